What follows belongs to an exercise in optimizing a design on an open flow for small area; a production flow would make more cautious choices.
RTL that was checked went through simulation tests only; none was proved equivalent to the original.
The runs stand in the order in which they began. Some may have run side by side, so a run need not build on the results above it, and the first need not be the original design.
The series may have gaps, and a smaller design here may also do less where the tests do not look.
Function not checked in run 8: the RTL went through the layout flow alone.
Power and IR drop assume default switching activity.

[flow/design.v]
`default_nettype none
package ehc_pkg;
    localparam int unsigned NUM_CAP  = 20;
    localparam int unsigned NUM_ICMP = 4;
    localparam int unsigned Q_DEPTH  = 2;
    localparam int unsigned CMP_W    = 17;
    localparam int unsigned CAP_ET_HI = 0;
    localparam int unsigned CAP_ET_LO = 1;
    localparam int unsigned CAP_B14   = 2;
    localparam int unsigned CAP_B15   = 3;
    localparam int unsigned CAP_B16   = 4;
    localparam int unsigned CAP_B17   = 5;
    localparam int unsigned CAP_B18   = 6;
    localparam int unsigned CAP_B19   = 7;
    localparam int unsigned CAP_B20   = 8;
    localparam int unsigned CAP_B21   = 9;
    localparam int unsigned CAP_B22   = 10;
    localparam int unsigned CAP_B23   = 11;
    localparam int unsigned CAP_SPA   = 12;
    localparam int unsigned CAP_TPA   = 16;
    localparam int unsigned IP_HDR_POS = 14;
    localparam logic [15:0] ETH_IPV4   = 16'h0800;
    localparam logic [15:0] ETH_ARP    = 16'h0806;
    localparam logic [15:0] ETH_MACSEC = 16'h88E5;
    localparam logic [15:0] ARP_HTYPE_ETH = 16'h0001;
    localparam logic [15:0] ARP_OP_REQ    = 16'h0001;
    localparam logic [15:0] ARP_OP_REPLY  = 16'h0002;
    localparam logic [7:0]  ARP_HLEN      = 8'd6;
    localparam logic [7:0]  ARP_PLEN      = 8'd4;
    localparam logic [7:0]  IP_PROTO_ICMP = 8'd1;
    localparam logic [7:0]  SHORT_LEN_MASK = 8'h3F;
    localparam logic [CMP_W-1:0] MIN_ETH    = CMP_W'(14);
    localparam logic [CMP_W-1:0] MIN_ARP    = CMP_W'(42);
    localparam logic [CMP_W-1:0] MIN_IPV4   = CMP_W'(34);
    localparam logic [CMP_W-1:0] MIN_ICMP   = CMP_W'(42);
    localparam logic [CMP_W-1:0] MIN_MACSEC = CMP_W'(36);
    localparam logic [CMP_W-1:0] MIN_IHL    = CMP_W'(20);
    localparam logic [CMP_W-1:0] IHL_SPAN   = CMP_W'(22);
    localparam logic [2:0] ST_OK        = 3'd0;
    localparam logic [2:0] ST_MALFORMED = 3'd1;
    localparam logic [2:0] ST_TRUNC     = 3'd2;
    localparam logic [2:0] ST_UNKNOWN   = 3'd3;
    localparam logic [2:0] ST_UNSUP     = 3'd4;
    localparam logic [2:0] PR_UNKNOWN = 3'd0;
    localparam logic [2:0] PR_ARP     = 3'd1;
    localparam logic [2:0] PR_ICMP    = 3'd2;
    localparam logic [2:0] PR_MACSEC  = 3'd3;
    localparam logic [2:0] PR_IPV4    = 3'd4;
    typedef struct packed {
        logic [NUM_CAP-1:0][7:0]  cap;
        logic [NUM_ICMP-1:0][7:0] icmp;
    } t_frame_rec;
    typedef struct packed {
        logic [2:0]  status;
        logic [2:0]  protocol;
        logic [31:0] word_a;
        logic [31:0] word_b;
        logic [15:0] half_a;
        logic [15:0] half_b;
        logic [7:0]  byte_a;
        logic [7:0]  byte_b;
        logic [7:0]  byte_c;
    } t_verdict;
    function automatic logic [6:0] cap_pos(input int unsigned k);
        if (k < 12) begin
            cap_pos = 7'(12 + k);
        end else if (k < 16) begin
            cap_pos = 7'(16 + k);
        end else begin
            cap_pos = 7'(22 + k);
        end
    endfunction
endpackage
`default_nettype wire
`default_nettype none
module ethernet_arp_icmp_macsec_classifier_core #(
    parameter int unsigned LENGTH_BITS = 14
) (
    input  wire logic                   i_clk,
    input  wire logic                   i_rst_n,
    input  wire logic                   i_in_valid,
    output logic                        o_in_stall,
    input  wire logic [7:0]             i_data_byte,
    input  wire logic                   i_last_byte,
    output logic                        o_out_valid,
    input  wire logic                   i_out_stall,
    output logic [2:0]                  o_status,
    output logic [2:0]                  o_protocol,
    output logic [LENGTH_BITS-1:0]      o_frame_length,
    output logic [31:0]                 o_word_a,
    output logic [31:0]                 o_word_b,
    output logic [15:0]                 o_half_a,
    output logic [15:0]                 o_half_b,
    output logic [7:0]                  o_byte_a,
    output logic [7:0]                  o_byte_b,
    output logic [7:0]                  o_byte_c
);
    localparam logic [LENGTH_BITS-1:0] COUNT_MAX = {LENGTH_BITS{1'b1}};
    localparam logic [1:0] PC_OTHER = 2'd0;
    localparam logic [1:0] PC_ARP   = 2'd1;
    localparam logic [1:0] PC_IPV4  = 2'd2;
    localparam logic [1:0] PC_MAC   = 2'd3;
    logic                   r_pend;    
    logic                   r_hb;      
    logic                   r_ov;      
    logic                   r_osel;    
    logic [LENGTH_BITS-1:0] r_count;   
    logic accept, push, pop, xfer, tgt;
    assign o_in_stall  = r_hb && r_pend;
    assign o_out_valid = r_ov;
    assign accept      = i_in_valid && !o_in_stall;
    assign push        = accept && i_last_byte;
    assign pop         = (r_hb || r_pend) && (!r_ov || !i_out_stall);
    assign xfer        = r_pend && (!r_hb || pop);
    assign tgt         = r_hb ? r_osel : !r_osel;
    always_ff @(posedge i_clk) begin
        if (!i_rst_n) begin
            r_pend <= 1'b0;
            r_hb   <= 1'b0;
            r_ov   <= 1'b0;
            r_osel <= 1'b0;
        end else begin
            r_pend <= push || (r_pend && !xfer);
            r_hb   <= r_hb ? (!pop || r_pend) : (r_pend && !pop);
            r_ov   <= pop || (r_ov && i_out_stall);
            r_osel <= r_osel ^ pop;
        end
    end
    logic [LENGTH_BITS-1:0] base;
    logic [LENGTH_BITS-1:0] inc_count;
    assign base      = r_pend ? '0 : r_count;
    assign inc_count = (base != COUNT_MAX) ? base + LENGTH_BITS'(1) : base;
    always_ff @(posedge i_clk) begin
        if (!i_rst_n) begin
            r_count <= '0;
        end else if (accept) begin
            r_count <= inc_count;
        end else if (xfer) begin
            r_count <= '0;
        end
    end
    logic [31:0] f_wa;    
    logic [31:0] f_wb;    
    logic [15:0] f_ha;    
    logic [7:0]  f_ba;    
    logic [7:0]  f_bb;    
    logic [1:0]  f_pc;
    logic        f_k1;    
    logic        f_k2;    
    logic        cap;
    logic [LENGTH_BITS-1:0] p;
    logic        arp, ip4, mac;
    logic [LENGTH_BITS:0]   d;       
    logic [7:0]  db;
    logic        db_z;
    assign cap  = accept && !r_pend;
    assign p    = r_count;
    assign arp  = (f_pc == PC_ARP);
    assign ip4  = (f_pc == PC_IPV4);
    assign mac  = (f_pc == PC_MAC);
    assign d    = {1'b0, r_count} - (LENGTH_BITS+1)'({f_wa[3:0], 2'b00});
    assign db   = i_data_byte;
    assign db_z = (db == 8'd0);
    function automatic logic at(input logic [LENGTH_BITS-1:0] pos, input int unsigned k);
        at = (pos == LENGTH_BITS'(k));
    endfunction
    logic icmp0, icmp1, icmp2, icmp3;
    assign icmp0 = ip4 && (d == (LENGTH_BITS+1)'(14));
    assign icmp1 = ip4 && (d == (LENGTH_BITS+1)'(15));
    assign icmp2 = ip4 && (d == (LENGTH_BITS+1)'(16));
    assign icmp3 = ip4 && (d == (LENGTH_BITS+1)'(17));
    always_ff @(posedge i_clk) begin
        if (cap) begin
            if ((arp && at(p, 28)) || (mac && at(p, 16))) f_wa[31:24] <= db;
            if ((arp && at(p, 29)) || (mac && at(p, 17))) f_wa[23:16] <= db;
            if ((arp && at(p, 30)) || (mac && at(p, 18))) f_wa[15:8]  <= db;
            if ((arp && at(p, 31)) || (mac && at(p, 19)) || (ip4 && at(p, 14))) f_wa[7:0] <= db;
            if (arp && at(p, 38)) f_wb[31:24] <= db;
            if ((arp && at(p, 39)) || (ip4 && at(p, 22))) f_wb[23:16] <= db;
            if ((arp && at(p, 40)) || (ip4 && at(p, 16))) f_wb[15:8]  <= db;
            if ((arp && at(p, 41)) || (ip4 && at(p, 17))) f_wb[7:0]   <= db;
            if ((arp && at(p, 20)) || icmp2) f_ha[15:8] <= db;
            if ((arp && at(p, 21)) || icmp3) f_ha[7:0]  <= db;
            if (at(p, 12) || (arp && at(p, 18)) || icmp0 || (mac && at(p, 14))) f_ba <= db;
            if ((arp && at(p, 19)) || icmp1 || (mac && at(p, 15))) f_bb <= db;
            if (at(p, 13)) begin
                case ({f_ba, db})
                    ehc_pkg::ETH_ARP:    f_pc <= PC_ARP;
                    ehc_pkg::ETH_IPV4:   f_pc <= PC_IPV4;
                    ehc_pkg::ETH_MACSEC: f_pc <= PC_MAC;
                    default:             f_pc <= PC_OTHER;
                endcase
            end
            if (arp) begin
                if (at(p, 14)) f_k1 <= db_z;
                if (at(p, 15)) f_k1 <= f_k1 && (db == 8'h01);
                if (at(p, 16)) f_k1 <= f_k1 && (db == 8'h08);
                if (at(p, 17)) f_k1 <= f_k1 && db_z;
            end
            if (ip4) begin
                if (at(p, 23)) f_k1 <= (db == ehc_pkg::IP_PROTO_ICMP);
                if (at(p, 22)) f_k2 <= db_z;
                else if (icmp0 && db >= 8'd19 && db <= 8'd29) f_k2 <= 1'b1;
            end
            if (mac) begin
                if (at(p, 16)) f_k1 <= db_z;
                if (at(p, 17) || at(p, 18) || at(p, 19)) f_k1 <= f_k1 && db_z;
            end
        end
    end
    logic [2:0] n_st;
    logic [1:0] n_pr;    
    logic       n_fv;    
    logic [LENGTH_BITS-1:0] L;
    assign L = r_count;
    always_comb begin
        n_st = ehc_pkg::ST_OK;
        n_pr = 2'd0;
        n_fv = 1'b0;
        if (L < LENGTH_BITS'(14)) begin
            n_st = ehc_pkg::ST_TRUNC;
        end else begin
            case (f_pc)
                PC_ARP: begin
                    n_pr = 2'd1;
                    if (L < LENGTH_BITS'(42)) begin
                        n_st = ehc_pkg::ST_TRUNC;
                    end else begin
                        n_fv = 1'b1;
                        if (!f_k1 || f_ba != ehc_pkg::ARP_HLEN || f_bb != ehc_pkg::ARP_PLEN ||
                            (f_ha != ehc_pkg::ARP_OP_REQ && f_ha != ehc_pkg::ARP_OP_REPLY))
                            n_st = ehc_pkg::ST_MALFORMED;
                    end
                end
                PC_IPV4: begin
                    if (L < LENGTH_BITS'(34) || !f_k1) begin
                        n_st = ehc_pkg::ST_UNSUP;
                        n_pr = 2'd0;
                    end else begin
                        n_pr = 2'd2;
                        if (L < LENGTH_BITS'(42)) begin
                            n_st = ehc_pkg::ST_TRUNC;
                        end else if (f_wa[3:0] < 4'd5 || d[LENGTH_BITS] ||
                                     d[LENGTH_BITS-1:0] < LENGTH_BITS'(22)) begin
                            n_st = ehc_pkg::ST_MALFORMED;
                        end else begin
                            n_fv = 1'b1;
                            if (f_k2) n_st = ehc_pkg::ST_MALFORMED;
                        end
                    end
                end
                PC_MAC: begin
                    n_pr = 2'd3;
                    if (L < LENGTH_BITS'(36)) begin
                        n_st = ehc_pkg::ST_TRUNC;
                    end else begin
                        n_fv = 1'b1;
                        if (f_ba[7] || f_k1) n_st = ehc_pkg::ST_MALFORMED;
                    end
                end
                default: begin
                    n_st = ehc_pkg::ST_UNKNOWN;
                end
            endcase
        end
    end
    logic [31:0]            b_wa [2];
    logic [31:0]            b_wb [2];
    logic [15:0]            b_ha [2];
    logic [7:0]             b_ba [2];
    logic [7:0]             b_bb [2];
    logic [LENGTH_BITS-1:0] b_len[2];
    logic [2:0]             b_st [2];
    logic [1:0]             b_pr [2];
    logic                   b_fv [2];
    for (genvar i = 0; i < 2; i++) begin : g_buf
        always_ff @(posedge i_clk) begin
            if (xfer && (tgt == 1'(i))) begin
                b_wa[i]  <= f_wa;
                b_wb[i]  <= f_wb;
                b_ha[i]  <= f_ha;
                b_ba[i]  <= f_ba;
                b_bb[i]  <= f_bb;
                b_len[i] <= r_count;
                b_st[i]  <= n_st;
                b_pr[i]  <= n_pr;
                b_fv[i]  <= n_fv;
            end
        end
    end
    logic [31:0] s_wa [2];
    logic [31:0] s_wb [2];
    logic [15:0] s_ha [2];
    logic [15:0] s_hb [2];
    logic [7:0]  s_ba [2];
    logic [7:0]  s_bb [2];
    logic [7:0]  s_bc [2];
    for (genvar i = 0; i < 2; i++) begin : g_out
        logic sel, e_arp, e_icmp, e_mac;
        assign sel    = (r_osel == 1'(i)) && b_fv[i];
        assign e_arp  = sel && (b_pr[i] == 2'd1);
        assign e_icmp = sel && (b_pr[i] == 2'd2);
        assign e_mac  = sel && (b_pr[i] == 2'd3);
        assign s_wa[i] = b_wa[i] & {32{e_arp || e_mac}};
        assign s_wb[i] = b_wb[i] & {32{e_arp}};
        assign s_ha[i] = b_ha[i] & {16{e_arp || e_icmp}};
        assign s_hb[i] = b_wb[i][15:0] & {16{e_icmp}};
        assign s_ba[i] = b_ba[i] & {8{sel}};
        assign s_bb[i] = b_bb[i] & {{2{sel && !e_mac}}, {6{sel}}};
        assign s_bc[i] = (b_wb[i][23:16] & {8{e_icmp}}) | {7'd0, e_mac && b_ba[i][5]};
    end
    assign o_word_a       = s_wa[0] | s_wa[1];
    assign o_word_b       = s_wb[0] | s_wb[1];
    assign o_half_a       = s_ha[0] | s_ha[1];
    assign o_half_b       = s_hb[0] | s_hb[1];
    assign o_byte_a       = s_ba[0] | s_ba[1];
    assign o_byte_b       = s_bb[0] | s_bb[1];
    assign o_byte_c       = s_bc[0] | s_bc[1];
    assign o_status       = r_osel ? b_st[1] : b_st[0];
    assign o_protocol     = {o_status[2], (r_osel ? b_pr[1] : b_pr[0])};
    assign o_frame_length = r_osel ? b_len[1] : b_len[0];
endmodule
`default_nettype wire
[flow/config.mk]
export PLATFORM = sky130hd
export DESIGN_NAME = ethernet_arp_icmp_macsec_classifier_core
export DESIGN_NICKNAME = ethernet_arp_icmp_macsec_classifier_core
export VERILOG_FILES = /design/flow/design.v
export SDC_FILE = /design/flow/constraint.sdc
export NUM_CORES = 4
export LEC_CHECK = 0
export CAP_MARGIN = 20
export CORE_MARGIN = 2
export CORE_UTILIZATION = 40
export SLEW_MARGIN = 20
[flow/constraint.sdc]
create_clock -name core_clock -period 5.0 [get_ports {i_clk}]
set_input_delay 1.0000 -clock core_clock [delete_from_list [all_inputs] [get_ports {i_clk}]]
set_output_delay 1.0000 -clock core_clock [all_outputs]
set_load 0.01 [all_outputs]
[flow/run.sh]
#!/bin/bash
# synth_recipe.tcl (not shown) runs the flow's synth.tcl, then flattens the netlist and writes it again
# the make line also repeats each setting of config.mk as NAME=value (left out here)
make -C /OpenROAD-flow-scripts/flow DESIGN_CONFIG=/design/flow/config.mk WORK_HOME=/design/flow/orfs CLKGATE_MAP_FILE= SYNTH_SCRIPT=/design/flow/synth_recipe.tcl finish
==> impl_metrics.py, run 1 <==
metrics = {
    "critical_path": {
        "end_kind": "primary output",
        "worst-endpoint-arrival_ns": 3.09,
        "cp_max_fo": 33,
        "cp_cell_sequence": "nor2b_1 > buf_4 > and2_1 > nor2b_2 > buf_4 > or2_2 > a22o_1 > clkdlybuf4s50_1",
        "cp_slowest_stage_delay_ns": 0.55,
        "path_class": "reg2out",
        "cp.required_ns": 4.00,
        "path_buf_inv": 3,
        "startpoint_type": "flip-flop",
        "worstSetupStartpoint": "r_osel",
        "path_delay_family": "buffers and inverters",
        "reg2reg_from": "r_count[2]",
        "crit_path_frequent_cell": "buf_4",
        "slowest_stage": "clkdlybuf4s50_1",
    },
    "sta": {
        "clock_skew_ns": 0.02114,
        "max_slew_margin_pct": 33.99,
        "tightest_slew_ns": 0.9870,
        "rsz0062_at_grt": "false",
        "setup_viol": 0,
        "slew_violations": 0,
        "fin_tns_setup_ns": 0,
        "hold_viol": 0,
        "clock.fmax_mhz": 244.5,
        "min_period_ns": 4.089,
        "finalCritPeriodShare_pct": 81.79,
    },
    "route": {
        "wl_met3_mm": 1.723,
        "first_iter_violations": 627,
        "route.detailed.drc": 0,
        "highest_layer": "met4",
        "drt-met1-wl_mm": 13.70,
        "wl_met2_mm": 14.70,
        "vias": 7973,
        "postRouteWirelength_mm": 30.66,
        "wl_per_cell_um": 20.66,
        "viasPerCell": 5.373,
        "drt.antenna.violating_nets": 0,
        "dr.pass1.iters": 4,
    },
    "cts": {
        "cts_resized": 0,
        "clk_pin_slew_ns": 0.06,
        "hold_buffers": 0,
        "cts_made_buffers": 36,
        "cts_tree": "done",
        "cts_sinks": 350,
        "cts_max_level": 2,
        "clock-root-buffer": "clkbuf_16",
        "clk_latency_ns": 0.52,
        "clockBufferDepth": 3,
        "post_cts_buffers": 0,
    },
    "placed_design": {
        "io_buffer_count": 154,
        "hpwl_mm": 19.89,
        "globalplace.congestion": 0.8734,
        "place_area_um2": 15710,
    },
    "synthesis": {
        "synthMuxAreaShare_pct": 2.119,
        "synth_cells": 843,
        "ys.flop_type": "edfxtp_1",
        "synth_comb_area_leader": "compound AO/OA/AOI/OAI gates",
        "synth_compound_area_share_pct": 11.55,
        "synthSimpleGateAreaFrac_pct": 7.307,
        "syn_nets": 862,
        "synthAdderAreaFrac_pct": 0.6081,
        "synth_xor_area_share_pct": 0.3225,
        "yosys_warnings": 17,
        "async_reset_ff_share_pct": 0,
        "syn_avg_cell_area_um2": 16.11,
        "yosysUniqueCellTypes": 62,
        "synth_seq_cells": 350,
        "syn_area_um2": 13580,
        "yosysSeqAreaShare_pct": 76.07,
        "synth_edf_count": 332,
    },
    "floorplanning": {
        "fp.coreArea_um2": 33450,
        "die_h_um": 188.3,
        "die_area_um2": 35440,
        "die_w_um": 188.3,
        "start_util_pct": 40.60,
        "ios": 155,
        "std_cell_rows": 67,
    },
    "cells_and_area": {
        "drive_gt1_share_pct": 10.81,
        "final_cell_mix": "edfxtp_1, clkdlybuf4s50_1, a22o_1",
        "area_growth_pct": 24.64,
        "antenna_cells": 0,
        "fin_area_um2": 16930,
        "final_nets": 1031,
        "final_common_cell": "edfxtp_1",
    },
    "global_routing": {
        "antenna_found_initial": 0,
        "grt_pass1_wl_mm": 46.68,
        "grt.overflow.total": 0,
        "grt_use_total_pct": 17.23,
        "grt_pass1_vias": 7803,
        "grt_max_degree": 65,
    },
    "power": {
        "pwr-share-comb_pct": 3.1,
        "power_frac_seq_pct": 52.4,
        "ir_drop_v": 0.0002192,
        "swShare_pct": 19.41,
        "clock_power_share_pct": 44.5,
        "power_density_nw_per_um2": 364.8,
        "p_leak_nw": 5.504,
        "switching_power_w": 0.001199,
        "p_int_w": 0.004976,
    },
    "run_status": {
        "status": "no timing/DRC/antenna violations",
    },
    "hold_path": {
        "holdCritStartpoint": "f_wb[24]",
        "hold_path.class": "reg2reg",
    },
    "job": {
        "maxCapViolations": 0,
    },
}
==> synthesized netlist by cell type, drive strengths merged, types with 2 or more instances <==
| cell type | count | share of area, % |
|---|---|---|
| or2 | 3 | 0.14 |
| nor3 | 15 | 0.55 |
| nor4b | 3 | 0.19 |
| a21boi | 2 | 0.11 |
| and4b | 2 | 0.15 |
| nand4 | 9 | 0.41 |
| or4 | 3 | 0.17 |
| and3 | 10 | 0.46 |
| clkbuf | 45 | 1.3 |
| a21o | 2 | 0.11 |
| a31oi | 10 | 0.46 |
| ha | 5 | 0.46 |
| a22o | 119 | 7.7 |
| inv | 18 | 0.50 |
| a21oi | 21 | 0.77 |
| nand3 | 26 | 0.96 |
| nor3b | 3 | 0.17 |
| o21bai | 2 | 0.11 |
| o21ai | 18 | 0.66 |
| or3 | 7 | 0.40 |
| nand2 | 39 | 1.1 |
| o21a | 2 | 0.11 |
| mux2 | 22 | 1.8 |
| nand4b | 2 | 0.13 |
| nor2b | 4 | 0.18 |
| mux2i | 4 | 0.29 |
| nand2b | 6 | 0.28 |
| nor4 | 12 | 0.60 |
| buf | 6 | 0.28 |
| a211oi | 7 | 0.39 |
| o2111ai | 3 | 0.19 |
| xnor2 | 3 | 0.19 |
| nand3b | 2 | 0.11 |
| xor2 | 2 | 0.13 |
| nor2 | 32 | 0.88 |
| dfxtp | 18 | 2.7 |
| and2 | 5 | 0.23 |
| o32ai | 2 | 0.13 |
| edfxtp | 332 | 73 |
==> registers in the layout, summed over array words and instances (netlist names), 8 cells and up <==
register,cells
f_bb,8
b_len,28
b_ba,16
b_ha,32
f_wb,32
f_wa,32
b_wa,64
b_bb,16
b_wb,64
r_count,14
f_ha,16
f_ba,8
==> layout make-up <==
| type | instances | area (um^2) |
|---|---|---|
| Clock buffer | 40 | 915.9 |
| Clock inverter | 22 | 300.3 |
| Fill cell | 2771 | 16520 |
| Inverter | 18 | 67.56 |
| Multi-Input combinational cell | 424 | 2999 |
| Sequential cell | 350 | 10330 |
| Tap cell | 448 | 560.5 |
| Timing Repair Buffer | 182 | 1752 |
==> routing by layer <==
layer / GRT usage [%] / vias up
li1: - / 3710
met1: 23.97 / 3994
met2: 28.12 / 229
met3: 3.241 / 40
met4: 4.240 / 0
met5: 0 / -
==> final timing paths <==
path / end / slack [ns] / depth (start not counted)
setup / recovery: o_half_a[11] / 0.91 / 8
hold / removal: b_wb[0][24] / 0.44 / 0
setup reg to reg: f_ba[0] / 1.39 / 10
hold reg to reg: b_wb[0][24] / 0.44 / 0
==> logic make-up after synthesis <==
| family | Yosys count |
|---|---|
| AOI/OAI and AO/OA | 201 |
| muxes | 26 |
| DFF | 350 |
| adders and majority gates | 6 |
| and+or+nand+nor | 186 |
| xor gates and xnor gates | 5 |
| buffers and inverters | 69 |
==> power groups by stage <==
stage | registers, W | logic [W] | clock network (W)
floorplan | 0.00329 | 0.0000893 | 0
global placement | 0.00330 | 0.000196 | 0
detailed placement | 0.00330 | 0.000196 | 0
CTS | 0.00324 | 0.000197 | 0.00280
global route | 0.00324 | 0.000208 | 0.00292
finish | 0.00324 | 0.000193 | 0.00275
==> metrics by stage <==
step	worst slack (ns)	total power (W)	util (%)	std cells	hold WS (ns)
floorplan	0.1930	0.003380	-	843	0.4202
CTS	0.8332	0.006234	50.60	1484	0.4411
detailed placement	1.375	0.003494	46.96	1422	0.4306
global route	0.6901	0.006370	50.60	1484	0.4524
finish	0.9105	0.006175	50.60	1484	0.4419
global placement	1.419	0.003493	46.96	1422	0.4224
==> run 2: changes to the inputs <==
--- a/flow/config.mk
+++ b/flow/config.mk
@@ -8,4 +8,7 @@
 export CAP_MARGIN = 20
 export CORE_MARGIN = 2
 export CORE_UTILIZATION = 40
+export CTS_BUF_LIST = sky130_fd_sc_hd__clkbuf_8
+export CTS_CLUSTER_DIAMETER = 50
+export CTS_CLUSTER_SIZE = 16
 export SLEW_MARGIN = 20
==> run 2 against run 1 <==
- still clean
- critical path depth unchanged
- register-to-register slack worse by 0.06 ns
- final cell count decreased by 0.74%
- sequential power about the same
- sequential share of layout area is 2.3 points higher
- total power shrank 18%
- routed wire length shrank 0.90%
- die area did not move
- non-clock buffer count did not move
- critical endpoint unchanged
- largest cell class unchanged
==> impl_metrics.py, run 2 <==
metrics = {
    "run_status": {
        "status": "no timing/DRC/antenna violations",
    },
    "cells_and_area": {
        "final_common_cell": "edfxtp_1",
        "top_regs": "b_wa x64, b_wb x64",
        "drive_gt1_share_pct": 10.63,
        "final_cell_mix": "edfxtp_1, clkdlybuf4s50_1, a22o_1",
        "final_nets": 1025,
        "fin_util_pct": 48.75,
        "antenna_cells": 0,
        "area_growth_pct": 20.08,
    },
    "synthesis": {
        "syn_avg_cell_area_um2": 16.11,
        "netlist_top_cells_area": "edfxtp_1, a22o_1, dfxtp_1",
        "synth_edf_count": 332,
        "yosysUniqueCellTypes": 62,
        "syn_nets": 862,
        "syn_area_um2": 13580,
        "synth_seq_cells": 350,
        "yosys.area.top_type": "edfxtp_1",
        "synth_cells": 843,
        "yosys.cell_count.top_type": "edfxtp_1",
        "yosys_warnings": 17,
        "yosysSeqAreaShare_pct": 76.07,
        "synth_commonest_cells": "edfxtp_1, a22o_1, clkbuf_1",
        "async_reset_ff_share_pct": 0,
        "synth_top_area_share_pct": 73.42,
        "ys.flop_type": "edfxtp_1",
    },
    "floorplanning": {
        "fp.coreArea_um2": 33450,
        "die_h_um": 188.3,
        "die_w_um": 188.3,
        "die_area_um2": 35440,
        "start_util_pct": 40.60,
        "ios": 155,
        "std_cell_rows": 67,
    },
    "cts": {
        "hold_buffers": 0,
        "cts_made_buffers": 30,
        "clock-root-buffer": "clkbuf_8",
        "clk_pin_slew_ns": 0.09,
        "clockBufferDepth": 3,
        "cts_resized": 0,
        "clk_latency_ns": 0.60,
        "post_cts_buffers": 0,
        "cts_tree": "done",
        "cts_sinks": 350,
        "cts_max_level": 1,
    },
    "sta": {
        "min_period_ns": 4.172,
        "hold_viol": 0,
        "setup_viol": 0,
        "tightest_slew_ns": 0.9821,
        "clock.fmax_mhz": 239.7,
        "slew_violations": 0,
        "max_slew_margin_pct": 34.32,
        "rsz0062_at_grt": "false",
        "finalCritPeriodShare_pct": 83.43,
        "fin_tns_setup_ns": 0,
        "fin_ws_ns": 0.8283,
        "clock_skew_ns": 0.02701,
    },
    "placed_design": {
        "io_buffer_count": 154,
        "place_ws_ns": 1.375,
        "globalplace.congestion": 0.8734,
        "hpwl_mm": 19.89,
    },
    "power": {
        "p_int_w": 0.003985,
        "power_frac_seq_pct": 64.0,
        "p_leak_nw": 5.228,
        "switching_power_w": 0.001058,
        "pwr-share-comb_pct": 3.8,
        "power_w": 0.005043,
        "swShare_pct": 20.98,
        "clock_power_share_pct": 32.1,
        "power_density_nw_per_um2": 309.3,
        "ir_drop_v": 0.0002017,
    },
    "route": {
        "vias": 7890,
        "wl_met3_mm": 1.955,
        "postRouteWirelength_mm": 30.39,
        "wl_per_cell_um": 20.63,
        "wl_met2_mm": 14.35,
        "dr.pass1.iters": 5,
        "route.detailed.drc": 0,
        "drt-met1-wl_mm": 13.38,
        "first_iter_violations": 651,
        "drt.antenna.violating_nets": 0,
        "viasPerCell": 5.356,
        "highest_layer": "met4",
    },
    "global_routing": {
        "antenna_found_initial": 1,
        "grt_pass1_vias": 7691,
        "grt.overflow.total": 0,
        "grt_use_total_pct": 16.98,
        "grt_max_degree": 65,
        "grt_pass1_wl_mm": 46.18,
    },
    "critical_path": {
        "r2r-end": "f_ba[4]",
        "reg2reg_depth": 10,
        "cp_slowest_stage_delay_ns": 0.56,
        "cp_max_fo": 33,
        "startpoint_type": "flip-flop",
        "path_delay_family": "buffers and inverters",
        "crit_path_frequent_cell": "buf_4",
        "worst-endpoint-arrival_ns": 3.17,
        "path_class": "reg2out",
        "reg2reg_from": "r_count[2]",
        "slowest_stage": "clkdlybuf4s50_1",
        "end_kind": "primary output",
        "path_buf_inv": 3,
        "cp.required_ns": 4.00,
        "cp_cell_sequence": "nor2b_1 > buf_4 > and2_1 > nor2b_2 > buf_4 > or2_2 > a22o_1 > clkdlybuf4s50_1",
        "ff2ff_setup_slack_ns": 1.33,
        "cp.depth": 8,
    },
    "job": {
        "maxCapViolations": 0,
    },
    "hold_path": {
        "hold_depth": 0,
        "worstHoldEndpoint": "b_wb[0][23]",
        "holdCritStartpoint": "f_wb[23]",
        "hold_path.class": "reg2reg",
    },
}
run 2: cell counts after synthesis:
No cell type changed its count.
run 2: kinds of logic (layout without fill, tap and decap cells):
kind of cell	Yosys count	in the layout	synth area share, %
AND/OR/NAND/NOR	186	186	7.307
multiplexers	26	26	2.119
buffers and inverters	69	251	2.027
XOR/XNOR	5	5	0.3226
flip-flops	350	350	76.07
adder cells (fa/ha/maj)	6	6	0.6081
AO/OA/AOI/OAI	201	201	11.55
run 2: worst max-delay path by stage:
stage | startpoint | endpoint | slack (ns)
after CTS | r_osel | o_half_a[11] | 0.73
after detailed placement | r_count[2] | f_ba[4] | 1.37
after floorplan | i_out_stall | b_ba[1][0] | 0.19
after global routing | r_osel | o_half_a[11] | 0.60
final | r_osel | o_half_a[11] | 0.83
after global placement | r_osel | o_half_a[11] | 1.42
run 2: through the flow:
stage,std cells,cell area (um^2),hold slack [ns]
after floorplan,843,13600,0.4202
after global placement,1422,15710,0.4224
after detailed placement,1422,15710,0.4306
after CTS,1473,16310,0.4495
after global routing,1473,16310,0.4608
final,1473,16310,0.4476
run 2: final cells by class:
cell class / count / area, um^2
Sequential cell: 350 / 10330
Inverter: 18 / 67.56
Tap cell: 448 / 560.5
Clock inverter: 20 / 170.2
Multi-Input combinational cell: 424 / 2999
Timing Repair Buffer: 182 / 1752
Fill cell: 2822 / 17140
Clock buffer: 31 / 426.7
run 2: power groups by stage:
| stage | combinational (W) | clock, W | sequential [W] |
|---|---|---|---|
| 3_5_place_dp | 0.000196 | 0 | 0.00330 |
| 5_1_grt | 0.000209 | 0.00179 | 0.00323 |
| 4_1_cts | 0.000197 | 0.00168 | 0.00323 |
| 6_report | 0.000193 | 0.00162 | 0.00323 |
| 2_1_floorplan | 0.0000893 | 0 | 0.00329 |
| 3_3_place_gp | 0.000196 | 0 | 0.00330 |
run 2: per-layer routing:
metal	global-route usage, %	up-vias
met4	4.331	0
met1	24.11	3905
met3	2.850	47
met2	27.36	258
met5	0	-
li1	-	3680
==> run 3: changes to the inputs <==
--- a/flow/design.v
+++ b/flow/design.v
@@ -208,58 +208,51 @@
             end
         end
     end
-    logic [2:0] n_st;
-    logic [1:0] n_pr;    
-    logic       n_fv;    
+    logic       n_fv;
+    logic       n_x;
+    logic [1:0] n_pr;
     logic [LENGTH_BITS-1:0] L;
     assign L = r_count;
     always_comb begin
-        n_st = ehc_pkg::ST_OK;
-        n_pr = 2'd0;
         n_fv = 1'b0;
-        if (L < LENGTH_BITS'(14)) begin
-            n_st = ehc_pkg::ST_TRUNC;
-        end else begin
+        n_x  = 1'b0;
+        n_pr = 2'd0;
+        if (L >= LENGTH_BITS'(14)) begin
             case (f_pc)
                 PC_ARP: begin
                     n_pr = 2'd1;
-                    if (L < LENGTH_BITS'(42)) begin
-                        n_st = ehc_pkg::ST_TRUNC;
-                    end else begin
+                    if (L >= LENGTH_BITS'(42)) begin
                         n_fv = 1'b1;
-                        if (!f_k1 || f_ba != ehc_pkg::ARP_HLEN || f_bb != ehc_pkg::ARP_PLEN ||
-                            (f_ha != ehc_pkg::ARP_OP_REQ && f_ha != ehc_pkg::ARP_OP_REPLY))
-                            n_st = ehc_pkg::ST_MALFORMED;
+                        n_x  = !f_k1 || f_ba != ehc_pkg::ARP_HLEN || f_bb != ehc_pkg::ARP_PLEN ||
+                               (f_ha != ehc_pkg::ARP_OP_REQ && f_ha != ehc_pkg::ARP_OP_REPLY);
                     end
                 end
                 PC_IPV4: begin
                     if (L < LENGTH_BITS'(34) || !f_k1) begin
-                        n_st = ehc_pkg::ST_UNSUP;
-                        n_pr = 2'd0;
+                        n_fv = 1'b1;
+                        n_x  = 1'b1;
                     end else begin
                         n_pr = 2'd2;
-                        if (L < LENGTH_BITS'(42)) begin
-                            n_st = ehc_pkg::ST_TRUNC;
-                        end else if (f_wa[3:0] < 4'd5 || d[LENGTH_BITS] ||
-                                     d[LENGTH_BITS-1:0] < LENGTH_BITS'(22)) begin
-                            n_st = ehc_pkg::ST_MALFORMED;
-                        end else begin
-                            n_fv = 1'b1;
-                            if (f_k2) n_st = ehc_pkg::ST_MALFORMED;
+                        if (L >= LENGTH_BITS'(42)) begin
+                            if (f_wa[3:0] < 4'd5 || d[LENGTH_BITS] ||
+                                d[LENGTH_BITS-1:0] < LENGTH_BITS'(22)) begin
+                                n_x = 1'b1;
+                            end else begin
+                                n_fv = 1'b1;
+                                n_x  = f_k2;
+                            end
                         end
                     end
                 end
                 PC_MAC: begin
                     n_pr = 2'd3;
-                    if (L < LENGTH_BITS'(36)) begin
-                        n_st = ehc_pkg::ST_TRUNC;
-                    end else begin
+                    if (L >= LENGTH_BITS'(36)) begin
                         n_fv = 1'b1;
-                        if (f_ba[7] || f_k1) n_st = ehc_pkg::ST_MALFORMED;
+                        n_x  = f_ba[7] || f_k1;
                     end
                 end
                 default: begin
-                    n_st = ehc_pkg::ST_UNKNOWN;
+                    n_fv = 1'b1;
                 end
             endcase
         end
@@ -270,8 +263,8 @@
     logic [7:0]             b_ba [2];
     logic [7:0]             b_bb [2];
     logic [LENGTH_BITS-1:0] b_len[2];
-    logic [2:0]             b_st [2];
     logic [1:0]             b_pr [2];
+    logic                   b_x  [2];
     logic                   b_fv [2];
     for (genvar i = 0; i < 2; i++) begin : g_buf
         always_ff @(posedge i_clk) begin
@@ -282,8 +275,8 @@
                 b_ba[i]  <= f_ba;
                 b_bb[i]  <= f_bb;
                 b_len[i] <= r_count;
-                b_st[i]  <= n_st;
                 b_pr[i]  <= n_pr;
+                b_x[i]   <= n_x;
                 b_fv[i]  <= n_fv;
             end
         end
@@ -297,7 +290,7 @@
     logic [7:0]  s_bc [2];
     for (genvar i = 0; i < 2; i++) begin : g_out
         logic sel, e_arp, e_icmp, e_mac;
-        assign sel    = (r_osel == 1'(i)) && b_fv[i];
+        assign sel    = (r_osel == 1'(i)) && b_fv[i] && (b_pr[i] != 2'd0);
         assign e_arp  = sel && (b_pr[i] == 2'd1);
         assign e_icmp = sel && (b_pr[i] == 2'd2);
         assign e_mac  = sel && (b_pr[i] == 2'd3);
@@ -309,6 +302,21 @@
         assign s_bb[i] = b_bb[i] & {{2{sel && !e_mac}}, {6{sel}}};
         assign s_bc[i] = (b_wb[i][23:16] & {8{e_icmp}}) | {7'd0, e_mac && b_ba[i][5]};
     end
+    logic       o_fv;
+    logic       o_x;
+    logic [1:0] o_pr;
+    assign o_fv = r_osel ? b_fv[1] : b_fv[0];
+    assign o_x  = r_osel ? b_x[1]  : b_x[0];
+    assign o_pr = r_osel ? b_pr[1] : b_pr[0];
+    always_comb begin
+        if (!o_fv) begin
+            o_status = o_x ? ehc_pkg::ST_MALFORMED : ehc_pkg::ST_TRUNC;
+        end else if (o_pr != 2'd0) begin
+            o_status = {2'b00, o_x};
+        end else begin
+            o_status = o_x ? ehc_pkg::ST_UNSUP : ehc_pkg::ST_UNKNOWN;
+        end
+    end
     assign o_word_a       = s_wa[0] | s_wa[1];
     assign o_word_b       = s_wb[0] | s_wb[1];
     assign o_half_a       = s_ha[0] | s_ha[1];
@@ -316,8 +324,7 @@
     assign o_byte_a       = s_ba[0] | s_ba[1];
     assign o_byte_b       = s_bb[0] | s_bb[1];
     assign o_byte_c       = s_bc[0] | s_bc[1];
-    assign o_status       = r_osel ? b_st[1] : b_st[0];
-    assign o_protocol     = {o_status[2], (r_osel ? b_pr[1] : b_pr[0])};
+    assign o_protocol     = {o_fv && o_x && (o_pr == 2'd0), o_pr};
     assign o_frame_length = r_osel ? b_len[1] : b_len[0];
 endmodule
 `default_nettype wire
==> flow/flow/run.sh (new file) <==
#!/bin/bash
# layout flow: the standard flow (standard.sh, unchanged synthesis) with
#  - port buffers made of the smallest buffer cell, sky130_fd_sc_hd__buf_1
#  - clock tree of clkbuf_8 with sink clusters of at most 16 flip-flops, no dummy loads
# each tool's output goes to standard.log here and to ORFS's own logs under orfs/logs
set -euo pipefail
export BUFFER_PORTS_ARGS="-buffer_cell sky130_fd_sc_hd__buf_1"
export CTS_ARGS="-sink_clustering_enable -repair_clock_nets -sink_clustering_size 16 -sink_clustering_max_diameter 50 -buf_list sky130_fd_sc_hd__clkbuf_8 -dont_use_dummy_load"
bash standard.sh > standard.log 2>&1
==> flow/standard.sh (new file) <==
#!/bin/bash
# synth_recipe.tcl (not shown) runs the flow's synth.tcl, then flattens the netlist and writes it again
# the make line also repeats each setting of config.mk as NAME=value (left out here)
make -C /OpenROAD-flow-scripts/flow DESIGN_CONFIG=/design/flow/config.mk WORK_HOME=/design/flow/orfs CLKGATE_MAP_FILE= SYNTH_SCRIPT=/design/flow/synth_recipe.tcl "${@:-finish}"
--- a/flow/config.mk
+++ b/flow/config.mk
@@ -8,7 +8,4 @@
 export CAP_MARGIN = 20
 export CORE_MARGIN = 2
 export CORE_UTILIZATION = 40
-export CTS_BUF_LIST = sky130_fd_sc_hd__clkbuf_8
-export CTS_CLUSTER_DIAMETER = 50
-export CTS_CLUSTER_SIZE = 16
 export SLEW_MARGIN = 20
removed: flow/run.sh
==> run 3 against run 2 <==
- register-to-register slack got worse by 0.12 ns
- final cell count fell by 1.2%
- clock skew rose by 0.053 ns
- die area fell by 0.55%
- highest routed layer unchanged
- flip-flop and latch count fell by 4
- global-route usage rose by 0.094 points
- total power fell by 3.6%
- clock power fell by 8%
- maximum frequency rose by 10%
- cell area fell by 6.8%
- sequential power barely moved
==> impl_metrics.py, run 3 <==
metrics = {
    "route": {
        "postRouteWirelength_mm": 31.09,
        "wl_per_cell_um": 21.35,
        "vias": 8046,
        "viasPerCell": 5.526,
        "first_iter_violations": 574,
        "dr.pass1.iters": 5,
        "drt.antenna.violating_nets": 0,
        "route.detailed.drc": 0,
    },
    "cts": {
        "cts_tree": "done",
        "cts_sinks": 346,
        "hold_buffers": 0,
        "clockBufferDepth": 3,
        "cts_made_buffers": 35,
        "clk_latency_ns": 0.55,
        "clk_pin_slew_ns": 0.09,
        "clock-root-buffer": "clkbuf_8",
        "post_cts_buffers": 0,
        "cts_resized": 0,
        "cts_max_level": 2,
    },
    "sta": {
        "hold_viol": 0,
        "rsz0062_at_grt": "false",
        "clock_skew_ns": 0.08010,
        "max_slew_margin_pct": 32.72,
        "clock.fmax_mhz": 264.0,
        "tightest_slew_ns": 1.001,
        "min_period_ns": 3.788,
        "fin_tns_setup_ns": 0,
        "finalCritPeriodShare_pct": 75.75,
        "slew_violations": 0,
        "setup_viol": 0,
    },
    "synthesis": {
        "syn_nets": 856,
        "synth_commonest_cells": "edfxtp_1, a22o_1, clkbuf_1",
        "yosysSeqAreaShare_pct": 75.61,
        "netlist_top_cells_area": "edfxtp_1, a22o_1, dfxtp_1",
        "yosys_warnings": 17,
        "synth_seq_cells": 346,
        "syn_avg_cell_area_um2": 16.17,
        "async_reset_ff_share_pct": 0,
        "synth_edf_count": 328,
        "yosys.area.top_type": "edfxtp_1",
        "synth_cells": 835,
        "ys.flop_type": "edfxtp_1",
        "syn_area_um2": 13500,
        "synth_top_area_share_pct": 72.94,
        "yosysUniqueCellTypes": 64,
        "yosys.cell_count.top_type": "edfxtp_1",
    },
    "critical_path": {
        "cp.required_ns": 5.13,
        "reg2reg_depth": 10,
        "cp_slowest_stage_delay_ns": 0.79,
        "path_class": "reg2reg",
        "worst-endpoint-arrival_ns": 3.92,
        "cp_cell_sequence": "inv_1 > ha_1 > fa_1 > nor2b_1 > o21ai_0 > nor3_1 > a211oi_1 > o41ai_1 > mux2i_1 > nor3_1",
        "slowest_stage": "nor3_1",
        "startpoint_type": "flip-flop",
        "end_kind": "flip-flop",
        "cp_max_fo": 8,
        "crit_path_frequent_cell": "nor3_1",
    },
    "global_routing": {
        "grt_use_total_pct": 17.07,
        "gr-usage-met3_pct": 3.107,
        "grt_pass1_vias": 7697,
        "antenna_found_initial": 0,
        "use_met1_pct": 23.52,
        "met2_usage_pct": 27.79,
        "grt_pass1_wl_mm": 46.20,
        "gr-max-usage-layer": "met2",
        "grt.overflow.total": 0,
        "grt_max_degree": 63,
    },
    "cells_and_area": {
        "final_nets": 1031,
        "finalNonFillerCells": 1456,
        "area_growth_pct": 12.57,
        "final_common_cell": "edfxtp_1",
        "antenna_cells": 0,
        "drive_gt1_share_pct": 9.226,
        "top_regs": "b_wa x64, b_wb x64",
        "final_cell_mix": "edfxtp_1, buf_1, a22o_1",
        "fin_util_pct": 45.56,
        "fill_cells": 3023,
    },
    "floorplanning": {
        "die_area_um2": 35240,
        "die_h_um": 187.7,
        "fp.coreArea_um2": 33360,
        "die_w_um": 187.7,
        "ios": 155,
        "start_util_pct": 40.47,
        "std_cell_rows": 67,
    },
    "hold_path": {
        "hold_depth": 0,
        "hold_path.class": "reg2reg",
    },
    "power": {
        "power_density_nw_per_um2": 319.9,
        "ir_drop_v": 0.0001524,
        "power_w": 0.004862,
        "p_leak_nw": 4.873,
    },
    "job": {
        "maxCapViolations": 0,
    },
    "run_status": {
        "status": "no timing/DRC/antenna violations",
    },
    "placed_design": {
        "globalplace.congestion": 0.8941,
        "hpwl_mm": 20.19,
        "dp.cells": 1421,
        "io_buffer_count": 154,
    },
}
[run 3: cell types whose count changed in the layout (fill, tap and decap cells not counted), moves of 5 or more]
| cell | change |
|---|---|
| o21ai_0 | +14 |
| nor3b_2 | +5 |
| buf_1 | +154 |
| inv_1 | -7 |
| a31oi_1 | -7 |
| nand2_1 | -9 |
| clkdlybuf4s50_1 | -154 |
| clkinv_2 | -8 |
| buf_4 | -6 |
[run 3: final timing paths]
path	start	to	slack, ns
worst max-delay path	r_count[2]	f_ba[1]	1.21
worst min-delay path	f_wa[16]	b_wa[1][16]	0.40
worst max register to register	r_count[2]	f_ba[1]	1.21
worst min register to register	f_wa[16]	b_wa[1][16]	0.40
[run 3: power breakdown]
group	total, W	leakage (nW)	internal, W	switching [W]
clock	0.00149	0.252	0.000626	0.000865
combinational	0.000174	1.48	0.0000514	0.000123
sequential	0.00320	3.14	0.00317	0.0000211
total	0.00486	4.87	0.00385	0.00101
[run 3: cell families (layout without fill, tap and decap cells)]
logic type	Yosys count	after routing	synth area share, %
buffers and inverters	54	227	1.603
flip-flops	346	346	75.61
AND/OR/NAND/NOR	191	191	7.941
adder cells (fa/ha/maj)	8	8	0.7969
multiplexers	23	23	1.872
XOR/XNOR	5	5	0.3244
AO/OA/AOI/OAI	208	208	11.85
[run 3: stage by stage]
| step | hold WS [ns] | instance area (um^2) | setup WS, ns |
|---|---|---|---|
| floorplan | 0.4215 | 13500 | 0.6189 |
| global placement | 0.4223 | 14710 | 1.264 |
| detailed placement | 0.4296 | 14710 | 1.202 |
| CTS | 0.4038 | 15200 | 1.198 |
| global route | 0.4105 | 15200 | 0.7899 |
| finish | 0.4014 | 15200 | 1.212 |
[run 3: worst max-delay path, delay by kind of cell, from the launching register on]
kind            cells  cell delay (ns)
buf+inv             1             0.19
mux                 1             0.14
simple gates        3             1.17
compound gates      3             0.82
fa+ha+maj           2             0.68
flops               1             0.44
[run 3: area by class of cell]
cell class | instances | area [um^2] | area share [%]
Sequential cell | 346 | 10210 | 67.17
Multi-Input combinational cell | 435 | 3113 | 20.48
Timing Repair Buffer | 178 | 783.3 | 5.153
Tap cell | 448 | 560.5 | 3.688
Clock buffer | 35 | 481.7 | 3.169
Inverter | 14 | 52.55 | 0.3457
[run 3: metal layers]
layer | up-vias | routed length (um)
li1 | 3680 | -
met1 | 4043 | 13690
met2 | 275 | 14820
met3 | 48 | 1834
met4 | 0 | 750
met5 | - | 0
==> run 4: changes to the inputs <==
--- a/flow/flow/run.sh
+++ b/flow/flow/run.sh
@@ -5,5 +5,5 @@
 # each tool's output goes to standard.log here and to ORFS's own logs under orfs/logs
 set -euo pipefail
 export BUFFER_PORTS_ARGS="-buffer_cell sky130_fd_sc_hd__buf_1"
-export CTS_ARGS="-sink_clustering_enable -repair_clock_nets -sink_clustering_size 16 -sink_clustering_max_diameter 50 -buf_list sky130_fd_sc_hd__clkbuf_8 -dont_use_dummy_load"
+export CTS_ARGS="-sink_clustering_enable -repair_clock_nets -sink_clustering_size 32 -sink_clustering_max_diameter 60 -buf_list sky130_fd_sc_hd__clkbuf_16 -dont_use_dummy_load"
 bash standard.sh > standard.log 2>&1
==> run 4 against run 3 <==
- register-to-register slack barely moved
- synthesized cell count did not move
- clock skew fell by 0.029 ns
- worst setup slack got worse by 0.0088 ns
- still clean
- final cell count fell by 0.62%
- count of clock-buffer cells in the layout fell by 9
- clock power rose by about 20%
- via count fell by 0.53%
- first-iteration DRC count rose by 4.7%
- utilization rose by 0.51 points
- combinational power barely moved
==> impl_metrics.py, run 4 <==
metrics = {
    "cts": {
        "cts_max_level": 1,
        "cts_sinks": 346,
        "cts_resized": 0,
        "clk_latency_ns": 0.54,
        "post_cts_buffers": 0,
        "clk_pin_slew_ns": 0.08,
        "cts_made_buffers": 26,
        "clock-root-buffer": "clkbuf_16",
        "cts_tree": "done",
        "clockBufferDepth": 3,
        "hold_buffers": 0,
    },
    "global_routing": {
        "grt_pass1_wl_mm": 45.63,
        "antenna_found_initial": 0,
        "grt_max_degree": 63,
        "grt_use_total_pct": 16.74,
        "grt.overflow.total": 0,
        "grt_pass1_vias": 7591,
    },
    "sta": {
        "min_period_ns": 3.796,
        "clock_skew_ns": 0.05099,
        "hold_viol": 0,
        "finalCritPeriodShare_pct": 75.93,
        "rsz0062_at_grt": "false",
        "setup_viol": 0,
        "clock.fmax_mhz": 263.4,
        "max_slew_margin_pct": 32.13,
        "tightest_slew_ns": 1.010,
        "slew_violations": 0,
        "fin_ws_ns": 1.204,
        "fin_tns_setup_ns": 0,
    },
    "synthesis": {
        "synth_commonest_cells": "edfxtp_1, a22o_1, clkbuf_1",
        "ys.flop_type": "edfxtp_1",
        "synth_cells": 835,
        "synth_edf_count": 328,
        "syn_avg_cell_area_um2": 16.17,
        "yosys_warnings": 17,
        "yosysUniqueCellTypes": 64,
        "yosys.cell_count.top_type": "edfxtp_1",
        "yosys.area.top_type": "edfxtp_1",
        "async_reset_ff_share_pct": 0,
        "yosysSeqAreaShare_pct": 75.61,
        "synth_seq_cells": 346,
        "syn_area_um2": 13500,
        "synth_top_area_share_pct": 72.94,
        "netlist_top_cells_area": "edfxtp_1, a22o_1, dfxtp_1",
        "syn_nets": 856,
    },
    "floorplanning": {
        "std_cell_rows": 67,
        "fp.coreArea_um2": 33360,
        "die_w_um": 187.7,
        "die_area_um2": 35240,
        "ios": 155,
        "start_util_pct": 40.47,
        "die_h_um": 187.7,
    },
    "power": {
        "p_leak_nw": 4.942,
        "power_density_nw_per_um2": 335.7,
        "ir_drop_v": 0.0002119,
    },
    "critical_path": {
        "path_buf_inv": 1,
        "cp_slowest_stage_delay_ns": 0.79,
        "crit_path_frequent_cell": "nor3_1",
        "end_kind": "flip-flop",
        "ff2ff_setup_slack_ns": 1.20,
        "cp_max_fo": 8,
        "cp.required_ns": 5.12,
        "path_class": "reg2reg",
        "r2r-end": "f_ba[7]",
        "startpoint_type": "flip-flop",
        "reg2reg_depth": 10,
        "slowest_stage": "nor3_1",
        "reg2reg_from": "r_count[2]",
        "cp_cell_sequence": "inv_1 > ha_1 > fa_1 > nor2b_1 > o21ai_0 > nor3_1 > a211oi_1 > o41ai_1 > mux2i_1 > nor3_1",
        "path_delay_family": "simple AND/OR/NAND/NOR gates",
        "worst-endpoint-arrival_ns": 3.92,
    },
    "cells_and_area": {
        "top_regs": "b_wa x64, b_wb x64",
        "final_nets": 1022,
        "final_common_cell": "edfxtp_1",
        "antenna_cells": 0,
        "drive_gt1_share_pct": 8.408,
        "area_growth_pct": 13.82,
        "fill_cells": 2999,
        "final_cell_mix": "edfxtp_1, buf_1, a22o_1",
    },
    "job": {
        "maxCapViolations": 0,
    },
    "hold_path": {
        "hold_depth": 0,
        "holdCritStartpoint": "f_wb[14]",
        "worstHoldEndpoint": "b_wb[0][14]",
        "hold_path.class": "reg2reg",
    },
    "placed_design": {
        "place_ws_ns": 1.202,
        "io_buffer_count": 154,
        "hpwl_mm": 20.19,
        "globalplace.congestion": 0.8941,
    },
    "route": {
        "postRouteWirelength_mm": 30.65,
        "dr.pass1.iters": 5,
        "first_iter_violations": 601,
        "wl_per_cell_um": 21.18,
        "vias": 8003,
        "viasPerCell": 5.531,
        "drt.antenna.violating_nets": 0,
        "route.detailed.drc": 0,
    },
    "run_status": {
        "status": "no timing/DRC/antenna violations",
    },
}
## run 4: cell count changes in the layout (fill, tap and decap cells not counted), sizes merged
cell,before,now
clkbuf,35,26
## run 4: worst max path at each step
stage | from | endpoint | slack (ns) | depth (start not counted)
after floorplan | i_out_stall | b_ba[1][0] | 0.62 | 4
after global placement | r_count[2] | f_bb[3] | 1.26 | 9
after detailed placement | r_count[2] | f_bb[7] | 1.20 | 9
after CTS | r_count[2] | f_ba[7] | 1.18 | 10
after global routing | r_count[2] | f_ba[7] | 0.73 | 10
final | r_count[2] | f_ba[7] | 1.20 | 10
## run 4: worst reg2reg max path: stages, from the launching register on
cell and delay (ns):
dfxtp_1 0.44, inv_1 0.19, ha_1 0.27, fa_1 0.40, nor2b_1 0.16, o21ai_0 0.14, nor3_1 0.21, a211oi_1 0.11
o41ai_1 0.54, mux2i_1 0.14, nor3_1 0.79
## run 4: final cells by class
class	count	area (um^2)	area share (%)
flip-flops and latches	346	10210	66.43
repair buffers	178	783.3	5.096
inverters	14	52.55	0.3419
clock buffers	26	650.6	4.233
well taps	448	560.5	3.647
multi-input cells	435	3113	20.25
## run 4: metrics by stage
step / power (W) / area (um^2) / hold WS, ns / instances / utilization (%)
final: 0.005159 / 15370 / 0.4089 / 1447 / 46.07
after global routing: 0.005319 / 15370 / 0.4163 / 1447 / 46.07
after CTS: 0.005205 / 15360 / 0.4140 / 1447 / 46.05
after detailed placement: 0.003437 / 14710 / 0.4296 / 1421 / 44.10
after global placement: 0.003435 / 14710 / 0.4223 / 1421 / 44.10
after floorplan: 0.003348 / 13500 / 0.4215 / 835 / -
## run 4: logic make-up (layout without fill, tap and decap cells)
kind of cell	count (synthesis)	count (layout)	synth area share [%]
multiplexers	23	23	1.872
XOR/XNOR	5	5	0.3244
flip-flops	346	346	75.61
AO/OA/AOI/OAI	208	208	11.85
adder cells (fa/ha/maj)	8	8	0.7969
buffers and inverters	54	218	1.603
AND/OR/NAND/NOR	191	191	7.941
## run 4: where the power goes
| group | internal (W) | total, W | leakage (nW) | switching [W] |
|---|---|---|---|---|
| Combinational | 0.0000513 | 0.000174 | 1.48 | 0.000122 |
| Sequential | 0.00318 | 0.00320 | 3.14 | 0.0000210 |
| Clock | 0.000914 | 0.00179 | 0.320 | 0.000875 |
## run 4: metal layers
metal	vias up	wire length, um	GRT usage [%]	part of all wire, %
met2	270	14600	27.44	48
met4	0	657	4.240	2.1
met5	-	0	0	0
met3	46	1953	2.676	6.4
met1	4012	13440	23.43	44
li1	3675	-	-	-
==> run 5: changes to the inputs <==
--- a/flow/flow/run.sh
+++ b/flow/flow/run.sh
@@ -5,5 +5,5 @@
 # each tool's output goes to standard.log here and to ORFS's own logs under orfs/logs
 set -euo pipefail
 export BUFFER_PORTS_ARGS="-buffer_cell sky130_fd_sc_hd__buf_1"
-export CTS_ARGS="-sink_clustering_enable -repair_clock_nets -sink_clustering_size 32 -sink_clustering_max_diameter 60 -buf_list sky130_fd_sc_hd__clkbuf_16 -dont_use_dummy_load"
+export CTS_ARGS="-sink_clustering_enable -repair_clock_nets -sink_clustering_size 22 -sink_clustering_max_diameter 60 -buf_list sky130_fd_sc_hd__clkbuf_8 -dont_use_dummy_load"
 bash standard.sh > standard.log 2>&1
--- a/flow/config.mk
+++ b/flow/config.mk
@@ -7,5 +7,5 @@
 export LEC_CHECK = 0
 export CAP_MARGIN = 20
 export CORE_MARGIN = 2
-export CORE_UTILIZATION = 40
+export CORE_UTILIZATION = 65
 export SLEW_MARGIN = 20
==> run 5 against run 4 <==
- first-iteration DRC count rose by 18%
- die area fell by 38%
- synthesized area did not move
- largest power group unchanged
- flip-flop and latch count did not move
- critical endpoint is now f_ba[1]
- count of clock-buffer cells in the layout fell by 4
- utilization rose by 27 points
==> impl_metrics.py, run 5 <==
metrics = {
    "power": {
        "ir_drop_v": 0.0002886,
        "p_leak_nw": 4.783,
        "power_density_nw_per_um2": 306.0,
        "power_w": 0.004531,
    },
    "sta": {
        "tightest_slew_ns": 1.052,
        "finalCritPeriodShare_pct": 78.73,
        "min_period_ns": 3.937,
        "clock_skew_ns": 0.07360,
        "fin_tns_setup_ns": 0,
        "hold_viol": 0,
        "rsz0062_at_grt": "false",
        "slew_violations": 0,
        "setup_viol": 0,
        "clock.fmax_mhz": 254.0,
        "max_slew_margin_pct": 29.30,
    },
    "critical_path": {
        "reg2reg_depth": 10,
        "ff2ff_setup_slack_ns": 1.06,
        "startpoint_type": "flip-flop",
        "cp_slowest_stage_delay_ns": 0.82,
        "slowest_stage": "nor3_1",
        "cp.required_ns": 5.20,
        "path_class": "reg2reg",
        "worstSetupStartpoint": "r_count[2]",
        "cp_cell_sequence": "inv_1 > ha_1 > fa_1 > nor2b_1 > o21ai_0 > o21ai_0 > a211oi_1 > o41ai_1 > mux2i_1 > nor3_1",
        "cp_max_fo": 8,
        "r2r-end": "f_ba[1]",
        "critPathCapture": "f_ba[1]",
        "end_kind": "flip-flop",
        "crit_path_frequent_cell": "o21ai_0",
        "worst-endpoint-arrival_ns": 4.14,
        "reg2reg_from": "r_count[2]",
    },
    "route": {
        "route.detailed.drc": 0,
        "postRouteWirelength_mm": 29.09,
        "viasPerCell": 6.431,
        "dr.pass1.iters": 5,
        "first_iter_violations": 708,
        "wl_per_cell_um": 23.00,
        "vias": 8135,
        "drt.antenna.violating_nets": 0,
    },
    "placed_design": {
        "dp.cells": 1242,
        "globalplace.congestion": 0.9411,
        "io_buffer_count": 154,
        "hpwl_mm": 18.53,
    },
    "cells_and_area": {
        "drive_gt1_share_pct": 7.940,
        "final_common_cell": "edfxtp_1",
        "finalNonFillerCells": 1265,
        "top_regs": "b_wa x64, b_wb x64",
        "area_growth_pct": 9.655,
        "antenna_cells": 0,
        "final_cell_mix": "edfxtp_1, buf_1, a22o_1",
        "final_nets": 1018,
        "fill_cells": 1314,
    },
    "synthesis": {
        "synth_seq_cells": 346,
        "synth_cells": 835,
        "async_reset_ff_share_pct": 0,
        "netlist_top_cells_area": "edfxtp_1, a22o_1, dfxtp_1",
        "yosys.area.top_type": "edfxtp_1",
        "synth_commonest_cells": "edfxtp_1, a22o_1, clkbuf_1",
        "yosysUniqueCellTypes": 64,
        "synth_edf_count": 328,
        "syn_area_um2": 13500,
        "synth_top_area_share_pct": 72.94,
        "yosys_warnings": 17,
        "syn_avg_cell_area_um2": 16.17,
        "yosysSeqAreaShare_pct": 75.61,
        "ys.flop_type": "edfxtp_1",
        "yosys.cell_count.top_type": "edfxtp_1",
        "syn_nets": 856,
    },
    "cts": {
        "hold_buffers": 0,
        "cts_resized": 0,
        "clk_latency_ns": 0.57,
        "clk_pin_slew_ns": 0.12,
        "cts_sinks": 346,
        "cts_tree": "done",
        "clockBufferDepth": 3,
        "post_cts_buffers": 0,
        "cts_max_level": 1,
        "clock-root-buffer": "clkbuf_8",
        "cts_made_buffers": 22,
    },
    "hold_path": {
        "holdCritStartpoint": "f_wa[20]",
        "hold_path.class": "reg2reg",
    },
    "floorplanning": {
        "std_cell_rows": 52,
        "die_w_um": 148.1,
        "die_h_um": 148.1,
        "start_util_pct": 66.52,
        "die_area_um2": 21940,
        "ios": 155,
        "fp.coreArea_um2": 20300,
    },
    "run_status": {
        "status": "no timing/DRC/antenna violations",
    },
    "global_routing": {
        "grt_max_degree": 75,
        "grt_pass1_vias": 7756,
        "grt_use_total_pct": 26.09,
        "grt.overflow.total": 0,
        "grt_pass1_wl_mm": 43.24,
        "antenna_found_initial": 0,
    },
    "job": {
        "maxCapViolations": 0,
    },
}
==> run 5: cell counts after synthesis <==
Identical to the previous run, type by type.
==> run 5: final cells by class <==
class / instances / area [um^2] / share of cell area (%)
multi-input combinational: 435 / 3108 / 20.99
clock buffer: 22 / 302.8 / 2.045
inverter: 14 / 52.55 / 0.3549
timing repair buffer: 178 / 795.8 / 5.374
sequential: 346 / 10210 / 68.95
tap: 270 / 337.8 / 2.282
==> run 5: critical path, delay by kind of cell, from the launching register on <==
family | cells | cell delay (ns)
fa+ha+maj | 2 | 0.68
buf+inv | 1 | 0.20
simple gates | 2 | 1.00
mux | 1 | 0.15
compound gates | 4 | 1.07
flops | 1 | 0.47
==> run 5: cell families after synthesis <==
family                   count (synthesis)  share of synthesized area (%)
flip-flops                             346                          75.61
AO/OA/AOI/OAI                          208                          11.85
AND/OR/NAND/NOR                        191                          7.941
buffers and inverters                   54                          1.603
multiplexers                            23                          1.872
adder cells (fa/ha/maj)                  8                         0.7969
XOR/XNOR                                 5                         0.3244
==> run 5: metrics by stage <==
stage / setup WS, ns / cell area (um^2) / util [%] / hold WS, ns
2_1_floorplan: 0.6189 / 13500 / - / 0.4215
3_3_place_gp: 1.293 / 14480 / 71.35 / 0.4229
3_5_place_dp: 1.080 / 14480 / 71.35 / 0.4290
4_1_cts: 1.088 / 14790 / 72.84 / 0.4156
5_1_grt: 0.7249 / 14810 / 72.94 / 0.4161
6_report: 1.063 / 14810 / 72.94 / 0.4269
==> run 5: power breakdown <==
part / switching (W) / internal, W / total (W)
clock: 0.000768 / 0.000397 / 0.00116
sequential: 0.0000204 / 0.00317 / 0.00319
combinational: 0.000121 / 0.0000512 / 0.000173
==> run 5: worst min path at each step <==
| stage | end | slack, ns | cells after the start |
|---|---|---|---|
| 4_1_cts | b_wa[0][20] | 0.42 | 0 |
| 5_1_grt | b_wa[1][20] | 0.42 | 0 |
| 6_report | b_wa[0][20] | 0.43 | 0 |
| 3_3_place_gp | b_wb[1][16] | 0.42 | 0 |
| 2_1_floorplan | b_wa[0][10] | 0.42 | 0 |
| 3_5_place_dp | b_wb[1][0] | 0.43 | 0 |
==> run 5: layer usage <==
metal / vias up / part of all wire, % / track usage (%)
met1: 4020 / 41 / 37.61
met3: 67 / 7.3 / 2.883
met4: 0 / 3.0 / 7.524
li1: 3662 / - / -
met2: 386 / 48 / 43.26
met5: - / 0 / 0
==> run 6: changes to the inputs <==
--- a/flow/design.v
+++ b/flow/design.v
@@ -158,7 +158,7 @@
     assign arp  = (f_pc == PC_ARP);
     assign ip4  = (f_pc == PC_IPV4);
     assign mac  = (f_pc == PC_MAC);
-    assign d    = {1'b0, r_count} - (LENGTH_BITS+1)'({f_wa[3:0], 2'b00});
+    assign d    = {1'b0, r_count} - (LENGTH_BITS+1)'({~f_wa[3:0], 2'b00});
     assign db   = i_data_byte;
     assign db_z = (db == 8'd0);
     function automatic logic at(input logic [LENGTH_BITS-1:0] pos, input int unsigned k);
@@ -171,20 +171,20 @@
     assign icmp3 = ip4 && (d == (LENGTH_BITS+1)'(17));
     always_ff @(posedge i_clk) begin
         if (cap) begin
-            if ((arp && at(p, 28)) || (mac && at(p, 16))) f_wa[31:24] <= db;
-            if ((arp && at(p, 29)) || (mac && at(p, 17))) f_wa[23:16] <= db;
-            if ((arp && at(p, 30)) || (mac && at(p, 18))) f_wa[15:8]  <= db;
-            if ((arp && at(p, 31)) || (mac && at(p, 19)) || (ip4 && at(p, 14))) f_wa[7:0] <= db;
-            if (arp && at(p, 38)) f_wb[31:24] <= db;
-            if ((arp && at(p, 39)) || (ip4 && at(p, 22))) f_wb[23:16] <= db;
-            if ((arp && at(p, 40)) || (ip4 && at(p, 16))) f_wb[15:8]  <= db;
-            if ((arp && at(p, 41)) || (ip4 && at(p, 17))) f_wb[7:0]   <= db;
-            if ((arp && at(p, 20)) || icmp2) f_ha[15:8] <= db;
-            if ((arp && at(p, 21)) || icmp3) f_ha[7:0]  <= db;
-            if (at(p, 12) || (arp && at(p, 18)) || icmp0 || (mac && at(p, 14))) f_ba <= db;
-            if ((arp && at(p, 19)) || icmp1 || (mac && at(p, 15))) f_bb <= db;
+            if ((arp && at(p, 28)) || (mac && at(p, 16))) f_wa[31:24] <= ~db;
+            if ((arp && at(p, 29)) || (mac && at(p, 17))) f_wa[23:16] <= ~db;
+            if ((arp && at(p, 30)) || (mac && at(p, 18))) f_wa[15:8]  <= ~db;
+            if ((arp && at(p, 31)) || (mac && at(p, 19)) || (ip4 && at(p, 14))) f_wa[7:0] <= ~db;
+            if (arp && at(p, 38)) f_wb[31:24] <= ~db;
+            if ((arp && at(p, 39)) || (ip4 && at(p, 22))) f_wb[23:16] <= ~db;
+            if ((arp && at(p, 40)) || (ip4 && at(p, 16))) f_wb[15:8]  <= ~db;
+            if ((arp && at(p, 41)) || (ip4 && at(p, 17))) f_wb[7:0]   <= ~db;
+            if ((arp && at(p, 20)) || icmp2) f_ha[15:8] <= ~db;
+            if ((arp && at(p, 21)) || icmp3) f_ha[7:0]  <= ~db;
+            if (at(p, 12) || (arp && at(p, 18)) || icmp0 || (mac && at(p, 14))) f_ba <= ~db;
+            if ((arp && at(p, 19)) || icmp1 || (mac && at(p, 15))) f_bb <= ~db;
             if (at(p, 13)) begin
-                case ({f_ba, db})
+                case ({~f_ba, db})
                     ehc_pkg::ETH_ARP:    f_pc <= PC_ARP;
                     ehc_pkg::ETH_IPV4:   f_pc <= PC_IPV4;
                     ehc_pkg::ETH_MACSEC: f_pc <= PC_MAC;
@@ -223,8 +223,8 @@
                     n_pr = 2'd1;
                     if (L >= LENGTH_BITS'(42)) begin
                         n_fv = 1'b1;
-                        n_x  = !f_k1 || f_ba != ehc_pkg::ARP_HLEN || f_bb != ehc_pkg::ARP_PLEN ||
-                               (f_ha != ehc_pkg::ARP_OP_REQ && f_ha != ehc_pkg::ARP_OP_REPLY);
+                        n_x  = !f_k1 || (~f_ba) != ehc_pkg::ARP_HLEN || (~f_bb) != ehc_pkg::ARP_PLEN ||
+                               ((~f_ha) != ehc_pkg::ARP_OP_REQ && (~f_ha) != ehc_pkg::ARP_OP_REPLY);
                     end
                 end
                 PC_IPV4: begin
@@ -234,7 +234,7 @@
                     end else begin
                         n_pr = 2'd2;
                         if (L >= LENGTH_BITS'(42)) begin
-                            if (f_wa[3:0] < 4'd5 || d[LENGTH_BITS] ||
+                            if ((~f_wa[3:0]) < 4'd5 || d[LENGTH_BITS] ||
                                 d[LENGTH_BITS-1:0] < LENGTH_BITS'(22)) begin
                                 n_x = 1'b1;
                             end else begin
@@ -248,7 +248,7 @@
                     n_pr = 2'd3;
                     if (L >= LENGTH_BITS'(36)) begin
                         n_fv = 1'b1;
-                        n_x  = f_ba[7] || f_k1;
+                        n_x  = !f_ba[7] || f_k1;
                     end
                 end
                 default: begin
@@ -274,7 +274,7 @@
                 b_ha[i]  <= f_ha;
                 b_ba[i]  <= f_ba;
                 b_bb[i]  <= f_bb;
-                b_len[i] <= r_count;
+                b_len[i] <= ~r_count;
                 b_pr[i]  <= n_pr;
                 b_x[i]   <= n_x;
                 b_fv[i]  <= n_fv;
@@ -294,13 +294,13 @@
         assign e_arp  = sel && (b_pr[i] == 2'd1);
         assign e_icmp = sel && (b_pr[i] == 2'd2);
         assign e_mac  = sel && (b_pr[i] == 2'd3);
-        assign s_wa[i] = b_wa[i] & {32{e_arp || e_mac}};
-        assign s_wb[i] = b_wb[i] & {32{e_arp}};
-        assign s_ha[i] = b_ha[i] & {16{e_arp || e_icmp}};
-        assign s_hb[i] = b_wb[i][15:0] & {16{e_icmp}};
-        assign s_ba[i] = b_ba[i] & {8{sel}};
-        assign s_bb[i] = b_bb[i] & {{2{sel && !e_mac}}, {6{sel}}};
-        assign s_bc[i] = (b_wb[i][23:16] & {8{e_icmp}}) | {7'd0, e_mac && b_ba[i][5]};
+        assign s_wa[i] = ~b_wa[i] & {32{e_arp || e_mac}};
+        assign s_wb[i] = ~b_wb[i] & {32{e_arp}};
+        assign s_ha[i] = ~b_ha[i] & {16{e_arp || e_icmp}};
+        assign s_hb[i] = ~b_wb[i][15:0] & {16{e_icmp}};
+        assign s_ba[i] = ~b_ba[i] & {8{sel}};
+        assign s_bb[i] = ~b_bb[i] & {{2{sel && !e_mac}}, {6{sel}}};
+        assign s_bc[i] = (~b_wb[i][23:16] & {8{e_icmp}}) | {7'd0, e_mac && ~b_ba[i][5]};
     end
     logic       o_fv;
     logic       o_x;
@@ -325,6 +325,6 @@
     assign o_byte_b       = s_bb[0] | s_bb[1];
     assign o_byte_c       = s_bc[0] | s_bc[1];
     assign o_protocol     = {o_fv && o_x && (o_pr == 2'd0), o_pr};
-    assign o_frame_length = r_osel ? b_len[1] : b_len[0];
+    assign o_frame_length = ~(r_osel ? b_len[1] : b_len[0]);
 endmodule
 `default_nettype wire
==> flow/flow/run.sh (replaced) <==
#!/bin/bash
# layout flow: the standard flow (standard.sh, unchanged synthesis) with
#  - port buffers made of the smallest buffer cell, sky130_fd_sc_hd__buf_1
#  - clock tree of clkbuf_8 with sink clusters of at most 20 flip-flops, no dummy loads
# each tool's output goes to standard.log here and to ORFS's own logs under orfs/logs
set -euo pipefail
export BUFFER_PORTS_ARGS="-buffer_cell sky130_fd_sc_hd__buf_1"
export CTS_ARGS="-sink_clustering_enable -repair_clock_nets -sink_clustering_size 20 -sink_clustering_max_diameter 60 -buf_list sky130_fd_sc_hd__clkbuf_8 -dont_use_dummy_load"
bash standard.sh > standard.log 2>&1
==> run 6 against run 5 <==
- synthesized cell count up 0.36%
- flip-flop and latch count unchanged
- routed wire length down 0.99%
- worst hold slack better by 0.024 ns
- global-route usage up 0.43 points
- largest power group unchanged
- worst setup slack better by 0.021 ns
- synthesized area down 1.9%
- register-to-register slack better by 0.02 ns
==> impl_metrics.py, run 6 <==
metrics = {
    "critical_path": {
        "cp_max_fo": 15,
        "crit_path_frequent_cell": "inv_1",
        "end_kind": "flip-flop",
        "startpoint_type": "flip-flop",
        "slowest_stage": "nor3_1",
        "path_class": "reg2reg",
        "cp_slowest_stage_delay_ns": 0.83,
        "reg2reg_depth": 10,
        "worst-endpoint-arrival_ns": 4.08,
        "cp_cell_sequence": "inv_1 > ha_1 > inv_1 > fa_1 > a21o_1 > a21oi_1 > xnor2_1 > a2111oi_4 > a22oi_1 > nor3_1",
        "cp.required_ns": 5.17,
    },
    "synthesis": {
        "syn_nets": 859,
        "synth_cells": 838,
        "yosys_warnings": 17,
        "synth_commonest_cells": "edfxtp_1, o22ai_1, clkbuf_1",
        "synth_top_area_share_pct": 74.33,
        "synth_seq_cells": 346,
        "yosys.area.top_type": "edfxtp_1",
        "async_reset_ff_share_pct": 0,
        "ys.flop_type": "edfxtp_1",
        "syn_avg_cell_area_um2": 15.81,
        "yosys.cell_count.top_type": "edfxtp_1",
        "yosysSeqAreaShare_pct": 77.05,
        "synth_edf_count": 328,
        "syn_area_um2": 13250,
        "netlist_top_cells_area": "edfxtp_1, o22ai_1, dfxtp_1",
        "yosysUniqueCellTypes": 70,
    },
    "cells_and_area": {
        "antenna_cells": 0,
        "multi_input_area_um2": 2748,
        "drive_gt1_share_pct": 5.482,
        "final_nets": 1008,
        "area_growth_pct": 8.980,
        "final_common_cell": "edfxtp_1",
        "fill_cells": 1316,
        "top_regs": "b_wa x64, b_wb x64",
        "register_area_um2": 10210,
        "final_cell_mix": "edfxtp_1, buf_1, o22ai_1",
        "fin_area_um2": 14440,
    },
    "placed_design": {
        "hpwl_mm": 18.53,
        "place_area_um2": 14090,
        "io_buffer_count": 154,
        "globalplace.congestion": 0.8876,
    },
    "cts": {
        "cts_resized": 0,
        "clockBufferDepth": 3,
        "clock-root-buffer": "clkbuf_8",
        "cts_tree": "done",
        "cts_max_level": 1,
        "hold_buffers": 0,
        "post_cts_buffers": 0,
        "clk_latency_ns": 0.56,
        "cts_made_buffers": 22,
        "clk_pin_slew_ns": 0.11,
        "cts_sinks": 346,
    },
    "global_routing": {
        "grt_use_total_pct": 26.52,
        "grt_pass1_vias": 7868,
        "grt.overflow.total": 0,
        "grt_pass1_wl_mm": 44.31,
        "grt_max_degree": 80,
        "antenna_found_initial": 0,
    },
    "floorplanning": {
        "std_cell_rows": 52,
        "die_w_um": 146.8,
        "die_h_um": 146.8,
        "die_area_um2": 21540,
        "fp.coreArea_um2": 20100,
        "ios": 155,
        "start_util_pct": 65.91,
    },
    "sta": {
        "min_period_ns": 3.916,
        "tightest_slew_ns": 1.052,
        "hold_viol": 0,
        "rsz0062_at_grt": "false",
        "clock.fmax_mhz": 255.4,
        "slew_violations": 0,
        "setup_viol": 0,
        "clock_skew_ns": 0.05520,
        "fin_tns_setup_ns": 0,
        "finalCritPeriodShare_pct": 78.32,
        "max_slew_margin_pct": 29.35,
    },
    "route": {
        "dr.pass1.iters": 6,
        "viasPerCell": 6.440,
        "postRouteWirelength_mm": 28.80,
        "first_iter_violations": 842,
        "vias": 8082,
        "wl_per_cell_um": 22.95,
        "drt.antenna.violating_nets": 0,
        "route.detailed.drc": 0,
    },
    "power": {
        "ir_drop_v": 0.0003451,
        "power_density_nw_per_um2": 313.4,
        "p_leak_nw": 4.326,
    },
    "job": {
        "maxCapViolations": 0,
    },
    "run_status": {
        "status": "no timing/DRC/antenna violations",
    },
    "hold_path": {
        "hold_depth": 0,
        "hold_path.class": "reg2reg",
    },
}
run 6: changes by cell type after synthesis, sizes merged, moves of 11 or more:
cell   previous run  this run
inv              13        31
mux2             18         2
mux2i             5        16
a22o            119         0
o22ai             2       121
a21oi            20         9
run 6: final cells by class:
class / count / area share, %
Clock buffer: 22 / 2.097
Tap cell: 270 / 2.339
Sequential cell: 346 / 70.70
Multi-Input combinational cell: 418 / 19.03
Inverter: 31 / 0.8058
Timing Repair Buffer: 168 / 5.034
run 6: logic make-up after synthesis:
| family | count (synthesis) | share of synthesized area (%) |
|---|---|---|
| flops | 346 | 77.05 |
| compound gates | 224 | 11.10 |
| simple gates | 164 | 7.100 |
| buf+inv | 74 | 2.294 |
| mux | 18 | 1.378 |
| fa+ha+maj | 8 | 0.8120 |
| xor+xnor | 4 | 0.2644 |
run 6: where the power goes:
group	switching, W	total, W	leakage (nW)	internal [W]
Combinational	0.000117	0.000158	1.13	0.0000408
Clock	0.000779	0.00118	0.158	0.000398
Sequential	0.0000196	0.00319	3.04	0.00317
run 6: per-stage QoR:
stage / power [W] / hold slack, ns / cells / utilization, % / setup slack, ns
6_report: 0.004525 / 0.4511 / 1255 / 71.83 / 1.084
5_1_grt: 0.004643 / 0.4621 / 1255 / 71.83 / 0.8250
4_1_cts: 0.004533 / 0.4510 / 1253 / 71.61 / 1.013
3_5_place_dp: 0.003411 / 0.4296 / 1231 / 70.11 / 1.121
3_3_place_gp: 0.003405 / 0.4221 / 1230 / 70.03 / 1.297
2_1_floorplan: 0.003346 / 0.4215 / 838 / - / 0.6151
run 6: final timing paths:
check                                start     endpoint  slack, ns
worst max-delay path            r_count[2]      f_bb[7]       1.08
worst min-delay path              f_wa[28]  b_wa[0][28]       0.45
worst max register to register  r_count[2]      f_bb[7]       1.08
worst min register to register    f_wa[28]  b_wa[0][28]       0.45
run 6: metal layers:
metal | vias up | global-route usage (%) | wire, um
met3 | 49 | 3.913 | 2022
met5 | - | 0 | 0
li1 | 3666 | - | -
met4 | 0 | 6.359 | 584
met1 | 4010 | 37.74 | 12230
met2 | 357 | 44.37 | 13960
run 6: worst max-delay path, delay by kind of cell, from the launching register on:
kind                       cells  cell delay, ns
adders and majority gates      2            0.62
and+or+nand+nor                1            0.83
xor gates and xnor gates       1            0.15
AOI/OAI and AO/OA              4            1.16
DFF                            1            0.47
buffers and inverters          2            0.30
==> run 7: changes to the inputs <==
--- a/flow/config.mk
+++ b/flow/config.mk
@@ -7,5 +7,5 @@
 export LEC_CHECK = 0
 export CAP_MARGIN = 20
 export CORE_MARGIN = 2
-export CORE_UTILIZATION = 65
+export CORE_UTILIZATION = 75
 export SLEW_MARGIN = 20
==> run 7 against run 6 <==
- synthesized cell count stayed put
- largest power group unchanged
- sequential power barely moved
- critical path depth did not move
- clock power decreased by 3%
- non-clock buffer count decreased by 3
- sequential share of layout area is 0.62 points higher
- register-to-register slack got worse by 0.34 ns
- maximum frequency shrank 8.0%
- flip-flop and latch count stayed put
- global-route usage grew 5.7 points
- count of clock-buffer cells in the layout fell by 1
- still clean
- final cell count is 3.9% lower
==> impl_metrics.py, run 7 <==
metrics = {
    "sta": {
        "slew_violations": 0,
        "setup_viol": 0,
        "clock_skew_ns": 0.05213,
        "max_slew_margin_pct": 29.23,
        "tightest_slew_ns": 1.058,
        "rsz0062_at_grt": "false",
        "fin_ws_ns": 0.7420,
        "finalCritPeriodShare_pct": 85.16,
        "fin_tns_setup_ns": 0,
        "hold_viol": 0,
        "clock.fmax_mhz": 234.9,
        "min_period_ns": 4.258,
    },
    "global_routing": {
        "grt_pass1_vias": 8016,
        "grt.overflow.total": 0,
        "antenna_found_initial": 0,
        "grt_use_total_pct": 32.21,
        "grt_pass1_wl_mm": 44.97,
        "grt_max_degree": 55,
    },
    "synthesis": {
        "synth_cells": 838,
        "yosysSeqAreaShare_pct": 77.05,
        "synthMuxAreaShare_pct": 1.379,
        "ys.flop_type": "edfxtp_1",
        "async_reset_ff_share_pct": 0,
        "synthAdderAreaFrac_pct": 0.8120,
        "yosys.cell_count.top_type": "edfxtp_1",
        "synth_comb_area_leader": "compound AO/OA/AOI/OAI gates",
        "synth_top_area_share_pct": 74.33,
        "syn_nets": 859,
        "synth_seq_cells": 346,
        "yosysUniqueCellTypes": 70,
        "synth_commonest_cells": "edfxtp_1, o22ai_1, clkbuf_1",
        "synthSimpleGateAreaFrac_pct": 7.100,
        "yosys.area.top_type": "edfxtp_1",
        "synth_compound_area_share_pct": 11.10,
        "synth_xor_area_share_pct": 0.2644,
        "syn_avg_cell_area_um2": 15.81,
        "syn_area_um2": 13250,
        "synth_edf_count": 328,
        "yosys_warnings": 17,
        "netlist_top_cells_area": "edfxtp_1, o22ai_1, dfxtp_1",
    },
    "floorplanning": {
        "fp.coreArea_um2": 17300,
        "std_cell_rows": 48,
        "die_h_um": 136.9,
        "die_area_um2": 18750,
        "ios": 155,
        "start_util_pct": 76.61,
        "die_w_um": 136.9,
    },
    "cells_and_area": {
        "register_area_um2": 10210,
        "final_cell_mix": "edfxtp_1, buf_1, o22ai_1",
        "drive_gt1_share_pct": 5.301,
        "final_common_cell": "edfxtp_1",
        "antenna_cells": 0,
        "multi_input_area_um2": 2755,
        "top_regs": "b_wa x64, b_wb x64",
        "fill_cells": 813,
        "final_nets": 1004,
        "area_growth_pct": 8.035,
    },
    "route": {
        "viasPerCell": 7.085,
        "wl_per_cell_um": 25.27,
        "vias": 8544,
        "drt.antenna.violating_nets": 0,
        "postRouteWirelength_mm": 30.48,
        "route.detailed.drc": 0,
        "dr.pass1.iters": 5,
        "first_iter_violations": 1068,
    },
    "critical_path": {
        "path_class": "reg2reg",
        "end_kind": "flip-flop",
        "cp.required_ns": 5.17,
        "reg2reg_from": "r_count[2]",
        "worstSetupStartpoint": "r_count[2]",
        "cp_max_fo": 15,
        "worst-endpoint-arrival_ns": 4.43,
        "startpoint_type": "flip-flop",
    },
    "placed_design": {
        "io_buffer_count": 154,
        "place_ws_ns": 0.9073,
        "globalplace.congestion": 0.9136,
        "hpwl_mm": 19.94,
    },
    "run_status": {
        "status": "no timing/DRC/antenna violations",
    },
    "cts": {
        "cts_max_level": 1,
        "clock-root-buffer": "clkbuf_8",
        "cts_tree": "done",
        "hold_buffers": 0,
        "cts_resized": 0,
        "clockBufferDepth": 3,
        "clk_pin_slew_ns": 0.12,
        "clk_latency_ns": 0.55,
        "cts_sinks": 346,
        "cts_made_buffers": 21,
        "post_cts_buffers": 0,
    },
    "hold_path": {
        "holdCritStartpoint": "f_wa[4]",
        "hold_path.class": "reg2reg",
    },
    "power": {
        "power_density_nw_per_um2": 313.7,
        "p_leak_nw": 4.294,
        "ir_drop_v": 0.0002618,
    },
    "job": {
        "maxCapViolations": 0,
    },
}
-- run 7: cell types whose count changed in the layout (fill, tap and decap cells not counted), sizes merged --
cell	change
clkbuf	-1
buf	-3
-- run 7: through the flow --
stage / std cells / hold slack, ns / power, W / utilization, % / instance area, um^2
detailed placement: 1184 / 0.4290 / 0.003412 / 80.96 / 14000
finish: 1206 / 0.4347 / 0.004491 / 82.77 / 14320
floorplan: 838 / 0.4215 / 0.003346 / - / 13250
global route: 1206 / 0.4366 / 0.004590 / 82.77 / 14320
global placement: 1184 / 0.4224 / 0.003403 / 80.96 / 14000
CTS: 1205 / 0.4336 / 0.004484 / 82.63 / 14290
-- run 7: routing by layer --
| layer | vias up | GRT usage, % | share of wire (%) | wire (um) |
|---|---|---|---|---|
| met1 | 4141 | 44.92 | 37 | 11330 |
| met4 | 0 | 8.419 | 2.8 | 843 |
| met2 | 665 | 53.90 | 50 | 15130 |
| met5 | - | 0 | 0 | 0 |
| li1 | 3650 | - | - | - |
| met3 | 88 | 5.556 | 10 | 3180 |
-- run 7: path summary, 6_finish.rpt --
path,to,slack (ns),depth (start not counted)
max reg2reg,f_ha[1],0.74,10
min,b_wa[0][4],0.43,0
max,f_ha[1],0.74,10
min reg2reg,b_wa[0][4],0.43,0
-- run 7: power breakdown --
part	total, W	switching (W)	internal, W	leakage [nW]
combinational	0.000160	0.000121	0.0000383	1.11
clock	0.00114	0.000758	0.000381	0.151
sequential	0.00319	0.0000214	0.00317	3.04
total	0.00449	0.000901	0.00359	4.29
-- run 7: cell type report --
| cell class | instances | area share [%] |
|---|---|---|
| Sequential cell | 346 | 71.32 |
| Multi-Input combinational cell | 418 | 19.24 |
| Clock buffer | 21 | 2.019 |
| Inverter | 31 | 0.8128 |
| Timing Repair Buffer | 165 | 4.641 |
| Tap cell | 225 | 1.966 |
-- run 7: critical path: stages (launching register included) --
cell and delay (ns):
dfxtp_1 0.49, inv_1 0.30, ha_1 0.25, inv_1 0.06
fa_1 0.40, a21o_1 0.18, a21oi_1 0.30, xnor2_1 0.17
a2111oi_4 0.60, a32oi_1 0.31, nor3_1 0.80
-- run 7: logic make-up after synthesis --
logic type | Yosys count
muxes | 18
and+or+nand+nor | 164
buffers and inverters | 74
AOI/OAI and AO/OA | 224
DFF | 346
xor gates and xnor gates | 4
adders and majority gates | 8
==> run 8: changes to the inputs <==
--- a/flow/design.v
+++ b/flow/design.v
@@ -104,7 +104,8 @@
     logic                   r_hb;      
     logic                   r_ov;      
     logic                   r_osel;    
-    logic [LENGTH_BITS-1:0] r_count;   
+    logic [LENGTH_BITS-1:0] r_count_n;  
+    logic [LENGTH_BITS-1:0] r_count;
     logic accept, push, pop, xfer, tgt;
     assign o_in_stall  = r_hb && r_pend;
     assign o_out_valid = r_ov;
@@ -128,15 +129,16 @@
     end
     logic [LENGTH_BITS-1:0] base;
     logic [LENGTH_BITS-1:0] inc_count;
+    assign r_count   = ~r_count_n;
     assign base      = r_pend ? '0 : r_count;
     assign inc_count = (base != COUNT_MAX) ? base + LENGTH_BITS'(1) : base;
     always_ff @(posedge i_clk) begin
         if (!i_rst_n) begin
-            r_count <= '0;
+            r_count_n <= '1;
         end else if (accept) begin
-            r_count <= inc_count;
+            r_count_n <= ~inc_count;
         end else if (xfer) begin
-            r_count <= '0;
+            r_count_n <= '1;
         end
     end
     logic [31:0] f_wa;    
@@ -146,7 +148,6 @@
     logic [7:0]  f_bb;    
     logic [1:0]  f_pc;
     logic        f_k1;    
-    logic        f_k2;    
     logic        cap;
     logic [LENGTH_BITS-1:0] p;
     logic        arp, ip4, mac;
@@ -199,8 +200,6 @@
             end
             if (ip4) begin
                 if (at(p, 23)) f_k1 <= (db == ehc_pkg::IP_PROTO_ICMP);
-                if (at(p, 22)) f_k2 <= db_z;
-                else if (icmp0 && db >= 8'd19 && db <= 8'd29) f_k2 <= 1'b1;
             end
             if (mac) begin
                 if (at(p, 16)) f_k1 <= db_z;
@@ -239,7 +238,8 @@
                                 n_x = 1'b1;
                             end else begin
                                 n_fv = 1'b1;
-                                n_x  = f_k2;
+                                n_x  = (~f_wb[23:16]) == 8'd0 ||
+                                       ((~f_ba) >= 8'd19 && (~f_ba) <= 8'd29);
                             end
                         end
                     end
@@ -274,7 +274,7 @@
                 b_ha[i]  <= f_ha;
                 b_ba[i]  <= f_ba;
                 b_bb[i]  <= f_bb;
-                b_len[i] <= ~r_count;
+                b_len[i] <= r_count_n;
                 b_pr[i]  <= n_pr;
                 b_x[i]   <= n_x;
                 b_fv[i]  <= n_fv;
==> run 8 against run 7 <==
- still clean on timing, DRC and antenna
- flip-flop and latch count down 1
- count of clock-buffer cells in the layout stayed put
- register-to-register slack improved by 0.58 ns
- maximum frequency increased by 10%
- utilization rose by 0.27 points
- via count fell by 0.19%
- first-iteration DRC count shrank 11%
- combinational power shrank 3%
- critical endpoint is now o_byte_c[0]
- highest routed layer unchanged
==> impl_metrics.py, run 8 <==
metrics = {
    "route": {
        "wl_per_cell_um": 24.50,
        "dr.pass1.iters": 6,
        "viasPerCell": 7.025,
        "drt.antenna.violating_nets": 0,
        "postRouteWirelength_mm": 29.74,
        "first_iter_violations": 947,
        "route.detailed.drc": 0,
        "vias": 8528,
    },
    "placed_design": {
        "io_buffer_count": 154,
        "globalplace.congestion": 0.9041,
        "place_area_um2": 14050,
        "hpwl_mm": 19.30,
    },
    "floorplanning": {
        "ios": 155,
        "std_cell_rows": 48,
        "die_h_um": 136.9,
        "die_area_um2": 18740,
        "die_w_um": 136.9,
        "fp.coreArea_um2": 17300,
        "start_util_pct": 76.57,
    },
    "power": {
        "p_leak_nw": 4.433,
        "ir_drop_v": 0.0002765,
        "switching_power_w": 0.0008911,
        "power_frac_seq_pct": 71.1,
        "swShare_pct": 19.92,
        "p_int_w": 0.003582,
        "clock_power_share_pct": 25.4,
        "power_density_nw_per_um2": 311.5,
        "pwr-share-comb_pct": 3.5,
    },
    "synthesis": {
        "yosys.area.top_type": "edfxtp_1",
        "yosys_warnings": 17,
        "synth_commonest_cells": "edfxtp_1, o22ai_1, clkbuf_1",
        "synth_edf_count": 327,
        "syn_area_um2": 13240,
        "ys.flop_type": "edfxtp_1",
        "async_reset_ff_share_pct": 0,
        "syn_avg_cell_area_um2": 15.71,
        "yosysUniqueCellTypes": 68,
        "syn_nets": 864,
        "synth_cells": 843,
        "yosysSeqAreaShare_pct": 76.86,
        "synth_seq_cells": 345,
        "netlist_top_cells_area": "edfxtp_1, o22ai_1, dfxtp_1",
        "synth_top_area_share_pct": 74.14,
        "yosys.cell_count.top_type": "edfxtp_1",
    },
    "cts": {
        "clockBufferDepth": 3,
        "cts_max_level": 1,
        "hold_buffers": 0,
        "cts_tree": "done",
        "clk_latency_ns": 0.55,
        "post_cts_buffers": 0,
        "cts_sinks": 345,
        "cts_resized": 0,
        "clock-root-buffer": "clkbuf_8",
        "cts_made_buffers": 21,
        "clk_pin_slew_ns": 0.12,
    },
    "sta": {
        "hold_viol": 0,
        "rsz0062_at_grt": "false",
        "fin_tns_setup_ns": 0,
        "min_period_ns": 3.864,
        "tightest_slew_ns": 0.9839,
        "hold_slack_ns": 0.4450,
        "finalCritPeriodShare_pct": 77.27,
        "clock_skew_ns": 0.03963,
        "clock.fmax_mhz": 258.8,
        "setup_viol": 0,
        "slew_violations": 0,
        "max_slew_margin_pct": 34.21,
    },
    "hold_path": {
        "hold_depth": 0,
        "hold_path.class": "reg2reg",
        "worstHoldEndpoint": "b_wb[0][29]",
        "holdCritStartpoint": "f_wb[29]",
    },
    "cells_and_area": {
        "top_regs": "b_wa x64, b_wb x64",
        "fin_util_pct": 83.04,
        "fill_cells": 841,
        "fin_area_um2": 14360,
        "drive_gt1_share_pct": 5.258,
        "final_common_cell": "edfxtp_1",
        "final_nets": 1012,
        "area_growth_pct": 8.446,
        "antenna_cells": 0,
        "final_cell_mix": "edfxtp_1, buf_1, o22ai_1",
    },
    "global_routing": {
        "grt_pass1_vias": 7989,
        "grt_pass1_wl_mm": 44.21,
        "grt_max_degree": 79,
        "grt.overflow.total": 0,
        "antenna_found_initial": 0,
        "grt_use_total_pct": 31.55,
    },
    "critical_path": {
        "reg2reg_depth": 8,
        "end_kind": "primary output",
        "worst-endpoint-arrival_ns": 2.86,
        "cp_cell_sequence": "nor2b_1 > nand3b_1 > o221ai_1 > buf_1",
        "startpoint_type": "flip-flop",
        "path_class": "reg2out",
        "reg2reg_from": "r_count_n[4]",
        "path_buf_inv": 1,
        "slowest_stage": "nand3b_1",
        "path_delay_family": "simple AND/OR/NAND/NOR gates",
        "ff2ff_setup_slack_ns": 1.32,
        "r2r-end": "f_ha[0]",
        "cp.required_ns": 4.00,
        "cp_max_fo": 24,
        "cp_slowest_stage_delay_ns": 0.76,
    },
    "run_status": {
        "status": "no timing/DRC/antenna violations",
    },
    "job": {
        "maxCapViolations": 0,
    },
}
-- run 8: cell count changes in the layout (fill, tap and decap cells not counted), moves of 4 or more --
cell      delta
nand2b_1     +8
inv_1       -11
a31oi_1      -5
nor2_1      +12
nor4_1       +4
or4_1        +6
o21ai_0     -20
or3_1        +4
o21a_1       -4
a21oi_1      +5
o21ai_1      +5
o22ai_1      +4
-- run 8: cell type report --
type	instances	area, um^2	share of cell area [%]
timing repair buffer	170	725.7	5.053
tap	225	281.5	1.960
sequential	345	10180	70.88
inverter	19	71.32	0.4966
multi-input combinational	434	2815	19.60
clock buffer	21	289.0	2.012
-- run 8: kinds of logic after synthesis --
logic type | synth area share, %
flip-flops | 76.86
XOR/XNOR | 0.2646
AO/OA/AOI/OAI | 10.46
multiplexers | 1.625
AND/OR/NAND/NOR | 7.945
buffers and inverters | 1.956
adder cells (fa/ha/maj) | 0.8880
-- run 8: per-stage QoR --
| step | power, W | setup WS, ns | std cells |
|---|---|---|---|
| finish | 0.004474 | 1.136 | 1214 |
| global route | 0.004573 | 0.9466 | 1214 |
| detailed placement | 0.003397 | 1.043 | 1191 |
| CTS | 0.004462 | 0.9640 | 1212 |
| floorplan | 0.003332 | 0.6151 | 843 |
| global placement | 0.003388 | 1.311 | 1190 |
-- run 8: how the worst max path moves through the flow --
stage / from / end / slack [ns] / cells after the start
after floorplan: i_out_stall / b_ba[1][0] / 0.62 / 4
after global placement: r_count_n[4] / f_ha[3] / 1.31 / 8
final: b_fv[0] / o_byte_c[0] / 1.14 / 4
after global routing: b_fv[0] / o_byte_c[0] / 0.95 / 4
after detailed placement: r_count_n[4] / f_ha[2] / 1.04 / 8
after CTS: b_pr[1][0] / o_half_a[7] / 0.96 / 4
-- run 8: routing by layer --
layer	share of wire [%]	up-vias	global-route usage, %
met3	8.9	117	4.333
met5	0	-	0
met2	51	584	53.44
met4	3.5	0	10.71
li1	-	3684	-
met1	37	4143	43.16
-- run 8: power groups by stage --
stage | Clock [W] | Combinational [W] | Sequential [W]
after floorplan | 0 | 0.0000924 | 0.00324
after global placement | 0 | 0.000146 | 0.00324
after detailed placement | 0 | 0.000152 | 0.00325
after CTS | 0.00113 | 0.000153 | 0.00318
after global routing | 0.00122 | 0.000167 | 0.00318
final | 0.00114 | 0.000156 | 0.00318
==> run 9: changes to the inputs <==
--- a/flow/design.v
+++ b/flow/design.v
@@ -127,11 +127,10 @@
             r_osel <= r_osel ^ pop;
         end
     end
-    logic [LENGTH_BITS-1:0] base;
     logic [LENGTH_BITS-1:0] inc_count;
     assign r_count   = ~r_count_n;
-    assign base      = r_pend ? '0 : r_count;
-    assign inc_count = (base != COUNT_MAX) ? base + LENGTH_BITS'(1) : base;
+    assign inc_count = r_pend ? LENGTH_BITS'(1) :
+                       (r_count != COUNT_MAX) ? r_count + LENGTH_BITS'(1) : r_count;
     always_ff @(posedge i_clk) begin
         if (!i_rst_n) begin
             r_count_n <= '1;
@@ -170,6 +169,14 @@
     assign icmp1 = ip4 && (d == (LENGTH_BITS+1)'(15));
     assign icmp2 = ip4 && (d == (LENGTH_BITS+1)'(16));
     assign icmp3 = ip4 && (d == (LENGTH_BITS+1)'(17));
+    logic k_upd, k_first, k_e0, k_e3, k_match;
+    assign k_upd   = (arp && (at(p, 14) || at(p, 15) || at(p, 16) || at(p, 17))) ||
+                     (ip4 && at(p, 23)) ||
+                     (mac && (at(p, 16) || at(p, 17) || at(p, 18) || at(p, 19)));
+    assign k_first = (arp && at(p, 14)) || (ip4 && at(p, 23)) || (mac && at(p, 16));
+    assign k_e0    = (arp && at(p, 15)) || ip4;
+    assign k_e3    = arp && at(p, 16);
+    assign k_match = (db[7:4] == 4'd0) && (db[2:1] == 2'd0) && (db[0] == k_e0) && (db[3] == k_e3);
     always_ff @(posedge i_clk) begin
         if (cap) begin
             if ((arp && at(p, 28)) || (mac && at(p, 16))) f_wa[31:24] <= ~db;
@@ -192,19 +199,7 @@
                     default:             f_pc <= PC_OTHER;
                 endcase
             end
-            if (arp) begin
-                if (at(p, 14)) f_k1 <= db_z;
-                if (at(p, 15)) f_k1 <= f_k1 && (db == 8'h01);
-                if (at(p, 16)) f_k1 <= f_k1 && (db == 8'h08);
-                if (at(p, 17)) f_k1 <= f_k1 && db_z;
-            end
-            if (ip4) begin
-                if (at(p, 23)) f_k1 <= (db == ehc_pkg::IP_PROTO_ICMP);
-            end
-            if (mac) begin
-                if (at(p, 16)) f_k1 <= db_z;
-                if (at(p, 17) || at(p, 18) || at(p, 19)) f_k1 <= f_k1 && db_z;
-            end
+            if (k_upd) f_k1 <= k_match && (k_first || f_k1);
         end
     end
     logic       n_fv;
==> flow/flow/run.sh (replaced) <==
#!/bin/bash
# layout flow: the standard flow (standard.sh, unchanged synthesis) with
#  - port buffers made of the smallest buffer cell, sky130_fd_sc_hd__buf_1
#  - clock tree of clkbuf_8 with sink clusters of at most 16 flip-flops, no dummy loads
# each tool's output goes to standard.log here and to ORFS's own logs under orfs/logs
set -euo pipefail
export BUFFER_PORTS_ARGS="-buffer_cell sky130_fd_sc_hd__buf_1"
export CTS_ARGS="-sink_clustering_enable -repair_clock_nets -sink_clustering_size 16 -sink_clustering_max_diameter 40 -buf_list sky130_fd_sc_hd__clkbuf_8 -dont_use_dummy_load"
bash standard.sh > standard.log 2>&1
==> run 9 against run 8 <==
- utilization increased by 0.80 points
- sequential power about the same
- synthesized cell count decreased by 2.4%
- non-clock buffer count decreased by 2
- global-route usage decreased by 0.28 points
- register-to-register slack got worse by 0.11 ns
- die area decreased by 1.1%
- worst setup slack got worse by 0.20 ns
- critical endpoint is now o_word_b[16]
==> impl_metrics.py, run 9 <==
metrics = {
    "run_status": {
        "status": "no timing/DRC/antenna violations",
    },
    "synthesis": {
        "synth_seq_cells": 345,
        "netlist_top_cells_area": "edfxtp_1, o22ai_1, dfxtp_1",
        "yosys.cell_count.top_type": "edfxtp_1",
        "synth_cells": 823,
        "syn_avg_cell_area_um2": 15.91,
        "yosys_warnings": 17,
        "yosys.area.top_type": "edfxtp_1",
        "synth_edf_count": 327,
        "synth_top_area_share_pct": 75.01,
        "syn_nets": 847,
        "yosysUniqueCellTypes": 61,
        "synth_commonest_cells": "edfxtp_1, o22ai_1, clkbuf_1",
        "ys.flop_type": "edfxtp_1",
        "yosysSeqAreaShare_pct": 77.77,
        "syn_area_um2": 13090,
        "async_reset_ff_share_pct": 0,
    },
    "sta": {
        "rsz0062_at_grt": "false",
        "fin_tns_setup_ns": 0,
        "finalCritPeriodShare_pct": 81.21,
        "fin_ws_ns": 0.9394,
        "slew_violations": 0,
        "max_slew_margin_pct": 28.91,
        "tightest_slew_ns": 1.066,
        "clock.fmax_mhz": 246.3,
        "min_period_ns": 4.061,
        "hold_viol": 0,
        "clock_skew_ns": 0.05831,
        "setup_viol": 0,
    },
    "route": {
        "first_iter_violations": 864,
        "postRouteWirelength_mm": 28.89,
        "vias": 8209,
        "wl_per_cell_um": 23.88,
        "highest_layer": "met4",
        "drt-met1-wl_mm": 10.68,
        "viasPerCell": 6.784,
        "wl_met2_mm": 14.73,
        "dr.pass1.iters": 6,
        "drt.antenna.violating_nets": 0,
        "wl_met3_mm": 2.533,
        "route.detailed.drc": 0,
    },
    "placed_design": {
        "dp.cells": 1173,
        "hpwl_mm": 18.15,
        "io_buffer_count": 154,
        "place_ws_ns": 1.320,
        "globalplace.congestion": 0.9460,
    },
    "floorplanning": {
        "ios": 155,
        "die_h_um": 136.1,
        "fp.coreArea_um2": 17180,
        "std_cell_rows": 48,
        "die_w_um": 136.1,
        "die_area_um2": 18530,
        "start_util_pct": 76.21,
    },
    "critical_path": {
        "cp_cell_sequence": "buf_4 > nor2b_1 > nand2_1 > buf_4 > or2_2 > o22ai_1 > buf_1",
        "end_kind": "primary output",
        "cp_max_fo": 33,
        "slowest_stage": "or2_2",
        "crit_path_frequent_cell": "buf_4",
        "path_class": "reg2out",
        "worst-endpoint-arrival_ns": 3.06,
        "reg2reg_depth": 9,
        "r2r-end": "f_bb[7]",
        "ff2ff_setup_slack_ns": 1.21,
        "reg2reg_from": "r_count_n[3]",
        "cp.required_ns": 4.00,
        "startpoint_type": "flip-flop",
        "cp_slowest_stage_delay_ns": 0.60,
    },
    "cells_and_area": {
        "final_cell_mix": "edfxtp_1, buf_1, o22ai_1",
        "drive_gt1_share_pct": 6.497,
        "area_growth_pct": 10.01,
        "antenna_cells": 0,
        "top_regs": "b_wa x64, b_wb x64",
        "finalNonFillerCells": 1210,
        "final_nets": 1011,
        "final_common_cell": "edfxtp_1",
    },
    "hold_path": {
        "hold_depth": 0,
        "holdCritStartpoint": "f_wb[0]",
        "hold_path.class": "reg2reg",
        "worstHoldEndpoint": "b_wb[0][0]",
    },
    "cts": {
        "clk_pin_slew_ns": 0.09,
        "cts_max_level": 2,
        "post_cts_buffers": 0,
        "clockBufferDepth": 3,
        "clock-root-buffer": "clkbuf_8",
        "cts_sinks": 345,
        "cts_made_buffers": 35,
        "cts_resized": 0,
        "cts_tree": "done",
        "clk_latency_ns": 0.54,
        "hold_buffers": 0,
    },
    "global_routing": {
        "grt_pass1_wl_mm": 42.59,
        "grt.overflow.total": 0,
        "grt_pass1_vias": 7782,
        "grt_max_degree": 76,
        "antenna_found_initial": 0,
        "grt_use_total_pct": 31.27,
    },
    "power": {
        "ir_drop_v": 0.0002709,
        "power_density_nw_per_um2": 333.8,
        "p_leak_nw": 4.496,
    },
    "job": {
        "maxCapViolations": 0,
    },
}
## run 9: final cells by class
| cell class | count | area [um^2] |
|---|---|---|
| Sequential cell | 345 | 10180 |
| Clock buffer | 35 | 481.7 |
| Timing Repair Buffer | 168 | 699.4 |
| Fill cell | 815 | 2776 |
| Inverter | 26 | 97.59 |
| Tap cell | 225 | 281.5 |
| Multi-Input combinational cell | 411 | 2660 |
## run 9: where the power goes
group          total (W)  switching (W)  leakage (nW)  internal, W
Sequential       0.00318      0.0000165          3.05      0.00316
Clock            0.00147       0.000841         0.252     0.000625
Combinational   0.000159       0.000118          1.19    0.0000408
## run 9: metrics by stage
stage | hold WS [ns] | power, W | utilization, % | cell area, um^2
2_1_floorplan | 0.4202 | 0.003334 | - | 13090
3_3_place_gp | 0.4218 | 0.003393 | 80.89 | 13890
3_5_place_dp | 0.4290 | 0.003400 | 80.89 | 13890
4_1_cts | 0.4232 | 0.004812 | 83.70 | 14380
5_1_grt | 0.4329 | 0.004917 | 83.84 | 14400
6_report | 0.4263 | 0.004807 | 83.84 | 14400
## run 9: worst max-delay path, delay by kind of cell, from the launching register on
kind / cells / cell delay (ns)
flops: 1 / 0.29
simple gates: 3 / 1.15
buf+inv: 3 / 0.72
compound gates: 1 / 0.34
## run 9: per-layer routing
metal,track usage [%],vias to the layer above
met5,0,-
li1,-,3578
met3,6.003,83
met4,12.85,0
met1,40.97,4012
met2,52.40,536
## run 9: worst max path at each step
stage / start / endpoint / cells past startpoint
2_1_floorplan: i_out_stall / b_ba[1][0] / 4
3_3_place_gp: r_count_n[3] / f_bb[2] / 9
3_5_place_dp: r_count_n[3] / f_bb[3] / 9
4_1_cts: r_osel / o_word_b[16] / 7
5_1_grt: r_osel / o_word_b[16] / 7
6_report: r_osel / o_word_b[16] / 7
## run 9: cell families after synthesis
family                   synth area share, %
multiplexers                           1.634
AO/OA/AOI/OAI                          9.568
adder cells (fa/ha/maj)                1.185
XOR/XNOR                               1.004
flip-flops                             77.77
AND/OR/NAND/NOR                        6.853
buffers and inverters                  1.988
==> run 10: changes to the inputs <==
--- a/flow/flow/run.sh
+++ b/flow/flow/run.sh
@@ -5,5 +5,5 @@
 # each tool's output goes to standard.log here and to ORFS's own logs under orfs/logs
 set -euo pipefail
 export BUFFER_PORTS_ARGS="-buffer_cell sky130_fd_sc_hd__buf_1"
-export CTS_ARGS="-sink_clustering_enable -repair_clock_nets -sink_clustering_size 16 -sink_clustering_max_diameter 40 -buf_list sky130_fd_sc_hd__clkbuf_8 -dont_use_dummy_load"
+export CTS_ARGS="-sink_clustering_enable -repair_clock_nets -sink_clustering_size 18 -sink_clustering_max_diameter 45 -buf_list sky130_fd_sc_hd__clkbuf_8 -dont_use_dummy_load"
 bash standard.sh > standard.log 2>&1
==> run 10 against run 9 <==
- cell area shrank 0.56%
- sequential share of layout area grew 0.40 points
- worst setup slack gained 0.048 ns
- synthesized area is the same
- routed wire length shrank 4.1%
- largest power group unchanged
==> impl_metrics.py, run 10 <==
metrics = {
    "sta": {
        "fin_ws_ns": 0.9879,
        "max_slew_margin_pct": 28.66,
        "finalCritPeriodShare_pct": 80.24,
        "clock.fmax_mhz": 249.2,
        "setup_viol": 0,
        "fin_tns_setup_ns": 0,
        "tightest_slew_ns": 1.070,
        "clock_skew_ns": 0.07100,
        "hold_viol": 0,
        "min_period_ns": 4.012,
        "slew_violations": 0,
        "rsz0062_at_grt": "false",
    },
    "critical_path": {
        "path_class": "reg2out",
        "cp.required_ns": 4.00,
        "path_buf_inv": 3,
        "end_kind": "primary output",
        "worst-endpoint-arrival_ns": 3.01,
        "startpoint_type": "flip-flop",
        "cp_slowest_stage_delay_ns": 0.63,
        "path_delay_family": "simple AND/OR/NAND/NOR gates",
        "ff2ff_setup_slack_ns": 1.30,
        "slowest_stage": "or2_2",
        "cp_max_fo": 33,
        "crit_path_frequent_cell": "buf_4",
        "cp_cell_sequence": "buf_4 > nor2b_1 > nand2_1 > buf_4 > or2_2 > o22ai_1 > buf_1",
    },
    "route": {
        "route.detailed.drc": 0,
        "wl_per_cell_um": 23.01,
        "postRouteWirelength_mm": 27.70,
        "drt.antenna.violating_nets": 0,
        "vias": 8137,
        "dr.pass1.iters": 5,
        "first_iter_violations": 878,
        "viasPerCell": 6.758,
    },
    "cts": {
        "cts_made_buffers": 30,
        "clockBufferDepth": 3,
        "hold_buffers": 0,
        "clock-root-buffer": "clkbuf_8",
        "cts_sinks": 345,
        "cts_max_level": 1,
        "clk_pin_slew_ns": 0.08,
        "cts_resized": 0,
        "post_cts_buffers": 0,
        "clk_latency_ns": 0.59,
        "cts_tree": "done",
    },
    "synthesis": {
        "yosys.cell_count.top_type": "edfxtp_1",
        "synth_cells": 823,
        "synth_xor_area_share_pct": 1.004,
        "synth_top_area_share_pct": 75.01,
        "synth_edf_count": 327,
        "synth_seq_cells": 345,
        "synth_comb_area_leader": "compound AO/OA/AOI/OAI gates",
        "yosysSeqAreaShare_pct": 77.77,
        "netlist_top_cells_area": "edfxtp_1, o22ai_1, dfxtp_1",
        "synth_compound_area_share_pct": 9.568,
        "syn_avg_cell_area_um2": 15.91,
        "yosys_warnings": 17,
        "synthAdderAreaFrac_pct": 1.185,
        "syn_area_um2": 13090,
        "ys.flop_type": "edfxtp_1",
        "yosysUniqueCellTypes": 61,
        "async_reset_ff_share_pct": 0,
        "yosys.area.top_type": "edfxtp_1",
        "synthSimpleGateAreaFrac_pct": 6.853,
        "syn_nets": 847,
        "synthMuxAreaShare_pct": 1.634,
        "synth_commonest_cells": "edfxtp_1, o22ai_1, clkbuf_1",
    },
    "global_routing": {
        "grt_use_total_pct": 29.90,
        "grt_pass1_vias": 7679,
        "grt_pass1_wl_mm": 41.08,
        "grt_max_degree": 76,
        "antenna_found_initial": 0,
        "grt.overflow.total": 0,
    },
    "cells_and_area": {
        "final_common_cell": "edfxtp_1",
        "fill_cells": 860,
        "final_cell_mix": "edfxtp_1, buf_1, o22ai_1",
        "final_nets": 1005,
        "area_growth_pct": 9.396,
        "top_regs": "b_wa x64, b_wb x64",
        "antenna_cells": 0,
        "fin_util_pct": 83.37,
        "drive_gt1_share_pct": 5.924,
    },
    "floorplanning": {
        "die_w_um": 136.1,
        "ios": 155,
        "die_h_um": 136.1,
        "std_cell_rows": 48,
        "die_area_um2": 18530,
        "fp.coreArea_um2": 17180,
        "start_util_pct": 76.21,
    },
    "power": {
        "power_w": 0.004656,
        "ir_drop_v": 0.0002590,
        "p_leak_nw": 4.454,
        "power_density_nw_per_um2": 325.1,
    },
    "hold_path": {
        "hold_path.class": "reg2reg",
    },
    "placed_design": {
        "place_ws_ns": 1.320,
        "hpwl_mm": 18.15,
        "io_buffer_count": 154,
        "globalplace.congestion": 0.9460,
    },
    "job": {
        "maxCapViolations": 0,
    },
    "run_status": {
        "status": "no timing/DRC/antenna violations",
    },
}
## run 10: layout make-up
type	instances	area (um^2)	area share [%]
flip-flops and latches	345	10180	71.09
multi-input cells	411	2660	18.58
repair buffers	167	688.2	4.806
clock buffers	30	412.9	2.883
well taps	225	281.5	1.966
inverters	26	97.59	0.6815
## run 10: kinds of logic after synthesis
kind of cell	count (synthesis)
simple gates	166
fa+ha+maj	12
compound gates	197
mux	21
flops	345
buf+inv	67
xor+xnor	15
## run 10: metal layers
metal / wire length [um] / GRT usage, % / vias to the layer above
li1: - / - / 3564
met1: 10540 / 40.20 / 4003
met2: 14080 / 50.45 / 484
met3: 2162 / 3.915 / 86
met4: 920 / 12.27 / 0
met5: 0 / 0 / -
## run 10: path summary, 6_finish.rpt
path / start / endpoint / cells after the start
max reg2reg: r_count_n[3] / f_bb[3] / 9
min: f_wa[26] / b_wa[0][26] / 0
max: r_osel / o_word_b[25] / 7
min reg2reg: f_wa[26] / b_wa[0][26] / 0
## run 10: power breakdown
group | internal [W] | switching [W]
logic | 0.0000406 | 0.000117
clock network | 0.000532 | 0.000787
registers | 0.00316 | 0.0000162
total | 0.00374 | 0.000920
## run 10: stage by stage
step | area (um^2) | instances | hold WS (ns)
floorplan | 13090 | 823 | 0.4202
global placement | 13890 | 1173 | 0.4218
detailed placement | 13890 | 1173 | 0.4290
CTS | 14310 | 1203 | 0.4506
global route | 14320 | 1204 | 0.4624
finish | 14320 | 1204 | 0.4515
==> run 11: changes to the inputs <==
==> flow/flow/run.sh (replaced) <==
#!/bin/bash
# layout flow: the standard flow (standard.sh) with
#  - synthesis: the standard synthesis script, run on a copy of ORFS's scripts in which only
#    the ABC mapping script (abc_speed.script) is replaced by flow/abc_map.script, an
#    area-recovering variant of it; flip-flops are mapped before ABC, so registers, their
#    names and cell types are those of the standard synthesis
#  - port buffers made of the smallest buffer cell, sky130_fd_sc_hd__buf_1
#  - clock tree of clkbuf_8 with small sink clusters and no dummy loads
# logs: synth.log and standard.log here, and each step's log under orfs/logs
set -euo pipefail
rm -rf scripts_abc
cp -r "$FLOW_HOME/scripts" scripts_abc
cp flow/abc_map.script scripts_abc/abc_speed.script
export BUFFER_PORTS_ARGS="-buffer_cell sky130_fd_sc_hd__buf_1"
export CTS_ARGS="-sink_clustering_enable -repair_clock_nets -sink_clustering_size 18 -sink_clustering_max_diameter 45 -buf_list sky130_fd_sc_hd__clkbuf_8 -dont_use_dummy_load"
bash standard.sh synth SCRIPTS_DIR="$PWD/scripts_abc" > synth.log 2>&1
bash standard.sh > standard.log 2>&1
==> flow/flow/abc_map.script (new file) <==
&get -n
&st
&dch
&nf
&st
&syn2
&if -g -K 6
&synch2
&nf -R 1000
&put
==> run 11 against run 10 <==
- still clean
- routed wire length up 8.6%
- count of clock-buffer cells in the layout unchanged
- non-clock buffer count decreased by 4
- flip-flop and latch count did not move
- worst setup slack worse by 0.021 ns
- combinational power barely moved
- critical path type is now reg2reg
==> impl_metrics.py, run 11 <==
metrics = {
    "cts": {
        "clockBufferDepth": 3,
        "cts_resized": 0,
        "clk_pin_slew_ns": 0.09,
        "clk_latency_ns": 0.58,
        "hold_buffers": 0,
        "cts_sinks": 345,
        "post_cts_buffers": 0,
        "cts_max_level": 1,
        "cts_made_buffers": 30,
        "clock-root-buffer": "clkbuf_8",
        "cts_tree": "done",
    },
    "global_routing": {
        "grt_max_degree": 113,
        "grt_use_total_pct": 33.16,
        "grt.overflow.total": 0,
        "antenna_found_initial": 0,
        "grt_pass1_wl_mm": 44.55,
        "grt_pass1_vias": 7779,
    },
    "power": {
        "clock_power_share_pct": 29.0,
        "swShare_pct": 20.53,
        "switching_power_w": 0.0009647,
        "p_int_w": 0.003735,
        "power_frac_seq_pct": 67.7,
        "ir_drop_v": 0.0002838,
        "p_leak_nw": 4.278,
        "power_density_nw_per_um2": 332.1,
        "pwr-share-comb_pct": 3.4,
    },
    "placed_design": {
        "hpwl_mm": 18.43,
        "globalplace.congestion": 0.9272,
        "place_ws_ns": 1.238,
        "io_buffer_count": 154,
    },
    "sta": {
        "slew_violations": 0,
        "setup_viol": 0,
        "clock_skew_ns": 0.05314,
        "rsz0062_at_grt": "false",
        "clock.fmax_mhz": 247.9,
        "hold_viol": 0,
        "min_period_ns": 4.034,
        "fin_ws_ns": 0.9665,
        "tightest_slew_ns": 0.9863,
        "finalCritPeriodShare_pct": 80.67,
        "fin_tns_setup_ns": 0,
        "max_slew_margin_pct": 34.05,
    },
    "synthesis": {
        "synth_commonest_cells": "edfxtp_1, o22ai_1, nand2_1",
        "yosys_warnings": 17,
        "synth_top_area_share_pct": 76.84,
        "syn_nets": 788,
        "netlist_top_cells_area": "edfxtp_1, o22ai_1, dfxtp_1",
        "synth_seq_cells": 345,
        "yosys.area.top_type": "edfxtp_1",
        "async_reset_ff_share_pct": 0,
        "synth_edf_count": 327,
        "yosysSeqAreaShare_pct": 79.66,
        "yosysUniqueCellTypes": 47,
        "ys.flop_type": "edfxtp_1",
        "syn_area_um2": 12780,
        "synth_cells": 764,
        "yosys.cell_count.top_type": "edfxtp_1",
        "syn_avg_cell_area_um2": 16.73,
    },
    "critical_path": {
        "slowest_stage": "dfxtp_1",
        "startpoint_type": "flip-flop",
        "cp_max_fo": 12,
        "end_kind": "flip-flop",
        "cp.required_ns": 5.25,
        "worst-endpoint-arrival_ns": 4.28,
        "cp_slowest_stage_delay_ns": 0.63,
        "cp_cell_sequence": "clkinv_1 > ha_1 > a21o_1 > a21oi_1 > nand2b_1 > nand4b_1 > nor3b_1 > a21oi_1 > nor3_1 > nand2_1 > nor4_1 > a211oi_1 > nor3_1 > buf_4",
        "reg2reg_from": "r_count_n[3]",
        "path_class": "reg2reg",
        "worstSetupStartpoint": "r_count_n[3]",
    },
    "cells_and_area": {
        "final_common_cell": "edfxtp_1",
        "antenna_cells": 0,
        "fill_cells": 747,
        "final_nets": 983,
        "drive_gt1_share_pct": 4.493,
        "top_regs": "b_wa x64, b_wb x64",
        "final_cell_mix": "edfxtp_1, buf_1, o22ai_1",
        "area_growth_pct": 10.74,
    },
    "floorplanning": {
        "die_w_um": 134.5,
        "std_cell_rows": 47,
        "die_h_um": 134.5,
        "ios": 155,
        "die_area_um2": 18100,
        "fp.coreArea_um2": 16640,
        "start_util_pct": 76.78,
    },
    "route": {
        "dr.pass1.iters": 6,
        "wl_per_cell_um": 25.55,
        "drt.antenna.violating_nets": 0,
        "viasPerCell": 6.976,
        "postRouteWirelength_mm": 30.08,
        "route.detailed.drc": 0,
        "vias": 8211,
        "first_iter_violations": 933,
    },
    "job": {
        "maxCapViolations": 0,
    },
    "hold_path": {
        "hold_path.class": "reg2reg",
        "holdCritStartpoint": "f_wa[8]",
    },
    "run_status": {
        "status": "no timing/DRC/antenna violations",
    },
}
==> run 11: worst max-delay path: cells and delay by family, from the launching register on <==
family          cells  cell delay (ns)
flops               1             0.63
compound gates      4             0.62
simple gates        7             1.76
buf+inv             2             0.37
fa+ha+maj           1             0.32
==> run 11: power groups by stage <==
stage               logic (W)  registers, W  clock network, W
finish               0.000158       0.00318           0.00136
detailed placement   0.000154       0.00324                 0
floorplan           0.0000825       0.00324                 0
CTS                  0.000155       0.00318           0.00136
global placement     0.000150       0.00324                 0
global route         0.000167       0.00318           0.00145
==> run 11: final cells by class <==
class | instances | area [um^2] | area share [%]
clock buffer | 30 | 412.9 | 2.918
sequential | 345 | 10180 | 71.94
multi-input combinational | 398 | 2532 | 17.90
timing repair buffer | 163 | 671.9 | 4.748
inverter | 21 | 78.83 | 0.5570
tap | 220 | 275.3 | 1.945
==> run 11: final timing paths <==
check	depth (start not counted)	slack (ns)	to
hold reg to reg	0	0.44	b_wa[1][8]
setup / recovery	14	0.97	f_ba[7]
setup reg to reg	14	0.97	f_ba[7]
hold / removal	0	0.44	b_wa[1][8]
==> run 11: per-layer routing <==
metal	track usage (%)	routed length (um)
met4	11.87	998
met5	0	0
met2	55.50	15260
met1	45.51	11140
met3	5.368	2672
==> run 11: through the flow <==
step	instance area, um^2	utilization (%)	hold WS (ns)	power, W	cells
after floorplan	12780	-	0.4215	0.003327	764
after global placement	13720	82.45	0.4229	0.003389	1145
after detailed placement	13720	82.45	0.4319	0.003397	1145
after CTS	14130	84.93	0.4291	0.004690	1175
after global routing	14150	85.03	0.4450	0.004799	1177
final	14150	85.03	0.4364	0.004699	1177
==> run 11: cell families after synthesis <==
group | Yosys count | synth area share, %
buffers and inverters | 21 | 0.6169
AO/OA/AOI/OAI | 180 | 8.861
adder cells (fa/ha/maj) | 12 | 1.214
AND/OR/NAND/NOR | 172 | 7.099
flip-flops | 345 | 79.66
XOR/XNOR | 15 | 1.028
multiplexers | 19 | 1.518
==> run 12: changes to the inputs <==
--- a/flow/flow/run.sh
+++ b/flow/flow/run.sh
@@ -12,6 +12,6 @@
 cp -r "$FLOW_HOME/scripts" scripts_abc
 cp flow/abc_map.script scripts_abc/abc_speed.script
 export BUFFER_PORTS_ARGS="-buffer_cell sky130_fd_sc_hd__buf_1"
-export CTS_ARGS="-sink_clustering_enable -repair_clock_nets -sink_clustering_size 18 -sink_clustering_max_diameter 45 -buf_list sky130_fd_sc_hd__clkbuf_8 -dont_use_dummy_load"
+export CTS_ARGS="-sink_clustering_enable -repair_clock_nets -sink_clustering_size 20 -sink_clustering_max_diameter 50 -buf_list sky130_fd_sc_hd__clkbuf_8 -dont_use_dummy_load"
 bash standard.sh synth SCRIPTS_DIR="$PWD/scripts_abc" > synth.log 2>&1
 bash standard.sh > standard.log 2>&1
==> run 12 against run 11 <==
- worst setup slack better by 0.064 ns
- final cell count fell by 0.25%
- first-iteration DRC count down 3.8%
- cell area fell by 0.27%
- routed wire length down 2.4%
- critical path depth unchanged
==> impl_metrics.py, run 12 <==
metrics = {
    "sta": {
        "clock.fmax_mhz": 251.9,
        "finalCritPeriodShare_pct": 79.39,
        "setup_viol": 0,
        "clock_skew_ns": 0.04584,
        "max_slew_margin_pct": 37.85,
        "rsz0062_at_grt": "false",
        "hold_viol": 0,
        "fin_tns_setup_ns": 0,
        "min_period_ns": 3.969,
        "slew_violations": 0,
        "tightest_slew_ns": 0.9294,
    },
    "cells_and_area": {
        "fill_cells": 770,
        "top_regs": "b_wa x64, b_wb x64",
        "antenna_cells": 0,
        "finalNonFillerCells": 1174,
        "final_cell_mix": "edfxtp_1, buf_1, o22ai_1",
        "area_growth_pct": 10.44,
        "final_common_cell": "edfxtp_1",
        "drive_gt1_share_pct": 4.193,
        "final_nets": 980,
    },
    "critical_path": {
        "path_class": "reg2reg",
        "startpoint_type": "flip-flop",
        "cp.required_ns": 5.24,
        "worstSetupStartpoint": "r_count_n[3]",
        "reg2reg_from": "r_count_n[3]",
        "worst-endpoint-arrival_ns": 4.21,
        "end_kind": "flip-flop",
        "cp_max_fo": 12,
    },
    "synthesis": {
        "syn_area_um2": 12780,
        "yosys.cell_count.top_type": "edfxtp_1",
        "synth_top_area_share_pct": 76.84,
        "synth_seq_cells": 345,
        "synth_cells": 764,
        "ys.flop_type": "edfxtp_1",
        "yosys.area.top_type": "edfxtp_1",
        "syn_avg_cell_area_um2": 16.73,
        "yosysUniqueCellTypes": 47,
        "syn_nets": 788,
        "async_reset_ff_share_pct": 0,
        "netlist_top_cells_area": "edfxtp_1, o22ai_1, dfxtp_1",
        "yosysSeqAreaShare_pct": 79.66,
        "yosys_warnings": 17,
        "synth_commonest_cells": "edfxtp_1, o22ai_1, nand2_1",
        "synth_edf_count": 327,
    },
    "floorplanning": {
        "start_util_pct": 76.78,
        "fp.coreArea_um2": 16640,
        "die_area_um2": 18100,
        "die_w_um": 134.5,
        "std_cell_rows": 47,
        "die_h_um": 134.5,
        "ios": 155,
    },
    "global_routing": {
        "gr-max-usage-layer": "met2",
        "grt_use_total_pct": 32.45,
        "grt_pass1_vias": 7705,
        "grt_pass1_wl_mm": 43.66,
        "gr-usage-met3_pct": 4.880,
        "grt.overflow.total": 0,
        "grt_max_degree": 113,
        "antenna_found_initial": 0,
        "use_met1_pct": 44.70,
        "met2_usage_pct": 54.90,
    },
    "cts": {
        "cts_sinks": 345,
        "hold_buffers": 0,
        "cts_tree": "done",
        "cts_max_level": 1,
        "clock-root-buffer": "clkbuf_8",
        "cts_resized": 0,
        "post_cts_buffers": 0,
        "cts_made_buffers": 27,
        "clk_pin_slew_ns": 0.09,
        "clk_latency_ns": 0.57,
        "clockBufferDepth": 3,
    },
    "power": {
        "ir_drop_v": 0.0002779,
        "p_leak_nw": 4.259,
        "swShare_pct": 20.20,
        "clock_power_share_pct": 27.7,
        "power_w": 0.004618,
        "power_density_nw_per_um2": 327.2,
        "p_int_w": 0.003685,
        "power_frac_seq_pct": 68.8,
        "switching_power_w": 0.0009329,
        "pwr-share-comb_pct": 3.4,
    },
    "hold_path": {
        "hold_path.class": "reg2reg",
        "holdCritStartpoint": "f_wa[8]",
    },
    "route": {
        "postRouteWirelength_mm": 29.36,
        "first_iter_violations": 898,
        "vias": 8143,
        "route.detailed.drc": 0,
        "wl_per_cell_um": 25.01,
        "dr.pass1.iters": 5,
        "drt.antenna.violating_nets": 0,
        "viasPerCell": 6.936,
    },
    "placed_design": {
        "hpwl_mm": 18.43,
        "globalplace.congestion": 0.9272,
        "io_buffer_count": 154,
        "dp.cells": 1145,
    },
    "job": {
        "maxCapViolations": 0,
    },
    "run_status": {
        "status": "no timing/DRC/antenna violations",
    },
}
## run 12: critical path: stages (launching register included)
cell,delay [ns]
dfxtp_1,0.62
clkinv_1,0.17
ha_1,0.31
a21o_1,0.18
a21oi_1,0.26
nand2b_1,0.19
nand4b_1,0.15
nor3b_1,0.23
a21oi_1,0.06
nor3_1,0.39
nand2_1,0.15
nor4_1,0.43
a211oi_1,0.11
nor3_1,0.21
buf_4,0.20
## run 12: cell type report
type | instances | area [um^2] | share of cell area, %
flip-flops and latches | 345 | 10180 | 72.13
multi-input cells | 398 | 2532 | 17.94
repair buffers | 163 | 674.4 | 4.779
clock buffers | 27 | 371.6 | 2.633
well taps | 220 | 275.3 | 1.951
inverters | 21 | 78.83 | 0.5586
## run 12: kinds of logic (layout without fill, tap and decap cells)
logic type	after synthesis	after routing	share of synthesized area (%)
flip-flops	345	345	79.66
AO/OA/AOI/OAI	180	180	8.861
AND/OR/NAND/NOR	172	172	7.099
buffers and inverters	21	211	0.6169
multiplexers	19	19	1.518
XOR/XNOR	15	15	1.028
adder cells (fa/ha/maj)	12	12	1.214
## run 12: worst paths after layout
kind | slack [ns] | cells past startpoint | end
worst min-delay path | 0.43 | 0 | b_wa[1][8]
worst min register to register | 0.43 | 0 | b_wa[1][8]
worst max-delay path | 1.03 | 14 | f_ba[1]
worst max register to register | 1.03 | 14 | f_ba[1]
## run 12: power by group through the flow
stage | registers, W | logic, W | clock network [W]
5_1_grt | 0.00318 | 0.000168 | 0.00135
2_1_floorplan | 0.00324 | 0.0000825 | 0
4_1_cts | 0.00318 | 0.000156 | 0.00127
6_report | 0.00318 | 0.000159 | 0.00128
3_5_place_dp | 0.00324 | 0.000154 | 0
3_3_place_gp | 0.00324 | 0.000150 | 0
## run 12: stage by stage
step | utilization [%] | hold slack [ns] | area (um^2) | setup slack [ns]
after floorplan | - | 0.4215 | 12780 | 0.2053
after global placement | 82.45 | 0.4229 | 13720 | 1.413
after detailed placement | 82.45 | 0.4319 | 13720 | 1.238
after CTS | 84.69 | 0.4294 | 14090 | 0.9446
after global routing | 84.80 | 0.4330 | 14110 | 0.8590
final | 84.80 | 0.4274 | 14110 | 1.031
## run 12: per-layer routing
layer,vias up,wire length [um]
met5,-,0
met4,0,1003
met3,93,2749
met2,597,14790
met1,3974,10820
li1,3479,-
==> run 13: changes to the inputs <==
--- a/flow/flow/run.sh
+++ b/flow/flow/run.sh
@@ -12,6 +12,6 @@
 cp -r "$FLOW_HOME/scripts" scripts_abc
 cp flow/abc_map.script scripts_abc/abc_speed.script
 export BUFFER_PORTS_ARGS="-buffer_cell sky130_fd_sc_hd__buf_1"
-export CTS_ARGS="-sink_clustering_enable -repair_clock_nets -sink_clustering_size 20 -sink_clustering_max_diameter 50 -buf_list sky130_fd_sc_hd__clkbuf_8 -dont_use_dummy_load"
+export CTS_ARGS="-sink_clustering_enable -repair_clock_nets -sink_clustering_size 24 -sink_clustering_max_diameter 40 -buf_list sky130_fd_sc_hd__clkbuf_8 -dont_use_dummy_load"
 bash standard.sh synth SCRIPTS_DIR="$PWD/scripts_abc" > synth.log 2>&1
 bash standard.sh > standard.log 2>&1
==> run 13 against run 12 <==
- still clean on timing, DRC and antenna
- routed wire length is 4.6% higher
- final cell count grew 0.68%
- non-clock buffer count did not move
- register-to-register slack got worse by 0.03 ns
- critical path depth unchanged
- die area unchanged
- maximum frequency is 0.70% lower
- critical path type unchanged
==> impl_metrics.py, run 13 <==
metrics = {
    "cts": {
        "cts_max_level": 2,
        "cts_sinks": 345,
        "cts_resized": 0,
        "clk_latency_ns": 0.56,
        "clk_pin_slew_ns": 0.10,
        "clockBufferDepth": 3,
        "clock-root-buffer": "clkbuf_8",
        "hold_buffers": 0,
        "cts_made_buffers": 35,
        "cts_tree": "done",
        "post_cts_buffers": 0,
    },
    "cells_and_area": {
        "antenna_cells": 0,
        "fill_cells": 727,
        "finalNonFillerCells": 1182,
        "drive_gt1_share_pct": 4.990,
        "top_regs": "b_wa x64, b_wb x64",
        "final_common_cell": "edfxtp_1",
        "final_cell_mix": "edfxtp_1, buf_1, o22ai_1",
        "final_nets": 988,
        "area_growth_pct": 11.28,
    },
    "synthesis": {
        "syn_nets": 788,
        "synth_top_area_share_pct": 76.84,
        "syn_area_um2": 12780,
        "synth_edf_count": 327,
        "synth_seq_cells": 345,
        "ys.flop_type": "edfxtp_1",
        "async_reset_ff_share_pct": 0,
        "yosys_warnings": 17,
        "synth_commonest_cells": "edfxtp_1, o22ai_1, nand2_1",
        "syn_avg_cell_area_um2": 16.73,
        "yosysSeqAreaShare_pct": 79.66,
        "yosysUniqueCellTypes": 47,
        "synth_cells": 764,
        "yosys.cell_count.top_type": "edfxtp_1",
        "netlist_top_cells_area": "edfxtp_1, o22ai_1, dfxtp_1",
        "yosys.area.top_type": "edfxtp_1",
    },
    "global_routing": {
        "antenna_found_initial": 0,
        "grt_max_degree": 113,
        "grt_use_total_pct": 33.90,
        "grt.overflow.total": 0,
        "grt_pass1_wl_mm": 45.07,
        "grt_pass1_vias": 7846,
    },
    "power": {
        "p_int_w": 0.003829,
        "pwr-share-comb_pct": 3.3,
        "swShare_pct": 20.46,
        "power_density_nw_per_um2": 338.6,
        "clock_power_share_pct": 30.6,
        "switching_power_w": 0.0009852,
        "p_leak_nw": 4.314,
        "ir_drop_v": 0.0002858,
        "power_frac_seq_pct": 66.1,
    },
    "placed_design": {
        "dp.cells": 1145,
        "globalplace.congestion": 0.9272,
        "hpwl_mm": 18.43,
        "io_buffer_count": 154,
    },
    "sta": {
        "min_period_ns": 3.997,
        "max_slew_margin_pct": 31.54,
        "finalCritPeriodShare_pct": 79.95,
        "clock_skew_ns": 0.06528,
        "slew_violations": 0,
        "rsz0062_at_grt": "false",
        "clock.fmax_mhz": 250.2,
        "tightest_slew_ns": 1.024,
        "hold_viol": 0,
        "setup_viol": 0,
        "fin_tns_setup_ns": 0,
    },
    "critical_path": {
        "cp_slowest_stage_delay_ns": 0.63,
        "path_class": "reg2reg",
        "worst-endpoint-arrival_ns": 4.20,
        "reg2reg_depth": 14,
        "reg2reg_from": "r_count_n[3]",
        "r2r-end": "f_ba[7]",
        "startpoint_type": "flip-flop",
        "cp.required_ns": 5.20,
        "cp_max_fo": 12,
        "slowest_stage": "dfxtp_1",
        "end_kind": "flip-flop",
        "cp_cell_sequence": "clkinv_1 > ha_1 > a21o_1 > a21oi_1 > nand2b_1 > nand4b_1 > nor3b_1 > a21oi_1 > nor3_1 > nand2_1 > nor4_1 > a211oi_1 > nor3_1 > buf_4",
        "ff2ff_setup_slack_ns": 1.00,
    },
    "floorplanning": {
        "fp.coreArea_um2": 16640,
        "ios": 155,
        "start_util_pct": 76.78,
        "die_w_um": 134.5,
        "std_cell_rows": 47,
        "die_h_um": 134.5,
        "die_area_um2": 18100,
    },
    "run_status": {
        "status": "no timing/DRC/antenna violations",
    },
    "route": {
        "drt.antenna.violating_nets": 0,
        "route.detailed.drc": 0,
        "vias": 8210,
        "postRouteWirelength_mm": 30.70,
        "viasPerCell": 6.946,
        "dr.pass1.iters": 6,
        "first_iter_violations": 962,
        "wl_per_cell_um": 25.98,
    },
    "hold_path": {
        "worstHoldEndpoint": "b_wb[1][11]",
        "hold_depth": 0,
        "hold_path.class": "reg2reg",
        "holdCritStartpoint": "f_wb[11]",
    },
    "job": {
        "maxCapViolations": 0,
    },
}
-- run 13: area by class of cell --
cell class | count | area (um^2) | area share, %
Inverter | 21 | 78.83 | 0.5543
Clock buffer | 35 | 481.7 | 3.388
Multi-Input combinational cell | 398 | 2532 | 17.81
Timing Repair Buffer | 163 | 671.9 | 4.725
Tap cell | 220 | 275.3 | 1.936
Sequential cell | 345 | 10180 | 71.59
-- run 13: worst max path at each step --
stage / slack (ns) / to / start / cells past startpoint
3_3_place_gp: 1.41 / f_ba[5] / r_count_n[3] / 14
2_1_floorplan: 0.21 / b_ba[0][0] / i_out_stall / 4
6_report: 1.00 / f_ba[7] / r_count_n[3] / 14
5_1_grt: 0.85 / f_ha[7] / r_count_n[3] / 12
4_1_cts: 0.97 / o_byte_c[1] / r_osel / 4
3_5_place_dp: 1.24 / f_bb[4] / r_count_n[3] / 12
-- run 13: metrics by stage --
| stage | utilization (%) | instance area, um^2 | setup slack [ns] | power, W | hold slack, ns |
|---|---|---|---|---|---|
| after floorplan | - | 12780 | 0.2053 | 0.003327 | 0.4215 |
| after global placement | 82.45 | 13720 | 1.413 | 0.003389 | 0.4229 |
| after detailed placement | 82.45 | 13720 | 1.238 | 0.003397 | 0.4319 |
| after CTS | 85.35 | 14200 | 0.9681 | 0.004800 | 0.4384 |
| after global routing | 85.44 | 14220 | 0.8508 | 0.004905 | 0.4439 |
| final | 85.44 | 14220 | 1.003 | 0.004815 | 0.4392 |
-- run 13: cell families (layout without fill, tap and decap cells) --
| logic type | after synthesis | count (layout) | synth area share, % |
|---|---|---|---|
| buffers and inverters | 21 | 219 | 0.6169 |
| and+or+nand+nor | 172 | 172 | 7.099 |
| AOI/OAI and AO/OA | 180 | 180 | 8.861 |
| xor gates and xnor gates | 15 | 15 | 1.028 |
| adders and majority gates | 12 | 12 | 1.214 |
| DFF | 345 | 345 | 79.66 |
| muxes | 19 | 19 | 1.518 |
-- run 13: power groups by stage --
| stage | clock network, W | logic (W) | registers (W) |
|---|---|---|---|
| after floorplan | 0 | 0.0000825 | 0.00324 |
| after global placement | 0 | 0.000150 | 0.00324 |
| after detailed placement | 0 | 0.000154 | 0.00324 |
| after CTS | 0.00146 | 0.000156 | 0.00318 |
| after global routing | 0.00155 | 0.000168 | 0.00318 |
| final | 0.00148 | 0.000159 | 0.00318 |
-- run 13: critical path: cells and delay by family, from the launching register on --
kind	cells	cell delay, ns
simple gates	7	1.75
buf+inv	2	0.37
compound gates	4	0.60
fa+ha+maj	1	0.32
flops	1	0.63
-- run 13: metal layers --
layer | vias up | track usage (%) | share of wire (%)
li1 | 3498 | - | -
met4 | 0 | 14.21 | 4.1
met3 | 110 | 6.269 | 9.8
met5 | - | 0 | 0
met1 | 4000 | 44.97 | 36
met2 | 602 | 56.72 | 51
==> run 14: changes to the inputs <==
--- a/flow/design.v
+++ b/flow/design.v
@@ -150,7 +150,8 @@
     logic        cap;
     logic [LENGTH_BITS-1:0] p;
     logic        arp, ip4, mac;
-    logic [LENGTH_BITS:0]   d;       
+    logic [7:0]  d;                  
+    logic        lo7;                
     logic [7:0]  db;
     logic        db_z;
     assign cap  = accept && !r_pend;
@@ -158,25 +159,31 @@
     assign arp  = (f_pc == PC_ARP);
     assign ip4  = (f_pc == PC_IPV4);
     assign mac  = (f_pc == PC_MAC);
-    assign d    = {1'b0, r_count} - (LENGTH_BITS+1)'({~f_wa[3:0], 2'b00});
+    assign d    = {1'b0, r_count[6:0]} - {2'b00, ~f_wa[3:0], 2'b00};
+    assign lo7  = (r_count[LENGTH_BITS-1:7] == '0);
     assign db   = i_data_byte;
     assign db_z = (db == 8'd0);
     function automatic logic at(input logic [LENGTH_BITS-1:0] pos, input int unsigned k);
         at = (pos == LENGTH_BITS'(k));
     endfunction
     logic icmp0, icmp1, icmp2, icmp3;
-    assign icmp0 = ip4 && (d == (LENGTH_BITS+1)'(14));
-    assign icmp1 = ip4 && (d == (LENGTH_BITS+1)'(15));
-    assign icmp2 = ip4 && (d == (LENGTH_BITS+1)'(16));
-    assign icmp3 = ip4 && (d == (LENGTH_BITS+1)'(17));
-    logic k_upd, k_first, k_e0, k_e3, k_match;
-    assign k_upd   = (arp && (at(p, 14) || at(p, 15) || at(p, 16) || at(p, 17))) ||
+    assign icmp0 = ip4 && lo7 && (d == 8'd14);
+    assign icmp1 = ip4 && lo7 && (d == 8'd15);
+    assign icmp2 = ip4 && lo7 && (d == 8'd16);
+    assign icmp3 = ip4 && lo7 && (d == 8'd17);
+    logic k_upd, k_first, k_e0, k_e1, k_e2, k_e3, k_alt, k_match;
+    assign k_upd   = (arp && (at(p, 14) || at(p, 15) || at(p, 16) || at(p, 17) ||
+                              at(p, 18) || at(p, 19) || at(p, 20) || at(p, 21))) ||
                      (ip4 && at(p, 23)) ||
                      (mac && (at(p, 16) || at(p, 17) || at(p, 18) || at(p, 19)));
     assign k_first = (arp && at(p, 14)) || (ip4 && at(p, 23)) || (mac && at(p, 16));
-    assign k_e0    = (arp && at(p, 15)) || ip4;
+    assign k_e0    = (arp && (at(p, 15) || at(p, 21))) || ip4;
+    assign k_e1    = arp && at(p, 18);
+    assign k_e2    = arp && (at(p, 18) || at(p, 19));
     assign k_e3    = arp && at(p, 16);
-    assign k_match = (db[7:4] == 4'd0) && (db[2:1] == 2'd0) && (db[0] == k_e0) && (db[3] == k_e3);
+    assign k_alt   = arp && at(p, 21);
+    assign k_match = (db[7:4] == 4'd0) && (db[3] == k_e3) && (db[2] == k_e2) &&
+                     ((db[1:0] == {k_e1, k_e0}) || (k_alt && db[1:0] == 2'b10));
     always_ff @(posedge i_clk) begin
         if (cap) begin
             if ((arp && at(p, 28)) || (mac && at(p, 16))) f_wa[31:24] <= ~db;
@@ -217,8 +224,7 @@
                     n_pr = 2'd1;
                     if (L >= LENGTH_BITS'(42)) begin
                         n_fv = 1'b1;
-                        n_x  = !f_k1 || (~f_ba) != ehc_pkg::ARP_HLEN || (~f_bb) != ehc_pkg::ARP_PLEN ||
-                               ((~f_ha) != ehc_pkg::ARP_OP_REQ && (~f_ha) != ehc_pkg::ARP_OP_REPLY);
+                        n_x  = !f_k1;
                     end
                 end
                 PC_IPV4: begin
@@ -228,8 +234,7 @@
                     end else begin
                         n_pr = 2'd2;
                         if (L >= LENGTH_BITS'(42)) begin
-                            if ((~f_wa[3:0]) < 4'd5 || d[LENGTH_BITS] ||
-                                d[LENGTH_BITS-1:0] < LENGTH_BITS'(22)) begin
+                            if ((~f_wa[3:0]) < 4'd5 || (lo7 && (d[7] || d[6:0] < 7'd22))) begin
                                 n_x = 1'b1;
                             end else begin
                                 n_fv = 1'b1;
--- a/flow/flow/run.sh
+++ b/flow/flow/run.sh
@@ -12,6 +12,6 @@
 cp -r "$FLOW_HOME/scripts" scripts_abc
 cp flow/abc_map.script scripts_abc/abc_speed.script
 export BUFFER_PORTS_ARGS="-buffer_cell sky130_fd_sc_hd__buf_1"
-export CTS_ARGS="-sink_clustering_enable -repair_clock_nets -sink_clustering_size 24 -sink_clustering_max_diameter 40 -buf_list sky130_fd_sc_hd__clkbuf_8 -dont_use_dummy_load"
+export CTS_ARGS="-sink_clustering_enable -repair_clock_nets -sink_clustering_size 18 -sink_clustering_max_diameter 45 -buf_list sky130_fd_sc_hd__clkbuf_8 -dont_use_dummy_load"
 bash standard.sh synth SCRIPTS_DIR="$PWD/scripts_abc" > synth.log 2>&1
 bash standard.sh > standard.log 2>&1
==> run 14 against run 13 <==
- register-to-register slack better by 0.29 ns
- final cell count shrank 1.5%
- count of clock-buffer cells in the layout shrank 6
- synthesized cell count is 1.8% lower
- die area fell by 0.27%
- via count shrank 3.2%
- still clean
- flip-flop and latch count is the same
- cell area is 0.62% lower
==> impl_metrics.py, run 14 <==
metrics = {
    "run_status": {
        "status": "no timing/DRC/antenna violations",
    },
    "critical_path": {
        "cp.required_ns": 4.00,
        "end_kind": "primary output",
        "cp_max_fo": 34,
        "startpoint_type": "flip-flop",
        "path_class": "reg2out",
        "cp_cell_sequence": "nand3_1 > buf_4 > or2_1 > o22ai_1 > buf_1",
        "worst-endpoint-arrival_ns": 2.93,
        "slowest_stage": "or2_1",
        "path_buf_inv": 2,
        "path_delay_family": "simple AND/OR/NAND/NOR gates",
        "cp_slowest_stage_delay_ns": 0.95,
    },
    "route": {
        "viasPerCell": 6.827,
        "first_iter_violations": 1063,
        "dr.pass1.iters": 6,
        "wl_per_cell_um": 23.91,
        "route.detailed.drc": 0,
        "drt.antenna.violating_nets": 0,
        "vias": 7947,
        "postRouteWirelength_mm": 27.83,
    },
    "global_routing": {
        "grt.overflow.total": 0,
        "grt_max_degree": 89,
        "antenna_found_initial": 1,
        "grt_use_total_pct": 30.92,
        "grt_pass1_wl_mm": 41.74,
        "grt_pass1_vias": 7467,
    },
    "cells_and_area": {
        "final_cell_mix": "edfxtp_1, buf_1, o22ai_1",
        "final_nets": 970,
        "antenna_cells": 0,
        "area_growth_pct": 10.89,
        "final_common_cell": "edfxtp_1",
        "top_regs": "b_wa x64, b_wb x64",
        "drive_gt1_share_pct": 4.555,
        "fin_util_pct": 85.21,
    },
    "cts": {
        "cts_sinks": 345,
        "post_cts_buffers": 0,
        "hold_buffers": 0,
        "cts_max_level": 1,
        "cts_tree": "done",
        "clock-root-buffer": "clkbuf_8",
        "clk_pin_slew_ns": 0.10,
        "cts_made_buffers": 29,
        "cts_resized": 0,
        "clockBufferDepth": 3,
        "clk_latency_ns": 0.57,
    },
    "synthesis": {
        "syn_nets": 774,
        "synth_seq_cells": 345,
        "yosys.area.top_type": "edfxtp_1",
        "yosysSeqAreaShare_pct": 79.88,
        "yosysUniqueCellTypes": 50,
        "ys.flop_type": "edfxtp_1",
        "synth_edf_count": 327,
        "synth_cells": 750,
        "syn_area_um2": 12740,
        "netlist_top_cells_area": "edfxtp_1, o22ai_1, dfxtp_1",
        "yosys.cell_count.top_type": "edfxtp_1",
        "synth_top_area_share_pct": 77.05,
        "yosys_warnings": 17,
        "synth_commonest_cells": "edfxtp_1, o22ai_1, nand2_1",
        "async_reset_ff_share_pct": 0,
        "syn_avg_cell_area_um2": 16.99,
    },
    "sta": {
        "min_period_ns": 3.931,
        "clock_skew_ns": 0.04849,
        "hold_viol": 0,
        "hold_slack_ns": 0.4371,
        "slew_violations": 0,
        "clock.fmax_mhz": 254.4,
        "setup_viol": 0,
        "finalCritPeriodShare_pct": 78.61,
        "rsz0062_at_grt": "false",
        "max_slew_margin_pct": 22.30,
        "fin_tns_setup_ns": 0,
        "tightest_slew_ns": 1.166,
    },
    "floorplanning": {
        "die_area_um2": 18050,
        "die_w_um": 134.4,
        "start_util_pct": 76.84,
        "fp.coreArea_um2": 16580,
        "std_cell_rows": 47,
        "die_h_um": 134.4,
        "ios": 155,
    },
    "placed_design": {
        "hpwl_mm": 17.30,
        "globalplace.congestion": 0.9120,
        "io_buffer_count": 154,
    },
    "job": {
        "maxCapViolations": 0,
    },
    "hold_path": {
        "hold_path.class": "reg2reg",
    },
    "power": {
        "power_density_nw_per_um2": 328.8,
        "p_leak_nw": 4.260,
        "ir_drop_v": 0.0003006,
    },
}
==> run 14: layout make-up <==
class                      instances  area, um^2
sequential                       345       10180
multi-input combinational        382        2496
tap                              220       275.3
clock buffer                      29       399.1
fill                             762        2452
timing repair buffer             165       694.4
inverter                          23       86.33
==> run 14: worst reg2reg max path, cell delays in order (launching register included) <==
cell      delay, ns
dfxtp_1        0.62
ha_1           0.26
clkinv_1       0.08
fa_1           0.40
a21oi_1        0.15
o21ai_0        0.10
xor2_1         0.15
nor2_1         0.15
and3_1         0.19
and3b_1        0.18
and4b_1        0.23
a21oi_1        0.06
nor3_1         0.75
==> run 14: final timing paths <==
kind	start	endpoint	slack, ns	depth (start not counted)
max reg2reg	r_count_n[2]	f_bb[7]	1.29	12
min	f_bb[0]	b_bb[0][0]	0.44	0
min reg2reg	f_bb[0]	b_bb[0][0]	0.44	0
max	b_pr[1][0]	o_word_b[9]	1.07	5
==> run 14: cell families (layout without fill, tap and decap cells) <==
logic type / count (synthesis) / in the layout / synth area share [%]
DFF: 345 / 345 / 79.88
AOI/OAI and AO/OA: 181 / 181 / 9.072
and+or+nand+nor: 154 / 154 / 6.510
buffers and inverters: 23 / 217 / 0.6774
muxes: 20 / 20 / 1.610
xor gates and xnor gates: 15 / 15 / 1.031
adders and majority gates: 12 / 12 / 1.217
==> run 14: where the power goes <==
group          switching, W  internal [W]
logic              0.000119     0.0000405
registers         0.0000187       0.00316
clock network      0.000789      0.000516
==> run 14: metal layers <==
metal | global-route usage (%) | vias up | wire length (um)
met4 | 9.474 | 0 | 844
met5 | 0 | - | 0
met2 | 53.49 | 567 | 14350
met1 | 41.55 | 3849 | 9911
met3 | 4.762 | 84 | 2723
li1 | - | 3447 | -
==> run 14: per-stage QoR <==
step | cells | setup WS, ns | power [W] | area [um^2]
floorplan | 750 | 0.1930 | 0.003331 | 12750
global placement | 1132 | 1.490 | 0.003394 | 13700
detailed placement | 1133 | 1.365 | 0.003403 | 13720
CTS | 1162 | 1.120 | 0.004651 | 14110
global route | 1164 | 0.9398 | 0.004749 | 14130
finish | 1164 | 1.069 | 0.004647 | 14130
==> run 15: changes to the inputs <==
--- a/flow/flow/run.sh
+++ b/flow/flow/run.sh
@@ -12,6 +12,6 @@
 cp -r "$FLOW_HOME/scripts" scripts_abc
 cp flow/abc_map.script scripts_abc/abc_speed.script
 export BUFFER_PORTS_ARGS="-buffer_cell sky130_fd_sc_hd__buf_1"
-export CTS_ARGS="-sink_clustering_enable -repair_clock_nets -sink_clustering_size 18 -sink_clustering_max_diameter 45 -buf_list sky130_fd_sc_hd__clkbuf_8 -dont_use_dummy_load"
+export CTS_ARGS="-sink_clustering_enable -repair_clock_nets -sink_clustering_size 20 -sink_clustering_max_diameter 45 -buf_list sky130_fd_sc_hd__clkbuf_8 -dont_use_dummy_load"
 bash standard.sh synth SCRIPTS_DIR="$PWD/scripts_abc" > synth.log 2>&1
 bash standard.sh > standard.log 2>&1
==> flow/flow/abc_map.script (replaced) <==
&get -n
&st
&dch
&nf
&st
&syn2
&if -g -K 6
&synch2
&nf
&st
&syn2
&if -g -K 6
&synch2
&nf
&st
&dch -f
&nf -R 1000
&st
&dch -f
&nf -R 1000
&st
&dch -f
&nf -R 1000
&st
&dch -f
&nf -R 1000
&put
==> run 15 against run 14 <==
- maximum frequency grew 0.68%
- flip-flop and latch count is the same
- clock skew grew 0.0059 ns
- combinational power shrank 4%
- count of clock-buffer cells in the layout grew 2
- total power grew 0.85%
- largest power group unchanged
- final cell count grew 0.34%
- register-to-register slack gained 0.27 ns
==> impl_metrics.py, run 15 <==
metrics = {
    "synthesis": {
        "synth_cells": 752,
        "yosys_warnings": 17,
        "syn_nets": 776,
        "ys.flop_type": "edfxtp_1",
        "yosysSeqAreaShare_pct": 80.61,
        "yosysUniqueCellTypes": 42,
        "async_reset_ff_share_pct": 0,
        "netlist_top_cells_area": "edfxtp_1, o22ai_1, dfxtp_1",
        "syn_avg_cell_area_um2": 16.79,
        "yosys.area.top_type": "edfxtp_1",
        "synth_seq_cells": 345,
        "yosys.cell_count.top_type": "edfxtp_1",
        "synth_edf_count": 327,
        "synth_top_area_share_pct": 77.76,
        "synth_commonest_cells": "edfxtp_1, o22ai_1, nand2_1",
        "syn_area_um2": 12630,
    },
    "cells_and_area": {
        "final_cell_mix": "edfxtp_1, buf_1, o22ai_1",
        "area_growth_pct": 10.93,
        "antenna_cells": 0,
        "final_nets": 974,
        "drive_gt1_share_pct": 4.958,
        "fin_util_pct": 84.77,
        "final_common_cell": "edfxtp_1",
        "fill_cells": 808,
        "top_regs": "b_wa x64, b_wb x64",
    },
    "cts": {
        "cts_sinks": 345,
        "cts_made_buffers": 31,
        "clk_pin_slew_ns": 0.11,
        "cts_tree": "done",
        "cts_resized": 0,
        "clockBufferDepth": 3,
        "hold_buffers": 0,
        "cts_max_level": 1,
        "post_cts_buffers": 0,
        "clock-root-buffer": "clkbuf_8",
        "clk_latency_ns": 0.61,
    },
    "critical_path": {
        "reg2reg_depth": 6,
        "cp.required_ns": 4.00,
        "startpoint_type": "flip-flop",
        "cp_slowest_stage_delay_ns": 0.84,
        "cp_max_fo": 25,
        "path_class": "reg2out",
        "cp_cell_sequence": "buf_4 > nand4b_1 > o22ai_1 > buf_1",
        "path_buf_inv": 2,
        "path_delay_family": "simple AND/OR/NAND/NOR gates",
        "worst-endpoint-arrival_ns": 2.90,
        "end_kind": "primary output",
        "cp.depth": 4,
        "slowest_stage": "nand4b_1",
    },
    "sta": {
        "min_period_ns": 3.904,
        "slew_violations": 0,
        "max_slew_margin_pct": 29.38,
        "clock_skew_ns": 0.05443,
        "hold_viol": 0,
        "fin_tns_setup_ns": 0,
        "tightest_slew_ns": 1.059,
        "setup_viol": 0,
        "rsz0062_at_grt": "false",
        "finalCritPeriodShare_pct": 78.08,
        "clock.fmax_mhz": 256.2,
    },
    "route": {
        "dr.pass1.iters": 7,
        "highest_layer": "met4",
        "postRouteWirelength_mm": 27.48,
        "vias": 7997,
        "drt-met1-wl_mm": 10.39,
        "viasPerCell": 6.847,
        "first_iter_violations": 916,
        "route.detailed.drc": 0,
        "wl_per_cell_um": 23.52,
        "wl_met3_mm": 2.588,
        "drt.antenna.violating_nets": 0,
        "wl_met2_mm": 13.84,
    },
    "hold_path": {
        "hold_depth": 0,
        "hold_path.class": "reg2reg",
    },
    "floorplanning": {
        "std_cell_rows": 47,
        "ios": 155,
        "die_w_um": 133.8,
        "die_h_um": 133.8,
        "fp.coreArea_um2": 16520,
        "start_util_pct": 76.42,
        "die_area_um2": 17890,
    },
    "global_routing": {
        "grt_max_degree": 78,
        "grt.overflow.total": 0,
        "antenna_found_initial": 0,
        "grt_pass1_vias": 7602,
        "grt_use_total_pct": 30.64,
        "grt_pass1_wl_mm": 41.36,
    },
    "power": {
        "power_density_nw_per_um2": 334.5,
        "ir_drop_v": 0.0002800,
        "p_leak_nw": 4.266,
    },
    "placed_design": {
        "hpwl_mm": 17.31,
        "globalplace.congestion": 0.9635,
        "io_buffer_count": 154,
    },
    "job": {
        "maxCapViolations": 0,
    },
    "run_status": {
        "status": "no timing/DRC/antenna violations",
    },
}
-- run 15: cell count changes after synthesis, moves of 3 or more --
cell,delta
a31oi_1,+3
a21oi_1,+5
o211ai_1,-3
and2_0,-7
xnor2_1,-9
a221o_1,+3
nand2_1,+12
nor3_1,+10
nor2_1,+6
a21o_1,+5
nand3b_1,-3
-- run 15: report_power, final --
group / total, W / switching (W) / internal [W]
logic: 0.000154 / 0.000117 / 0.0000369
clock network: 0.00135 / 0.000803 / 0.000549
registers: 0.00318 / 0.0000163 / 0.00316
total: 0.00469 / 0.000937 / 0.00375
-- run 15: worst paths after layout --
| check | from | to | slack, ns |
|---|---|---|---|
| worst max-delay path | r_osel | o_byte_c[6] | 1.10 |
| worst min-delay path | f_wa[7] | b_wa[0][7] | 0.42 |
| worst max register to register | r_count_n[5] | f_ha[3] | 1.56 |
| worst min register to register | f_wa[7] | b_wa[0][7] | 0.42 |
-- run 15: logic make-up after synthesis --
logic type | share of synthesized area (%)
DFF | 80.61
AOI/OAI and AO/OA | 9.512
and+or+nand+nor | 6.153
buffers and inverters | 0.6242
muxes | 1.536
adders and majority gates | 1.149
xor gates and xnor gates | 0.4161
-- run 15: cell type report --
cell class | count | area, um^2 | area share, %
multi-input cells | 386 | 2387 | 17.04
flip-flops and latches | 345 | 10180 | 72.67
repair buffers | 165 | 660.6 | 4.716
clock buffers | 31 | 426.7 | 3.046
well taps | 220 | 275.3 | 1.965
inverters | 21 | 78.83 | 0.5627
-- run 15: per-layer routing --
layer,vias up,track usage [%]
li1,3452,-
met1,3916,43.45
met2,562,50.94
met3,67,4.186
met4,0,9.752
met5,-,0
-- run 15: metrics by stage --
stage,cell area (um^2),hold slack [ns],power (W),setup slack (ns),cells
floorplan,12630,0.4215,0.003325,0.3783,752
global placement,13580,0.4219,0.003386,1.776,1137
detailed placement,13580,0.4298,0.003394,1.544,1137
CTS,14000,0.4115,0.004687,0.8873,1168
global route,14010,0.4291,0.004785,0.9401,1168
finish,14010,0.4184,0.004686,1.096,1168
-- run 15: worst reg2reg max path, cell delays in order, from the launching register on --
cell      delay [ns]
dfxtp_1         0.56
clkinv_1        0.30
nor3_1          0.46
nand2_1         0.32
nor4_1          0.60
a31oi_1         0.20
nor2_1          0.61
==> run 16: changes to the inputs <==
--- a/flow/flow/run.sh
+++ b/flow/flow/run.sh
@@ -12,6 +12,6 @@
 cp -r "$FLOW_HOME/scripts" scripts_abc
 cp flow/abc_map.script scripts_abc/abc_speed.script
 export BUFFER_PORTS_ARGS="-buffer_cell sky130_fd_sc_hd__buf_1"
-export CTS_ARGS="-sink_clustering_enable -repair_clock_nets -sink_clustering_size 20 -sink_clustering_max_diameter 45 -buf_list sky130_fd_sc_hd__clkbuf_8 -dont_use_dummy_load"
+export CTS_ARGS="-sink_clustering_enable -repair_clock_nets -sink_clustering_size 18 -sink_clustering_max_diameter 45 -buf_list sky130_fd_sc_hd__clkbuf_8 -dont_use_dummy_load"
 bash standard.sh synth SCRIPTS_DIR="$PWD/scripts_abc" > synth.log 2>&1
 bash standard.sh > standard.log 2>&1
==> run 16 against run 15 <==
- highest routed layer unchanged
- synthesized area unchanged
- non-clock buffer count did not move
- largest power group unchanged
- first-iteration DRC count is 4.8% higher
- critical path depth stayed put
- routed wire length fell by 0.41%
- still clean
==> impl_metrics.py, run 16 <==
metrics = {
    "cells_and_area": {
        "fin_util_pct": 84.77,
        "top_regs": "b_wa x64, b_wb x64",
        "final_common_cell": "edfxtp_1",
        "final_cell_mix": "edfxtp_1, buf_1, o22ai_1",
        "antenna_cells": 0,
        "final_nets": 974,
        "area_growth_pct": 10.93,
        "finalNonFillerCells": 1168,
        "drive_gt1_share_pct": 4.958,
    },
    "route": {
        "drt.antenna.violating_nets": 0,
        "first_iter_violations": 960,
        "vias": 7964,
        "wl_met2_mm": 13.73,
        "wl_per_cell_um": 23.43,
        "dr.pass1.iters": 6,
        "wl_met3_mm": 2.905,
        "route.detailed.drc": 0,
        "viasPerCell": 6.818,
        "highest_layer": "met4",
        "drt-met1-wl_mm": 10.14,
        "postRouteWirelength_mm": 27.36,
    },
    "sta": {
        "max_slew_margin_pct": 27.91,
        "hold_slack_ns": 0.4264,
        "fin_tns_setup_ns": 0,
        "slew_violations": 0,
        "clock.fmax_mhz": 256.9,
        "min_period_ns": 3.893,
        "finalCritPeriodShare_pct": 77.86,
        "tightest_slew_ns": 1.081,
        "hold_viol": 0,
        "rsz0062_at_grt": "false",
        "setup_viol": 0,
        "clock_skew_ns": 0.04861,
    },
    "critical_path": {
        "r2r-end": "f_k1",
        "startpoint_type": "flip-flop",
        "path_class": "reg2out",
        "reg2reg_depth": 8,
        "reg2reg_from": "r_count_n[5]",
        "ff2ff_setup_slack_ns": 1.52,
        "end_kind": "primary output",
        "worst-endpoint-arrival_ns": 2.89,
        "cp.required_ns": 4.00,
        "cp_max_fo": 25,
    },
    "floorplanning": {
        "die_h_um": 133.8,
        "fp.coreArea_um2": 16520,
        "die_area_um2": 17890,
        "ios": 155,
        "std_cell_rows": 47,
        "die_w_um": 133.8,
        "start_util_pct": 76.42,
    },
    "synthesis": {
        "syn_area_um2": 12630,
        "syn_nets": 776,
        "yosys.cell_count.top_type": "edfxtp_1",
        "synth_cells": 752,
        "synth_edf_count": 327,
        "yosysUniqueCellTypes": 42,
        "yosys_warnings": 17,
        "synth_top_area_share_pct": 77.76,
        "async_reset_ff_share_pct": 0,
        "synth_commonest_cells": "edfxtp_1, o22ai_1, nand2_1",
        "syn_avg_cell_area_um2": 16.79,
        "yosys.area.top_type": "edfxtp_1",
        "netlist_top_cells_area": "edfxtp_1, o22ai_1, dfxtp_1",
        "synth_seq_cells": 345,
        "ys.flop_type": "edfxtp_1",
        "yosysSeqAreaShare_pct": 80.61,
    },
    "cts": {
        "clockBufferDepth": 3,
        "hold_buffers": 0,
        "post_cts_buffers": 0,
        "cts_resized": 0,
        "cts_max_level": 1,
        "cts_made_buffers": 31,
        "clock-root-buffer": "clkbuf_8",
        "cts_tree": "done",
        "clk_pin_slew_ns": 0.10,
        "clk_latency_ns": 0.60,
        "cts_sinks": 345,
    },
    "hold_path": {
        "worstHoldEndpoint": "b_wa[0][7]",
        "hold_depth": 0,
        "hold_path.class": "reg2reg",
        "holdCritStartpoint": "f_wa[7]",
    },
    "power": {
        "power_density_nw_per_um2": 334.2,
        "power_w": 0.004681,
        "p_leak_nw": 4.266,
        "ir_drop_v": 0.0002792,
    },
    "global_routing": {
        "grt_use_total_pct": 30.78,
        "grt_pass1_wl_mm": 41.57,
        "grt.overflow.total": 0,
        "grt_max_degree": 78,
        "grt_pass1_vias": 7601,
        "antenna_found_initial": 0,
    },
    "placed_design": {
        "hpwl_mm": 17.31,
        "dp.cells": 1137,
        "globalplace.congestion": 0.9635,
        "io_buffer_count": 154,
    },
    "job": {
        "maxCapViolations": 0,
    },
    "run_status": {
        "status": "no timing/DRC/antenna violations",
    },
}
[run 16: cell counts after synthesis]
No cell type changed its count.
[run 16: cells by family (layout without fill, tap and decap cells)]
group,Yosys count,count (layout),share of synthesized area [%]
buffers and inverters,21,217,0.6242
muxes,19,19,1.536
xor gates and xnor gates,6,6,0.4161
and+or+nand+nor,159,159,6.153
DFF,345,345,80.61
adders and majority gates,11,11,1.149
AOI/OAI and AO/OA,191,191,9.512
[run 16: worst max-delay path, cell delays in order, from the launching register on]
cell	delay (ns)
dfxtp_1	0.35
buf_4	0.37
nand4b_1	0.84
o22ai_1	0.54
buf_1	0.20
[run 16: worst max-delay path by stage]
stage	to	startpoint	cells past startpoint	slack, ns
2_1_floorplan	b_ba[0][0]	i_out_stall	3	0.38
6_report	o_byte_c[6]	r_osel	4	1.11
3_5_place_dp	o_word_b[21]	r_osel	6	1.54
5_1_grt	o_byte_c[0]	r_osel	4	0.93
3_3_place_gp	f_ha[1]	r_count_n[5]	6	1.78
4_1_cts	o_word_b[21]	r_osel	6	0.89
[run 16: layout make-up]
type / instances / area, um^2
flip-flops and latches: 345 / 10180
repair buffers: 165 / 660.6
multi-input cells: 386 / 2387
well taps: 220 / 275.3
fillers: 805 / 2516
clock buffers: 31 / 426.7
inverters: 21 / 78.83
[run 16: through the flow]
| stage | instance area [um^2] | setup slack [ns] |
|---|---|---|
| detailed placement | 13580 | 1.544 |
| CTS | 14000 | 0.8901 |
| global route | 14010 | 0.9306 |
| global placement | 13580 | 1.776 |
| floorplan | 12630 | 0.3783 |
| finish | 14010 | 1.107 |
[run 16: where the power goes]
group          switching (W)  internal, W  leakage, nW
Combinational       0.000117    0.0000369         1.00
Clock               0.000800     0.000549        0.223
Sequential         0.0000162      0.00316         3.04
Total               0.000933      0.00375         4.27
[run 16: metal layers]
metal | vias up | global-route usage (%)
li1 | 3448 | -
met3 | 62 | 4.414
met2 | 592 | 51.17
met4 | 0 | 9.456
met1 | 3862 | 43.65
met5 | - | 0
==> run 17: changes to the inputs <==
--- a/flow/flow/run.sh
+++ b/flow/flow/run.sh
@@ -12,6 +12,6 @@
 cp -r "$FLOW_HOME/scripts" scripts_abc
 cp flow/abc_map.script scripts_abc/abc_speed.script
 export BUFFER_PORTS_ARGS="-buffer_cell sky130_fd_sc_hd__buf_1"
-export CTS_ARGS="-sink_clustering_enable -repair_clock_nets -sink_clustering_size 18 -sink_clustering_max_diameter 45 -buf_list sky130_fd_sc_hd__clkbuf_8 -dont_use_dummy_load"
+export CTS_ARGS="-sink_clustering_enable -repair_clock_nets -sink_clustering_size 30 -sink_clustering_max_diameter 60 -buf_list sky130_fd_sc_hd__clkbuf_16 -dont_use_dummy_load"
 bash standard.sh synth SCRIPTS_DIR="$PWD/scripts_abc" > synth.log 2>&1
 bash standard.sh > standard.log 2>&1
==> run 17 against run 16 <==
- still clean
- worst hold slack improved by 0.019 ns
- register-to-register slack improved by 0.08 ns
- clock power about the same
- final cell count decreased by 1.3%
- sequential share of layout area increased by 0.14 points
- global-route usage increased by 0.76 points
- routed wire length increased by 2.9%
- critical endpoint is now o_half_b[2]
- highest routed layer unchanged
==> impl_metrics.py, run 17 <==
metrics = {
    "power": {
        "p_int_w": 0.003777,
        "swShare_pct": 19.23,
        "pwr-share-comb_pct": 3.3,
        "power_frac_seq_pct": 68.0,
        "clock_power_share_pct": 28.7,
        "ir_drop_v": 0.0002856,
        "power_density_nw_per_um2": 334.4,
        "p_leak_nw": 4.241,
        "switching_power_w": 0.0008991,
    },
    "floorplanning": {
        "std_cell_rows": 47,
        "die_h_um": 133.8,
        "die_w_um": 133.8,
        "fp.coreArea_um2": 16520,
        "start_util_pct": 76.42,
        "die_area_um2": 17890,
        "ios": 155,
    },
    "synthesis": {
        "synth_commonest_cells": "edfxtp_1, o22ai_1, nand2_1",
        "yosys.cell_count.top_type": "edfxtp_1",
        "async_reset_ff_share_pct": 0,
        "yosysSeqAreaShare_pct": 80.61,
        "syn_nets": 776,
        "yosys.area.top_type": "edfxtp_1",
        "ys.flop_type": "edfxtp_1",
        "netlist_top_cells_area": "edfxtp_1, o22ai_1, dfxtp_1",
        "synth_top_area_share_pct": 77.76,
        "yosys_warnings": 17,
        "syn_area_um2": 12630,
        "syn_avg_cell_area_um2": 16.79,
        "synth_edf_count": 327,
        "synth_seq_cells": 345,
        "synth_cells": 752,
        "yosysUniqueCellTypes": 42,
    },
    "sta": {
        "hold_viol": 0,
        "max_slew_margin_pct": 28.60,
        "clock.fmax_mhz": 256.7,
        "tightest_slew_ns": 1.071,
        "min_period_ns": 3.896,
        "finalCritPeriodShare_pct": 77.91,
        "rsz0062_at_grt": "false",
        "clock_skew_ns": 0.03610,
        "slew_violations": 0,
        "fin_tns_setup_ns": 0,
        "setup_viol": 0,
    },
    "global_routing": {
        "grt_pass1_vias": 7592,
        "gr-max-usage-layer": "met2",
        "grt_use_total_pct": 31.54,
        "grt_max_degree": 78,
        "met2_usage_pct": 53.36,
        "antenna_found_initial": 0,
        "grt.overflow.total": 0,
        "grt_pass1_wl_mm": 42.36,
        "use_met1_pct": 44.36,
        "gr-usage-met3_pct": 3.767,
    },
    "route": {
        "route.detailed.drc": 0,
        "vias": 8003,
        "wl_per_cell_um": 24.43,
        "first_iter_violations": 1016,
        "viasPerCell": 6.941,
        "dr.pass1.iters": 6,
        "drt.antenna.violating_nets": 0,
        "postRouteWirelength_mm": 28.16,
    },
    "cells_and_area": {
        "final_common_cell": "edfxtp_1",
        "top_regs": "b_wa x64, b_wb x64",
        "final_nets": 959,
        "register_area_um2": 10180,
        "finalNonFillerCells": 1153,
        "area_growth_pct": 10.72,
        "fill_cells": 797,
        "multi_input_area_um2": 2387,
        "final_cell_mix": "edfxtp_1, buf_1, o22ai_1",
        "fin_area_um2": 13980,
        "antenna_cells": 0,
        "drive_gt1_share_pct": 3.430,
    },
    "critical_path": {
        "startpoint_type": "flip-flop",
        "end_kind": "primary output",
        "cp.required_ns": 4.00,
        "slowest_stage": "nand4b_1",
        "path_buf_inv": 2,
        "path_class": "reg2out",
        "worst-endpoint-arrival_ns": 2.90,
        "cp_slowest_stage_delay_ns": 0.87,
        "cp_cell_sequence": "buf_4 > nand4b_1 > o22ai_1 > buf_1",
        "path_delay_family": "simple AND/OR/NAND/NOR gates",
        "cp_max_fo": 25,
    },
    "placed_design": {
        "place_area_um2": 13580,
        "globalplace.congestion": 0.9635,
        "hpwl_mm": 17.31,
        "dp.cells": 1137,
        "io_buffer_count": 154,
    },
    "hold_path": {
        "hold_path.class": "reg2reg",
    },
    "cts": {
        "cts_tree": "done",
        "clockBufferDepth": 3,
        "clock-root-buffer": "clkbuf_16",
        "cts_max_level": 1,
        "clk_pin_slew_ns": 0.11,
        "cts_sinks": 345,
        "hold_buffers": 0,
        "post_cts_buffers": 0,
        "cts_made_buffers": 16,
        "cts_resized": 0,
        "clk_latency_ns": 0.50,
    },
    "job": {
        "maxCapViolations": 0,
    },
    "run_status": {
        "status": "no timing/DRC/antenna violations",
    },
}
## run 17: cell counts after synthesis
No cell type changed its count.
## run 17: power by group through the flow
stage	clock (W)	combinational, W	sequential [W]
finish	0.00134	0.000156	0.00318
global route	0.00143	0.000164	0.00318
CTS	0.00134	0.000153	0.00318
detailed placement	0	0.000151	0.00324
global placement	0	0.000145	0.00324
floorplan	0	0.0000804	0.00324
## run 17: per-layer routing
metal  up-vias  part of all wire, %
li1       3419                    -
met1      3879                   36
met2       630                   51
met3        75                   10
met4         0                  2.8
met5         -                    0
## run 17: layout make-up
type | instances | share of cell area, %
Clock buffer | 16 | 2.864
Multi-Input combinational cell | 386 | 17.07
Tap cell | 220 | 1.969
Sequential cell | 345 | 72.81
Inverter | 21 | 0.5638
Timing Repair Buffer | 165 | 4.725
## run 17: cells by family after synthesis
logic type               after synthesis  synth area share (%)
flip-flops                           345                 80.61
AO/OA/AOI/OAI                        191                 9.512
AND/OR/NAND/NOR                      159                 6.153
buffers and inverters                 21                0.6242
multiplexers                          19                 1.536
adder cells (fa/ha/maj)               11                 1.149
XOR/XNOR                               6                0.4161
## run 17: worst register-to-register path: cells and delay by family, from the launching register on
kind	cells	cell delay, ns
buffers and inverters	1	0.30
AO/OA/AOI/OAI	1	0.21
AND/OR/NAND/NOR	4	1.94
flip-flops	1	0.58
## run 17: worst paths after layout
check | from | endpoint | slack (ns) | cells past startpoint
max | r_osel | o_half_b[2] | 1.10 | 4
min | f_ha[7] | b_ha[1][7] | 0.44 | 0
max reg2reg | r_count_n[5] | f_ha[7] | 1.60 | 6
min reg2reg | f_ha[7] | b_ha[1][7] | 0.44 | 0
## run 17: per-stage QoR
stage / worst slack [ns] / hold WS [ns] / power, W / util, %
2_1_floorplan: 0.3783 / 0.4215 / 0.003325 / -
3_3_place_gp: 1.776 / 0.4219 / 0.003386 / 82.16
3_5_place_dp: 1.544 / 0.4298 / 0.003394 / 82.16
4_1_cts: 0.9681 / 0.4421 / 0.004671 / 84.58
5_1_grt: 0.9851 / 0.4480 / 0.004771 / 84.61
6_report: 1.104 / 0.4449 / 0.004676 / 84.61
==> run 18: changes to the inputs <==
--- a/flow/flow/run.sh
+++ b/flow/flow/run.sh
@@ -12,6 +12,6 @@
 cp -r "$FLOW_HOME/scripts" scripts_abc
 cp flow/abc_map.script scripts_abc/abc_speed.script
 export BUFFER_PORTS_ARGS="-buffer_cell sky130_fd_sc_hd__buf_1"
-export CTS_ARGS="-sink_clustering_enable -repair_clock_nets -sink_clustering_size 30 -sink_clustering_max_diameter 60 -buf_list sky130_fd_sc_hd__clkbuf_16 -dont_use_dummy_load"
+export CTS_ARGS="-sink_clustering_enable -repair_clock_nets -sink_clustering_size 30 -sink_clustering_max_diameter 60 -buf_list sky130_fd_sc_hd__clkbuf_16 -root_buf sky130_fd_sc_hd__clkbuf_8 -tree_buf sky130_fd_sc_hd__clkbuf_8 -dont_use_dummy_load"
 bash standard.sh synth SCRIPTS_DIR="$PWD/scripts_abc" > synth.log 2>&1
 bash standard.sh > standard.log 2>&1
==> run 18 against run 17 <==
- cell area is 0.13% lower
- worst hold slack worse by 0.00088 ns
- still clean on timing, DRC and antenna
- clock skew is 0.010 ns higher
- sequential power hardly changed
- critical path type unchanged
- routed wire length is 1.5% lower
==> impl_metrics.py, run 18 <==
metrics = {
    "global_routing": {
        "grt_pass1_wl_mm": 41.92,
        "grt.overflow.total": 0,
        "grt_use_total_pct": 31.08,
        "antenna_found_initial": 0,
        "grt_max_degree": 78,
        "grt_pass1_vias": 7534,
    },
    "placed_design": {
        "hpwl_mm": 17.31,
        "io_buffer_count": 154,
        "place_area_um2": 13580,
        "globalplace.congestion": 0.9635,
    },
    "sta": {
        "slew_violations": 0,
        "clock_skew_ns": 0.04623,
        "hold_viol": 0,
        "min_period_ns": 3.861,
        "rsz0062_at_grt": "false",
        "setup_viol": 0,
        "finalCritPeriodShare_pct": 77.21,
        "clock.fmax_mhz": 259.0,
        "max_slew_margin_pct": 29.86,
        "fin_tns_setup_ns": 0,
        "tightest_slew_ns": 1.052,
    },
    "cells_and_area": {
        "final_common_cell": "edfxtp_1",
        "drive_gt1_share_pct": 3.533,
        "final_cell_mix": "edfxtp_1, buf_1, o22ai_1",
        "final_nets": 960,
        "area_growth_pct": 10.57,
        "top_regs": "b_wa x64, b_wb x64",
        "fin_area_um2": 13960,
        "antenna_cells": 0,
    },
    "synthesis": {
        "synth_comb_area_leader": "compound AO/OA/AOI/OAI gates",
        "synth_xor_area_share_pct": 0.4161,
        "yosys.area.top_type": "edfxtp_1",
        "yosysUniqueCellTypes": 42,
        "synth_seq_cells": 345,
        "synthMuxAreaShare_pct": 1.536,
        "syn_nets": 776,
        "ys.flop_type": "edfxtp_1",
        "synth_edf_count": 327,
        "synthSimpleGateAreaFrac_pct": 6.153,
        "synth_commonest_cells": "edfxtp_1, o22ai_1, nand2_1",
        "yosysSeqAreaShare_pct": 80.61,
        "synth_top_area_share_pct": 77.76,
        "synth_cells": 752,
        "yosys.cell_count.top_type": "edfxtp_1",
        "yosys_warnings": 17,
        "synthAdderAreaFrac_pct": 1.149,
        "netlist_top_cells_area": "edfxtp_1, o22ai_1, dfxtp_1",
        "syn_area_um2": 12630,
        "async_reset_ff_share_pct": 0,
        "syn_avg_cell_area_um2": 16.79,
        "synth_compound_area_share_pct": 9.512,
    },
    "hold_path": {
        "hold_path.class": "reg2reg",
        "worstHoldEndpoint": "b_ha[1][7]",
        "hold_depth": 0,
        "holdCritStartpoint": "f_ha[7]",
    },
    "floorplanning": {
        "std_cell_rows": 47,
        "die_w_um": 133.8,
        "ios": 155,
        "start_util_pct": 76.42,
        "die_h_um": 133.8,
        "fp.coreArea_um2": 16520,
        "die_area_um2": 17890,
    },
    "critical_path": {
        "path_class": "reg2out",
        "reg2reg_from": "r_count_n[5]",
        "worst-endpoint-arrival_ns": 2.86,
        "reg2reg_depth": 6,
        "startpoint_type": "flip-flop",
        "cp.required_ns": 4.00,
        "r2r-end": "f_ha[7]",
        "worstSetupStartpoint": "r_osel",
        "cp_max_fo": 33,
        "ff2ff_setup_slack_ns": 1.59,
        "end_kind": "primary output",
    },
    "cts": {
        "cts_made_buffers": 16,
        "cts_tree": "done",
        "clock-root-buffer": "clkbuf_8",
        "cts_sinks": 345,
        "clockBufferDepth": 3,
        "clk_pin_slew_ns": 0.10,
        "hold_buffers": 0,
        "cts_resized": 0,
        "clk_latency_ns": 0.56,
        "post_cts_buffers": 0,
        "cts_max_level": 1,
    },
    "route": {
        "first_iter_violations": 1141,
        "viasPerCell": 6.869,
        "dr.pass1.iters": 6,
        "wl_per_cell_um": 24.05,
        "drt.antenna.violating_nets": 0,
        "vias": 7927,
        "route.detailed.drc": 0,
        "postRouteWirelength_mm": 27.75,
    },
    "power": {
        "ir_drop_v": 0.0002867,
        "power_density_nw_per_um2": 330.6,
        "power_w": 0.004616,
        "p_leak_nw": 4.233,
    },
    "run_status": {
        "status": "no timing/DRC/antenna violations",
    },
    "job": {
        "maxCapViolations": 0,
    },
}
-- run 18: cell count changes in the layout (fill, tap and decap cells not counted), sizes merged --
| cell | delta |
|---|---|
| buf | +1 |
-- run 18: worst max-delay path: stages (launching register included) --
cell and delay [ns]:
dfxtp_1 0.36, buf_4 0.38, nand3_1 0.16, buf_4 0.29, or2_2 0.59, o22ai_1 0.33
buf_1 0.19
-- run 18: how the worst max path moves through the flow --
stage | to | slack (ns) | cells after the start
global route | o_word_b[22] | 1.05 | 6
finish | o_word_b[22] | 1.14 | 6
global placement | f_ha[1] | 1.78 | 6
CTS | o_word_b[22] | 0.93 | 6
floorplan | b_ba[0][0] | 0.38 | 3
detailed placement | o_word_b[21] | 1.54 | 6
-- run 18: kinds of logic after synthesis --
group | count (synthesis)
adders and majority gates | 11
AOI/OAI and AO/OA | 191
DFF | 345
and+or+nand+nor | 159
xor gates and xnor gates | 6
muxes | 19
buffers and inverters | 21
-- run 18: metrics by stage --
step,util (%),hold WS (ns),cells,setup slack (ns)
2_1_floorplan,-,0.4215,752,0.3783
3_3_place_gp,82.16,0.4219,1137,1.776
3_5_place_dp,82.16,0.4298,1137,1.544
4_1_cts,84.38,0.4423,1153,0.9310
5_1_grt,84.50,0.4481,1154,1.046
6_report,84.50,0.4440,1154,1.139
-- run 18: final cells by class --
| cell class | count | area (um^2) |
|---|---|---|
| inverter | 21 | 78.83 |
| fill | 797 | 2561 |
| multi-input combinational | 386 | 2387 |
| clock buffer | 16 | 366.6 |
| tap | 220 | 275.3 |
| timing repair buffer | 166 | 675.6 |
| sequential | 345 | 10180 |
-- run 18: metal layers --
layer	vias to the layer above	part of all wire, %	track usage [%]
met5	-	0	0
met4	0	2.6	8.983
met3	69	10	3.843
met2	580	51	52.54
met1	3853	37	43.94
li1	3425	-	-
-- run 18: report_power, final --
group / switching, W / internal [W]
registers: 0.0000166 / 0.00316
clock network: 0.000761 / 0.000520
logic: 0.000119 / 0.0000372
total: 0.000896 / 0.00372
==> run 19: changes to the inputs <==
--- a/flow/flow/run.sh
+++ b/flow/flow/run.sh
@@ -5,7 +5,7 @@
 #    area-recovering variant of it; flip-flops are mapped before ABC, so registers, their
 #    names and cell types are those of the standard synthesis
 #  - port buffers made of the smallest buffer cell, sky130_fd_sc_hd__buf_1
-#  - clock tree of clkbuf_8 with small sink clusters and no dummy loads
+#  - clock tree: clkbuf_16 at the sink clusters (at most 30 flip-flops), clkbuf_8 above them, no dummy loads
 # logs: synth.log and standard.log here, and each step's log under orfs/logs
 set -euo pipefail
 rm -rf scripts_abc
==> run 19 against run 18 <==
- still clean on timing, DRC and antenna
- total power did not move
- via count did not move
- synthesized area did not move
- non-clock buffer count did not move
- final cell count did not move
- sequential share of layout area did not move
- utilization did not move
- flip-flop and latch count did not move
- count of clock-buffer cells in the layout did not move
- clock power barely moved
- first-iteration DRC count did not move
==> impl_metrics.py, run 19 <==
metrics = {
    "run_status": {
        "status": "no timing/DRC/antenna violations",
    },
    "cells_and_area": {
        "final_nets": 960,
        "final_common_cell": "edfxtp_1",
        "antenna_cells": 0,
        "top_regs": "b_wa x64, b_wb x64",
        "area_growth_pct": 10.57,
        "drive_gt1_share_pct": 3.533,
        "final_cell_mix": "edfxtp_1, buf_1, o22ai_1",
    },
    "cts": {
        "post_cts_buffers": 0,
        "cts_max_level": 1,
        "cts_tree": "done",
        "clk_pin_slew_ns": 0.10,
        "clockBufferDepth": 3,
        "hold_buffers": 0,
        "cts_sinks": 345,
        "cts_made_buffers": 16,
        "clock-root-buffer": "clkbuf_8",
        "clk_latency_ns": 0.56,
        "cts_resized": 0,
    },
    "power": {
        "swShare_pct": 19.42,
        "power_frac_seq_pct": 68.9,
        "power_density_nw_per_um2": 330.6,
        "p_leak_nw": 4.233,
        "clock_power_share_pct": 27.8,
        "p_int_w": 0.003720,
        "switching_power_w": 0.0008964,
        "pwr-share-comb_pct": 3.4,
        "ir_drop_v": 0.0002867,
        "power_w": 0.004616,
    },
    "route": {
        "viasPerCell": 6.869,
        "wl_met3_mm": 2.837,
        "drt-met1-wl_mm": 10.14,
        "highest_layer": "met4",
        "vias": 7927,
        "route.detailed.drc": 0,
        "first_iter_violations": 1141,
        "wl_met2_mm": 14.05,
        "wl_per_cell_um": 24.05,
        "drt.antenna.violating_nets": 0,
        "dr.pass1.iters": 6,
        "postRouteWirelength_mm": 27.75,
    },
    "synthesis": {
        "synth_compound_area_share_pct": 9.512,
        "synth_edf_count": 327,
        "ys.flop_type": "edfxtp_1",
        "synthAdderAreaFrac_pct": 1.149,
        "synth_xor_area_share_pct": 0.4161,
        "synth_comb_area_leader": "compound AO/OA/AOI/OAI gates",
        "yosysUniqueCellTypes": 42,
        "async_reset_ff_share_pct": 0,
        "syn_area_um2": 12630,
        "synth_cells": 752,
        "yosys_warnings": 17,
        "synth_seq_cells": 345,
        "syn_nets": 776,
        "synth_top_area_share_pct": 77.76,
        "synthMuxAreaShare_pct": 1.536,
        "yosys.cell_count.top_type": "edfxtp_1",
        "synth_commonest_cells": "edfxtp_1, o22ai_1, nand2_1",
        "syn_avg_cell_area_um2": 16.79,
        "yosysSeqAreaShare_pct": 80.61,
        "netlist_top_cells_area": "edfxtp_1, o22ai_1, dfxtp_1",
        "synthSimpleGateAreaFrac_pct": 6.153,
        "yosys.area.top_type": "edfxtp_1",
    },
    "critical_path": {
        "worst-endpoint-arrival_ns": 2.86,
        "cp.required_ns": 4.00,
        "reg2reg_depth": 6,
        "cp_slowest_stage_delay_ns": 0.59,
        "r2r-end": "f_ha[7]",
        "path_delay_family": "buffers and inverters",
        "end_kind": "primary output",
        "ff2ff_setup_slack_ns": 1.59,
        "reg2reg_from": "r_count_n[5]",
        "cp.depth": 6,
        "startpoint_type": "flip-flop",
        "cp_max_fo": 33,
        "path_class": "reg2out",
        "worstSetupStartpoint": "r_osel",
        "cp_cell_sequence": "buf_4 > nand3_1 > buf_4 > or2_2 > o22ai_1 > buf_1",
        "critPathCapture": "o_word_b[22]",
        "crit_path_frequent_cell": "buf_4",
        "slowest_stage": "or2_2",
        "path_buf_inv": 3,
    },
    "global_routing": {
        "antenna_found_initial": 0,
        "grt_pass1_vias": 7534,
        "grt_pass1_wl_mm": 41.92,
        "grt.overflow.total": 0,
        "grt_max_degree": 78,
        "grt_use_total_pct": 31.08,
    },
    "job": {
        "maxCapViolations": 0,
    },
    "floorplanning": {
        "die_area_um2": 17890,
        "die_h_um": 133.8,
        "std_cell_rows": 47,
        "fp.coreArea_um2": 16520,
        "ios": 155,
        "die_w_um": 133.8,
        "start_util_pct": 76.42,
    },
    "sta": {
        "min_period_ns": 3.861,
        "hold_viol": 0,
        "rsz0062_at_grt": "false",
        "hold_slack_ns": 0.4440,
        "max_slew_margin_pct": 29.86,
        "clock.fmax_mhz": 259.0,
        "slew_violations": 0,
        "clock_skew_ns": 0.04623,
        "fin_tns_setup_ns": 0,
        "fin_ws_ns": 1.139,
        "finalCritPeriodShare_pct": 77.21,
        "tightest_slew_ns": 1.052,
        "setup_viol": 0,
    },
    "placed_design": {
        "globalplace.congestion": 0.9635,
        "hpwl_mm": 17.31,
        "place_ws_ns": 1.544,
        "io_buffer_count": 154,
    },
    "hold_path": {
        "hold_path.class": "reg2reg",
        "hold_depth": 0,
    },
}
[run 19: cell counts in the layout (fill, tap and decap cells not counted)]
No cell type changed its count.
[run 19: final cells by class]
class | count | area (um^2)
Inverter | 21 | 78.83
Fill cell | 797 | 2561
Sequential cell | 345 | 10180
Multi-Input combinational cell | 386 | 2387
Timing Repair Buffer | 166 | 675.6
Clock buffer | 16 | 366.6
Tap cell | 220 | 275.3
[run 19: worst min path at each step]
stage | end | from | slack [ns]
final | b_ha[1][7] | f_ha[7] | 0.44
after global routing | b_ha[1][7] | f_ha[7] | 0.45
after CTS | b_ha[1][7] | f_ha[7] | 0.44
after detailed placement | b_wa[0][11] | f_wa[11] | 0.43
after global placement | b_wa[0][25] | f_wa[25] | 0.42
after floorplan | b_bb[0][0] | f_bb[0] | 0.42
[run 19: worst register-to-register path: stages, from the launching register on]
cell	delay [ns]
dfxtp_1	0.59
clkinv_1	0.30
nor3_1	0.45
nand2_1	0.32
nor4_1	0.57
a31oi_1	0.20
nor2_1	0.62
[run 19: logic make-up (layout without fill, tap and decap cells)]
family	after synthesis	count (layout)
DFF	345	345
and+or+nand+nor	159	159
AOI/OAI and AO/OA	191	191
muxes	19	19
buffers and inverters	21	203
xor gates and xnor gates	6	6
adders and majority gates	11	11
[run 19: power groups by stage]
stage               Combinational [W]  Clock [W]  Sequential (W)
floorplan                   0.0000804          0         0.00324
global placement             0.000145          0         0.00324
detailed placement           0.000151          0         0.00324
CTS                          0.000153    0.00128         0.00318
global route                 0.000164    0.00136         0.00318
finish                       0.000156    0.00128         0.00318
[run 19: through the flow]
stage	utilization [%]	cell area, um^2	instances
6_report	84.50	13960	1154
5_1_grt	84.50	13960	1154
4_1_cts	84.38	13940	1153
3_5_place_dp	82.16	13580	1137
3_3_place_gp	82.16	13580	1137
2_1_floorplan	-	12630	752
[run 19: per-layer routing]
layer  global-route usage [%]  vias up
li1                         -     3425
met1                    43.94     3853
met2                    52.54      580
met3                    3.843       69
met4                    8.983        0
met5                        0        -
==> run 20: changes to the inputs <==
--- a/flow/config.mk
+++ b/flow/config.mk
@@ -7,5 +7,5 @@
 export LEC_CHECK = 0
 export CAP_MARGIN = 20
 export CORE_MARGIN = 2
-export CORE_UTILIZATION = 75
+export CORE_UTILIZATION = 80
 export SLEW_MARGIN = 20
==> run 20 against run 19 <==
- worst setup slack got worse by 0.33 ns
- worst hold slack improved by 0.0018 ns
- non-clock buffer count unchanged
- combinational power increased by 3%
- critical path depth decreased by 1
- first-iteration DRC count increased by 61%
- count of clock-buffer cells in the layout unchanged
- largest power group unchanged
- via count increased by 9.8%
- still clean
- utilization increased by 6.6 points
- total power increased by 1.4%
- die area decreased by 6.1%
- synthesized area unchanged
==> impl_metrics.py, run 20 <==
metrics = {
    "floorplanning": {
        "fp.coreArea_um2": 15310,
        "die_area_um2": 16810,
        "std_cell_rows": 45,
        "start_util_pct": 82.46,
        "ios": 155,
        "die_h_um": 129.6,
        "die_w_um": 129.6,
    },
    "route": {
        "vias": 8701,
        "wl_per_cell_um": 29.30,
        "drt.antenna.violating_nets": 0,
        "dr.pass1.iters": 8,
        "route.detailed.drc": 0,
        "viasPerCell": 7.599,
        "postRouteWirelength_mm": 33.55,
        "first_iter_violations": 1841,
    },
    "synthesis": {
        "synthAdderAreaFrac_pct": 1.149,
        "synth_seq_cells": 345,
        "synth_top_area_share_pct": 77.76,
        "yosysSeqAreaShare_pct": 80.61,
        "syn_area_um2": 12630,
        "synth_edf_count": 327,
        "yosys_warnings": 17,
        "synth_compound_area_share_pct": 9.512,
        "syn_nets": 776,
        "async_reset_ff_share_pct": 0,
        "yosys.cell_count.top_type": "edfxtp_1",
        "synth_commonest_cells": "edfxtp_1, o22ai_1, nand2_1",
        "synth_comb_area_leader": "compound AO/OA/AOI/OAI gates",
        "syn_avg_cell_area_um2": 16.79,
        "netlist_top_cells_area": "edfxtp_1, o22ai_1, dfxtp_1",
        "synth_cells": 752,
        "synth_xor_area_share_pct": 0.4161,
        "yosys.area.top_type": "edfxtp_1",
        "ys.flop_type": "edfxtp_1",
        "yosysUniqueCellTypes": 42,
        "synthSimpleGateAreaFrac_pct": 6.153,
        "synthMuxAreaShare_pct": 1.536,
    },
    "sta": {
        "fin_tns_setup_ns": 0,
        "hold_viol": 0,
        "min_period_ns": 4.191,
        "setup_viol": 0,
        "finalCritPeriodShare_pct": 83.82,
        "rsz0062_at_grt": "false",
        "max_slew_margin_pct": 13.68,
        "clock.fmax_mhz": 238.6,
        "clock_skew_ns": 0.02763,
        "tightest_slew_ns": 1.283,
        "slew_violations": 0,
    },
    "cts": {
        "hold_buffers": 0,
        "cts_max_level": 1,
        "cts_made_buffers": 16,
        "clk_latency_ns": 0.58,
        "clk_pin_slew_ns": 0.11,
        "clockBufferDepth": 3,
        "cts_sinks": 345,
        "cts_resized": 0,
        "cts_tree": "done",
        "clock-root-buffer": "clkbuf_8",
        "post_cts_buffers": 0,
    },
    "placed_design": {
        "dp.cells": 1128,
        "place_area_um2": 13570,
        "hpwl_mm": 18.57,
        "io_buffer_count": 154,
        "globalplace.congestion": 1.026,
    },
    "global_routing": {
        "grt_pass1_wl_mm": 49.07,
        "grt.overflow.total": 0,
        "grt_max_degree": 70,
        "grt_use_total_pct": 40.05,
        "antenna_found_initial": 0,
        "grt_pass1_vias": 8254,
    },
    "cells_and_area": {
        "finalNonFillerCells": 1145,
        "area_growth_pct": 10.45,
        "antenna_cells": 0,
        "fin_area_um2": 13950,
        "final_cell_mix": "edfxtp_1, buf_1, o22ai_1",
        "top_regs": "b_wa x64, b_wb x64",
        "drive_gt1_share_pct": 3.533,
        "final_common_cell": "edfxtp_1",
        "final_nets": 960,
    },
    "power": {
        "ir_drop_v": 0.0003298,
        "p_leak_nw": 4.231,
        "power_w": 0.004682,
        "power_density_nw_per_um2": 335.7,
    },
    "critical_path": {
        "end_kind": "primary output",
        "reg2reg_from": "r_count_n[5]",
        "startpoint_type": "flip-flop",
        "worst-endpoint-arrival_ns": 3.19,
        "cp.required_ns": 4.00,
        "path_class": "reg2out",
        "reg2reg_depth": 6,
        "r2r-end": "f_ba[6]",
        "ff2ff_setup_slack_ns": 1.53,
        "cp_max_fo": 25,
    },
    "hold_path": {
        "holdCritStartpoint": "f_wb[1]",
        "hold_path.class": "reg2reg",
        "worstHoldEndpoint": "b_wb[1][1]",
        "hold_depth": 0,
    },
    "job": {
        "maxCapViolations": 0,
    },
    "run_status": {
        "status": "no timing/DRC/antenna violations",
    },
}
-- run 20: cell types whose count changed in the layout (fill, tap and decap cells not counted) --
cell / delta
buf_6: +1
buf_8: -1
-- run 20: layer usage --
layer	routed length, um	global-route usage, %
met1	10570	53.13
met2	16430	67.26
met3	4254	7.019
met4	2303	16.89
met5	0	0
-- run 20: final cells by class --
type,instances,area [um^2]
Sequential cell,345,10180
Multi-Input combinational cell,386,2387
Fill cell,510,1366
Timing Repair Buffer,166,671.9
Clock buffer,16,366.6
Tap cell,211,264.0
Inverter,21,78.83
-- run 20: how the worst max path moves through the flow --
stage	start	slack [ns]	to	depth (start not counted)
after global routing	r_osel	0.78	o_byte_c[0]	5
after floorplan	i_out_stall	0.38	b_ba[0][0]	3
after global placement	r_osel	1.72	o_byte_c[0]	4
after CTS	r_osel	0.94	o_word_b[24]	6
final	r_osel	0.81	o_byte_c[0]	5
after detailed placement	r_osel	1.63	o_word_b[28]	6
-- run 20: kinds of logic (layout without fill, tap and decap cells) --
family          count (synthesis)  count (layout)
compound gates                191             191
xor+xnor                        6               6
fa+ha+maj                      11              11
buf+inv                        21             203
flops                         345             345
mux                            19              19
simple gates                  159             159
-- run 20: worst max-delay path, cell delays in order, from the launching register on --
cell	delay (ns)
dfxtp_1	0.35
buf_4	0.28
nor2b_1	0.36
nand3b_1	0.79
o221ai_1	0.56
buf_1	0.28
-- run 20: report_power, final --
part	leakage, nW	total, W	internal [W]	switching [W]
registers	3.04	0.00318	0.00316	0.0000197
logic	1.01	0.000160	0.0000371	0.000123
clock network	0.182	0.00134	0.000523	0.000817
total	4.23	0.00468	0.00372	0.000960
-- run 20: metrics by stage --
step / hold slack [ns] / util, % / setup slack [ns]
after global routing: 0.4489 / 91.08 / 0.7770
after floorplan: 0.4215 / - / 0.3783
final: 0.4458 / 91.08 / 0.8089
after detailed placement: 0.4322 / 88.58 / 1.635
after CTS: 0.4408 / 90.97 / 0.9412
after global placement: 0.4225 / 88.58 / 1.720

-- what the ideal ports hide --
Ports are ideal in the flow. The routed layouts listed here were re-timed in OpenROAD.
Step 1 assumes that a clkbuf_16 drives the clock port and a buf_2 every other input.
Step 2 adds t to the input delays and takes it off the output delays; t is the mean of the earliest and latest rising clock arrival at the registers after step 1. Input paths then give back, and output paths get back, about the clock's delay inside the block.
Slacks: ideal ports / drivers / drivers and shift; pairs: ideal ports / drivers.
run	t (ns)	setup WS [ns]	clock arrival spread, ns	worst register clock-pin slew, ns	worst slew at a driven data input, ns
run 1	0.556	0.911 / 0.862 / 1.387	0.023 / 0.023	0.06 / 0.06	0.04
run 2	0.627	0.828 / 0.783 / 1.330	0.027 / 0.027	0.10 / 0.10	0.04
run 3	0.558	1.212 / 1.212 / 1.212	0.080 / 0.080	0.10 / 0.10	0.04
run 4	0.566	1.204 / 1.204 / 1.204	0.053 / 0.054	0.10 / 0.10	0.05
run 5	0.576	1.063 / 1.063 / 1.063	0.074 / 0.074	0.12 / 0.12	0.04
run 6	0.573	1.084 / 1.084 / 1.084	0.056 / 0.055	0.12 / 0.12	0.04
run 7	0.565	0.742 / 0.742 / 0.742	0.052 / 0.052	0.12 / 0.12	0.04
run 8	0.575	1.136 / 1.096 / 1.317	0.040 / 0.040	0.12 / 0.12	0.05
run 9	0.557	0.939 / 0.897 / 1.212	0.064 / 0.065	0.10 / 0.10	0.05
run 10	0.599	0.988 / 0.947 / 1.300	0.071 / 0.071	0.10 / 0.10	0.05
run 11	0.601	0.966 / 0.966 / 0.966	0.066 / 0.066	0.11 / 0.11	0.04
run 12	0.589	1.031 / 1.031 / 1.031	0.046 / 0.047	0.12 / 0.12	0.04
run 13	0.564	1.003 / 1.003 / 1.003	0.068 / 0.068	0.10 / 0.10	0.04
run 14	0.585	1.069 / 1.032 / 1.285	0.049 / 0.049	0.10 / 0.10	0.04
run 15	0.615	1.096 / 1.058 / 1.564	0.060 / 0.059	0.11 / 0.11	0.04
run 16	0.613	1.107 / 1.069 / 1.518	0.055 / 0.054	0.10 / 0.10	0.04
run 17	0.522	1.104 / 1.063 / 1.524	0.037 / 0.037	0.11 / 0.11	0.04
run 18	0.576	1.139 / 1.100 / 1.543	0.047 / 0.047	0.11 / 0.11	0.04
run 19	0.576	1.139 / 1.100 / 1.543	0.047 / 0.047	0.11 / 0.11	0.04
run 20	0.602	0.809 / 0.771 / 1.373	0.027 / 0.028	0.11 / 0.11	0.05
After both steps setup and hold are still met in every run listed.
